This is an optimization exercise on Yosys and OpenROAD, whose aim is small area, not a production implementation. The RTL was checked by simulation tests, not by an equivalence proof against the original design. The runs stand in the order in which they began. Some may have run side by side, so a run need not build on the results above it, and the first need not be the original design. Not every run is shown, and edits may drop behaviour that the tests do not exercise. Power figures rest on the tool's default switching activity, not on a simulated workload. No driver is modelled on the clock port, so clocking that relies on it looks cheaper here than on a real chip.

`flow/design.v`:
```
package tl_ul_pkg;
	parameter int tl_addr_w   = 32;             
	parameter int tl_data_w   = 64;             
	parameter int tl_strb_w   = tl_data_w / 8;  
	parameter int tl_source_w = 3;              
	parameter int tl_sink_w   = 3;              
	parameter int tl_opcode_w = 3;
	parameter int tl_param_w  = 3;              
	parameter int tl_size_w   = 8;              
	parameter int tl_beat_size = 3;
	typedef enum logic [tl_opcode_w-1:0] {
		put_full_data    = 3'd0,
		put_partial_data = 3'd1,
		arithmetic_data  = 3'd2,  
		logical_data     = 3'd3,  
		get              = 3'd4,
		intent           = 3'd5,  
		acquire_block    = 3'd6,  
		acquire_perm     = 3'd7   
	} a_opcode_e;
	typedef enum logic [tl_opcode_w-1:0] {
		access_ack      = 3'd0,
		access_ack_data = 3'd1
	} d_opcode_e;
	typedef enum logic [1:0] {
		st_idle,     
		st_access,   
		st_respond   
	} slave_state_e;
endpackage
`timescale 1ns/10ps
import tl_ul_pkg::*;
module tl_slave_fsm #(
	parameter int DEPTH = 64
) (
	input  logic clk,
	input  logic rst,
	input  logic a_valid,
	input  logic d_ready,
	output logic a_ready,
	output logic d_valid,
	input  logic [$clog2(DEPTH)-1:0] idx,   
	output logic                     clr,   
	output logic                     hit    
);
	localparam int idx_w = $clog2(DEPTH);
	logic [idx_w-1:0] ptr;  
	logic             pend;
	always_ff @(posedge clk or posedge rst) begin
		if (rst) begin
			ptr  <= '0;
			clr  <= 1'b1;
			pend <= 1'b0;
			d_valid <= 1'b0;
		end else begin
			ptr <= ptr + 1'b1;
			if (ptr == idx_w'(DEPTH-1))
				clr <= 1'b0;
			if (a_valid & a_ready)
				pend <= 1'b1;
			else if (hit)
				pend <= 1'b0;
			if (hit)
				d_valid <= 1'b1;
			else if (d_ready)
				d_valid <= 1'b0;
		end
	end
	assign hit     = pend & (ptr == idx);
	assign a_ready = ~(clr | pend | d_valid);
endmodule
`timescale 1ns/10ps
import tl_ul_pkg::*;
module tl_request_decode #(
	parameter int DEPTH = 64
) (
	input  logic                       clk,
	input  logic                       rst,
	input  logic                       load,   
	input  logic                       hit,
	input  logic                       clr,
	input  logic [tl_opcode_w-1:0]     a_opcode,
	input  logic [tl_addr_w-1:0]       a_address,
	input  logic [tl_size_w-1:0]       a_size,
	input  logic [tl_strb_w-1:0]       a_mask,
	input  logic [tl_data_w-1:0]       a_data,
	input  logic [tl_source_w-1:0]     a_source,
	output logic [$clog2(DEPTH)-1:0]   idx,
	input  logic [tl_data_w-1:0]       head,
	output logic [tl_strb_w-1:0]       strb,
	output logic [tl_data_w-1:0]       wdata,
	output logic [tl_opcode_w-1:0]     d_opcode,
	output logic [tl_param_w-1:0]      d_param,
	output logic [tl_size_w-1:0]       d_size,
	output logic [tl_sink_w-1:0]       d_sink,
	output logic [tl_source_w-1:0]     d_source,
	output logic [tl_data_w-1:0]       d_data,
	output logic                       d_error
);
	localparam int idx_w  = $clog2(DEPTH);
	localparam int idx_lo = tl_beat_size;
	logic is_full, is_partial, is_get, good;
	logic get_q;
	logic [tl_strb_w-1:0] mask_q;   
	logic [tl_data_w-1:0] buf_q;
	assign is_full    = (a_opcode == put_full_data);
	assign is_partial = (a_opcode == put_partial_data);
	assign is_get     = (a_opcode == get);
	assign good       = (a_size == tl_size_w'(tl_beat_size))
	                  & (a_address[tl_addr_w-1:idx_lo+idx_w] == '0);
	always_ff @(posedge clk) begin
		if (load) begin
			idx      <= a_address[idx_lo +: idx_w];
			mask_q   <= (good & is_full) ? '1 : (good & is_partial) ? a_mask : '0;
			get_q    <= good & is_get;
			d_error  <= ~(good & (is_full | is_partial | is_get));
			d_size   <= a_size;
			d_source <= a_source;
		end
	end
	always_ff @(posedge clk or posedge rst) begin
		if (rst)
			buf_q <= '0;
		else if (load)
			buf_q <= a_data;
		else if (hit & get_q)
			buf_q <= head;
	end
	assign strb  = {tl_strb_w{clr}} | ({tl_strb_w{hit}} & mask_q);
	assign wdata = buf_q;
	assign d_opcode = get_q ? access_ack_data : access_ack;
	assign d_data   = buf_q;
	assign d_param  = '0;
	assign d_sink   = '0;
endmodule
`timescale 1ns/10ps
import tl_ul_pkg::*;
module tl_byte_mem #(
	parameter int DEPTH = 64
) (
	input  logic                 clk,
	input  logic [tl_strb_w-1:0] strb,   
	input  logic [tl_data_w-1:0] wdata,
	output logic [tl_data_w-1:0] head    
);
	logic [DEPTH-1:0][tl_data_w-1:0] ring;
	logic [tl_data_w-1:0]            tail;
	always_comb begin
		for (int b = 0; b < tl_strb_w; b++)
			tail[8*b +: 8] = strb[b] ? wdata[8*b +: 8] : ring[0][8*b +: 8];
	end
	always_ff @(posedge clk) begin
		ring <= {tail, ring[DEPTH-1:1]};
	end
	assign head = ring[0];
endmodule
`timescale 1ns/10ps
import tl_ul_pkg::*;
module tl_ul_slave_top #(
	parameter int DEPTH = 64  
) (
	input  logic                   clk,
	input  logic                   rst,
	input  logic                   a_valid,
	output logic                   a_ready,
	input  logic [tl_opcode_w-1:0] a_opcode,
	input  logic [tl_param_w-1:0]  a_param,    
	input  logic [tl_addr_w-1:0]   a_address,
	input  logic [tl_size_w-1:0]   a_size,
	input  logic [tl_strb_w-1:0]   a_mask,
	input  logic [tl_data_w-1:0]   a_data,
	input  logic [tl_source_w-1:0] a_source,
	output logic                   d_valid,
	input  logic                   d_ready,
	output logic [tl_opcode_w-1:0] d_opcode,
	output logic [tl_param_w-1:0]  d_param,
	output logic [tl_size_w-1:0]   d_size,
	output logic [tl_sink_w-1:0]   d_sink,
	output logic [tl_source_w-1:0] d_source,
	output logic [tl_data_w-1:0]   d_data,
	output logic                   d_error
);
	logic                     clr;
	logic                     hit;
	logic [$clog2(DEPTH)-1:0] idx;
	logic [tl_strb_w-1:0]     strb;
	logic [tl_data_w-1:0]     wdata;
	logic [tl_data_w-1:0]     head;
	tl_slave_fsm #(.DEPTH(DEPTH)) u_fsm (
		.clk     (clk),
		.rst     (rst),
		.a_valid (a_valid),
		.d_ready (d_ready),
		.a_ready (a_ready),
		.d_valid (d_valid),
		.idx     (idx),
		.clr     (clr),
		.hit     (hit)
	);
	tl_request_decode #(.DEPTH(DEPTH)) u_decode (
		.clk       (clk),
		.rst       (rst),
		.load      (a_ready),
		.hit       (hit),
		.clr       (clr),
		.a_opcode  (a_opcode),
		.a_address (a_address),
		.a_size    (a_size),
		.a_mask    (a_mask),
		.a_data    (a_data),
		.a_source  (a_source),
		.idx       (idx),
		.head      (head),
		.strb      (strb),
		.wdata     (wdata),
		.d_opcode  (d_opcode),
		.d_param   (d_param),
		.d_size    (d_size),
		.d_sink    (d_sink),
		.d_source  (d_source),
		.d_data    (d_data),
		.d_error   (d_error)
	);
	tl_byte_mem #(.DEPTH(DEPTH)) u_mem (
		.clk   (clk),
		.strb  (strb),
		.wdata (wdata),
		.head  (head)
	);
endmodule
```
`flow/run.sh`:
```
#!/bin/bash
# synth_recipe.tcl (not shown) runs the flow's synth.tcl, then flattens the netlist and writes it again
# the make line also repeats each setting of config.mk as NAME=value (left out here)
make -C /OpenROAD-flow-scripts/flow DESIGN_CONFIG=/design/flow/config.mk WORK_HOME=/design/flow/orfs CLKGATE_MAP_FILE= SYNTH_SCRIPT=/design/flow/synth_recipe.tcl finish
```
`flow/config.mk`:
```
export PLATFORM = sky130hd
export DESIGN_NAME = tl_ul_slave_top
export DESIGN_NICKNAME = tl_ul_slave_top
export VERILOG_FILES = /design/flow/design.v
export SDC_FILE = /design/flow/constraint.sdc
export NUM_CORES = 4
export LEC_CHECK = 0
export CAP_MARGIN = 20
export CORE_MARGIN = 2
export CORE_UTILIZATION = 40
export SLEW_MARGIN = 20
```
`flow/constraint.sdc`:
```
create_clock -name core_clock -period 5.5 [get_ports {clk}]
set_input_delay 1.1000 -clock core_clock [delete_from_list [all_inputs] [get_ports {clk}]]
set_output_delay 1.1000 -clock core_clock [all_outputs]
set_load 0.01 [all_outputs]
```
==> results.yml, run 1 <==
critical_path:
  crit_arrival_ps: 2900
  r2r-end: "u_decode.buf_q[5]$_DFFE_PP0P_"
  required_ps: 4400
  worstSetupPathType: "register to primary output"
  r2r_slack_ps: 2470
  r2r_cells: 4
  path_cells: "nor3_4, clkdlybuf4s50_1"
  reg2reg_from: "u_fsm.clr$_DFFE_PP1N_"
  cp_max_fo: 15
  critPathLaunch: "u_fsm.clr$_DFFE_PP1N_"
  crit_path_max_incr_delay_ps: 790
  critPathTopFamily: "simple AND/OR/NAND/NOR gates"
  crit_path_start_kind: "register"
  path_buf_inv: 1
  cp_slowest_cell: "nor3_4"
  endpoint_kind: "primary output"
detailed_routing:
  dr.pass1.iters: 4
  via_count: 30400
  routedWlPerCell_um: 12.3
  drt_iter0_markers: 1216
  wl_um: 101000
  drc: 0
  drtAntennaViolNets: 0
  via_per_inst: 3.69
synth:
  synth_ff_type: "dfxtp_1"
  syn_avg_cell_area_um2: 19.6
  yosysSeqAreaShare: 0.961
  synth_top_area_share: 0.931
  ys_ff_latch: 4196
  synth_cells: 4488
  async_reset_ff_frac: 0.0174
  synth_top_area_cell: "dfxtp_1"
  synth_edf_count: 27
  synthDistinctLibCells: 39
  synthTopCellsByCount: "dfxtp_1 (4096), mux2_4 (124), dfrtp_1 (72), mux2_2 (64), edfxtp_1 (27)"
  synth_warnings: 3
  netlist_area_mm2: 0.0880
  synth.most_common_cell: "dfxtp_1"
  synthTopCellsByArea: "dfxtp_1 (93%), mux2_4 (2.1%), dfrtp_1 (2.0%)"
floorplanning:
  pin_count: 212
  fp.dieH_um: 473
  rows: 172
  initial_utilization: 0.401
  die_area_mm2: 0.224
  core_area_mm2: 0.219
  dieWidth_um: 473
clock_network:
  cts_made_buffers: 389
  clk_latency_ps: 970
  hold_buffers: 0
  cts_sinks: 4196
  cts_tree: "done"
  ctsHtreeMaxLevel: 5
  clk_pin_slew_worst_paths_ps: 60
  clock_path_buffers: 4
  ctsResizeCount: 0
  cts_root_buf: "clkbuf_16"
  post_cts_buffers: 0
timing:
  hold_viol: 0
  fin_crit_sh: 0.728
  fin_skew_ps: 80.8
  slew_viol_final: 0
  period_needed_ps: 4000
  rsz0062_at_grt: "no"
  tightest_slew_ps: 1110
  tns_ps: 0
  max_slew_margin: 0.261
  whs_ps: 249
  fmax_mhz: 250
  final-setup-viol-count: 0
  finalWorstSetupSlack_ps: 1500
placed_design:
  gp_congestion: 0.711
  dp.cells: 7542
  place_ws_ps: 2380
  dp_hpwl_um: 49100
  portBuffers: 197
grt:
  grt_pass1_wl_um: 167000
  antenna_found_initial: 6
  grt.overflow.total: 0
  grt.total_usage: 0.0926
  grt_max_degree: 43
  first_global_vias: 31600
pwr:
  irDropWorstVdd_uv: 290
  p_leak_nw: 42.8
  powerDensity_mw_per_mm2: 548
layout:
  final.fill_count: 18000
  area_growth_pct: 20.4
  nets: 5188
  drive_gt1_frac: 0.151
  final_cells: 8228
  fin_util: 0.483
worst_hold_path:
  hp-start: "u_mem.ring[2755]$_DFF_P_"
  hold-path-cell-count: 0
  hold_path_class: "register to register"
  min_to: "u_mem.ring[2691]$_DFF_P_"
run:
  cap_viol_max_count: 0
outcome:
  status: "complete, no violations"
==> state kept, by name, summed over array words and instances, names as in the netlist <==
register,flops
u_mem.ring,4096
u_decode.d_size,8
u_fsm.clr,1
u_decode.d_error,1
u_fsm.d_valid,1
u_fsm.pend,1
u_decode.mask_q,8
u_fsm.ptr,6
u_decode.idx,6
u_decode.d_source,3
u_decode.buf_q,64
u_decode.get_q,1
==> cell families (layout without fill, tap and decap cells) <==
kind of cell,Yosys count,after routing,synth area share
compound gates,22,22,0.00252
xor+xnor,8,8,0.000796
fa+ha+maj,1,1,0.000142
buf+inv,41,897,0.00303
flops,4196,4196,0.961
mux,192,192,0.0298
other cells,1,14,0.0000426
simple gates,27,27,0.00233
==> per-layer routing <==
metal	share of wire	routed length, µm	global-route usage
met4	0.037	3760	0.0481
met2	0.39	39600	0.124
met1	0.52	52500	0.133
met5	0	0	0
met3	0.050	5010	0.0285
==> worst max-delay path by stage <==
stage	depth (start not counted)	end	slack, ps
2_1_floorplan	3	a_ready	2520
3_3_place_gp	4	u_decode.buf_q[1]$_DFFE_PP0P_	2360
3_5_place_dp	4	u_decode.buf_q[2]$_DFFE_PP0P_	2380
4_1_cts	2	a_ready	1360
5_1_grt	2	a_ready	1340
6_report	2	a_ready	1500
==> area by class of cell <==
cell class	instances	area (µm²)	area share
flip-flops and latches	4196	84600	0.798
inverters	14	55.1	0.000519
clock inverters	113	1180	0.0111
well taps	2871	3590	0.0339
repair buffers	203	2030	0.0191
clock buffers	567	11300	0.107
multi-input cells	258	3180	0.0300
diodes	6	15.0	0.000142
==> where the power goes <==
group,internal (W),switching [W]
Combinational,0.000924,0.000655
Sequential,0.0308,0.000208
Clock,0.0151,0.0105
Total,0.0468,0.0113
==> stage by stage <==
stage | area (µm²) | total power, W
after detailed placement | 93500 | 0.0333
final | 106000 | 0.0581
after floorplan | 88100 | 0.0325
after global placement | 93500 | 0.0333
after global routing | 106000 | 0.0604
after CTS | 106000 | 0.0590
==> layout by cell type (no fill, tap or decap), types with 2 or more instances in the layout <==
cell	count
clkbuf_16	392
inv_1	11
inv_6	6
clkbuf_1	88
dfrtp_1	72
clkinv_8	6
inv_2	2
clkinv_2	65
a21oi_1	9
nand2_1	3
clkinvlp_4	6
clkbuf_8	87
buf_4	5
nand3_1	3
diode_2	6
edfxtp_1	27
xor2_1	4
nor4_1	7
a21oi_4	8
mux2_2	64
dfxtp_1	4096
clkdlybuf4s50_1	197
nor3_1	2
xnor2_1	4
bufinv_16	17
mux2_4	124
inv_8	2
conb_1	8
inv_4	3
mux2_1	4
clkinv_4	7
nand4_1	2
==> run 2: changes to the inputs <==
--- a/flow/config.mk
+++ b/flow/config.mk
@@ -5,7 +5,8 @@
 export SDC_FILE = /design/flow/constraint.sdc
 export NUM_CORES = 4
 export LEC_CHECK = 0
+export ABC_AREA = 1
 export CAP_MARGIN = 20
 export CORE_MARGIN = 2
-export CORE_UTILIZATION = 40
+export CORE_UTILIZATION = 65
 export SLEW_MARGIN = 20
==> run 2 against run 1 <==
  * Worst hold slack improved by 51 ps
  * Clock power shrank 3%
  * Clock skew shrank 29 ps
  * Via count increased by 6.9%
  * First-iteration DRC count grew 53%
  * Total power is 1.4% lower
  * Sequential power is essentially flat
  * Sequential share of layout area grew 1.6 points
  * Non-clock buffer count grew 5
  * Die area fell by 38%
  * Flip-flop and latch count unchanged
  * Critical path type unchanged
  * Largest cell class unchanged
==> results.yml, run 2 <==
placed_design:
  gp_congestion: 0.764
  place_ws_ps: 1880
  dp_hpwl_um: 54300
  portBuffers: 197
critical_path:
  worstSetupPathType: "register to primary output"
  crit_path_max_incr_delay_ps: 710
  critPathTopFamily: "buffers and inverters"
  path_cells: "nor3_2, clkdlybuf4s50_1"
  cp_slowest_cell: "clkdlybuf4s50_1"
  crit_arrival_ps: 2900
  r2r-end: "u_decode.buf_q[23]$_DFFE_PP0P_"
  path_depth: 2
  path_buf_inv: 1
  required_ps: 4400
  r2r_slack_ps: 2530
  reg2reg_from: "u_fsm.pend$_DFFE_PP0P_"
  crit_path_start_kind: "register"
  r2r_cells: 8
  critPathLaunch: "u_fsm.pend$_DFFE_PP0P_"
  cp_max_fo: 12
  endpoint_kind: "primary output"
synth:
  netlist_area_mm2: 0.0879
  async_reset_ff_frac: 0.0174
  synth_top_area_cell: "dfxtp_1"
  synth_top_area_share: 0.933
  synthDistinctLibCells: 29
  synthAdderAreaFrac: 0.000142
  synth_comb_area_leader: "simple AND/OR/NAND/NOR gates"
  yosysSeqAreaShare: 0.963
  synthTopCellsByCount: "dfxtp_1 (4096), nand2_1 (468), nand3_1 (141), dfrtp_1 (72), edfxtp_1 (27)"
  synth_edf_count: 27
  syn_avg_cell_area_um2: 17.8
  synth_ff_type: "dfxtp_1"
  synthTopCellsByArea: "dfxtp_1 (93%), dfrtp_1 (2.1%), nand2_1 (2.0%)"
  synth_cells: 4928
  synth.most_common_cell: "dfxtp_1"
  synth_warnings: 3
  ys_ff_latch: 4196
  synthSimpleGateAreaFrac: 0.0315
  synth_compound_area_frac: 0.000313
  synth_mux_area_frac: 0
  yosys.area_share.xor_xnor: 0.000897
clock_network:
  cts_tree: "done"
  ctsHtreeMaxLevel: 5
  clock_path_buffers: 4
  post_cts_buffers: 0
  cts_made_buffers: 366
  hold_buffers: 0
  clk_latency_ps: 900
  cts_root_buf: "clkbuf_16"
  ctsResizeCount: 0
  clk_pin_slew_worst_paths_ps: 60
  cts_sinks: 4196
grt:
  first_global_vias: 33000
  use_met1: 0.249
  top_usage_layer: "met1"
  grt.total_usage: 0.165
  antenna_found_initial: 11
  grt_max_degree: 73
  grt.overflow.total: 0
  grt_pass1_wl_um: 177000
  grt_use_met3: 0.0403
  grt_use_met2: 0.224
pwr:
  irDropWorstVdd_uv: 424
  totalPowerFinal_w: 0.0573
  clockPowerShare: 0.434
  p_seq_frac: 0.541
  powerDensity_mw_per_mm2: 551
  internal_power_w: 0.0460
  switchingPower_w: 0.0113
  comb_power_share: 0.024
  p_leak_nw: 42.9
  switching_share: 0.196
detailed_routing:
  via_count: 32500
  drc: 0
  drt_iter0_markers: 1864
  via_per_inst: 4.33
  wl_um: 111000
  dr.pass1.iters: 5
  routedWlPerCell_um: 14.8
  drtAntennaViolNets: 0
layout:
  largest_register_ffs: 4096
  largestRegisters: "u_mem.ring: 4096 flops, u_decode.buf_q: 64 flops"
  drive_gt1_frac: 0.107
  nets: 5585
  final_common_cell: "dfxtp_1"
  area_growth_pct: 18.3
  final_cell_mix: "dfxtp_1 (4096), nand2_1 (468), clkbuf_16 (375)"
  largest_register: "u_mem.ring"
floorplanning:
  dieWidth_um: 372
  pin_count: 212
  rows: 134
  core_area_mm2: 0.134
  die_area_mm2: 0.138
  initial_utilization: 0.657
  fp.dieH_um: 372
timing:
  fin_crit_sh: 0.727
  slew_viol_final: 0
  rsz0062_at_grt: "no"
  finalWorstSetupSlack_ps: 1500
  tns_ps: 0
  fmax_mhz: 250
  fin_skew_ps: 51.7
  hold_viol: 0
  max_slew_margin: 0.248
  final-setup-viol-count: 0
  period_needed_ps: 4000
  tightest_slew_ps: 1130
run:
  cap_viol_max_count: 0
worst_hold_path:
  min_to: "u_mem.ring[292]$_DFF_P_"
  hold-path-cell-count: 0
  hp-start: "u_mem.ring[356]$_DFF_P_"
  hold_path_class: "register to register"
outcome:
  status: "complete, no violations"
-- run 2: changes by cell type after synthesis, sizes merged, moves of 2 or more --
cell	delta
buf	+11
xnor2	+2
nand3	+138
nor2b	-2
nand2	+474
a21oi	-17
nand4	+8
mux2	-192
a21o	-2
clkbuf	+14
nor4	-8
inv	-2
nand3b	+2
nor2	+19
-- run 2: final cells by class --
type | instances | area [µm²]
Fill cell | 7585 | 29900
Tap cell | 1768 | 2210
Multi-Input combinational cell | 675 | 2930
Antenna cell | 2 | 5.00
Sequential cell | 4196 | 84600
Inverter | 12 | 53.8
Clock buffer | 519 | 10700
Clock inverter | 126 | 1310
Timing Repair Buffer | 208 | 2080
-- run 2: power groups by stage --
stage          Clock, W  Sequential, W  Combinational [W]
2_1_floorplan         0         0.0317           0.000509
3_3_place_gp          0         0.0317            0.00139
3_5_place_dp          0         0.0317            0.00141
4_1_cts          0.0255         0.0310            0.00141
5_1_grt          0.0267         0.0310            0.00151
6_report         0.0249         0.0310            0.00140
-- run 2: per-layer routing --
layer	vias to the layer above	part of all wire
met3	296	0.049
met5	-	0.000099
li1	16400	-
met4	2	0.032
met1	15200	0.52
met2	644	0.40
-- run 2: worst max-delay path by stage --
| stage | end | slack, ps |
|---|---|---|
| after global routing | a_ready | 1350 |
| after global placement | u_decode.mask_q[2]$_SDFFCE_PP1N_ | 1960 |
| after floorplan | u_decode.buf_q[0]$_DFFE_PP0P_ | 2550 |
| final | a_ready | 1500 |
| after CTS | a_ready | 1370 |
| after detailed placement | u_decode.mask_q[0]$_SDFFCE_PP1N_ | 1880 |
-- run 2: metrics by stage --
step	instance area, µm²	util	hold WS, ps	instances
floorplan	87900	-	310	4935
global placement	91900	0.687	310	6858
detailed placement	91900	0.687	312	6858
CTS	104000	0.777	295	7503
global route	104000	0.777	308	7505
finish	104000	0.777	300	7506
-- run 2: worst register-to-register path, stage by stage, from the launching register on --
cell and delay [ps]:
dfrtp_1 780, nor3_2 270, buf_4 230, inv_6 430, buf_4 780, nand2_1 180
nand2_1 90, nand2_1 50, nand2_1 90
-- run 2: kinds of logic (layout without fill, tap and decap cells) --
family | count (synthesis) | after routing
fa+ha+maj | 1 | 1
buf+inv | 64 | 865
compound gates | 4 | 4
xor+xnor | 9 | 9
other cells | 1 | 10
simple gates | 653 | 653
flops | 4196 | 4196
==> run 3: changes to the inputs <==
--- a/flow/config.mk
+++ b/flow/config.mk
@@ -9,4 +9,7 @@
 export CAP_MARGIN = 20
 export CORE_MARGIN = 2
 export CORE_UTILIZATION = 65
+export CTS_BUF_LIST = sky130_fd_sc_hd__clkbuf_16
+export CTS_CLUSTER_DIAMETER = 60
+export CTS_CLUSTER_SIZE = 30
 export SLEW_MARGIN = 20
==> run 3 against run 2 <==
  * Clock skew is 27 ps lower
  * Register-to-register slack worse by 30 ps
  * Combinational power hardly changed
  * Die area stayed put
  * Clock power is 43% lower
  * Non-clock buffer count stayed put
  * Critical endpoint unchanged
==> results.yml, run 3 <==
synth:
  syn_avg_cell_area_um2: 17.8
  synthTopCellsByArea: "dfxtp_1 (93%), dfrtp_1 (2.1%), nand2_1 (2.0%)"
  ys_ff_latch: 4196
  synth_comb_area_leader: "simple AND/OR/NAND/NOR gates"
  yosysSeqAreaShare: 0.963
  synth_mux_area_frac: 0
  synthDistinctLibCells: 29
  synth_edf_count: 27
  synthAdderAreaFrac: 0.000142
  synth_ff_type: "dfxtp_1"
  synthSimpleGateAreaFrac: 0.0315
  synth_cells: 4928
  synthTopCellsByCount: "dfxtp_1 (4096), nand2_1 (468), nand3_1 (141), dfrtp_1 (72), edfxtp_1 (27)"
  synth_top_area_cell: "dfxtp_1"
  synth_top_area_share: 0.933
  yosys.area_share.xor_xnor: 0.000897
  netlist_area_mm2: 0.0879
  synth_compound_area_frac: 0.000313
  synth_warnings: 3
  async_reset_ff_frac: 0.0174
  synth.most_common_cell: "dfxtp_1"
detailed_routing:
  dr.pass1.iters: 5
  drc: 0
  wl_met2_um: 38300
  routedWlPerCell_um: 14.5
  via_count: 30600
  drtAntennaViolNets: 0
  wl_met1_um: 57500
  dr_wl_met3_um: 4530
  via_per_inst: 4.31
  wl_um: 103000
  highest_layer: "met5"
  drt_iter0_markers: 1824
critical_path:
  worstSetupPathType: "register to primary output"
  cp_max_fo: 12
  crit_path_start_kind: "register"
  crit_path_max_incr_delay_ps: 720
  critPathTopFamily: "simple AND/OR/NAND/NOR gates"
  critPathLaunch: "u_fsm.pend$_DFFE_PP0P_"
  required_ps: 4400
  cp_slowest_cell: "nor3_2"
  r2r_slack_ps: 2500
  path_cells: "nor3_2, clkdlybuf4s50_1"
  endpoint_kind: "primary output"
  path_buf_inv: 1
  crit_arrival_ps: 2860
  reg2reg_from: "u_fsm.pend$_DFFE_PP0P_"
timing:
  hold_viol: 0
  final-setup-viol-count: 0
  fmax_mhz: 252
  max_slew_margin: 0.270
  tightest_slew_ps: 1100
  fin_crit_sh: 0.721
  slew_viol_final: 0
  fin_skew_ps: 24.8
  period_needed_ps: 3960
  rsz0062_at_grt: "no"
  tns_ps: 0
pwr:
  irDropWorstVdd_uv: 354
  p_leak_nw: 39.4
  powerDensity_mw_per_mm2: 483
clock_network:
  clk_latency_ps: 800
  clock_path_buffers: 3
  hold_buffers: 0
  clk_pin_slew_worst_paths_ps: 100
  cts_tree: "done"
  cts_root_buf: "clkbuf_16"
  cts_sinks: 4196
  cts_made_buffers: 166
  ctsHtreeMaxLevel: 4
  post_cts_buffers: 0
  ctsResizeCount: 0
placed_design:
  portBuffers: 197
  gp_congestion: 0.764
  place_area_mm2: 0.0919
  dp.cells: 6858
  dp_hpwl_um: 54300
layout:
  final.fill_count: 8556
  final_cell_mix: "dfxtp_1 (4096), nand2_1 (468), clkdlybuf4s50_1 (197)"
  final_cells: 7105
  postLayoutCellArea_mm2: 0.0968
  drive_gt1_frac: 0.0459
  multi_input_area_mm2: 0.00293
  final_common_cell: "dfxtp_1"
  seq_area_mm2: 0.0846
  largest_register_ffs: 4096
  largestRegisters: "u_mem.ring: 4096 flops, u_decode.buf_q: 64 flops"
  largest_register: "u_mem.ring"
  area_growth_pct: 10.1
  nets: 5385
grt:
  antenna_found_initial: 8
  grt.overflow.total: 0
  grt_pass1_wl_um: 162000
  grt.total_usage: 0.151
  grt_max_degree: 73
  first_global_vias: 29700
floorplanning:
  dieWidth_um: 372
  initial_utilization: 0.657
  die_area_mm2: 0.138
  rows: 134
  core_area_mm2: 0.134
  fp.dieH_um: 372
  pin_count: 212
worst_hold_path:
  hp-start: "u_mem.ring[3489]$_DFF_P_"
  hold_path_class: "register to register"
run:
  cap_viol_max_count: 0
outcome:
  status: "complete, no violations"
run 3: layout make-up:
class                   instances  area share
clock buffers                 170      0.0440
inverters                      12    0.000556
well taps                    1768      0.0229
repair buffers                208      0.0215
clock inverters                73     0.00595
flip-flops and latches       4196       0.875
multi-input cells             675      0.0303
diodes                          3   0.0000776
run 3: cells by family (layout without fill, tap and decap cells):
logic type,count (synthesis),in the layout
DFF,4196,4196
and+or+nand+nor,653,653
buffers and inverters,64,463
xor gates and xnor gates,9,9
AOI/OAI and AO/OA,4,4
adders and majority gates,1,1
other,1,11
run 3: stage by stage:
stage,hold WS [ps],power [W],utilization,worst slack [ps]
finish,314,0.0467,0.723,1540
global route,316,0.0484,0.723,1410
CTS,312,0.0471,0.723,1430
floorplan,310,0.0322,-,2550
detailed placement,312,0.0331,0.687,1880
global placement,310,0.0331,0.687,1960
run 3: per-layer routing:
metal	vias up	global-route usage
met2	422	0.200
met1	14200	0.242
li1	15800	-
met4	2	0.0523
met5	-	0
met3	193	0.0349
run 3: where the power goes:
group          switching, W  internal, W
combinational      0.000774     0.000628
clock               0.00848      0.00582
sequential         0.000260       0.0307
run 3: worst paths after layout:
kind                                                   to  cells after the start
max                                               a_ready                      2
min                              u_mem.ring[3425]$_DFF_P_                      0
max reg2reg                u_decode.buf_q[42]$_DFFE_PP0P_                      8
min reg2reg                      u_mem.ring[3425]$_DFF_P_                      0
max in group asynchronous  u_decode.buf_q[46]$_DFFE_PP0P_                      3
min in group asynchronous   u_decode.buf_q[1]$_DFFE_PP0P_                      2
==> run 4: changes to the inputs <==
--- a/flow/config.mk
+++ b/flow/config.mk
@@ -10,6 +10,6 @@
 export CORE_MARGIN = 2
 export CORE_UTILIZATION = 65
 export CTS_BUF_LIST = sky130_fd_sc_hd__clkbuf_16
-export CTS_CLUSTER_DIAMETER = 60
-export CTS_CLUSTER_SIZE = 30
+export CTS_CLUSTER_DIAMETER = 45
+export CTS_CLUSTER_SIZE = 40
 export SLEW_MARGIN = 20
==> run 4 against run 3 <==
  * Total power grew 8.5%
  * Critical path depth is the same
  * Largest cell class unchanged
  * Synthesized area is the same
  * Flip-flop and latch count is the same
  * Clock skew grew 14 ps
  * Worst hold slack lost 0.67 ps
  * Non-clock buffer count is the same
  * Final cell count grew 1.6%
  * Via count grew 1.7%
  * Synthesized cell count is the same
  * First-iteration DRC count shrank 3.4%
  * Die area is the same
==> results.yml, run 4 <==
outcome:
  status: "complete, no violations"
layout:
  nets: 5408
  largestRegisters: "u_mem.ring: 4096 flops, u_decode.buf_q: 64 flops"
  final_cells: 7218
  multi_input_area_mm2: 0.00293
  area_growth_pct: 13.2
  largest_register_ffs: 4096
  final_common_cell: "dfxtp_1"
  largest_register: "u_mem.ring"
  drive_gt1_frac: 0.0701
  final_cell_mix: "dfxtp_1 (4096), nand2_1 (468), clkdlybuf4s50_1 (197)"
  seq_area_mm2: 0.0846
  final.fill_count: 8191
worst_hold_path:
  min_to: "u_mem.ring[362]$_DFF_P_"
  hp-start: "u_mem.ring[426]$_DFF_P_"
  hold_path_class: "register to register"
  hold-path-cell-count: 0
clock_network:
  clk_latency_ps: 830
  cts_root_buf: "clkbuf_16"
  clk_pin_slew_worst_paths_ps: 120
  post_cts_buffers: 0
  clock_path_buffers: 3
  cts_made_buffers: 189
  hold_buffers: 0
  ctsResizeCount: 0
  cts_tree: "done"
  cts_sinks: 4196
  ctsHtreeMaxLevel: 4
placed_design:
  dp.cells: 6858
  portBuffers: 197
  gp_congestion: 0.764
  dp_hpwl_um: 54300
critical_path:
  cp_max_fo: 12
  crit_arrival_ps: 2890
  r2r_slack_ps: 2490
  worstSetupPathType: "register to primary output"
  required_ps: 4400
  reg2reg_from: "u_fsm.pend$_DFFE_PP0P_"
  endpoint_kind: "primary output"
  r2r_cells: 8
  crit_path_start_kind: "register"
  r2r-end: "u_decode.buf_q[34]$_DFFE_PP0P_"
floorplanning:
  dieWidth_um: 372
  fp.dieH_um: 372
  initial_utilization: 0.657
  rows: 134
  die_area_mm2: 0.138
  pin_count: 212
  core_area_mm2: 0.134
synth:
  synth_top_area_cell: "dfxtp_1"
  ys_ff_latch: 4196
  synth_edf_count: 27
  async_reset_ff_frac: 0.0174
  synthTopCellsByArea: "dfxtp_1 (93%), dfrtp_1 (2.1%), nand2_1 (2.0%)"
  synthTopCellsByCount: "dfxtp_1 (4096), nand2_1 (468), nand3_1 (141), dfrtp_1 (72), edfxtp_1 (27)"
  synth_warnings: 3
  synth.most_common_cell: "dfxtp_1"
  yosysSeqAreaShare: 0.963
  syn_avg_cell_area_um2: 17.8
  synth_top_area_share: 0.933
  netlist_area_mm2: 0.0879
  synth_cells: 4928
  synth_ff_type: "dfxtp_1"
  synthDistinctLibCells: 29
grt:
  grt.overflow.total: 0
  grt.total_usage: 0.154
  first_global_vias: 30000
  grt_max_degree: 73
  antenna_found_initial: 13
  grt_pass1_wl_um: 165000
timing:
  slew_viol_final: 0
  fin_skew_ps: 38.3
  max_slew_margin: 0.230
  tns_ps: 0
  tightest_slew_ps: 1150
  final-setup-viol-count: 0
  period_needed_ps: 3990
  rsz0062_at_grt: "no"
  hold_viol: 0
  fin_crit_sh: 0.725
  fmax_mhz: 251
pwr:
  p_leak_nw: 40.6
  powerDensity_mw_per_mm2: 509
  irDropWorstVdd_uv: 430
detailed_routing:
  drc: 0
  wl_um: 105000
  via_per_inst: 4.31
  routedWlPerCell_um: 14.5
  wl_met2_um: 39700
  drt_iter0_markers: 1762
  wl_met1_um: 57600
  highest_layer: "met5"
  dr.pass1.iters: 5
  dr_wl_met3_um: 4560
  via_count: 31100
  drtAntennaViolNets: 0
run:
  cap_viol_max_count: 0
==> run 4: routing by layer <==
metal,GRT usage,up-vias
li1,-,16000
met1,0.247,14500
met2,0.205,452
met3,0.0334,221
met4,0.0530,2
met5,0,-
==> run 4: through the flow <==
stage | hold WS, ps | setup slack [ps] | power (W) | cell area [µm²] | utilization
after floorplan | 310 | 2550 | 0.0322 | 87900 | -
after global placement | 310 | 1960 | 0.0331 | 91900 | 0.687
after detailed placement | 312 | 1880 | 0.0331 | 91900 | 0.687
after CTS | 310 | 1410 | 0.0511 | 99400 | 0.743
after global routing | 313 | 1400 | 0.0524 | 99500 | 0.743
final | 313 | 1510 | 0.0506 | 99500 | 0.743
==> run 4: area by class of cell <==
class	count	share of cell area
clock inverter	162	0.0271
multi-input combinational	675	0.0295
inverter	12	0.000541
sequential	4196	0.851
antenna	3	0.0000755
tap	1768	0.0222
clock buffer	194	0.0488
timing repair buffer	208	0.0209
==> run 4: worst max-delay path: stages, from the launching register on <==
cell and delay, ps:
dfrtp_1 650, nor3_2 720, clkdlybuf4s50_1 700
==> run 4: how the worst max path moves through the flow <==
stage,start,endpoint,slack (ps),cells after the start
floorplan,rst,u_decode.buf_q[0]$_DFFE_PP0P_,2550,1
global placement,a_address[10],u_decode.mask_q[2]$_SDFFCE_PP1N_,1960,8
detailed placement,a_size[7],u_decode.mask_q[0]$_SDFFCE_PP1N_,1880,8
CTS,u_fsm.pend$_DFFE_PP0P_,a_ready,1410,2
global route,u_fsm.pend$_DFFE_PP0P_,a_ready,1400,2
finish,u_fsm.pend$_DFFE_PP0P_,a_ready,1510,2
==> run 4: logic make-up (layout without fill, tap and decap cells) <==
group,count (synthesis),in the layout,share of synthesized area
and+or+nand+nor,653,653,0.0315
other,1,11,0.0000427
AOI/OAI and AO/OA,4,4,0.000313
DFF,4196,4196,0.963
buffers and inverters,64,576,0.00389
xor gates and xnor gates,9,9,0.000897
adders and majority gates,1,1,0.000142
==> run 4: power by group <==
| part | leakage [nW] | switching, W | internal, W | total, W |
|---|---|---|---|---|
| logic | 2.77 | 0.000770 | 0.000628 | 0.00140 |
| registers | 34.2 | 0.000260 | 0.0307 | 0.0310 |
| clock network | 3.60 | 0.0105 | 0.00771 | 0.0182 |
==> run 5: changes to the inputs <==
==> flow/flow/run.sh (new file) <==
#!/bin/bash
# Own flow: the standard ORFS layout (standard.sh, unchanged synthesis) with
#  - the smallest buffer on every port instead of ORFS's default choice,
#  - clock tree synthesis without dummy loads, with larger sink clusters.
set -euo pipefail
export BUFFER_PORTS_ARGS="-buffer_cell sky130_fd_sc_hd__buf_1"
export CTS_ARGS="-sink_clustering_enable -repair_clock_nets -dont_use_dummy_load -buf_list sky130_fd_sc_hd__clkbuf_16 -sink_clustering_size ${CTS_SIZE:-30} -sink_clustering_max_diameter ${CTS_DIAM:-60}"
bash standard.sh > standard_flow.log 2>&1
==> flow/standard.sh (new file) <==
#!/bin/bash
# synth_recipe.tcl (not shown) runs the flow's synth.tcl, then flattens the netlist and writes it again
# the make line also repeats each setting of config.mk as NAME=value (left out here)
make -C /OpenROAD-flow-scripts/flow DESIGN_CONFIG=/design/flow/config.mk WORK_HOME=/design/flow/orfs CLKGATE_MAP_FILE= SYNTH_SCRIPT=/design/flow/synth_recipe.tcl "${@:-finish}"
--- a/flow/config.mk
+++ b/flow/config.mk
@@ -9,7 +9,4 @@
 export CAP_MARGIN = 20
 export CORE_MARGIN = 2
 export CORE_UTILIZATION = 65
-export CTS_BUF_LIST = sky130_fd_sc_hd__clkbuf_16
-export CTS_CLUSTER_DIAMETER = 45
-export CTS_CLUSTER_SIZE = 40
 export SLEW_MARGIN = 20
removed: flow/run.sh
==> run 5 against run 4 <==
  * Worst hold slack worse by 27 ps
  * Sequential power is essentially flat
  * Still clean
  * Critical endpoint unchanged
  * Sequential share of layout area grew 4.1 points
  * Routed wire length fell by 3.3%
  * Core utilization down 3.4 points
  * Largest cell class unchanged
  * Synthesized area did not move
==> results.yml, run 5 <==
layout:
  final_common_cell: "dfxtp_1"
  largest_register_ffs: 4096
  final_cell_mix: "dfxtp_1 (4096), nand2_1 (468), buf_1 (197)"
  largest_register: "u_mem.ring"
  drive_gt1_frac: 0.0384
  nets: 5385
  area_growth_pct: 7.96
  largestRegisters: "u_mem.ring: 4096 flops, u_decode.buf_q: 64 flops"
  postLayoutCellArea_mm2: 0.0949
critical_path:
  crit_path_start_kind: "register"
  endpoint: "a_ready"
  cp_max_fo: 21
  crit_arrival_ps: 2580
  worstSetupPathType: "register to primary output"
  required_ps: 4400
  r2r_slack_ps: 2400
  r2r-end: "u_decode.buf_q[55]$_DFFE_PP0P_"
  endpoint_kind: "primary output"
  r2r_cells: 8
  critPathLaunch: "u_fsm.pend$_DFFE_PP0P_"
  reg2reg_from: "u_fsm.pend$_DFFE_PP0P_"
synth:
  synth_ff_type: "dfxtp_1"
  netlist_area_mm2: 0.0879
  yosysSeqAreaShare: 0.963
  synthDistinctLibCells: 29
  synth_cells: 4928
  ys_ff_latch: 4196
  synthTopCellsByArea: "dfxtp_1 (93%), dfrtp_1 (2.1%), nand2_1 (2.0%)"
  synth_top_area_share: 0.933
  synth_top_area_cell: "dfxtp_1"
  synth_edf_count: 27
  syn_avg_cell_area_um2: 17.8
  synth.most_common_cell: "dfxtp_1"
  synthTopCellsByCount: "dfxtp_1 (4096), nand2_1 (468), nand3_1 (141), dfrtp_1 (72), edfxtp_1 (27)"
  async_reset_ff_frac: 0.0174
  synth_warnings: 3
detailed_routing:
  wl_um: 101000
  via_per_inst: 4.34
  via_count: 30500
  drtAntennaViolNets: 0
  dr.pass1.iters: 5
  drt_iter0_markers: 1633
  routedWlPerCell_um: 14.4
  drc: 0
run:
  cap_viol_max_count: 0
timing:
  fin_crit_sh: 0.670
  hold_viol: 0
  period_needed_ps: 3680
  fin_skew_ps: 53.7
  slew_viol_final: 0
  max_slew_margin: 0.249
  rsz0062_at_grt: "no"
  whs_ps: 287
  tightest_slew_ps: 1130
  fmax_mhz: 271
  final-setup-viol-count: 0
  tns_ps: 0
pwr:
  totalPowerFinal_w: 0.0455
  irDropWorstVdd_uv: 371
  p_leak_nw: 38.5
  powerDensity_mw_per_mm2: 479
clock_network:
  cts_sinks: 4196
  cts_root_buf: "clkbuf_16"
  post_cts_buffers: 0
  clk_latency_ps: 790
  ctsHtreeMaxLevel: 4
  cts_tree: "done"
  cts_made_buffers: 167
  ctsResizeCount: 0
  hold_buffers: 0
  clock_path_buffers: 3
  clk_pin_slew_worst_paths_ps: 100
floorplanning:
  core_area_mm2: 0.134
  rows: 134
  pin_count: 212
  fp.dieH_um: 372
  dieWidth_um: 372
  die_area_mm2: 0.138
  initial_utilization: 0.657
placed_design:
  place_area_mm2: 0.0907
  dp_hpwl_um: 54400
  gp_congestion: 0.772
  portBuffers: 197
grt:
  first_global_vias: 29500
  antenna_found_initial: 4
  grt.total_usage: 0.148
  grt_max_degree: 74
  top_usage_layer: "met1"
  use_met1: 0.238
  grt_pass1_wl_um: 159000
  grt_use_met2: 0.193
  grt_use_met3: 0.0348
  grt.overflow.total: 0
outcome:
  status: "complete, no violations"
worst_hold_path:
  hold_path_class: "register to register"
  hp-start: "u_mem.ring[4084]$_DFF_P_"
-- run 5: cell counts after synthesis --
Identical to the previous run, type by type.
-- run 5: stage by stage --
stage	instances	util	setup slack [ps]
6_report	7030	0.709	1820
3_5_place_dp	6857	0.678	2130
4_1_cts	7024	0.709	1740
2_1_floorplan	4935	-	2550
5_1_grt	7028	0.709	1690
3_3_place_gp	6856	0.677	2210
-- run 5: area by class of cell --
class,instances,area (µm²)
Antenna cell,5,12.5
Clock buffer,167,4180
Fill cell,8701,38900
Inverter,12,53.8
Multi-Input combinational cell,675,2930
Sequential cell,4196,84600
Tap cell,1768,2210
Timing Repair Buffer,207,833
-- run 5: report_power, final --
part | switching [W] | internal [W] | leakage, nW
clock network | 0.00797 | 0.00546 | 2.06
logic | 0.000764 | 0.000289 | 2.26
registers | 0.000263 | 0.0307 | 34.2
-- run 5: cells by family (layout without fill, tap and decap cells) --
kind of cell	count (synthesis)	count (layout)	share of synthesized area
flip-flops	4196	4196	0.963
XOR/XNOR	9	9	0.000897
buffers and inverters	64	386	0.00389
AND/OR/NAND/NOR	653	653	0.0315
other	1	13	0.0000427
AO/OA/AOI/OAI	4	4	0.000313
adder cells (fa/ha/maj)	1	1	0.000142
-- run 5: per-layer routing --
layer	part of all wire	wire, µm	vias up
li1	-	-	15700
met1	0.55	56000	14300
met2	0.37	37400	402
met3	0.046	4620	194
met4	0.030	3060	0
met5	0	0	-
-- run 5: how the worst min path moves through the flow --
stage	cells past startpoint	endpoint	slack [ps]
final	0	u_mem.ring[4020]$_DFF_P_	290
after global routing	0	u_mem.ring[3465]$_DFF_P_	290
after CTS	0	u_mem.ring[4020]$_DFF_P_	290
after detailed placement	0	u_mem.ring[1141]$_DFF_P_	310
after global placement	0	u_mem.ring[3847]$_DFF_P_	310
after floorplan	0	u_mem.ring[0]$_DFF_P_	310
-- run 5: worst max-delay path: stages (launching register included) --
cell	delay, ps
dfrtp_1	680
nor3_2	340
buf_4	440
buf_1	350
==> run 6: changes to the inputs <==
--- a/flow/design.v
+++ b/flow/design.v
@@ -44,17 +44,20 @@
 	output logic                     hit    
 );
 	localparam int idx_w = $clog2(DEPTH);
-	logic [idx_w-1:0] ptr;  
+	logic [idx_w-1:0] ptr;    
 	logic             pend;
+	logic             first;  
 	always_ff @(posedge clk or posedge rst) begin
 		if (rst) begin
-			ptr  <= '0;
+			ptr  <= '1;
 			clr  <= 1'b1;
+			first <= 1'b1;
 			pend <= 1'b0;
 			d_valid <= 1'b0;
 		end else begin
-			ptr <= ptr + 1'b1;
-			if (ptr == idx_w'(DEPTH-1))
+			ptr   <= ptr + 1'b1;
+			first <= 1'b0;
+			if (ptr == idx_w'(DEPTH-1) && !first)
 				clr <= 1'b0;
 			if (a_valid & a_ready)
 				pend <= 1'b1;
@@ -75,7 +78,6 @@
 	parameter int DEPTH = 64
 ) (
 	input  logic                       clk,
-	input  logic                       rst,
 	input  logic                       load,   
 	input  logic                       hit,
 	input  logic                       clr,
@@ -118,13 +120,14 @@
 			d_source <= a_source;
 		end
 	end
-	always_ff @(posedge clk or posedge rst) begin
-		if (rst)
-			buf_q <= '0;
-		else if (load)
-			buf_q <= a_data;
-		else if (hit & get_q)
-			buf_q <= head;
+	logic sel_a, sel_h, sel_q;
+	assign sel_a = load;
+	assign sel_h = hit & get_q;
+	assign sel_q = ~(load | sel_h | clr);
+	always_ff @(posedge clk) begin
+		buf_q <= ({tl_data_w{sel_a}} & a_data)
+		       | ({tl_data_w{sel_h}} & head)
+		       | ({tl_data_w{sel_q}} & buf_q);
 	end
 	assign strb  = {tl_strb_w{clr}} | ({tl_strb_w{hit}} & mask_q);
 	assign wdata = buf_q;
@@ -199,7 +202,6 @@
 	);
 	tl_request_decode #(.DEPTH(DEPTH)) u_decode (
 		.clk       (clk),
-		.rst       (rst),
 		.load      (a_ready),
 		.hit       (hit),
 		.clr       (clr),
==> flow/flow/run.sh (replaced) <==
#!/bin/bash
# Own flow: the standard ORFS layout (standard.sh, unchanged synthesis) with
#  - the smallest buffer on every port instead of ORFS's default choice,
#  - clock tree synthesis without dummy loads, with larger sink clusters.
set -euo pipefail
export BUFFER_PORTS_ARGS="-buffer_cell sky130_fd_sc_hd__buf_1"
export CTS_ARGS="-sink_clustering_enable -repair_clock_nets -dont_use_dummy_load -buf_list sky130_fd_sc_hd__clkbuf_16 -sink_clustering_size ${CTS_SIZE:-36} -sink_clustering_max_diameter ${CTS_DIAM:-70}"
bash standard.sh > standard_flow.log 2>&1
==> run 6 against run 5 <==
  * First-iteration DRC count rose by 3.9%
  * Worst hold slack improved by 7.4 ps
  * Die area shrank 0.57%
  * Synthesized area decreased by 0.58%
  * Global-route usage about the same
  * Register-to-register slack lost 100 ps
  * Still clean on timing, DRC and antenna
  * Total power decreased by 1.4%
  * Final cell count decreased by 2.0%
  * Critical path depth up 1
  * Clock skew shrank 6.5 ps
==> results.yml, run 6 <==
synth:
  yosysSeqAreaShare: 0.966
  synth_top_area_cell: "dfxtp_1"
  synthSimpleGateAreaFrac: 0.0289
  syn_avg_cell_area_um2: 18.1
  async_reset_ff_frac: 0.00238
  synthTopCellsByCount: "dfxtp_1 (4160), nand2_1 (225), nand3_1 (204), nand4_1 (67), clkbuf_1 (34)"
  synth_compound_area_frac: 0.000358
  synthAdderAreaFrac: 0.000143
  synth_mux_area_frac: 0
  synth.most_common_cell: "dfxtp_1"
  synthDistinctLibCells: 28
  synth_ff_type: "dfxtp_1"
  synth_cells: 4816
  ys_ff_latch: 4197
  synthTopCellsByArea: "dfxtp_1 (95%), nand3_1 (1.2%), nand2_1 (0.97%)"
  synth_edf_count: 27
  synth_top_area_share: 0.953
  netlist_area_mm2: 0.0874
  synth_warnings: 3
  synth_comb_area_leader: "simple AND/OR/NAND/NOR gates"
  yosys.area_share.xor_xnor: 0.000902
placed_design:
  portBuffers: 197
  dp_hpwl_um: 55500
  gp_congestion: 0.766
  place_ws_ps: 2260
  place_area_mm2: 0.0901
grt:
  grt_max_degree: 54
  top_usage_layer: "met1"
  grt_use_met2: 0.185
  first_global_vias: 29100
  grt.overflow.total: 0
  antenna_found_initial: 20
  grt.total_usage: 0.148
  use_met1: 0.243
  grt_pass1_wl_um: 159000
  grt_use_met3: 0.0403
clock_network:
  hold_buffers: 0
  cts_made_buffers: 143
  cts_tree: "done"
  ctsHtreeMaxLevel: 4
  post_cts_buffers: 0
  ctsResizeCount: 0
  cts_sinks: 4197
  clock_path_buffers: 3
  cts_root_buf: "clkbuf_16"
  clk_latency_ps: 790
  clk_pin_slew_worst_paths_ps: 120
detailed_routing:
  dr.pass1.iters: 7
  drtAntennaViolNets: 0
  wl_um: 101000
  drc: 0
  via_count: 30100
  drt_iter0_markers: 1696
  via_per_inst: 4.38
  routedWlPerCell_um: 14.6
layout:
  drive_gt1_frac: 0.0350
  postLayoutCellArea_mm2: 0.0937
  fin_util: 0.702
  area_growth_pct: 7.29
  largestRegisters: "u_mem.ring: 4096 flops, u_decode.buf_q: 64 flops"
  largest_register: "u_mem.ring"
  nets: 5243
  final_cell_mix: "dfxtp_1 (4160), nand2_1 (225), nand3_1 (204)"
  final.fill_count: 8735
  final_common_cell: "dfxtp_1"
  largest_register_ffs: 4096
timing:
  tns_ps: 0
  final-setup-viol-count: 0
  fin_crit_sh: 0.707
  finalWorstSetupSlack_ps: 1610
  period_needed_ps: 3890
  hold_viol: 0
  max_slew_margin: 0.264
  rsz0062_at_grt: "no"
  tightest_slew_ps: 1100
  slew_viol_final: 0
  fin_skew_ps: 47.2
  fmax_mhz: 257
floorplanning:
  dieWidth_um: 371
  initial_utilization: 0.655
  fp.dieH_um: 371
  pin_count: 212
  die_area_mm2: 0.137
  core_area_mm2: 0.133
  rows: 134
critical_path:
  reg2reg_from: "u_fsm.pend$_DFFE_PP0P_"
  required_ps: 4400
  worstSetupPathType: "register to primary output"
  critPathLaunch: "u_fsm.pend$_DFFE_PP0P_"
  path_cells: "nor2_1, nand2_1, inv_4, buf_1"
  crit_path_max_incr_delay_ps: 630
  path_buf_inv: 2
  cp_max_fo: 42
  critPathTopFamily: "simple AND/OR/NAND/NOR gates"
  crit_path_start_kind: "register"
  cp_slowest_cell: "dfrtp_4"
  endpoint_kind: "primary output"
  crit_arrival_ps: 2790
worst_hold_path:
  hold_path_class: "register to register"
  hp-start: "u_mem.ring[129]$_DFF_P_"
outcome:
  status: "complete, no violations"
pwr:
  irDropWorstVdd_uv: 350
  p_leak_nw: 37.4
  powerDensity_mw_per_mm2: 479
run:
  cap_viol_max_count: 0
==> run 6: where the power goes <==
group          switching, W  internal, W  total (W)
Sequential         0.000292       0.0308     0.0311
Clock               0.00786      0.00473     0.0126
Combinational      0.000842     0.000327    0.00117
Total               0.00900       0.0359     0.0449
==> run 6: worst reg2reg max path, delay by kind of cell (launching register included) <==
kind	cells	cell delay, ps
and+or+nand+nor	4	1770
DFF	1	640
buffers and inverters	1	740
==> run 6: logic make-up after synthesis <==
family                   count (synthesis)
XOR/XNOR                                 9
AO/OA/AOI/OAI                            5
other                                    1
adder cells (fa/ha/maj)                  1
buffers and inverters                   72
flip-flops                            4197
AND/OR/NAND/NOR                        531
==> run 6: final timing paths <==
check	to	slack [ps]	depth (start not counted)
max	a_ready	1610	4
min	u_mem.ring[65]$_DFF_P_	290	0
max reg2reg	u_mem.ring[4032]$_DFF_P_	2300	5
min reg2reg	u_mem.ring[65]$_DFF_P_	290	0
max in group asynchronous	u_fsm.pend$_DFFE_PP0P_	4630	2
min in group asynchronous	u_fsm.d_valid$_DFFE_PP0P_	390	2
==> run 6: per-layer routing <==
| layer | wire length (µm) | up-vias |
|---|---|---|
| li1 | - | 15400 |
| met1 | 56100 | 14000 |
| met2 | 35500 | 519 |
| met3 | 6130 | 186 |
| met4 | 2800 | 20 |
| met5 | 115 | - |
==> run 6: final cells by class <==
| cell class | count | area (µm²) | share of cell area |
|---|---|---|---|
| diodes | 3 | 7.51 | 0.0000801 |
| repair buffers | 206 | 807 | 0.00861 |
| multi-input cells | 555 | 2710 | 0.0289 |
| flip-flops and latches | 4197 | 84400 | 0.900 |
| well taps | 1768 | 2210 | 0.0236 |
| inverters | 14 | 56.3 | 0.000601 |
| clock buffers | 143 | 3580 | 0.0382 |
==> run 6: per-stage QoR <==
stage | total power [W] | cells | hold slack (ps)
global placement | 0.0329 | 6740 | 310
floorplan | 0.0324 | 4824 | 310
detailed placement | 0.0330 | 6740 | 312
CTS | 0.0453 | 6883 | 295
global route | 0.0465 | 6883 | 298
finish | 0.0449 | 6886 | 294
==> run 7: changes to the inputs <==
==> flow/flow/run.sh (replaced) <==
#!/bin/bash
# Own flow: the standard ORFS layout (standard.sh, unchanged synthesis) with
#  - the smallest buffer on every port instead of ORFS's default choice,
#  - clock tree synthesis without dummy loads, with larger sink clusters.
set -euo pipefail
export BUFFER_PORTS_ARGS="-buffer_cell sky130_fd_sc_hd__buf_1"
export CTS_ARGS="-sink_clustering_enable -repair_clock_nets -dont_use_dummy_load -buf_list sky130_fd_sc_hd__clkbuf_16 -sink_clustering_size ${CTS_SIZE:-38} -sink_clustering_max_diameter ${CTS_DIAM:-80}"
bash standard.sh > standard_flow.log 2>&1
==> run 7 against run 6 <==
  * Global-route usage about the same
  * Critical path type unchanged
  * Core utilization down 0.23 points
  * Highest routed layer unchanged
  * Clock-buffer cell count down 12
  * Still clean on timing, DRC and antenna
  * Total power down 1.0%
  * Combinational power about the same
  * Maximum frequency down 2.2%
  * Clock skew down 9.7 ps
  * Via count about the same
  * Routed wire length down 0.29%
  * Sequential power about the same
  * Worst hold slack about the same
==> results.yml, run 7 <==
outcome:
  status: "complete, no violations"
clock_network:
  hold_buffers: 0
  cts_root_buf: "clkbuf_16"
  clock_path_buffers: 3
  cts_sinks: 4197
  cts_made_buffers: 131
  clk_pin_slew_worst_paths_ps: 120
  ctsHtreeMaxLevel: 4
  clk_latency_ps: 770
  ctsResizeCount: 0
  cts_tree: "done"
  post_cts_buffers: 0
critical_path:
  endpoint_kind: "primary output"
  crit_path_start_kind: "register"
  worstSetupPathType: "register to primary output"
  r2r_cells: 5
  cp_max_fo: 42
  crit_arrival_ps: 2870
  required_ps: 4400
detailed_routing:
  drtAntennaViolNets: 0
  wl_um: 100000
  drt_iter0_markers: 1810
  via_count: 30200
  drc: 0
  dr.pass1.iters: 5
  via_per_inst: 4.39
  routedWlPerCell_um: 14.6
synth:
  ys_ff_latch: 4197
  synth_top_area_cell: "dfxtp_1"
  synth_top_area_share: 0.953
  synth_ff_type: "dfxtp_1"
  yosysSeqAreaShare: 0.966
  synthTopCellsByCount: "dfxtp_1 (4160), nand2_1 (225), nand3_1 (204), nand4_1 (67), clkbuf_1 (34)"
  synth_cells: 4816
  synthDistinctLibCells: 28
  synth.most_common_cell: "dfxtp_1"
  synth_warnings: 3
  syn_avg_cell_area_um2: 18.1
  async_reset_ff_frac: 0.00238
  synth_edf_count: 27
  synthTopCellsByArea: "dfxtp_1 (95%), nand3_1 (1.2%), nand2_1 (0.97%)"
  netlist_area_mm2: 0.0874
pwr:
  switching_share: 0.201
  powerDensity_mw_per_mm2: 475
  internal_power_w: 0.0355
  irDropWorstVdd_uv: 364
  switchingPower_w: 0.00891
  p_seq_frac: 0.700
  totalPowerFinal_w: 0.0444
  clockPowerShare: 0.273
  p_leak_nw: 37.2
  comb_power_share: 0.026
grt:
  grt_pass1_wl_um: 158000
  antenna_found_initial: 21
  grt.total_usage: 0.148
  grt_max_degree: 54
  grt.overflow.total: 0
  first_global_vias: 29000
floorplanning:
  pin_count: 212
  core_area_mm2: 0.133
  fp.dieH_um: 371
  dieWidth_um: 371
  rows: 134
  initial_utilization: 0.655
  die_area_mm2: 0.137
timing:
  rsz0062_at_grt: "no"
  hold_viol: 0
  slew_viol_final: 0
  max_slew_margin: 0.268
  fmax_mhz: 252
  finalWorstSetupSlack_ps: 1530
  tns_ps: 0
  fin_crit_sh: 0.723
  final-setup-viol-count: 0
  fin_skew_ps: 37.5
  period_needed_ps: 3970
  tightest_slew_ps: 1090
layout:
  nets: 5231
  final_cells: 6873
  largest_register_ffs: 4096
  final_cell_mix: "dfxtp_1 (4160), nand2_1 (225), nand3_1 (204)"
  fin_util: 0.700
  final_common_cell: "dfxtp_1"
  area_growth_pct: 6.94
  largestRegisters: "u_mem.ring: 4096 flops, u_decode.buf_q: 64 flops"
  drive_gt1_frac: 0.0327
  final.fill_count: 8783
  largest_register: "u_mem.ring"
worst_hold_path:
  hold-path-cell-count: 0
  hold_path_class: "register to register"
placed_design:
  dp_hpwl_um: 55500
  portBuffers: 197
  place_ws_ps: 2260
  gp_congestion: 0.766
  dp.cells: 6740
run:
  cap_viol_max_count: 0
[run 7: cell counts after synthesis]
Identical to the previous run, type by type.
[run 7: per-layer routing]
metal / part of all wire / track usage
met3: 0.061 / 0.0408
met4: 0.028 / 0.0533
met2: 0.35 / 0.185
met1: 0.56 / 0.241
met5: 0.0012 / 0
[run 7: worst max-delay path: stages (launching register included)]
cell and delay, ps:
dfrtp_4 640, nor2_1 560, nand2_1 190, inv_4 450, buf_1 200
[run 7: kinds of logic after synthesis]
logic type                 after synthesis  share of synthesized area
and+or+nand+nor                        531                     0.0289
xor gates and xnor gates                 9                   0.000902
AOI/OAI and AO/OA                        5                   0.000358
buffers and inverters                   72                    0.00410
DFF                                   4197                      0.966
other                                    1                  0.0000429
adders and majority gates                1                   0.000143
[run 7: power groups by stage]
stage,logic (W),clock network (W),registers [W]
CTS,0.00118,0.0126,0.0311
global placement,0.00115,0,0.0318
detailed placement,0.00118,0,0.0318
finish,0.00117,0.0121,0.0311
floorplan,0.000569,0,0.0318
global route,0.00129,0.0136,0.0312
[run 7: worst paths after layout]
path / slack (ps) / start / to
max reg2reg: 2260 / u_fsm.pend$_DFFE_PP0P_ / u_mem.ring[4036]$_DFF_P_
max: 1530 / u_fsm.pend$_DFFE_PP0P_ / a_ready
max in group asynchronous: 4710 / rst / u_fsm.pend$_DFFE_PP0P_
min: 290 / u_mem.ring[4018]$_DFF_P_ / u_mem.ring[3954]$_DFF_P_
min in group asynchronous: 360 / rst / u_fsm.d_valid$_DFFE_PP0P_
min reg2reg: 290 / u_mem.ring[4018]$_DFF_P_ / u_mem.ring[3954]$_DFF_P_
[run 7: area by class of cell]
| class | instances | area [µm²] | share of cell area |
|---|---|---|---|
| timing repair buffer | 206 | 807 | 0.00864 |
| inverter | 14 | 56.3 | 0.000603 |
| sequential | 4197 | 84400 | 0.903 |
| multi-input combinational | 555 | 2710 | 0.0290 |
| tap | 1768 | 2210 | 0.0237 |
| antenna | 2 | 5.00 | 0.0000536 |
| clock buffer | 131 | 3280 | 0.0351 |
[run 7: metrics by stage]
step / instance area, µm² / hold slack [ps]
after floorplan: 87400 / 310
after global placement: 90100 / 310
after detailed placement: 90100 / 312
after CTS: 93400 / 290
after global routing: 93400 / 300
final: 93400 / 294
==> run 8: changes to the inputs <==
==> flow/flow/run.sh (replaced) <==
#!/bin/bash
# Own flow: the standard ORFS layout (standard.sh, unchanged synthesis) with
#  - the smallest buffer on every port instead of ORFS's default choice,
#  - clock tree synthesis without dummy loads, with larger sink clusters.
set -euo pipefail
export BUFFER_PORTS_ARGS="-buffer_cell sky130_fd_sc_hd__buf_1"
export CTS_ARGS="-sink_clustering_enable -repair_clock_nets -dont_use_dummy_load -buf_list sky130_fd_sc_hd__clkbuf_16 -sink_clustering_size ${CTS_SIZE:-36} -sink_clustering_max_diameter ${CTS_DIAM:-70}"
bash standard.sh > standard_flow.log 2>&1
--- a/flow/config.mk
+++ b/flow/config.mk
@@ -5,7 +5,6 @@
 export SDC_FILE = /design/flow/constraint.sdc
 export NUM_CORES = 4
 export LEC_CHECK = 0
-export ABC_AREA = 1
 export CAP_MARGIN = 20
 export CORE_MARGIN = 2
 export CORE_UTILIZATION = 65
==> run 8 against run 7 <==
  * Largest power group unchanged
  * Via count decreased by 3.5%
  * Combinational power is 9% higher
  * Synthesized area shrank 0.36%
  * Critical path depth is 1 higher
  * Setup slack gained 770 ps
  * Final cell count decreased by 2.6%
  * Worst hold slack worse by 3.8 ps
  * Clock power up 4%
  * Routed wire length shrank 2.2%
  * Still clean
  * Global-route usage shrank 0.36 points
  * Clock skew rose by 2.4 ps
==> results.yml, run 8 <==
outcome:
  status: "complete, no violations"
layout:
  largest_register: "u_mem.ring"
  postLayoutCellArea_mm2: 0.0935
  seq_area_mm2: 0.0844
  area_growth_pct: 7.46
  final_cell_mix: "dfxtp_1 (4160), buf_1 (197), clkbuf_16 (144)"
  largestRegisters: "u_mem.ring: 4096 flops, u_decode.buf_q: 64 flops"
  drive_gt1_frac: 0.0486
  final_common_cell: "dfxtp_1"
  nets: 5044
  final.fill_count: 8644
  multi_input_area_mm2: 0.00249
  largest_register_ffs: 4096
detailed_routing:
  dr.pass1.iters: 4
  drtAntennaViolNets: 0
  via_count: 29100
  drc: 0
  wl_um: 98100
  drt_iter0_markers: 1596
  routedWlPerCell_um: 14.7
  via_per_inst: 4.35
floorplanning:
  rows: 134
  fp.dieH_um: 370
  dieWidth_um: 370
  pin_count: 212
  die_area_mm2: 0.137
  initial_utilization: 0.654
  core_area_mm2: 0.133
timing:
  fmax_mhz: 312
  fin_skew_ps: 39.9
  tightest_slew_ps: 1120
  hold_viol: 0
  slew_viol_final: 0
  rsz0062_at_grt: "no"
  max_slew_margin: 0.247
  whs_ps: 291
  final-setup-viol-count: 0
  tns_ps: 0
  period_needed_ps: 3210
  fin_crit_sh: 0.583
clock_network:
  clock_path_buffers: 3
  cts_sinks: 4197
  clk_latency_ps: 780
  clk_pin_slew_worst_paths_ps: 110
  post_cts_buffers: 0
  ctsResizeCount: 0
  ctsHtreeMaxLevel: 4
  cts_made_buffers: 144
  cts_root_buf: "clkbuf_16"
  hold_buffers: 0
  cts_tree: "done"
synth:
  syn_avg_cell_area_um2: 18.9
  yosysSeqAreaShare: 0.969
  ys_ff_latch: 4197
  synth_mux_area_frac: 0.00828
  synthTopCellsByCount: "dfxtp_1 (4160), nand2_1 (68), mux2_2 (63), a21oi_1 (40), nand3_1 (36)"
  netlist_area_mm2: 0.0870
  synth_cells: 4606
  synth_warnings: 3
  synth.most_common_cell: "dfxtp_1"
  async_reset_ff_frac: 0.00238
  synth_top_area_share: 0.957
  synthTopCellsByArea: "dfxtp_1 (96%), edfxtp_1 (0.93%), mux2_2 (0.82%)"
  synth_comb_area_leader: "compound AO/OA/AOI/OAI gates"
  synthDistinctLibCells: 37
  synth_ff_type: "dfxtp_1"
  synth_top_area_cell: "dfxtp_1"
  synth_edf_count: 27
  yosys.area_share.xor_xnor: 0.00101
  synth_compound_area_frac: 0.00993
  synthSimpleGateAreaFrac: 0.00839
  synthAdderAreaFrac: 0.000144
placed_design:
  portBuffers: 197
  dp_hpwl_um: 55400
  gp_congestion: 0.715
  place_area_mm2: 0.0899
critical_path:
  critPathTopFamily: "simple AND/OR/NAND/NOR gates"
  crit_arrival_ps: 3840
  path_buf_inv: 1
  worstSetupPathType: "register to register"
  required_ps: 6130
  crit_path_start_kind: "register"
  endpoint_kind: "register"
  crit_path_max_incr_delay_ps: 920
  cp_max_fo: 26
  path_cells: "xnor2_1, and4_2, buf_4, a41oi_2, mux2_2"
  cp_slowest_cell: "and4_2"
grt:
  antenna_found_initial: 24
  grt_pass1_wl_um: 153000
  grt.overflow.total: 0
  grt_max_degree: 76
  grt.total_usage: 0.144
  first_global_vias: 27900
worst_hold_path:
  hold_path_class: "register to register"
pwr:
  irDropWorstVdd_uv: 322
  powerDensity_mw_per_mm2: 482
  p_leak_nw: 36.9
run:
  cap_viol_max_count: 0
## run 8: per-layer routing
metal | up-vias | GRT usage | wire length [µm]
met5 | - | 0 | 86
met4 | 16 | 0.0502 | 2730
met3 | 185 | 0.0405 | 5760
met2 | 436 | 0.182 | 34900
met1 | 13600 | 0.235 | 54700
li1 | 14800 | - | -
## run 8: cells by family after synthesis
family	after synthesis
flip-flops	4197
AND/OR/NAND/NOR	158
AO/OA/AOI/OAI	116
multiplexers	64
buffers and inverters	59
XOR/XNOR	10
adder cells (fa/ha/maj)	1
other	1
## run 8: worst paths after layout
| path | slack (ps) | start | end | cells past startpoint |
|---|---|---|---|---|
| hold / removal | 290 | u_mem.ring[3979]$_DFF_P_ | u_mem.ring[3915]$_DFF_P_ | 0 |
| setup reg to reg | 2290 | u_fsm.ptr[5]$_DFF_PP1_ | u_mem.ring[4070]$_DFF_P_ | 5 |
| setup / recovery | 2290 | u_fsm.ptr[5]$_DFF_PP1_ | u_mem.ring[4070]$_DFF_P_ | 5 |
| hold reg to reg | 290 | u_mem.ring[3979]$_DFF_P_ | u_mem.ring[3915]$_DFF_P_ | 0 |
| min in group asynchronous | 440 | rst | u_fsm.d_valid$_DFFE_PP0P_ | 2 |
| max in group asynchronous | 4680 | rst | u_fsm.ptr[2]$_DFF_PP1_ | 2 |
## run 8: cell type report
cell class	count	area share
antenna	7	0.000187
clock buffer	144	0.0385
inverter	11	0.000441
multi-input combinational	358	0.0266
sequential	4197	0.902
tap	1768	0.0236
timing repair buffer	206	0.00884
## run 8: power breakdown
group / internal (W) / switching [W] / leakage [nW]
logic: 0.000424 / 0.000852 / 1.20
registers: 0.0309 / 0.000298 / 33.9
clock network: 0.00476 / 0.00783 / 1.77
## run 8: stage by stage
step                      setup WS [ps]   util  cells  total power, W
final                              2290  0.703   6691          0.0451
after global routing               2170  0.703   6684          0.0467
after CTS                          2210  0.703   6684          0.0455
after detailed placement           2240  0.675   6540          0.0332
after global placement             2290  0.675   6539          0.0331
after floorplan                    2410      -   4614          0.0325
==> run 9: changes to the inputs <==
--- a/flow/config.mk
+++ b/flow/config.mk
@@ -7,5 +7,5 @@
 export LEC_CHECK = 0
 export CAP_MARGIN = 20
 export CORE_MARGIN = 2
-export CORE_UTILIZATION = 65
+export CORE_UTILIZATION = 72
 export SLEW_MARGIN = 20
==> run 9 against run 8 <==
  * Clock power hardly changed
  * Final cell count is 2.3% lower
  * Design area down 0.23%
  * Combinational power is essentially flat
  * Critical endpoint is now u_decode.buf_q[4]$_DFF_P_
  * Largest power group unchanged
==> results.yml, run 9 <==
outcome:
  status: "complete, no violations"
timing:
  fin_crit_sh: 0.591
  fmax_mhz: 308
  max_slew_margin: 0.277
  rsz0062_at_grt: "no"
  tightest_slew_ps: 1080
  tns_ps: 0
  period_needed_ps: 3250
  fin_skew_ps: 53.8
  hold_viol: 0
  finalWorstSetupSlack_ps: 2250
  final-setup-viol-count: 0
  slew_viol_final: 0
floorplanning:
  rows: 127
  die_area_mm2: 0.124
  pin_count: 212
  core_area_mm2: 0.120
  dieWidth_um: 352
  fp.dieH_um: 352
  initial_utilization: 0.726
worst_hold_path:
  hold_path_class: "register to register"
  hp-start: "u_mem.ring[2748]$_DFF_P_"
clock_network:
  cts_root_buf: "clkbuf_16"
  cts_tree: "done"
  ctsHtreeMaxLevel: 4
  hold_buffers: 0
  cts_made_buffers: 144
  ctsResizeCount: 0
  cts_sinks: 4197
  post_cts_buffers: 0
  clk_latency_ps: 790
  clock_path_buffers: 3
  clk_pin_slew_worst_paths_ps: 110
critical_path:
  worstSetupPathType: "register to register"
  crit_arrival_ps: 3870
  crit_path_start_kind: "register"
  critPathLaunch: "u_fsm.pend$_DFFE_PP0P_"
  reg2reg_from: "u_fsm.pend$_DFFE_PP0P_"
  required_ps: 6120
  endpoint_kind: "register"
  cp_max_fo: 33
detailed_routing:
  drt_iter0_markers: 1694
  drtAntennaViolNets: 0
  dr.pass1.iters: 5
  via_per_inst: 4.47
  via_count: 29200
  drc: 0
  wl_um: 105000
  routedWlPerCell_um: 16.1
layout:
  final_common_cell: "dfxtp_1"
  nets: 5041
  largest_register_ffs: 4096
  drive_gt1_frac: 0.0482
  largestRegisters: "u_mem.ring: 4096 flops, u_decode.buf_q: 64 flops"
  area_growth_pct: 7.22
  final_cells: 6535
  largest_register: "u_mem.ring"
  final_cell_mix: "dfxtp_1 (4160), buf_1 (197), clkbuf_16 (144)"
grt:
  grt.total_usage: 0.171
  grt_pass1_wl_um: 160000
  grt.overflow.total: 0
  grt_max_degree: 53
  first_global_vias: 28900
  antenna_found_initial: 26
synth:
  synthSimpleGateAreaFrac: 0.00839
  synth_compound_area_frac: 0.00993
  synth_edf_count: 27
  synth_comb_area_leader: "compound AO/OA/AOI/OAI gates"
  synth_ff_type: "dfxtp_1"
  synthAdderAreaFrac: 0.000144
  synthTopCellsByArea: "dfxtp_1 (96%), edfxtp_1 (0.93%), mux2_2 (0.82%)"
  synth_warnings: 3
  synth.most_common_cell: "dfxtp_1"
  netlist_area_mm2: 0.0870
  ys_ff_latch: 4197
  synthDistinctLibCells: 37
  synthTopCellsByCount: "dfxtp_1 (4160), nand2_1 (68), mux2_2 (63), a21oi_1 (40), nand3_1 (36)"
  async_reset_ff_frac: 0.00238
  synth_mux_area_frac: 0.00828
  yosysSeqAreaShare: 0.969
  synth_top_area_cell: "dfxtp_1"
  yosys.area_share.xor_xnor: 0.00101
  syn_avg_cell_area_um2: 18.9
  synth_cells: 4606
  synth_top_area_share: 0.957
pwr:
  p_leak_nw: 36.8
  powerDensity_mw_per_mm2: 484
  totalPowerFinal_w: 0.0452
  irDropWorstVdd_uv: 435
placed_design:
  gp_congestion: 0.775
  place_ws_ps: 1910
  portBuffers: 197
  dp.cells: 6380
  dp_hpwl_um: 58700
run:
  cap_viol_max_count: 0
-- run 9: cell counts after synthesis --
Identical to the previous run, type by type.
-- run 9: cell families after synthesis --
logic type / after synthesis
flops: 4197
simple gates: 158
fa+ha+maj: 1
xor+xnor: 10
mux: 64
other cells: 1
buf+inv: 59
compound gates: 116
-- run 9: layout make-up --
class                           instances  area (µm²)
Sequential cell                      4197       84400
Timing Repair Buffer                  203         805
Fill cell                            6635       26600
Inverter                               11        41.3
Antenna cell                           10        25.0
Clock buffer                          144        3600
Tap cell                             1612        2020
Multi-Input combinational cell        358        2490
-- run 9: worst max-delay path, stage by stage (launching register included) --
cell	delay [ps]
dfrtp_1	730
and2_1	240
nand3_2	820
nor2_4	930
buf_16	230
o211ai_1	120
-- run 9: metrics by stage --
| stage | hold slack [ps] | cell area (µm²) | utilization |
|---|---|---|---|
| after floorplan | 310 | 87100 | - |
| after global placement | 310 | 89700 | 0.747 |
| after detailed placement | 312 | 89700 | 0.747 |
| after CTS | 263 | 93300 | 0.777 |
| after global routing | 261 | 93300 | 0.778 |
| final | 262 | 93300 | 0.778 |
-- run 9: path summary, 6_finish.rpt --
path                                              to  slack, ps  cells after the start
max in group asynchronous      u_fsm.clr$_DFFE_PP1P_       4800                      2
max                        u_decode.buf_q[4]$_DFF_P_       2250                      5
max reg2reg                u_decode.buf_q[4]$_DFF_P_       2250                      5
min reg2reg                 u_mem.ring[2684]$_DFF_P_        260                      0
min in group asynchronous  u_fsm.d_valid$_DFFE_PP0P_        400                      2
min                         u_mem.ring[2684]$_DFF_P_        260                      0
-- run 9: layer usage --
metal / vias up / GRT usage / routed length [µm]
li1: 14800 / - / -
met1: 13700 / 0.270 / 56500
met3: 217 / 0.0447 / 5400
met2: 419 / 0.224 / 39400
met5: - / 0 / 109
met4: 18 / 0.0692 / 3570
-- run 9: report_power, final --
group,internal [W],switching (W),leakage [nW],total [W]
logic,0.000399,0.000872,1.19,0.00127
clock network,0.00476,0.00788,1.77,0.0126
registers,0.0309,0.000332,33.9,0.0313
total,0.0361,0.00909,36.8,0.0452
==> run 10: changes to the inputs <==
--- a/flow/config.mk
+++ b/flow/config.mk
@@ -7,5 +7,5 @@
 export LEC_CHECK = 0
 export CAP_MARGIN = 20
 export CORE_MARGIN = 2
-export CORE_UTILIZATION = 72
+export CORE_UTILIZATION = 55
 export SLEW_MARGIN = 20
==> run 10 against run 9 <==
  * Still clean on timing, DRC and antenna
  * Non-clock buffer count rose by 2
  * Die area rose by 31%
  * Core utilization fell by 18 points
  * Critical endpoint is now u_decode.buf_q[59]$_DFF_P_
  * Highest routed layer unchanged
==> results.yml, run 10 <==
synth:
  synthTopCellsByArea: "dfxtp_1 (96%), edfxtp_1 (0.93%), mux2_2 (0.82%)"
  synth_warnings: 3
  synth_top_area_cell: "dfxtp_1"
  synth_cells: 4606
  synthDistinctLibCells: 37
  synth_edf_count: 27
  yosysSeqAreaShare: 0.969
  synth_ff_type: "dfxtp_1"
  synth_top_area_share: 0.957
  synthTopCellsByCount: "dfxtp_1 (4160), nand2_1 (68), mux2_2 (63), a21oi_1 (40), nand3_1 (36)"
  async_reset_ff_frac: 0.00238
  ys_ff_latch: 4197
  synth.most_common_cell: "dfxtp_1"
  syn_avg_cell_area_um2: 18.9
  netlist_area_mm2: 0.0870
timing:
  fmax_mhz: 295
  hold_viol: 0
  rsz0062_at_grt: "no"
  tns_ps: 0
  max_slew_margin: 0.238
  fin_crit_sh: 0.616
  period_needed_ps: 3390
  tightest_slew_ps: 1140
  fin_skew_ps: 71.4
  slew_viol_final: 0
  final-setup-viol-count: 0
clock_network:
  cts_root_buf: "clkbuf_16"
  cts_made_buffers: 144
  clk_latency_ps: 800
  cts_sinks: 4197
  ctsHtreeMaxLevel: 4
  cts_tree: "done"
  ctsResizeCount: 0
  clock_path_buffers: 3
  hold_buffers: 0
  clk_pin_slew_worst_paths_ps: 120
  post_cts_buffers: 0
detailed_routing:
  via_per_inst: 4.17
  routedWlPerCell_um: 14.5
  dr.pass1.iters: 5
  via_count: 29100
  drtAntennaViolNets: 0
  wl_um: 101000
  drt_iter0_markers: 1502
  drc: 0
grt:
  grt_pass1_wl_um: 159000
  grt.total_usage: 0.126
  antenna_found_initial: 24
  grt.overflow.total: 0
  grt_max_degree: 72
  first_global_vias: 28400
worst_hold_path:
  hold_path_class: "register to register"
layout:
  final_cell_mix: "dfxtp_1 (4160), buf_1 (197), clkbuf_16 (144)"
  fin_util: 0.599
  largestRegisters: "u_mem.ring: 4096 flops, u_decode.buf_q: 64 flops"
  nets: 5043
  largest_register_ffs: 4096
  largest_register: "u_mem.ring"
  area_growth_pct: 7.85
  drive_gt1_frac: 0.0484
  final_common_cell: "dfxtp_1"
  final_cells: 6981
  final.fill_count: 11600
floorplanning:
  core_area_mm2: 0.157
  fp.dieH_um: 402
  die_area_mm2: 0.161
  initial_utilization: 0.555
  dieWidth_um: 402
  rows: 145
  pin_count: 212
critical_path:
  worstSetupPathType: "register to register"
  crit_path_start_kind: "register"
  endpoint_kind: "register"
  required_ps: 6180
  crit_arrival_ps: 4070
  cp_max_fo: 33
pwr:
  p_leak_nw: 36.8
  powerDensity_mw_per_mm2: 481
  irDropWorstVdd_uv: 338
placed_design:
  dp_hpwl_um: 56800
  gp_congestion: 0.741
  dp.cells: 6829
  portBuffers: 197
run:
  cap_viol_max_count: 0
outcome:
  status: "complete, no violations"
-- run 10: per-stage QoR --
| stage | area (µm²) | total power [W] | setup slack, ps | hold WS (ps) |
|---|---|---|---|---|
| after floorplan | 87100 | 0.0325 | 2410 | 310 |
| after global placement | 90300 | 0.0332 | 2120 | 310 |
| after detailed placement | 90300 | 0.0332 | 2040 | 312 |
| after CTS | 93900 | 0.0457 | 2000 | 202 |
| after global routing | 93900 | 0.0469 | 1930 | 226 |
| final | 93900 | 0.0452 | 2110 | 253 |
-- run 10: kinds of logic after synthesis --
| family | Yosys count | synth area share |
|---|---|---|
| adder cells (fa/ha/maj) | 1 | 0.000144 |
| flip-flops | 4197 | 0.969 |
| other | 1 | 0.0000431 |
| buffers and inverters | 59 | 0.00316 |
| multiplexers | 64 | 0.00828 |
| XOR/XNOR | 10 | 0.00101 |
| AO/OA/AOI/OAI | 116 | 0.00993 |
| AND/OR/NAND/NOR | 158 | 0.00839 |
-- run 10: worst paths after layout --
check                                          from                         end  slack [ps]  cells past startpoint
min reg2reg                u_mem.ring[2792]$_DFF_P_    u_mem.ring[2728]$_DFF_P_         250                      0
max in group asynchronous                       rst       u_fsm.clr$_DFFE_PP1P_        4840                      2
max                          u_fsm.pend$_DFFE_PP0P_  u_decode.buf_q[59]$_DFF_P_        2110                      4
min                        u_mem.ring[2792]$_DFF_P_    u_mem.ring[2728]$_DFF_P_         250                      0
max reg2reg                  u_fsm.pend$_DFFE_PP0P_  u_decode.buf_q[59]$_DFF_P_        2110                      4
min in group asynchronous                       rst   u_fsm.d_valid$_DFFE_PP0P_         280                      2
-- run 10: worst max-delay path, cell delays in order, from the launching register on --
cell and delay (ps):
dfrtp_1 790, and2_1 250, and3_2 920, nand2_2 920
a21oi_1 370
-- run 10: layout make-up --
type / count / area [µm²] / area share
diodes: 8 / 20.0 / 0.000213
clock buffers: 144 / 3600 / 0.0384
inverters: 11 / 41.3 / 0.000440
multi-input cells: 358 / 2490 / 0.0265
flip-flops and latches: 4197 / 84400 / 0.898
well taps: 2058 / 2570 / 0.0274
repair buffers: 205 / 800 / 0.00852
-- run 10: layer usage --
metal,GRT usage,up-vias,share of wire
li1,-,14800,-
met1,0.200,13700,0.54
met2,0.155,356,0.35
met3,0.0461,206,0.083
met4,0.0448,26,0.032
met5,0,-,0.0016
-- run 10: power breakdown --
group	total, W	internal [W]	leakage (nW)	switching (W)
Combinational	0.00127	0.000401	1.19	0.000868
Clock	0.0126	0.00476	1.77	0.00789
Sequential	0.0312	0.0309	33.9	0.000318
==> run 11: changes to the inputs <==
--- a/flow/design.v
+++ b/flow/design.v
@@ -40,37 +40,32 @@
 	output logic a_ready,
 	output logic d_valid,
 	input  logic [$clog2(DEPTH)-1:0] idx,   
+	input  logic                     bad,   
 	output logic                     clr,   
-	output logic                     hit    
+	output logic                     acc    
 );
 	localparam int idx_w = $clog2(DEPTH);
-	logic [idx_w-1:0] ptr;    
-	logic             pend;
-	logic             first;  
+	logic [idx_w-1:0] ptr;  
+	logic [idx_w-1:0] ptr_nxt;
+	assign ptr_nxt = ptr + 1'b1;
+	assign acc     = a_valid & a_ready;
 	always_ff @(posedge clk or posedge rst) begin
 		if (rst) begin
-			ptr  <= '1;
-			clr  <= 1'b1;
-			first <= 1'b1;
-			pend <= 1'b0;
+			ptr     <= '0;
+			clr     <= 1'b1;
+			a_ready <= 1'b0;
 			d_valid <= 1'b0;
 		end else begin
-			ptr   <= ptr + 1'b1;
-			first <= 1'b0;
-			if (ptr == idx_w'(DEPTH-1) && !first)
+			ptr <= ptr_nxt;
+			if (ptr == idx_w'(DEPTH-1))
 				clr <= 1'b0;
-			if (a_valid & a_ready)
-				pend <= 1'b1;
-			else if (hit)
-				pend <= 1'b0;
-			if (hit)
+			a_ready <= a_valid & ~acc & ~(d_valid & ~d_ready) & (bad | (idx == ptr_nxt));
+			if (acc)
 				d_valid <= 1'b1;
 			else if (d_ready)
 				d_valid <= 1'b0;
 		end
 	end
-	assign hit     = pend & (ptr == idx);
-	assign a_ready = ~(clr | pend | d_valid);
 endmodule
 `timescale 1ns/10ps
 import tl_ul_pkg::*;
@@ -78,19 +73,18 @@
 	parameter int DEPTH = 64
 ) (
 	input  logic                       clk,
-	input  logic                       load,   
-	input  logic                       hit,
+	input  logic                       acc,
 	input  logic                       clr,
 	input  logic [tl_opcode_w-1:0]     a_opcode,
 	input  logic [tl_addr_w-1:0]       a_address,
 	input  logic [tl_size_w-1:0]       a_size,
 	input  logic [tl_strb_w-1:0]       a_mask,
-	input  logic [tl_data_w-1:0]       a_data,
 	input  logic [tl_source_w-1:0]     a_source,
 	output logic [$clog2(DEPTH)-1:0]   idx,
+	output logic                       bad,
 	input  logic [tl_data_w-1:0]       head,
-	output logic [tl_strb_w-1:0]       strb,
-	output logic [tl_data_w-1:0]       wdata,
+	output logic [tl_strb_w-1:0]       wr,
+	output logic [tl_strb_w-1:0]       keep,
 	output logic [tl_opcode_w-1:0]     d_opcode,
 	output logic [tl_param_w-1:0]      d_param,
 	output logic [tl_size_w-1:0]       d_size,
@@ -103,36 +97,32 @@
 	localparam int idx_lo = tl_beat_size;
 	logic is_full, is_partial, is_get, good;
 	logic get_q;
-	logic [tl_strb_w-1:0] mask_q;   
-	logic [tl_data_w-1:0] buf_q;
+	logic [tl_data_w-1:0] rdata_q;
 	assign is_full    = (a_opcode == put_full_data);
 	assign is_partial = (a_opcode == put_partial_data);
 	assign is_get     = (a_opcode == get);
 	assign good       = (a_size == tl_size_w'(tl_beat_size))
 	                  & (a_address[tl_addr_w-1:idx_lo+idx_w] == '0);
+	assign idx = a_address[idx_lo +: idx_w];
+	assign bad = ~(good & (is_full | is_partial | is_get));
+	assign wr   = {tl_strb_w{acc & good}} & ({tl_strb_w{is_full}} | ({tl_strb_w{is_partial}} & a_mask));
+	assign keep = ~wr & {tl_strb_w{~clr}};
 	always_ff @(posedge clk) begin
-		if (load) begin
-			idx      <= a_address[idx_lo +: idx_w];
-			mask_q   <= (good & is_full) ? '1 : (good & is_partial) ? a_mask : '0;
+		if (acc) begin
 			get_q    <= good & is_get;
-			d_error  <= ~(good & (is_full | is_partial | is_get));
+			d_error  <= bad;
 			d_size   <= a_size;
 			d_source <= a_source;
 		end
 	end
-	logic sel_a, sel_h, sel_q;
-	assign sel_a = load;
-	assign sel_h = hit & get_q;
-	assign sel_q = ~(load | sel_h | clr);
+	logic sel_h, sel_q;
+	assign sel_h = acc & good & is_get & ~clr;
+	assign sel_q = ~(acc & good & is_get);
 	always_ff @(posedge clk) begin
-		buf_q <= ({tl_data_w{sel_a}} & a_data)
-		       | ({tl_data_w{sel_h}} & head)
-		       | ({tl_data_w{sel_q}} & buf_q);
-	end
-	assign strb  = {tl_strb_w{clr}} | ({tl_strb_w{hit}} & mask_q);
-	assign wdata = buf_q;
+		rdata_q <= ({tl_data_w{sel_h}} & head) | ({tl_data_w{sel_q}} & rdata_q);
+	end
 	assign d_opcode = get_q ? access_ack_data : access_ack;
-	assign d_data   = buf_q;
+	assign d_data   = rdata_q;
 	assign d_param  = '0;
 	assign d_sink   = '0;
 endmodule
@@ -142,7 +132,8 @@
 	parameter int DEPTH = 64
 ) (
 	input  logic                 clk,
-	input  logic [tl_strb_w-1:0] strb,   
+	input  logic [tl_strb_w-1:0] wr,     
+	input  logic [tl_strb_w-1:0] keep,   
 	input  logic [tl_data_w-1:0] wdata,
 	output logic [tl_data_w-1:0] head    
 );
@@ -150,7 +141,7 @@
 	logic [tl_data_w-1:0]            tail;
 	always_comb begin
 		for (int b = 0; b < tl_strb_w; b++)
-			tail[8*b +: 8] = strb[b] ? wdata[8*b +: 8] : ring[0][8*b +: 8];
+			tail[8*b +: 8] = ({8{wr[b]}} & wdata[8*b +: 8]) | ({8{keep[b]}} & ring[0][8*b +: 8]);
 	end
 	always_ff @(posedge clk) begin
 		ring <= {tail, ring[DEPTH-1:1]};
@@ -184,10 +175,11 @@
 	output logic                   d_error
 );
 	logic                     clr;
-	logic                     hit;
+	logic                     acc;
+	logic                     bad;
 	logic [$clog2(DEPTH)-1:0] idx;
-	logic [tl_strb_w-1:0]     strb;
-	logic [tl_data_w-1:0]     wdata;
+	logic [tl_strb_w-1:0]     wr;
+	logic [tl_strb_w-1:0]     keep;
 	logic [tl_data_w-1:0]     head;
 	tl_slave_fsm #(.DEPTH(DEPTH)) u_fsm (
 		.clk     (clk),
@@ -197,24 +189,24 @@
 		.a_ready (a_ready),
 		.d_valid (d_valid),
 		.idx     (idx),
+		.bad     (bad),
 		.clr     (clr),
-		.hit     (hit)
+		.acc     (acc)
 	);
 	tl_request_decode #(.DEPTH(DEPTH)) u_decode (
 		.clk       (clk),
-		.load      (a_ready),
-		.hit       (hit),
+		.acc       (acc),
 		.clr       (clr),
 		.a_opcode  (a_opcode),
 		.a_address (a_address),
 		.a_size    (a_size),
 		.a_mask    (a_mask),
-		.a_data    (a_data),
 		.a_source  (a_source),
 		.idx       (idx),
+		.bad       (bad),
 		.head      (head),
-		.strb      (strb),
-		.wdata     (wdata),
+		.wr        (wr),
+		.keep      (keep),
 		.d_opcode  (d_opcode),
 		.d_param   (d_param),
 		.d_size    (d_size),
@@ -225,8 +217,9 @@
 	);
 	tl_byte_mem #(.DEPTH(DEPTH)) u_mem (
 		.clk   (clk),
-		.strb  (strb),
-		.wdata (wdata),
+		.wr    (wr),
+		.keep  (keep),
+		.wdata (a_data),
 		.head  (head)
 	);
 endmodule
--- a/flow/config.mk
+++ b/flow/config.mk
@@ -7,5 +7,5 @@
 export LEC_CHECK = 0
 export CAP_MARGIN = 20
 export CORE_MARGIN = 2
-export CORE_UTILIZATION = 55
+export CORE_UTILIZATION = 65
 export SLEW_MARGIN = 20
==> run 11 against run 10 <==
  * Register-to-register slack improved by 330 ps
  * Setup slack better by 330 ps
  * Maximum frequency increased by 11%
  * Worst hold slack better by 11 ps
  * Core utilization increased by 11 points
  * Final cell count decreased by 6.1%
  * Synthesized area fell by 0.74%
  * Routed wire length is 12% lower
  * First-iteration DRC count decreased by 13%
  * Sequential share of layout area is 0.52 points higher
  * Global-route usage increased by 0.67 points
  * Critical path type unchanged
  * Largest cell class unchanged
==> results.yml, run 11 <==
floorplanning:
  dieWidth_um: 369
  core_area_mm2: 0.132
  initial_utilization: 0.656
  fp.dieH_um: 369
  pin_count: 212
  die_area_mm2: 0.136
  rows: 133
synth:
  yosysSeqAreaShare: 0.971
  synth_warnings: 3
  synth_cells: 4472
  synthTopCellsByArea: "dfxtp_1 (96%), mux2_2 (1.6%), nor2b_1 (0.47%)"
  synth.most_common_cell: "dfxtp_1"
  synth_top_area_share: 0.964
  async_reset_ff_frac: 0.00215
  ys_ff_latch: 4182
  synth_edf_count: 13
  synth_top_area_cell: "dfxtp_1"
  syn_avg_cell_area_um2: 19.3
  netlist_area_mm2: 0.0864
  synthDistinctLibCells: 33
  synth_ff_type: "dfxtp_1"
  synthTopCellsByCount: "dfxtp_1 (4160), mux2_2 (122), nor2b_1 (65), edfxtp_1 (13)"
detailed_routing:
  wl_um: 88900
  via_per_inst: 4.22
  dr.pass1.iters: 4
  drt_iter0_markers: 1308
  drc: 0
  drtAntennaViolNets: 0
  routedWlPerCell_um: 13.6
  via_count: 27700
placed_design:
  gp_congestion: 0.725
  dp_hpwl_um: 47200
  portBuffers: 197
timing:
  final-setup-viol-count: 0
  period_needed_ps: 3060
  max_slew_margin: 0.270
  whs_ps: 264
  hold_viol: 0
  rsz0062_at_grt: "no"
  fin_skew_ps: 53.2
  slew_viol_final: 0
  fmax_mhz: 327
  fin_crit_sh: 0.556
  tns_ps: 0
  tightest_slew_ps: 1090
clock_network:
  ctsResizeCount: 0
  clk_latency_ps: 780
  post_cts_buffers: 0
  cts_root_buf: "clkbuf_16"
  hold_buffers: 0
  clock_path_buffers: 3
  cts_tree: "done"
  cts_made_buffers: 143
  cts_sinks: 4182
  clk_pin_slew_worst_paths_ps: 110
  ctsHtreeMaxLevel: 4
critical_path:
  endpoint_kind: "register"
  worstSetupPathType: "register to register"
  r2r_slack_ps: 2440
  r2r_cells: 3
  crit_path_start_kind: "register"
  reg2reg_from: "u_fsm.a_ready$_DFF_PP0_"
  r2r-end: "u_mem.ring[4035]$_DFF_P_"
  crit_arrival_ps: 3690
  required_ps: 6130
  cp_max_fo: 19
worst_hold_path:
  hp-start: "u_mem.ring[2241]$_DFF_P_"
  min_to: "u_mem.ring[2177]$_DFF_P_"
  hold_path_class: "register to register"
  hold-path-cell-count: 0
run:
  cap_viol_max_count: 0
layout:
  largest_register_ffs: 4096
  largest_register: "u_mem.ring"
  final_common_cell: "dfxtp_1"
  area_growth_pct: 7.46
  largestRegisters: "u_mem.ring: 4096 flops, u_decode.rdata_q: 64 flops, u_decode.d_size: 8 flops"
  final_cell_mix: "dfxtp_1 (4160), buf_1 (197), clkbuf_16 (143)"
  nets: 4928
  drive_gt1_frac: 0.0581
grt:
  grt_pass1_wl_um: 143000
  antenna_found_initial: 6
  grt_max_degree: 66
  grt.total_usage: 0.133
  grt.overflow.total: 0
  first_global_vias: 27100
outcome:
  status: "complete, no violations"
[run 11: changes by cell type after synthesis, moves of 14 or more]
cell / delta
nand2_1: -66
nor2b_1: +65
mux2_2: +59
nand3_1: -33
nor3_1: -33
a21oi_1: -32
a22oi_1: -32
o211ai_1: -32
clkbuf_1: -21
edfxtp_1: -14
[run 11: metal layers]
| metal | GRT usage | vias up | routed length (µm) |
|---|---|---|---|
| met5 | 0 | - | 13 |
| met4 | 0.0476 | 2 | 2390 |
| met3 | 0.0298 | 166 | 3500 |
| met2 | 0.170 | 298 | 31800 |
| met1 | 0.219 | 12900 | 51200 |
| li1 | - | 14300 | - |
[run 11: critical path, cell delays in order, from the launching register on]
cell and delay [ps]:
dfrtp_1 640, and2_1 640, nand4_1 1000, mux2_2 620
[run 11: cell type report]
cell class	count	area (µm²)
Timing Repair Buffer	205	800
Antenna cell	2	5.00
Fill cell	8577	38800
Sequential cell	4182	83900
Inverter	11	41.3
Multi-Input combinational cell	259	2320
Tap cell	1755	2200
Clock buffer	143	3580
[run 11: how the worst max path moves through the flow]
stage                                 start                          end  cells after the start
finish              u_fsm.a_ready$_DFF_PP0_     u_mem.ring[4035]$_DFF_P_                      3
global route        u_fsm.a_ready$_DFF_PP0_     u_mem.ring[4039]$_DFF_P_                      3
CTS                 u_fsm.a_ready$_DFF_PP0_     u_mem.ring[4035]$_DFF_P_                      3
detailed placement                a_size[6]     u_mem.ring[4036]$_DFF_P_                      6
global placement                  a_size[6]     u_mem.ring[4036]$_DFF_P_                      6
floorplan                         a_size[6]  u_decode.rdata_q[3]$_DFF_P_                      5
[run 11: logic make-up (layout without fill, tap and decap cells)]
kind of cell               Yosys count  count (layout)  synth area share
other                                1              10         0.0000434
adders and majority gates            1               1          0.000145
DFF                               4182            4182             0.971
AOI/OAI and AO/OA                   11              11          0.000724
and+or+nand+nor                    101             101           0.00740
buffers and inverters               38             359           0.00259
xor gates and xnor gates            10              10           0.00136
muxes                              128             128            0.0167
[run 11: stage by stage]
| step | setup slack (ps) | utilization | instances | cell area [µm²] |
|---|---|---|---|---|
| 2_1_floorplan | 2750 | - | 4479 | 86400 |
| 6_report | 2440 | 0.705 | 6557 | 92800 |
| 3_3_place_gp | 1740 | 0.678 | 6412 | 89300 |
| 4_1_cts | 2440 | 0.705 | 6555 | 92800 |
| 3_5_place_dp | 1690 | 0.678 | 6412 | 89300 |
| 5_1_grt | 2320 | 0.705 | 6555 | 92800 |
Power of run 11 is not shown: the default activity estimate is doubtful for this run.
==> run 12: changes to the inputs <==
==> flow/flow/run.sh (replaced) <==
#!/bin/bash
# Own flow: the standard layout (standard.sh) with
#  - synthesis as standard (synth_recipe.tcl), but with an area-oriented ABC
#    script for the combinational logic (flow/area_synth.tcl, flow/area.abc),
#  - the smallest buffer on every port instead of ORFS's default choice,
#  - clock tree synthesis without dummy loads, with larger sink clusters.
# Each tool's output goes to the ORFS logs under orfs/logs; make's output to
# standard_flow.log here.
set -euo pipefail
work=$(pwd)
export FLOW_SYNTH_TCL=$work/synth_recipe.tcl
export AREA_ABC_SCRIPT=$work/flow/area.abc
export BUFFER_PORTS_ARGS="-buffer_cell sky130_fd_sc_hd__buf_1"
export CTS_ARGS="-sink_clustering_enable -repair_clock_nets -dont_use_dummy_load -buf_list sky130_fd_sc_hd__clkbuf_16 -sink_clustering_size 36 -sink_clustering_max_diameter 100"
sed "s#SYNTH_SCRIPT=[^ ]*#SYNTH_SCRIPT=$work/flow/area_synth.tcl#" standard.sh > area_standard.sh
grep -q "SYNTH_SCRIPT=$work/flow/area_synth.tcl" area_standard.sh
bash area_standard.sh > standard_flow.log 2>&1
==> flow/flow/area.abc (new file) <==
strash; &get -n; &st; &dch; &nf -R 1000; &put; topo; stime -c
==> flow/flow/area_synth.tcl (new file) <==
# The standard synthesis (synth_recipe.tcl, sourced unchanged), except that
# every abc call maps the combinational logic with flow/area.abc, an
# area-oriented script, in place of the script ORFS gives it. Registers are
# mapped before abc runs, so they are those of the standard synthesis.
proc abc {args} {
  set i [lsearch -exact $args -script]
  if { $i >= 0 } { set args [lreplace $args $i [expr {$i + 1}]] }
  yosys abc -script $::env(AREA_ABC_SCRIPT) {*}$args
}
source $::env(FLOW_SYNTH_TCL)
==> run 12 against run 11 <==
  * Critical path type is now input pin to register
  * Critical path depth up 5
  * Worst hold slack worse by 50 ps
  * Largest cell class unchanged
  * Still clean on timing, DRC and antenna
  * Register-to-register slack better by 460 ps
  * Synthesized area down 1.0%
  * Setup slack worse by 270 ps
  * Synthesized cell count down 1.7%
  * Die area down 1.0%
  * Flip-flop and latch count unchanged
  * Sequential share of layout area up 0.98 points
  * Core utilization down 0.40 points
  * Critical endpoint is now u_mem.ring[4040]$_DFF_P_
  * Via count about the same
==> results.yml, run 12 <==
critical_path:
  crit_path_start_kind: "input pin"
  r2r_cells: 5
  crit_arrival_ps: 4000
  endpoint_kind: "register"
  required_ps: 6160
  cp_max_fo: 9
  reg2reg_from: "u_fsm.a_ready$_DFF_PP0_"
  worstSetupPathType: "input pin to register"
  r2r-end: "u_mem.ring[4040]$_DFF_P_"
  r2r_slack_ps: 2900
synth:
  synth.most_common_cell: "dfxtp_1"
  synth_top_area_share: 0.974
  yosysSeqAreaShare: 0.981
  synth_edf_count: 13
  synth_cells: 4398
  netlist_area_mm2: 0.0855
  synth_top_area_cell: "dfxtp_1"
  syn_avg_cell_area_um2: 19.4
  async_reset_ff_frac: 0.00215
  synthTopCellsByCount: "dfxtp_1 (4160), a22o_1 (128), nor2_1 (23), edfxtp_1 (13), a21oi_1 (10)"
  synthTopCellsByArea: "dfxtp_1 (97%), a22o_1 (1.3%), edfxtp_1 (0.46%)"
  synthDistinctLibCells: 26
  ys_ff_latch: 4182
  synth_ff_type: "dfxtp_1"
  synth_warnings: 3
grt:
  grt.overflow.total: 0
  top_usage_layer: "met1"
  use_met1: 0.233
  grt_use_met2: 0.172
  first_global_vias: 26600
  grt_use_met3: 0.0318
  antenna_found_initial: 7
  grt_pass1_wl_um: 146000
  grt.total_usage: 0.139
  grt_max_degree: 65
layout:
  multi_input_area_mm2: 0.00158
  drive_gt1_frac: 0.0304
  final_cell_mix: "dfxtp_1 (4160), buf_1 (197), clkbuf_16 (134)"
  final_common_cell: "dfxtp_1"
  nets: 4861
  final.fill_count: 8528
  largest_register_ffs: 4096
  largestRegisters: "u_mem.ring: 4096 flops, u_decode.rdata_q: 64 flops, u_decode.d_size: 8 flops"
  largest_register: "u_mem.ring"
  seq_area_mm2: 0.0839
  area_growth_pct: 7.40
timing:
  fin_skew_ps: 66.9
  tightest_slew_ps: 1110
  tns_ps: 0
  hold_viol: 0
  finalWorstSetupSlack_ps: 2170
  fin_crit_sh: 0.606
  max_slew_margin: 0.258
  period_needed_ps: 3330
  rsz0062_at_grt: "no"
  fmax_mhz: 300
  slew_viol_final: 0
  final-setup-viol-count: 0
detailed_routing:
  drc: 0
  drt_iter0_markers: 1586
  via_per_inst: 4.27
  dr.pass1.iters: 4
  via_count: 27700
  wl_um: 91800
  routedWlPerCell_um: 14.1
  drtAntennaViolNets: 0
floorplanning:
  fp.dieH_um: 367
  pin_count: 212
  initial_utilization: 0.653
  core_area_mm2: 0.131
  rows: 133
  dieWidth_um: 367
  die_area_mm2: 0.134
clock_network:
  hold_buffers: 0
  clock_path_buffers: 3
  clk_pin_slew_worst_paths_ps: 120
  clk_latency_ps: 770
  cts_made_buffers: 134
  cts_tree: "done"
  post_cts_buffers: 0
  ctsResizeCount: 0
  ctsHtreeMaxLevel: 4
  cts_root_buf: "clkbuf_16"
  cts_sinks: 4182
outcome:
  status: "complete, no violations"
placed_design:
  dp_hpwl_um: 51200
  portBuffers: 197
  place_ws_ps: 1280
  gp_congestion: 0.765
run:
  cap_viol_max_count: 0
worst_hold_path:
  hold_path_class: "input pin to asynchronous set/reset pin"
==> run 12: cell count changes after synthesis, moves of 3 or more <==
| cell | before | now |
|---|---|---|
| a22o_1 | 0 | 128 |
| nor3_1 | 0 | 3 |
| inv_1 | 11 | 0 |
| nor2b_1 | 65 | 0 |
| clkinv_1 | 0 | 4 |
| mux2_2 | 122 | 0 |
| mux2_1 | 6 | 0 |
| nor2_1 | 2 | 23 |
| nand4_1 | 11 | 5 |
| buf_6 | 6 | 0 |
| clkbuf_1 | 10 | 0 |
==> run 12: cell type report <==
| class | count | share of cell area |
|---|---|---|
| Antenna cell | 3 | 0.0000817 |
| Inverter | 4 | 0.000163 |
| Sequential cell | 4182 | 0.913 |
| Tap cell | 1755 | 0.0239 |
| Timing Repair Buffer | 203 | 0.00868 |
| Multi-Input combinational cell | 210 | 0.0172 |
| Clock buffer | 134 | 0.0365 |
==> run 12: worst max path at each step <==
| stage | startpoint | end | slack, ps |
|---|---|---|---|
| after floorplan | a_valid | u_decode.rdata_q[0]$_DFF_P_ | 1260 |
| after CTS | a_address[10] | u_mem.ring[4090]$_DFF_P_ | 2150 |
| after global placement | a_address[10] | u_mem.ring[4093]$_DFF_P_ | 1340 |
| after global routing | a_address[25] | u_mem.ring[4091]$_DFF_P_ | 1880 |
| final | a_address[10] | u_mem.ring[4040]$_DFF_P_ | 2170 |
| after detailed placement | a_address[10] | u_mem.ring[4095]$_DFF_P_ | 1280 |
==> run 12: logic make-up (layout without fill, tap and decap cells) <==
family	count (synthesis)	count (layout)	share of synthesized area
flip-flops	4182	4182	0.981
AO/OA/AOI/OAI	142	142	0.0140
AND/OR/NAND/NOR	50	50	0.00284
buffers and inverters	13	341	0.000966
XOR/XNOR	9	9	0.000922
adder cells (fa/ha/maj)	1	1	0.000146
other	1	11	0.0000439
==> run 12: critical path: stages <==
cell	delay (ps)
buf_1	70
nor4_1	280
nand4_1	180
nor3_1	340
nand2_1	450
nor2_1	820
nor2_1	430
a22o_1	290
==> run 12: per-stage QoR <==
stage / instance area (µm²) / hold slack, ps / instances / utilization
final: 91800 / 214 / 6491 / 0.701
after global placement: 88500 / 310 / 6354 / 0.676
after global routing: 91800 / 157 / 6488 / 0.701
after detailed placement: 88500 / 312 / 6354 / 0.676
after floorplan: 85500 / 310 / 4405 / -
after CTS: 91800 / 135 / 6488 / 0.701
==> run 12: layer usage <==
| layer | wire length, µm | share of wire | vias up |
|---|---|---|---|
| li1 | - | - | 14300 |
| met4 | 2660 | 0.029 | 0 |
| met2 | 32200 | 0.35 | 344 |
| met3 | 5070 | 0.055 | 169 |
| met1 | 51900 | 0.57 | 12900 |
| met5 | 0 | 0 | - |
Power of run 12 is not shown: the default activity estimate is doubtful for this run.
==> run 13: changes to the inputs <==
--- a/flow/flow/run.sh
+++ b/flow/flow/run.sh
@@ -11,7 +11,7 @@
 export FLOW_SYNTH_TCL=$work/synth_recipe.tcl
 export AREA_ABC_SCRIPT=$work/flow/area.abc
 export BUFFER_PORTS_ARGS="-buffer_cell sky130_fd_sc_hd__buf_1"
-export CTS_ARGS="-sink_clustering_enable -repair_clock_nets -dont_use_dummy_load -buf_list sky130_fd_sc_hd__clkbuf_16 -sink_clustering_size 36 -sink_clustering_max_diameter 100"
+export CTS_ARGS="-sink_clustering_enable -repair_clock_nets -dont_use_dummy_load -buf_list sky130_fd_sc_hd__clkbuf_16 -sink_clustering_size 36 -sink_clustering_max_diameter 70"
 sed "s#SYNTH_SCRIPT=[^ ]*#SYNTH_SCRIPT=$work/flow/area_synth.tcl#" standard.sh > area_standard.sh
 grep -q "SYNTH_SCRIPT=$work/flow/area_synth.tcl" area_standard.sh
 bash area_standard.sh > standard_flow.log 2>&1
==> run 13 against run 12 <==
  * Critical path type unchanged
  * Sequential share of layout area shrank 0.27 points
  * Synthesized cell count did not move
  * Maximum frequency decreased by 0.50%
  * Clock skew is 29 ps lower
  * Highest routed layer unchanged
  * Register-to-register slack gained 20 ps
==> results.yml, run 13 <==
detailed_routing:
  dr.pass1.iters: 4
  routedWlPerCell_um: 14.2
  drtAntennaViolNets: 0
  via_per_inst: 4.28
  drc: 0
  via_count: 27800
  wl_um: 92400
  drt_iter0_markers: 1572
critical_path:
  path_cells: "buf_1, nor4_1, nand4_1, nor3_1, nand2_1, nor2_1, nor2_1, a22o_1"
  cp_slowest_cell: "nor2_1"
  path_buf_inv: 1
  required_ps: 6150
  worstSetupPathType: "input pin to register"
  critPathTopFamily: "simple AND/OR/NAND/NOR gates"
  cp_max_fo: 9
  crit_path_start_kind: "input pin"
  crit_arrival_ps: 4000
  cpMostUsedCell: "nor2_1"
  endpoint_kind: "register"
  crit_path_max_incr_delay_ps: 820
run:
  cap_viol_max_count: 0
grt:
  grt_max_degree: 65
  grt_pass1_wl_um: 147000
  first_global_vias: 26800
  grt.overflow.total: 0
  grt.total_usage: 0.139
  antenna_found_initial: 7
layout:
  largest_register_ffs: 4096
  largestRegisters: "u_mem.ring: 4096 flops, u_decode.rdata_q: 64 flops, u_decode.d_size: 8 flops"
  area_growth_pct: 7.72
  drive_gt1_frac: 0.0327
  fin_util: 0.703
  final_common_cell: "dfxtp_1"
  final_cell_mix: "dfxtp_1 (4160), buf_1 (197), clkbuf_16 (144)"
  nets: 4872
  final.fill_count: 8523
  largest_register: "u_mem.ring"
clock_network:
  cts_tree: "done"
  ctsResizeCount: 0
  hold_buffers: 0
  ctsHtreeMaxLevel: 4
  cts_sinks: 4182
  cts_made_buffers: 144
  clock_path_buffers: 3
  post_cts_buffers: 0
  cts_root_buf: "clkbuf_16"
  clk_pin_slew_worst_paths_ps: 100
  clk_latency_ps: 770
synth:
  synthTopCellsByArea: "dfxtp_1 (97%), a22o_1 (1.3%), edfxtp_1 (0.46%)"
  synth_warnings: 3
  synth_cells: 4398
  synth_top_area_share: 0.974
  ys_ff_latch: 4182
  yosysSeqAreaShare: 0.981
  synth_edf_count: 13
  synthDistinctLibCells: 26
  syn_avg_cell_area_um2: 19.4
  synthTopCellsByCount: "dfxtp_1 (4160), a22o_1 (128), nor2_1 (23), edfxtp_1 (13), a21oi_1 (10)"
  synth_ff_type: "dfxtp_1"
  synth_top_area_cell: "dfxtp_1"
  async_reset_ff_frac: 0.00215
  netlist_area_mm2: 0.0855
  synth.most_common_cell: "dfxtp_1"
floorplanning:
  die_area_mm2: 0.134
  dieWidth_um: 367
  rows: 133
  core_area_mm2: 0.131
  pin_count: 212
  initial_utilization: 0.653
  fp.dieH_um: 367
timing:
  max_slew_margin: 0.345
  period_needed_ps: 3350
  finalWorstSetupSlack_ps: 2150
  slew_viol_final: 0
  hold_viol: 0
  fin_skew_ps: 37.7
  final-setup-viol-count: 0
  fmax_mhz: 299
  tightest_slew_ps: 982
  tns_ps: 0
  fin_crit_sh: 0.609
  rsz0062_at_grt: "no"
placed_design:
  gp_congestion: 0.765
  place_ws_ps: 1280
  dp_hpwl_um: 51200
  portBuffers: 197
worst_hold_path:
  hold_path_class: "input pin to asynchronous set/reset pin"
outcome:
  status: "complete, no violations"
run 13: cell counts after synthesis:
No cell type changed its count.
run 13: per-stage QoR:
stage	hold WS (ps)	cell area, µm²	cells
3_3_place_gp	310	88500	6354
6_report	228	92100	6504
4_1_cts	147	92100	6498
5_1_grt	169	92100	6499
3_5_place_dp	312	88500	6354
2_1_floorplan	310	85500	4405
run 13: kinds of logic (layout without fill, tap and decap cells):
kind of cell / Yosys count / in the layout / share of synthesized area
AO/OA/AOI/OAI: 142 / 142 / 0.0140
XOR/XNOR: 9 / 9 / 0.000922
adder cells (fa/ha/maj): 1 / 1 / 0.000146
buffers and inverters: 13 / 352 / 0.000966
flip-flops: 4182 / 4182 / 0.981
other: 1 / 13 / 0.0000439
AND/OR/NAND/NOR: 50 / 50 / 0.00284
run 13: layout make-up:
type	count	area, µm²	area share
Multi-Input combinational cell	210	1580	0.0171
Sequential cell	4182	83900	0.911
Tap cell	1755	2200	0.0238
Antenna cell	5	12.5	0.000136
Clock buffer	144	3600	0.0391
Timing Repair Buffer	204	817	0.00887
Inverter	4	15.0	0.000163
run 13: final timing paths:
kind / from / to / slack, ps / cells after the start
min: rst / u_fsm.ptr[2]$_DFF_PP0_ / 230 / 2
min in group core_clock: u_mem.ring[1929]$_DFF_P_ / u_mem.ring[1865]$_DFF_P_ / 290 / 0
max: a_address[10] / u_mem.ring[4045]$_DFF_P_ / 2150 / 8
max in group asynchronous: rst / u_fsm.clr$_DFFE_PP1N_ / 5000 / 2
max reg2reg: u_fsm.a_ready$_DFF_PP0_ / u_mem.ring[4045]$_DFF_P_ / 2920 / 5
min reg2reg: u_mem.ring[1929]$_DFF_P_ / u_mem.ring[1865]$_DFF_P_ / 290 / 0
run 13: metal layers:
layer	vias to the layer above	track usage	wire length, µm
met5	-	0	0
met4	0	0.0518	2730
met3	179	0.0332	5150
met2	373	0.172	32300
met1	13000	0.232	52300
li1	14300	-	-
Power of run 13 is not shown: the default activity estimate is doubtful for this run.
==> run 14: changes to the inputs <==
--- a/flow/flow/run.sh
+++ b/flow/flow/run.sh
@@ -11,7 +11,7 @@
 export FLOW_SYNTH_TCL=$work/synth_recipe.tcl
 export AREA_ABC_SCRIPT=$work/flow/area.abc
 export BUFFER_PORTS_ARGS="-buffer_cell sky130_fd_sc_hd__buf_1"
-export CTS_ARGS="-sink_clustering_enable -repair_clock_nets -dont_use_dummy_load -buf_list sky130_fd_sc_hd__clkbuf_16 -sink_clustering_size 36 -sink_clustering_max_diameter 70"
+export CTS_ARGS="-sink_clustering_enable -repair_clock_nets -dont_use_dummy_load -buf_list sky130_fd_sc_hd__buf_4 -root_buf sky130_fd_sc_hd__clkbuf_16 -sink_clustering_size 14 -sink_clustering_max_diameter 35"
 sed "s#SYNTH_SCRIPT=[^ ]*#SYNTH_SCRIPT=$work/flow/area_synth.tcl#" standard.sh > area_standard.sh
 grep -q "SYNTH_SCRIPT=$work/flow/area_synth.tcl" area_standard.sh
 bash area_standard.sh > standard_flow.log 2>&1
==> run 14 against run 13 <==
  * Register-to-register slack got worse by 20 ps
  * Die area did not move
  * Critical path depth did not move
  * Synthesized area did not move
  * Setup slack got worse by 24 ps
  * Maximum frequency fell by 0.70%
  * Non-clock buffer count did not move
  * Routed wire length rose by 3.4%
  * Critical path type unchanged
  * First-iteration DRC count fell by 18%
  * Worst hold slack got worse by 19 ps
  * Clock skew rose by 25 ps
  * Final cell count rose by 4.4%
==> results.yml, run 14 <==
grt:
  first_global_vias: 29500
  grt.overflow.total: 0
  grt.total_usage: 0.146
  grt_pass1_wl_um: 154000
  grt_max_degree: 65
  top_usage_layer: "met1"
  grt_use_met3: 0.0428
  grt_use_met2: 0.178
  use_met1: 0.231
  antenna_found_initial: 7
detailed_routing:
  drt_iter0_markers: 1293
  drc: 0
  dr.pass1.iters: 5
  drtAntennaViolNets: 0
  via_per_inst: 4.31
  routedWlPerCell_um: 14.1
  via_count: 29200
  wl_um: 95500
clock_network:
  clock_path_buffers: 4
  cts_root_buf: "clkbuf_16"
  post_cts_buffers: 0
  hold_buffers: 0
  cts_sinks: 4182
  clk_latency_ps: 760
  clk_pin_slew_worst_paths_ps: 110
  ctsHtreeMaxLevel: 5
  ctsResizeCount: 0
  cts_tree: "done"
  cts_made_buffers: 425
timing:
  rsz0062_at_grt: "no"
  finalWorstSetupSlack_ps: 2130
  fin_crit_sh: 0.613
  tns_ps: 0
  final-setup-viol-count: 0
  slew_viol_final: 0
  max_slew_margin: 0.343
  fin_skew_ps: 62.5
  fmax_mhz: 296
  hold_viol: 0
  tightest_slew_ps: 985
  period_needed_ps: 3370
synth:
  synth.most_common_cell: "dfxtp_1"
  netlist_area_mm2: 0.0855
  synthTopCellsByArea: "dfxtp_1 (97%), a22o_1 (1.3%), edfxtp_1 (0.46%)"
  synth_top_area_share: 0.974
  synthDistinctLibCells: 26
  synth_top_area_cell: "dfxtp_1"
  syn_avg_cell_area_um2: 19.4
  synthTopCellsByCount: "dfxtp_1 (4160), a22o_1 (128), nor2_1 (23), edfxtp_1 (13), a21oi_1 (10)"
  synth_edf_count: 13
  synth_ff_type: "dfxtp_1"
  async_reset_ff_frac: 0.00215
  synth_cells: 4398
  synth_warnings: 3
  yosysSeqAreaShare: 0.981
  ys_ff_latch: 4182
layout:
  nets: 5153
  largest_register: "u_mem.ring"
  largest_register_ffs: 4096
  final.fill_count: 8631
  drive_gt1_frac: 0.0868
  multi_input_area_mm2: 0.00158
  final_cell_mix: "dfxtp_1 (4160), buf_4 (397), buf_1 (197)"
  final_common_cell: "dfxtp_1"
  area_growth_pct: 7.92
  seq_area_mm2: 0.0839
  largestRegisters: "u_mem.ring: 4096 flops, u_decode.rdata_q: 64 flops, u_decode.d_size: 8 flops"
placed_design:
  portBuffers: 197
  gp_congestion: 0.765
  dp_hpwl_um: 51200
  place_ws_ps: 1280
critical_path:
  critPathLaunch: "a_address[10]"
  r2r-end: "u_mem.ring[4040]$_DFF_P_"
  endpoint: "u_mem.ring[4040]$_DFF_P_"
  endpoint_kind: "register"
  cp_max_fo: 9
  r2r_slack_ps: 2900
  r2r_cells: 5
  crit_arrival_ps: 4020
  crit_path_start_kind: "input pin"
  required_ps: 6140
  reg2reg_from: "u_fsm.a_ready$_DFF_PP0_"
  worstSetupPathType: "input pin to register"
floorplanning:
  core_area_mm2: 0.131
  die_area_mm2: 0.134
  dieWidth_um: 367
  initial_utilization: 0.653
  pin_count: 212
  rows: 133
  fp.dieH_um: 367
worst_hold_path:
  hold_path_class: "input pin to asynchronous set/reset pin"
outcome:
  status: "complete, no violations"
run:
  cap_viol_max_count: 0
run 14: worst max-delay path: stages:
cell,delay (ps)
buf_1,70
nor4_1,280
nand4_1,180
nor3_1,350
nand2_1,460
nor2_1,830
nor2_1,430
a22o_1,290
run 14: logic make-up after synthesis:
group                    share of synthesized area
flip-flops                                   0.981
AO/OA/AOI/OAI                               0.0140
AND/OR/NAND/NOR                            0.00284
buffers and inverters                     0.000966
XOR/XNOR                                  0.000922
adder cells (fa/ha/maj)                   0.000146
other                                    0.0000439
run 14: final cells by class:
cell class	count	share of cell area
sequential	4182	0.909
clock buffer	425	0.0408
tap	1755	0.0238
multi-input combinational	210	0.0171
timing repair buffer	204	0.00885
antenna	8	0.000217
inverter	4	0.000163
run 14: through the flow:
step / std cells / util / hold WS (ps) / instance area, µm²
floorplan: 4405 / - / 310 / 85500
global placement: 6354 / 0.676 / 310 / 88500
finish: 6788 / 0.705 / 208 / 92300
detailed placement: 6354 / 0.676 / 312 / 88500
global route: 6782 / 0.705 / 141 / 92300
CTS: 6779 / 0.704 / 117 / 92300
run 14: worst min path at each step:
stage	end	slack, ps	cells past startpoint
after detailed placement	u_mem.ring[1022]$_DFF_P_	310	0
after global routing	u_fsm.ptr[2]$_DFF_PP0_	140	2
after global placement	u_mem.ring[1609]$_DFF_P_	310	0
after CTS	u_fsm.ptr[2]$_DFF_PP0_	120	2
after floorplan	u_mem.ring[0]$_DFF_P_	310	0
final	u_fsm.ptr[2]$_DFF_PP0_	210	2
run 14: routing by layer:
metal / share of wire / routed length [µm]
met5: 0 / 0
met4: 0.035 / 3380
met3: 0.062 / 5910
met2: 0.36 / 34100
met1: 0.55 / 52100
Power of run 14 is not shown: the default activity estimate is doubtful for this run.
==> run 15: changes to the inputs <==
--- a/flow/flow/run.sh
+++ b/flow/flow/run.sh
@@ -11,7 +11,7 @@
 export FLOW_SYNTH_TCL=$work/synth_recipe.tcl
 export AREA_ABC_SCRIPT=$work/flow/area.abc
 export BUFFER_PORTS_ARGS="-buffer_cell sky130_fd_sc_hd__buf_1"
-export CTS_ARGS="-sink_clustering_enable -repair_clock_nets -dont_use_dummy_load -buf_list sky130_fd_sc_hd__buf_4 -root_buf sky130_fd_sc_hd__clkbuf_16 -sink_clustering_size 14 -sink_clustering_max_diameter 35"
+export CTS_ARGS="-sink_clustering_enable -repair_clock_nets -dont_use_dummy_load -buf_list sky130_fd_sc_hd__buf_12 -root_buf sky130_fd_sc_hd__clkbuf_16 -sink_clustering_size 32 -sink_clustering_max_diameter 70"
 sed "s#SYNTH_SCRIPT=[^ ]*#SYNTH_SCRIPT=$work/flow/area_synth.tcl#" standard.sh > area_standard.sh
 grep -q "SYNTH_SCRIPT=$work/flow/area_synth.tcl" area_standard.sh
 bash area_standard.sh > standard_flow.log 2>&1
==> run 15 against run 14 <==
  * Global-route usage down 0.67 points
  * Core utilization down 0.59 points
  * Maximum frequency rose by 0.19%
  * Critical path type unchanged
==> results.yml, run 15 <==
placed_design:
  gp_congestion: 0.765
  dp.cells: 6354
  dp_hpwl_um: 51200
  portBuffers: 197
  place_area_mm2: 0.0885
  place_ws_ps: 1280
critical_path:
  r2r-end: "u_mem.ring[4045]$_DFF_P_"
  crit_path_max_incr_delay_ps: 820
  endpoint_kind: "register"
  cpMostUsedCell: "nor2_1"
  r2r_slack_ps: 2920
  crit_arrival_ps: 3980
  required_ps: 6110
  cp_max_fo: 9
  crit_path_start_kind: "input pin"
  r2r_cells: 5
  cp_slowest_cell: "nor2_1"
  worstSetupPathType: "input pin to register"
  path_cells: "buf_1, nor4_1, nand4_1, nor3_1, nand2_1, nor2_1, nor2_1, a22o_1"
  reg2reg_from: "u_fsm.a_ready$_DFF_PP0_"
timing:
  max_slew_margin: 0.344
  period_needed_ps: 3370
  finalWorstSetupSlack_ps: 2130
  tightest_slew_ps: 983
  tns_ps: 0
  fin_crit_sh: 0.612
  hold_viol: 0
  slew_viol_final: 0
  rsz0062_at_grt: "no"
  fin_skew_ps: 40.9
  final-setup-viol-count: 0
  fmax_mhz: 297
synth:
  synthDistinctLibCells: 26
  synth.most_common_cell: "dfxtp_1"
  yosys.area_share.xor_xnor: 0.000922
  synth_warnings: 3
  synth_top_area_cell: "dfxtp_1"
  netlist_area_mm2: 0.0855
  async_reset_ff_frac: 0.00215
  synthAdderAreaFrac: 0.000146
  yosysSeqAreaShare: 0.981
  synthSimpleGateAreaFrac: 0.00284
  synth_cells: 4398
  synthTopCellsByCount: "dfxtp_1 (4160), a22o_1 (128), nor2_1 (23), edfxtp_1 (13), a21oi_1 (10)"
  ys_ff_latch: 4182
  synth_edf_count: 13
  synth_comb_area_leader: "compound AO/OA/AOI/OAI gates"
  synthTopCellsByArea: "dfxtp_1 (97%), a22o_1 (1.3%), edfxtp_1 (0.46%)"
  synth_top_area_share: 0.974
  synth_compound_area_frac: 0.0140
  syn_avg_cell_area_um2: 19.4
  synth_ff_type: "dfxtp_1"
  synth_mux_area_frac: 0
floorplanning:
  die_area_mm2: 0.134
  pin_count: 212
  core_area_mm2: 0.131
  rows: 133
  dieWidth_um: 367
  initial_utilization: 0.653
  fp.dieH_um: 367
grt:
  grt_max_degree: 65
  first_global_vias: 26800
  grt_pass1_wl_um: 147000
  antenna_found_initial: 6
  grt.total_usage: 0.139
  grt.overflow.total: 0
detailed_routing:
  wl_um: 92100
  drt_iter0_markers: 1513
  via_count: 27900
  dr_wl_met3_um: 5030
  dr.pass1.iters: 4
  highest_layer: "met4"
  via_per_inst: 4.29
  drc: 0
  wl_met2_um: 32300
  wl_met1_um: 52100
  routedWlPerCell_um: 14.2
  drtAntennaViolNets: 0
clock_network:
  ctsHtreeMaxLevel: 4
  clk_latency_ps: 740
  cts_sinks: 4182
  ctsResizeCount: 0
  cts_made_buffers: 150
  cts_tree: "done"
  clock_path_buffers: 3
  hold_buffers: 0
  cts_root_buf: "clkbuf_16"
  clk_pin_slew_worst_paths_ps: 110
  post_cts_buffers: 0
outcome:
  status: "complete, no violations"
layout:
  final.fill_count: 8591
  multi_input_area_mm2: 0.00158
  final_common_cell: "dfxtp_1"
  final_cell_mix: "dfxtp_1 (4160), buf_1 (197), buf_12 (151)"
  drive_gt1_frac: 0.0339
  area_growth_pct: 7.02
  largest_register_ffs: 4096
  final_cells: 6509
  postLayoutCellArea_mm2: 0.0915
  largestRegisters: "u_mem.ring: 4096 flops, u_decode.rdata_q: 64 flops, u_decode.d_size: 8 flops"
  largest_register: "u_mem.ring"
  nets: 4878
  seq_area_mm2: 0.0839
run:
  cap_viol_max_count: 0
worst_hold_path:
  hold_path_class: "input pin to asynchronous set/reset pin"
## run 15: cell types whose count changed in the layout (fill, tap and decap cells not counted), sizes merged
cell and change:
buf -243, clkbuf -32, diode -4
## run 15: cells by family after synthesis
group	Yosys count
buffers and inverters	13
other	1
and+or+nand+nor	50
adders and majority gates	1
xor gates and xnor gates	9
AOI/OAI and AO/OA	142
DFF	4182
## run 15: critical path, delay by kind of cell
kind / cells / cell delay (ps)
buffers and inverters: 1 / 70
AOI/OAI and AO/OA: 1 / 290
and+or+nand+nor: 6 / 2500
## run 15: worst max path at each step
stage,startpoint,to,cells after the start
after floorplan,a_valid,u_decode.rdata_q[0]$_DFF_P_,4
after global placement,a_address[10],u_mem.ring[4093]$_DFF_P_,8
after detailed placement,a_address[10],u_mem.ring[4095]$_DFF_P_,8
after CTS,a_address[10],u_mem.ring[4090]$_DFF_P_,8
after global routing,a_address[25],u_mem.ring[4091]$_DFF_P_,8
final,a_address[10],u_mem.ring[4045]$_DFF_P_,8
## run 15: routing by layer
layer	vias up	GRT usage
met5	-	0
met2	370	0.172
met3	181	0.0346
met4	0	0.0521
li1	14300	-
met1	13100	0.232
## run 15: final cells by class
type                    count  area share
multi-input cells         210      0.0173
flip-flops and latches   4182       0.917
repair buffers            204     0.00893
well taps                1755      0.0240
inverters                   4    0.000164
clock buffers             150      0.0329
diodes                      4    0.000109
## run 15: stage by stage
stage	utilization	hold WS, ps
after floorplan	-	310
after global placement	0.676	310
after detailed placement	0.676	312
after CTS	0.699	186
after global routing	0.699	201
final	0.699	255
Power of run 15 is not shown: the default activity estimate is doubtful for this run.
==> run 16: changes to the inputs <==
--- a/flow/flow/run.sh
+++ b/flow/flow/run.sh
@@ -11,7 +11,7 @@
 export FLOW_SYNTH_TCL=$work/synth_recipe.tcl
 export AREA_ABC_SCRIPT=$work/flow/area.abc
 export BUFFER_PORTS_ARGS="-buffer_cell sky130_fd_sc_hd__buf_1"
-export CTS_ARGS="-sink_clustering_enable -repair_clock_nets -dont_use_dummy_load -buf_list sky130_fd_sc_hd__buf_12 -root_buf sky130_fd_sc_hd__clkbuf_16 -sink_clustering_size 32 -sink_clustering_max_diameter 70"
+export CTS_ARGS="-sink_clustering_enable -repair_clock_nets -dont_use_dummy_load -buf_list sky130_fd_sc_hd__buf_12 -root_buf sky130_fd_sc_hd__clkbuf_16 -sink_clustering_size 35 -sink_clustering_max_diameter 100"
 sed "s#SYNTH_SCRIPT=[^ ]*#SYNTH_SCRIPT=$work/flow/area_synth.tcl#" standard.sh > area_standard.sh
 grep -q "SYNTH_SCRIPT=$work/flow/area_synth.tcl" area_standard.sh
 bash area_standard.sh > standard_flow.log 2>&1
==> run 16 against run 15 <==
  * Still clean on timing, DRC and antenna
  * Critical path depth unchanged
  * Routed wire length down 0.33%
  * Sequential share of layout area up 0.26 points
  * Worst hold slack better by 6.6 ps
  * Non-clock buffer count unchanged
  * Clock skew up 4.6 ps
  * Largest cell class unchanged
==> results.yml, run 16 <==
outcome:
  status: "complete, no violations"
floorplanning:
  pin_count: 212
  core_area_mm2: 0.131
  fp.dieH_um: 367
  dieWidth_um: 367
  initial_utilization: 0.653
  die_area_mm2: 0.134
  rows: 133
synth:
  synth_edf_count: 13
  ys_ff_latch: 4182
  syn_avg_cell_area_um2: 19.4
  async_reset_ff_frac: 0.00215
  synth_top_area_share: 0.974
  synthDistinctLibCells: 26
  synth_warnings: 3
  synthTopCellsByCount: "dfxtp_1 (4160), a22o_1 (128), nor2_1 (23), edfxtp_1 (13), a21oi_1 (10)"
  synth_top_area_cell: "dfxtp_1"
  synth_cells: 4398
  synth.most_common_cell: "dfxtp_1"
  yosysSeqAreaShare: 0.981
  synthTopCellsByArea: "dfxtp_1 (97%), a22o_1 (1.3%), edfxtp_1 (0.46%)"
  synth_ff_type: "dfxtp_1"
  netlist_area_mm2: 0.0855
layout:
  final_common_cell: "dfxtp_1"
  largest_register: "u_mem.ring"
  largestRegisters: "u_mem.ring: 4096 flops, u_decode.rdata_q: 64 flops, u_decode.d_size: 8 flops"
  final_cell_mix: "dfxtp_1 (4160), buf_1 (197), buf_12 (138)"
  largest_register_ffs: 4096
  nets: 4865
  area_growth_pct: 6.71
  drive_gt1_frac: 0.0312
detailed_routing:
  drt_iter0_markers: 1613
  routedWlPerCell_um: 14.1
  drtAntennaViolNets: 0
  wl_um: 91800
  dr.pass1.iters: 4
  drc: 0
  via_count: 27800
  via_per_inst: 4.28
timing:
  max_slew_margin: 0.344
  slew_viol_final: 0
  fmax_mhz: 301
  whs_ps: 262
  tightest_slew_ps: 984
  fin_skew_ps: 45.5
  hold_viol: 0
  final-setup-viol-count: 0
  fin_crit_sh: 0.604
  tns_ps: 0
  rsz0062_at_grt: "no"
  period_needed_ps: 3320
grt:
  grt_max_degree: 65
  first_global_vias: 26600
  grt_pass1_wl_um: 146000
  grt.overflow.total: 0
  antenna_found_initial: 6
  grt.total_usage: 0.139
clock_network:
  cts_sinks: 4182
  clk_pin_slew_worst_paths_ps: 120
  ctsResizeCount: 0
  post_cts_buffers: 0
  cts_made_buffers: 137
  cts_tree: "done"
  clk_latency_ps: 730
  ctsHtreeMaxLevel: 4
  hold_buffers: 0
  clock_path_buffers: 3
  cts_root_buf: "clkbuf_16"
worst_hold_path:
  hold_path_class: "input pin to asynchronous set/reset pin"
placed_design:
  dp_hpwl_um: 51200
  gp_congestion: 0.765
  portBuffers: 197
critical_path:
  crit_path_start_kind: "input pin"
  required_ps: 6110
  worstSetupPathType: "input pin to register"
  endpoint_kind: "register"
  cp_max_fo: 9
  crit_arrival_ps: 3940
run:
  cap_viol_max_count: 0
## run 16: layout make-up
class                      instances  area [µm²]
sequential                      4182       83900
fill                            8626       39700
clock buffer                     137        2750
tap                             1755        2200
multi-input combinational        210        1580
timing repair buffer             204         817
inverter                           4        15.0
antenna                            3        7.51
## run 16: kinds of logic (layout without fill, tap and decap cells)
logic type                 Yosys count  after routing  synth area share
DFF                               4182           4182             0.981
AOI/OAI and AO/OA                  142            142            0.0140
xor gates and xnor gates             9              9          0.000922
buffers and inverters               13            345          0.000966
other                                1             11         0.0000439
and+or+nand+nor                     50             50           0.00284
adders and majority gates            1              1          0.000146
## run 16: per-layer routing
layer	GRT usage	routed length [µm]	vias to the layer above
met5	0	0	-
met4	0.0510	2850	0
met3	0.0319	5290	180
met2	0.172	32100	349
met1	0.232	51600	13000
li1	-	-	14300
## run 16: worst paths after layout
kind / slack [ps] / end / depth (start not counted) / startpoint
worst min register to register: 280 / u_mem.ring[1865]$_DFF_P_ / 0 / u_mem.ring[1929]$_DFF_P_
max in group asynchronous: 4970 / u_fsm.clr$_DFFE_PP1N_ / 2 / rst
min in group core_clock: 280 / u_mem.ring[1865]$_DFF_P_ / 0 / u_mem.ring[1929]$_DFF_P_
worst min-delay path: 260 / u_fsm.d_valid$_DFFE_PP0P_ / 2 / rst
worst max-delay path: 2180 / u_mem.ring[4040]$_DFF_P_ / 8 / a_address[10]
worst max register to register: 2960 / u_mem.ring[4040]$_DFF_P_ / 5 / u_fsm.a_ready$_DFF_PP0_
## run 16: metrics by stage
| stage | cells | instance area [µm²] | util | setup WS (ps) |
|---|---|---|---|---|
| global placement | 6354 | 88500 | 0.676 | 1340 |
| floorplan | 4405 | 85500 | - | 1260 |
| detailed placement | 6354 | 88500 | 0.676 | 1280 |
| CTS | 6491 | 91200 | 0.697 | 2090 |
| finish | 6495 | 91300 | 0.697 | 2180 |
| global route | 6492 | 91300 | 0.697 | 1840 |
## run 16: critical path: stages
cell	delay, ps
buf_1	70
nor4_1	280
nand4_1	190
nor3_1	340
nand2_1	420
nor2_1	810
nor2_1	430
a22o_1	290
Power of run 16 is not shown: the default activity estimate is doubtful for this run.
==> run 17: changes to the inputs <==
--- a/flow/flow/run.sh
+++ b/flow/flow/run.sh
@@ -11,7 +11,7 @@
 export FLOW_SYNTH_TCL=$work/synth_recipe.tcl
 export AREA_ABC_SCRIPT=$work/flow/area.abc
 export BUFFER_PORTS_ARGS="-buffer_cell sky130_fd_sc_hd__buf_1"
-export CTS_ARGS="-sink_clustering_enable -repair_clock_nets -dont_use_dummy_load -buf_list sky130_fd_sc_hd__buf_12 -root_buf sky130_fd_sc_hd__clkbuf_16 -sink_clustering_size 35 -sink_clustering_max_diameter 100"
+export CTS_ARGS="-sink_clustering_enable -repair_clock_nets -dont_use_dummy_load -buf_list sky130_fd_sc_hd__buf_6 -root_buf sky130_fd_sc_hd__clkbuf_16 -sink_clustering_size 19 -sink_clustering_max_diameter 70"
 sed "s#SYNTH_SCRIPT=[^ ]*#SYNTH_SCRIPT=$work/flow/area_synth.tcl#" standard.sh > area_standard.sh
 grep -q "SYNTH_SCRIPT=$work/flow/area_synth.tcl" area_standard.sh
 bash area_standard.sh > standard_flow.log 2>&1
==> run 17 against run 16 <==
  * Register-to-register slack worse by 60 ps
  * Critical endpoint unchanged
  * Highest routed layer unchanged
  * Worst hold slack worse by 21 ps
  * Still clean on timing, DRC and antenna
  * Via count up 2.2%
  * Critical path type unchanged
  * Design area about the same
  * Maximum frequency down 2.0%
  * Final cell count up 1.5%
==> results.yml, run 17 <==
timing:
  fin_skew_ps: 46.6
  slew_viol_final: 0
  rsz0062_at_grt: "no"
  hold_viol: 0
  max_slew_margin: 0.258
  period_needed_ps: 3390
  fmax_mhz: 295
  tightest_slew_ps: 1110
  tns_ps: 0
  final-setup-viol-count: 0
  fin_crit_sh: 0.616
grt:
  grt_pass1_wl_um: 149000
  grt_max_degree: 65
  grt.overflow.total: 0
  grt.total_usage: 0.142
  first_global_vias: 27800
  antenna_found_initial: 7
outcome:
  status: "complete, no violations"
clock_network:
  cts_root_buf: "clkbuf_16"
  ctsResizeCount: 0
  hold_buffers: 0
  ctsHtreeMaxLevel: 4
  clock_path_buffers: 3
  post_cts_buffers: 0
  cts_made_buffers: 238
  clk_pin_slew_worst_paths_ps: 110
  cts_sinks: 4182
  cts_tree: "done"
  clk_latency_ps: 770
layout:
  multi_input_area_mm2: 0.00158
  largest_register_ffs: 4096
  final.fill_count: 8678
  nets: 4965
  seq_area_mm2: 0.0839
  largest_register: "u_mem.ring"
  drive_gt1_frac: 0.0513
  final_cell_mix: "dfxtp_1 (4160), buf_6 (237), buf_1 (197)"
  area_growth_pct: 6.63
  largestRegisters: "u_mem.ring: 4096 flops, u_decode.rdata_q: 64 flops, u_decode.d_size: 8 flops"
  final_common_cell: "dfxtp_1"
critical_path:
  critPathTopFamily: "simple AND/OR/NAND/NOR gates"
  r2r_cells: 5
  cp_slowest_cell: "nor2_1"
  crit_arrival_ps: 4020
  cpMostUsedCell: "nor2_1"
  path_cells: "buf_1, nor4_1, nand4_1, nor3_1, nand2_1, nor2_1, nor2_1, a22o_1"
  path_buf_inv: 1
  endpoint_kind: "register"
  worstSetupPathType: "input pin to register"
  crit_path_start_kind: "input pin"
  cp_max_fo: 9
  path_depth: 8
  crit_path_max_incr_delay_ps: 830
  required_ps: 6130
synth:
  synthDistinctLibCells: 26
  synth_top_area_share: 0.974
  async_reset_ff_frac: 0.00215
  synthTopCellsByArea: "dfxtp_1 (97%), a22o_1 (1.3%), edfxtp_1 (0.46%)"
  ys_ff_latch: 4182
  synth_warnings: 3
  synthTopCellsByCount: "dfxtp_1 (4160), a22o_1 (128), nor2_1 (23), edfxtp_1 (13), a21oi_1 (10)"
  synth.most_common_cell: "dfxtp_1"
  synth_edf_count: 13
  synth_ff_type: "dfxtp_1"
  syn_avg_cell_area_um2: 19.4
  synth_top_area_cell: "dfxtp_1"
  synth_cells: 4398
  netlist_area_mm2: 0.0855
  yosysSeqAreaShare: 0.981
floorplanning:
  pin_count: 212
  dieWidth_um: 367
  core_area_mm2: 0.131
  die_area_mm2: 0.134
  fp.dieH_um: 367
  initial_utilization: 0.653
  rows: 133
detailed_routing:
  wl_met2_um: 32500
  highest_layer: "met4"
  dr_wl_met3_um: 5890
  wl_um: 93100
  dr.pass1.iters: 4
  drtAntennaViolNets: 0
  wl_met1_um: 51600
  routedWlPerCell_um: 14.1
  via_count: 28400
  drc: 0
  drt_iter0_markers: 1497
  via_per_inst: 4.31
placed_design:
  portBuffers: 197
  dp_hpwl_um: 51200
  gp_congestion: 0.765
worst_hold_path:
  hold_path_class: "input pin to asynchronous set/reset pin"
run:
  cap_viol_max_count: 0
## run 17: cell counts after synthesis
No cell type changed its count.
## run 17: path summary, 6_finish.rpt
kind / start / to / slack (ps)
max: a_address[10] / u_mem.ring[4040]$_DFF_P_ / 2110
min: rst / u_fsm.ptr[2]$_DFF_PP0_ / 240
max reg2reg: u_fsm.a_ready$_DFF_PP0_ / u_mem.ring[4040]$_DFF_P_ / 2900
min reg2reg: u_mem.ring[1929]$_DFF_P_ / u_mem.ring[1865]$_DFF_P_ / 290
max in group asynchronous: rst / u_fsm.clr$_DFFE_PP1N_ / 5000
min in group core_clock: u_mem.ring[1929]$_DFF_P_ / u_mem.ring[1865]$_DFF_P_ / 290
## run 17: layer usage
layer	GRT usage	up-vias
li1	-	14500
met1	0.233	13200
met2	0.174	466
met3	0.0365	239
met4	0.0594	0
met5	0	-
## run 17: cell type report
class | instances | area share
inverters | 4 | 0.000165
repair buffers | 203 | 0.00874
multi-input cells | 210 | 0.0173
clock buffers | 238 | 0.0295
well taps | 1755 | 0.0241
flip-flops and latches | 4182 | 0.920
diodes | 3 | 0.0000823
## run 17: worst register-to-register path, delay by kind of cell, from the launching register on
| family | cells | cell delay [ps] |
|---|---|---|
| flip-flops | 1 | 380 |
| AND/OR/NAND/NOR | 4 | 1840 |
| AO/OA/AOI/OAI | 1 | 300 |
## run 17: metrics by stage
stage / util / area (µm²) / hold WS (ps) / setup WS [ps] / std cells
finish: 0.696 / 91200 / 241 / 2110 / 6595
global route: 0.696 / 91200 / 174 / 1860 / 6592
CTS: 0.696 / 91200 / 143 / 2130 / 6592
detailed placement: 0.676 / 88500 / 312 / 1280 / 6354
global placement: 0.676 / 88500 / 310 / 1340 / 6354
floorplan: - / 85500 / 310 / 1260 / 4405
## run 17: logic make-up (layout without fill, tap and decap cells)
family / count (synthesis) / count (layout) / share of synthesized area
buffers and inverters: 13 / 445 / 0.000966
AND/OR/NAND/NOR: 50 / 50 / 0.00284
XOR/XNOR: 9 / 9 / 0.000922
other: 1 / 11 / 0.0000439
adder cells (fa/ha/maj): 1 / 1 / 0.000146
AO/OA/AOI/OAI: 142 / 142 / 0.0140
flip-flops: 4182 / 4182 / 0.981
Power of run 17 is not shown: the default activity estimate is doubtful for this run.
==> run 18: changes to the inputs <==
--- a/flow/flow/run.sh
+++ b/flow/flow/run.sh
@@ -11,7 +11,7 @@
 export FLOW_SYNTH_TCL=$work/synth_recipe.tcl
 export AREA_ABC_SCRIPT=$work/flow/area.abc
 export BUFFER_PORTS_ARGS="-buffer_cell sky130_fd_sc_hd__buf_1"
-export CTS_ARGS="-sink_clustering_enable -repair_clock_nets -dont_use_dummy_load -buf_list sky130_fd_sc_hd__buf_6 -root_buf sky130_fd_sc_hd__clkbuf_16 -sink_clustering_size 19 -sink_clustering_max_diameter 70"
+export CTS_ARGS="-sink_clustering_enable -repair_clock_nets -dont_use_dummy_load -buf_list sky130_fd_sc_hd__buf_6 -root_buf sky130_fd_sc_hd__clkbuf_16 -sink_clustering_size 19 -sink_clustering_max_diameter 100"
 sed "s#SYNTH_SCRIPT=[^ ]*#SYNTH_SCRIPT=$work/flow/area_synth.tcl#" standard.sh > area_standard.sh
 grep -q "SYNTH_SCRIPT=$work/flow/area_synth.tcl" area_standard.sh
 bash area_standard.sh > standard_flow.log 2>&1
==> run 18 against run 17 <==
  * Still clean
  * Synthesized cell count unchanged
  * Flip-flop and latch count stayed put
  * Routed wire length barely moved
  * Critical endpoint is now u_mem.ring[4046]$_DFF_P_
  * Highest routed layer unchanged
==> results.yml, run 18 <==
synth:
  synthSimpleGateAreaFrac: 0.00284
  synth_top_area_cell: "dfxtp_1"
  synthTopCellsByArea: "dfxtp_1 (97%), a22o_1 (1.3%), edfxtp_1 (0.46%)"
  ys_ff_latch: 4182
  async_reset_ff_frac: 0.00215
  synth_cells: 4398
  synthAdderAreaFrac: 0.000146
  synth.most_common_cell: "dfxtp_1"
  yosys.area_share.xor_xnor: 0.000922
  netlist_area_mm2: 0.0855
  yosysSeqAreaShare: 0.981
  synth_mux_area_frac: 0
  synth_compound_area_frac: 0.0140
  synthTopCellsByCount: "dfxtp_1 (4160), a22o_1 (128), nor2_1 (23), edfxtp_1 (13), a21oi_1 (10)"
  synthDistinctLibCells: 26
  synth_ff_type: "dfxtp_1"
  syn_avg_cell_area_um2: 19.4
  synth_top_area_share: 0.974
  synth_edf_count: 13
  synth_comb_area_leader: "compound AO/OA/AOI/OAI gates"
  synth_warnings: 3
grt:
  grt.overflow.total: 0
  first_global_vias: 27800
  grt_max_degree: 65
  grt_pass1_wl_um: 150000
  antenna_found_initial: 7
  grt.total_usage: 0.142
critical_path:
  worstSetupPathType: "input pin to register"
  cpMostUsedCell: "nor2_1"
  path_cells: "buf_1, nor4_1, nand4_1, nor3_1, nand2_1, nor2_1, nor2_1, a22o_1"
  crit_arrival_ps: 4020
  critPathTopFamily: "simple AND/OR/NAND/NOR gates"
  endpoint_kind: "register"
  cp_max_fo: 9
  path_buf_inv: 1
  crit_path_start_kind: "input pin"
  crit_path_max_incr_delay_ps: 830
  cp_slowest_cell: "nor2_1"
  required_ps: 6130
floorplanning:
  dieWidth_um: 367
  pin_count: 212
  core_area_mm2: 0.131
  fp.dieH_um: 367
  initial_utilization: 0.653
  rows: 133
  die_area_mm2: 0.134
worst_hold_path:
  hold_path_class: "input pin to asynchronous set/reset pin"
layout:
  final_cell_mix: "dfxtp_1 (4160), buf_6 (237), buf_1 (197)"
  drive_gt1_frac: 0.0515
  largestRegisters: "u_mem.ring: 4096 flops, u_decode.rdata_q: 64 flops, u_decode.d_size: 8 flops"
  nets: 4966
  final_common_cell: "dfxtp_1"
  largest_register_ffs: 4096
  largest_register: "u_mem.ring"
  area_growth_pct: 6.65
  final.fill_count: 8687
timing:
  slew_viol_final: 0
  final-setup-viol-count: 0
  rsz0062_at_grt: "no"
  fmax_mhz: 295
  max_slew_margin: 0.342
  tns_ps: 0
  fin_skew_ps: 73.2
  tightest_slew_ps: 987
  period_needed_ps: 3390
  fin_crit_sh: 0.616
  hold_viol: 0
clock_network:
  cts_tree: "done"
  ctsHtreeMaxLevel: 4
  hold_buffers: 0
  clk_pin_slew_worst_paths_ps: 120
  clk_latency_ps: 760
  clock_path_buffers: 3
  cts_made_buffers: 238
  post_cts_buffers: 0
  cts_sinks: 4182
  ctsResizeCount: 0
  cts_root_buf: "clkbuf_16"
detailed_routing:
  via_count: 28300
  dr.pass1.iters: 4
  routedWlPerCell_um: 14.1
  via_per_inst: 4.29
  drt_iter0_markers: 1547
  drc: 0
  drtAntennaViolNets: 0
  wl_um: 93200
placed_design:
  dp_hpwl_um: 51200
  portBuffers: 197
  gp_congestion: 0.765
outcome:
  status: "complete, no violations"
run:
  cap_viol_max_count: 0
[run 18: cell counts after synthesis]
Identical to the previous run, type by type.
[run 18: path summary, 6_finish.rpt]
check,startpoint,slack (ps),endpoint,cells after the start
hold reg to reg,u_mem.ring[2953]$_DFF_P_,240,u_mem.ring[2889]$_DFF_P_,0
setup / recovery,a_address[10],2110,u_mem.ring[4046]$_DFF_P_,8
hold / removal,rst,240,u_fsm.d_valid$_DFFE_PP0P_,2
max in group asynchronous,rst,5000,u_fsm.clr$_DFFE_PP1N_,2
min in group core_clock,u_mem.ring[2953]$_DFF_P_,240,u_mem.ring[2889]$_DFF_P_,0
setup reg to reg,u_fsm.a_ready$_DFF_PP0_,2880,u_mem.ring[4046]$_DFF_P_,5
[run 18: metrics by stage]
step	setup slack, ps	hold slack, ps	utilization	instances	area, µm²
detailed placement	1280	312	0.676	6354	88500
global route	1870	166	0.696	6593	91200
CTS	2140	149	0.696	6592	91200
floorplan	1260	310	-	4405	85500
global placement	1340	310	0.676	6354	88500
finish	2110	237	0.696	6595	91200
[run 18: final cells by class]
type,count,area (µm²),area share
clock buffer,238,2690,0.0295
multi-input combinational,210,1580,0.0173
inverter,4,15.0,0.000165
tap,1755,2200,0.0241
sequential,4182,83900,0.920
antenna,2,5.00,0.0000549
timing repair buffer,204,817,0.00896
[run 18: layer usage]
| metal | GRT usage | vias up | wire length [µm] |
|---|---|---|---|
| met5 | 0 | - | 0 |
| met4 | 0.0586 | 0 | 3030 |
| met3 | 0.0372 | 225 | 4890 |
| met2 | 0.174 | 440 | 32500 |
| met1 | 0.234 | 13200 | 52800 |
| li1 | - | 14500 | - |
[run 18: cells by family (layout without fill, tap and decap cells)]
family	count (synthesis)	count (layout)
compound gates	142	142
fa+ha+maj	1	1
simple gates	50	50
xor+xnor	9	9
flops	4182	4182
other cells	1	10
buf+inv	13	446
Power of run 18 is not shown: the default activity estimate is doubtful for this run.
==> run 19: changes to the inputs <==
==> flow/flow/run.sh (replaced) <==
#!/bin/bash
# Own flow: the standard layout (standard.sh) with
#  - synthesis as standard (synth_recipe.tcl), but with an area-oriented ABC
#    script for the combinational logic (flow/area_synth.tcl, flow/area.abc),
#  - the smallest buffer on every port instead of ORFS's default choice,
#  - clock tree synthesis without dummy loads, with buf_6 buffers (more
#    load per area than clkbuf_16) on sink clusters of at most 19 flip-flops.
# Each tool's output goes to the ORFS logs under orfs/logs; make's output to
# standard_flow.log here.
set -euo pipefail
work=$(pwd)
export FLOW_SYNTH_TCL=$work/synth_recipe.tcl
export AREA_ABC_SCRIPT=$work/flow/area.abc
export BUFFER_PORTS_ARGS="-buffer_cell sky130_fd_sc_hd__buf_1"
export CTS_ARGS="-sink_clustering_enable -repair_clock_nets -dont_use_dummy_load -buf_list sky130_fd_sc_hd__buf_6 -root_buf sky130_fd_sc_hd__clkbuf_16 -sink_clustering_size 19 -sink_clustering_max_diameter 70"
sed "s#SYNTH_SCRIPT=[^ ]*#SYNTH_SCRIPT=$work/flow/area_synth.tcl#" standard.sh > area_standard.sh
grep -q "SYNTH_SCRIPT=$work/flow/area_synth.tcl" area_standard.sh
bash area_standard.sh > standard_flow.log 2>&1
==> run 19 against run 18 <==
  * Synthesized area is the same
  * Non-clock buffer count shrank 1
  * Via count grew 0.30%
  * Synthesized cell count stayed put
  * Worst hold slack better by 4.2 ps
  * Core utilization about the same
  * Register-to-register slack improved by 20 ps
  * Global-route usage about the same
==> results.yml, run 19 <==
outcome:
  status: "complete, no violations"
clock_network:
  ctsHtreeMaxLevel: 4
  clock_path_buffers: 3
  post_cts_buffers: 0
  cts_sinks: 4182
  hold_buffers: 0
  clk_latency_ps: 770
  cts_made_buffers: 238
  cts_root_buf: "clkbuf_16"
  ctsResizeCount: 0
  cts_tree: "done"
  clk_pin_slew_worst_paths_ps: 110
floorplanning:
  dieWidth_um: 367
  rows: 133
  die_area_mm2: 0.134
  core_area_mm2: 0.131
  pin_count: 212
  fp.dieH_um: 367
  initial_utilization: 0.653
critical_path:
  cp_slowest_cell: "nor2_1"
  required_ps: 6130
  path_cells: "buf_1, nor4_1, nand4_1, nor3_1, nand2_1, nor2_1, nor2_1, a22o_1"
  cpMostUsedCell: "nor2_1"
  crit_path_start_kind: "input pin"
  worstSetupPathType: "input pin to register"
  crit_path_max_incr_delay_ps: 830
  endpoint_kind: "register"
  cp_max_fo: 9
  crit_arrival_ps: 4020
timing:
  max_slew_margin: 0.258
  fmax_mhz: 295
  tightest_slew_ps: 1110
  rsz0062_at_grt: "no"
  whs_ps: 241
  hold_viol: 0
  tns_ps: 0
  fin_crit_sh: 0.616
  fin_skew_ps: 46.6
  period_needed_ps: 3390
  slew_viol_final: 0
  final-setup-viol-count: 0
layout:
  final.fill_count: 8678
  final_common_cell: "dfxtp_1"
  final_cell_mix: "dfxtp_1 (4160), buf_6 (237), buf_1 (197)"
  drive_gt1_frac: 0.0513
  largest_register_ffs: 4096
  largestRegisters: "u_mem.ring: 4096 flops, u_decode.rdata_q: 64 flops, u_decode.d_size: 8 flops"
  area_growth_pct: 6.63
  largest_register: "u_mem.ring"
  nets: 4965
synth:
  synth_cells: 4398
  synthDistinctLibCells: 26
  synth_top_area_share: 0.974
  synth_warnings: 3
  synth_top_area_cell: "dfxtp_1"
  syn_avg_cell_area_um2: 19.4
  synthTopCellsByCount: "dfxtp_1 (4160), a22o_1 (128), nor2_1 (23), edfxtp_1 (13), a21oi_1 (10)"
  synth_ff_type: "dfxtp_1"
  netlist_area_mm2: 0.0855
  synthTopCellsByArea: "dfxtp_1 (97%), a22o_1 (1.3%), edfxtp_1 (0.46%)"
  yosysSeqAreaShare: 0.981
  synth_edf_count: 13
  ys_ff_latch: 4182
  async_reset_ff_frac: 0.00215
  synth.most_common_cell: "dfxtp_1"
detailed_routing:
  drt_iter0_markers: 1497
  via_per_inst: 4.31
  dr.pass1.iters: 4
  drtAntennaViolNets: 0
  drc: 0
  routedWlPerCell_um: 14.1
  wl_um: 93100
  via_count: 28400
placed_design:
  portBuffers: 197
  gp_congestion: 0.765
  dp_hpwl_um: 51200
grt:
  grt_max_degree: 65
  first_global_vias: 27800
  grt.overflow.total: 0
  antenna_found_initial: 7
  grt.total_usage: 0.142
  grt_pass1_wl_um: 149000
run:
  cap_viol_max_count: 0
worst_hold_path:
  hold_path_class: "input pin to asynchronous set/reset pin"
==> run 19: worst paths after layout <==
path	startpoint	end	slack [ps]	cells after the start
worst max register to register	u_fsm.a_ready$_DFF_PP0_	u_mem.ring[4040]$_DFF_P_	2900	5
max in group asynchronous	rst	u_fsm.clr$_DFFE_PP1N_	5000	2
min in group core_clock	u_mem.ring[1929]$_DFF_P_	u_mem.ring[1865]$_DFF_P_	290	0
worst min-delay path	rst	u_fsm.ptr[2]$_DFF_PP0_	240	2
worst max-delay path	a_address[10]	u_mem.ring[4040]$_DFF_P_	2110	8
worst min register to register	u_mem.ring[1929]$_DFF_P_	u_mem.ring[1865]$_DFF_P_	290	0
==> run 19: per-layer routing <==
layer	vias up	share of wire	wire length [µm]	GRT usage
met2	466	0.35	32500	0.174
met4	0	0.033	3110	0.0594
met1	13200	0.55	51600	0.233
met5	-	0	0	0
li1	14500	-	-	-
met3	239	0.063	5890	0.0365
==> run 19: critical path: cells and delay by family <==
kind	cells	cell delay [ps]
AOI/OAI and AO/OA	1	300
buffers and inverters	1	70
and+or+nand+nor	6	2550
==> run 19: layout make-up <==
cell class	instances	area (µm²)	share of cell area
Timing Repair Buffer	203	797	0.00874
Clock buffer	238	2690	0.0295
Antenna cell	3	7.51	0.0000823
Inverter	4	15.0	0.000165
Sequential cell	4182	83900	0.920
Multi-Input combinational cell	210	1580	0.0173
Tap cell	1755	2200	0.0241
==> run 19: kinds of logic (layout without fill, tap and decap cells) <==
kind of cell             Yosys count  after routing  synth area share
AND/OR/NAND/NOR                   50             50           0.00284
flip-flops                      4182           4182             0.981
adder cells (fa/ha/maj)            1              1          0.000146
buffers and inverters             13            445          0.000966
XOR/XNOR                           9              9          0.000922
other                              1             11         0.0000439
AO/OA/AOI/OAI                    142            142            0.0140
==> run 19: metrics by stage <==
stage | utilization | cells | cell area, µm² | setup WS [ps]
global route | 0.696 | 6592 | 91200 | 1860
floorplan | - | 4405 | 85500 | 1260
detailed placement | 0.676 | 6354 | 88500 | 1280
finish | 0.696 | 6595 | 91200 | 2110
CTS | 0.696 | 6592 | 91200 | 2130
global placement | 0.676 | 6354 | 88500 | 1340
Power of run 19 is not shown: the default activity estimate is doubtful for this run.
==> run 20: changes to the inputs <==
--- a/flow/flow/run.sh
+++ b/flow/flow/run.sh
@@ -12,7 +12,7 @@
 export FLOW_SYNTH_TCL=$work/synth_recipe.tcl
 export AREA_ABC_SCRIPT=$work/flow/area.abc
 export BUFFER_PORTS_ARGS="-buffer_cell sky130_fd_sc_hd__buf_1"
-export CTS_ARGS="-sink_clustering_enable -repair_clock_nets -dont_use_dummy_load -buf_list sky130_fd_sc_hd__buf_6 -root_buf sky130_fd_sc_hd__clkbuf_16 -sink_clustering_size 19 -sink_clustering_max_diameter 70"
+export CTS_ARGS="-sink_clustering_enable -repair_clock_nets -dont_use_dummy_load -buf_list sky130_fd_sc_hd__buf_6 -root_buf sky130_fd_sc_hd__clkbuf_16 -sink_clustering_size 20 -sink_clustering_max_diameter 70"
 sed "s#SYNTH_SCRIPT=[^ ]*#SYNTH_SCRIPT=$work/flow/area_synth.tcl#" standard.sh > area_standard.sh
 grep -q "SYNTH_SCRIPT=$work/flow/area_synth.tcl" area_standard.sh
 bash area_standard.sh > standard_flow.log 2>&1
==> run 20 against run 19 <==
  * Clock-buffer cell count shrank 11
  * Die area is the same
  * Clock skew grew 2.5 ps
  * Synthesized cell count is the same
  * First-iteration DRC count shrank 0.33%
  * Critical path depth is the same
  * Routed wire length shrank 0.13%
  * Synthesized area is the same
  * Highest routed layer unchanged
  * Design area shrank 0.12%
  * Global-route usage shrank 0.055 points
  * Worst hold slack lost 4.9 ps
  * Flip-flop and latch count is the same
==> results.yml, run 20 <==
critical_path:
  crit_path_max_incr_delay_ps: 810
  cp_max_fo: 9
  reg2reg_from: "u_fsm.a_ready$_DFF_PP0_"
  cpMostUsedCell: "nor2_1"
  r2r_slack_ps: 2930
  path_cells: "buf_1, nor4_1, nand4_1, nor3_1, nand2_1, nor2_1, nor2_1, a22o_1"
  crit_path_start_kind: "input pin"
  crit_arrival_ps: 3990
  cp_slowest_cell: "nor2_1"
  endpoint_kind: "register"
  r2r-end: "u_mem.ring[4040]$_DFF_P_"
  required_ps: 6130
  worstSetupPathType: "input pin to register"
  path_buf_inv: 1
  critPathTopFamily: "simple AND/OR/NAND/NOR gates"
  r2r_cells: 5
layout:
  final_common_cell: "dfxtp_1"
  postLayoutCellArea_mm2: 0.0911
  largest_register_ffs: 4096
  final_cell_mix: "dfxtp_1 (4160), buf_6 (226), buf_1 (197)"
  area_growth_pct: 6.50
  largestRegisters: "u_mem.ring: 4096 flops, u_decode.rdata_q: 64 flops, u_decode.d_size: 8 flops"
  drive_gt1_frac: 0.0493
  final.fill_count: 8689
  largest_register: "u_mem.ring"
  nets: 4955
run:
  cap_viol_max_count: 0
detailed_routing:
  via_per_inst: 4.30
  drtAntennaViolNets: 0
  wl_um: 93000
  routedWlPerCell_um: 14.1
  via_count: 28300
  drt_iter0_markers: 1492
  dr.pass1.iters: 6
  drc: 0
synth:
  synth_cells: 4398
  synth.most_common_cell: "dfxtp_1"
  async_reset_ff_frac: 0.00215
  synth_ff_type: "dfxtp_1"
  synth_warnings: 3
  yosysSeqAreaShare: 0.981
  synth_top_area_share: 0.974
  synthTopCellsByCount: "dfxtp_1 (4160), a22o_1 (128), nor2_1 (23), edfxtp_1 (13), a21oi_1 (10)"
  syn_avg_cell_area_um2: 19.4
  synth_edf_count: 13
  synth_top_area_cell: "dfxtp_1"
  synthTopCellsByArea: "dfxtp_1 (97%), a22o_1 (1.3%), edfxtp_1 (0.46%)"
  ys_ff_latch: 4182
  netlist_area_mm2: 0.0855
  synthDistinctLibCells: 26
clock_network:
  cts_root_buf: "clkbuf_16"
  clk_latency_ps: 760
  post_cts_buffers: 0
  cts_sinks: 4182
  clock_path_buffers: 3
  clk_pin_slew_worst_paths_ps: 120
  hold_buffers: 0
  ctsResizeCount: 0
  cts_made_buffers: 227
  ctsHtreeMaxLevel: 4
  cts_tree: "done"
timing:
  tns_ps: 0
  finalWorstSetupSlack_ps: 2140
  fin_skew_ps: 49.1
  tightest_slew_ps: 991
  fin_crit_sh: 0.611
  rsz0062_at_grt: "no"
  hold_viol: 0
  period_needed_ps: 3360
  slew_viol_final: 0
  fmax_mhz: 298
  max_slew_margin: 0.339
  final-setup-viol-count: 0
placed_design:
  place_area_mm2: 0.0885
  place_ws_ps: 1280
  portBuffers: 197
  dp_hpwl_um: 51200
  gp_congestion: 0.765
grt:
  grt.total_usage: 0.141
  grt_pass1_wl_um: 149000
  first_global_vias: 27600
  grt.overflow.total: 0
  grt_max_degree: 65
  antenna_found_initial: 8
floorplanning:
  core_area_mm2: 0.131
  dieWidth_um: 367
  fp.dieH_um: 367
  initial_utilization: 0.653
  die_area_mm2: 0.134
  rows: 133
  pin_count: 212
worst_hold_path:
  hold_path_class: "input pin to asynchronous set/reset pin"
outcome:
  status: "complete, no violations"
run 20: changes by cell type in the layout (fill, tap and decap cells not counted), sizes merged:
cell,before,now
diode,3,2
buf,440,430
run 20: area by class of cell:
type / instances / area, µm² / area share
flip-flops and latches: 4182 / 83900 / 0.921
clock buffers: 227 / 2570 / 0.0282
well taps: 1755 / 2200 / 0.0241
multi-input cells: 210 / 1580 / 0.0173
repair buffers: 204 / 817 / 0.00897
inverters: 4 / 15.0 / 0.000165
diodes: 2 / 5.00 / 0.0000550
run 20: how the worst max path moves through the flow:
stage,depth (start not counted),from,to
floorplan,4,a_valid,u_decode.rdata_q[0]$_DFF_P_
global placement,8,a_address[10],u_mem.ring[4093]$_DFF_P_
detailed placement,8,a_address[10],u_mem.ring[4095]$_DFF_P_
CTS,8,a_address[10],u_mem.ring[4090]$_DFF_P_
global route,8,a_address[25],u_mem.ring[4091]$_DFF_P_
finish,8,a_address[10],u_mem.ring[4040]$_DFF_P_
run 20: through the flow:
stage	util	hold WS, ps	std cells
final	0.695	236	6584
after global routing	0.695	168	6582
after CTS	0.695	147	6581
after detailed placement	0.676	312	6354
after global placement	0.676	310	6354
after floorplan	-	310	4405
run 20: logic make-up after synthesis:
group                    count (synthesis)  synth area share
adder cells (fa/ha/maj)                  1          0.000146
flip-flops                            4182             0.981
AO/OA/AOI/OAI                          142            0.0140
AND/OR/NAND/NOR                         50           0.00284
buffers and inverters                   13          0.000966
other                                    1         0.0000439
XOR/XNOR                                 9          0.000922
run 20: per-layer routing:
layer  part of all wire  GRT usage
met5                  0          0
met4              0.033     0.0571
met3              0.053     0.0383
met2               0.35      0.173
met1               0.57      0.232
Power of run 20 is not shown: the default activity estimate is doubtful for this run.

[static timing again, ports no longer ideal]
In the flow no input, the clock included, has a driving cell. The finished layouts below were timed again as built, in two steps. Step 1: set_driving_cell puts a clkbuf_16 on clk and a buf_2 on each other input, an assumption about the parent block. Step 2 adds t to the input delays and takes it off the output delays; t is the mean of the earliest and latest rising clock arrival at the registers after step 1. Input paths then give back, and output paths get back, about the clock's delay inside the block. Slacks: ideal / step 1 / step 2; pairs: ideal / step 1.
run	shift t [ns]	setup slack, ns	hold WS [ns]
run 1	1.002	1.498 / 1.420 / 2.422	0.249 / 0.249 / 0.249
run 2	0.948	1.503 / 1.433 / 1.901	0.300 / 0.300 / 0.300
run 3	0.863	1.535 / 1.466 / 1.926	0.314 / 0.314 / 0.314
run 4	0.884	1.514 / 1.441 / 1.891	0.313 / 0.313 / 0.313
run 5	0.839	1.816 / 1.744 / 2.399	0.287 / 0.287 / 0.287
run 6	0.846	1.612 / 1.535 / 2.299	0.294 / 0.294 / 0.294
run 7	0.834	1.526 / 1.450 / 2.259	0.294 / 0.294 / 0.294
run 8	0.833	2.293 / 2.293 / 2.293	0.291 / 0.291 / 0.291
run 9	0.839	2.249 / 2.249 / 2.249	0.262 / 0.262 / 0.262
run 10	0.830	2.113 / 2.113 / 2.113	0.253 / 0.253 / 0.253
run 11	0.824	2.441 / 2.441 / 1.699	0.264 / 0.221 / 0.264
run 12	0.816	2.168 / 2.216 / 1.401	0.214 / 0.164 / 0.248
run 13	0.823	2.151 / 2.200 / 1.378	0.228 / 0.176 / 0.290
run 14	0.819	2.127 / 2.180 / 1.361	0.208 / 0.154 / 0.267
run 15	0.788	2.134 / 2.182 / 1.394	0.255 / 0.204 / 0.298
run 16	0.783	2.179 / 2.226 / 1.443	0.262 / 0.213 / 0.276
run 17	0.807	2.112 / 2.161 / 1.354	0.241 / 0.189 / 0.294
run 18	0.799	2.113 / 2.162 / 1.363	0.237 / 0.186 / 0.237
run 19	0.807	2.112 / 2.161 / 1.354	0.241 / 0.189 / 0.294
run 20	0.809	2.140 / 2.187 / 1.378	0.236 / 0.186 / 0.271
After both steps setup and hold are still met in every run listed. For run 13, which loses most, drivers alone change the setup slack by +0.049 ns; drivers and shift together by -0.773 ns.
